Source: an optimization exercise on an open RTL-to-GDS flow (aim: small area and a short achievable clock period). Production flows keep margins and buffers that such runs may drop.
Function was checked by simulation only, so behaviour that the tests miss may differ from the original.
Order is by start time. A run may have started before the one above it ended, and the first run may already hold edits.
The series may have gaps, and a smaller design here may also do less where the tests do not look.
Power and IR drop assume default switching activity.

**design/flow/config.mk**
```make
export PLATFORM = sky130hd
export DESIGN_NAME = etapa_decodificacion
export DESIGN_NICKNAME = etapa_decodificacion
export VERILOG_FILES = /design/flow/design.v
export SDC_FILE = /design/flow/constraint.sdc
export NUM_CORES = 4
export LEC_CHECK = 0
export CAP_MARGIN = 20
export CORE_MARGIN = 2
export CORE_UTILIZATION = 40
export SLEW_MARGIN = 20
```
**design/flow/constraint.sdc**
```tcl
create_clock -name core_clock -period 5.0 [get_ports {clk}]
set_input_delay 1.0000 -clock core_clock [delete_from_list [all_inputs] [get_ports {clk}]]
set_output_delay 1.0000 -clock core_clock [all_outputs]
set_load 0.01 [all_outputs]
```
**design/flow/design.v**
```verilog
package mips_pkg;
   typedef logic [3:0] alu_func_t;
   localparam logic [5:0] FUNCT_ADD = 6'h20;
   localparam logic [5:0] FUNCT_SUB = 6'h22;
   localparam logic [5:0] FUNCT_AND = 6'h24;
   localparam logic [5:0] FUNCT_OR  = 6'h25;
   localparam logic [5:0] FUNCT_NOR = 6'h27;
   localparam logic [5:0] FUNCT_SLT = 6'h2A;
   localparam alu_func_t ALU_ADD = 4'b0010;
   localparam alu_func_t ALU_SUB = 4'b0110;
   localparam alu_func_t ALU_AND = 4'b0000;
   localparam alu_func_t ALU_OR  = 4'b0001;
   localparam alu_func_t ALU_NOR = 4'b1100;
   localparam alu_func_t ALU_SLT = 4'b0111;
   localparam alu_func_t ALU_INV = 4'b1111;
endpackage
module banco_registros_p #(
   parameter int DATA_W = 32,
   parameter int NREG   = 32,
   parameter int REG_AW = 5
) (
   input  logic              clk,
   input  logic              rst,
   input  logic              we,
   input  logic [REG_AW-1:0] wr_addr,
   input  logic [DATA_W-1:0] wr_data,
   input  logic [REG_AW-1:0] rd_addr1,
   input  logic [REG_AW-1:0] rd_addr2,
   output logic [DATA_W-1:0] rd_data1,
   output logic [DATA_W-1:0] rd_data2
);
   logic [NREG-1:1][DATA_W-1:0] regs;
   logic                        wr_ok;
   assign wr_ok = we && (wr_addr != '0) && (32'(wr_addr) < NREG);
   always_ff @(posedge clk) begin
      if (rst) begin
         regs <= '0;
      end else begin
         for (int i = 1; i < NREG; i++) begin
            if (wr_ok && wr_addr == REG_AW'(i)) regs[i] <= wr_data;
         end
      end
   end
   always_comb begin
      rd_data1 = '0;
      rd_data2 = '0;
      for (int i = 1; i < NREG; i++) begin
         if (rd_addr1 == REG_AW'(i)) rd_data1 = regs[i];
         if (rd_addr2 == REG_AW'(i)) rd_data2 = regs[i];
      end
      if (wr_ok && wr_addr == rd_addr1) rd_data1 = wr_data;
      if (wr_ok && wr_addr == rd_addr2) rd_data2 = wr_data;
   end
endmodule
import mips_pkg::*;
module etapa_decodificacion #(
   parameter int DATA_W = 32,
   parameter int NREG   = 32,
   parameter int REG_AW = 5
) (
   input  logic              clk,
   input  logic              rst,
   input  logic [31:0]       instruccion,
   input  logic              in_valid,
   output logic              in_ready,
   input  logic              sel,
   input  logic              sel2,
   input  logic              flush,
   input  logic              we,
   input  logic [REG_AW-1:0] wr_addr,
   input  logic [DATA_W-1:0] wr_data,
   output logic [DATA_W-1:0] salida1,
   output logic [DATA_W-1:0] salida2,
   output logic [3:0]        salida3,
   output logic [REG_AW-1:0] dest,
   output logic              out_valid,
   input  logic              out_ready
);
   logic [REG_AW-1:0] rs, rt, rd;
   logic [15:0]       imm;
   logic [5:0]        funct;
   logic [DATA_W-1:0] rs_data, rt_data, imm_ext, op2;
   logic [REG_AW-1:0] dst_sel;
   logic [3:0]        alu_f;
   logic              xfer_in;
   logic              unused_opcode;
   assign rs    = REG_AW'(instruccion[25:21]);
   assign rt    = REG_AW'(instruccion[20:16]);
   assign rd    = REG_AW'(instruccion[15:11]);
   assign imm   = instruccion[15:0];
   assign funct = instruccion[5:0];
   assign unused_opcode = &{1'b0, instruccion[31:26]};
   banco_registros_p #(
      .DATA_W(DATA_W),
      .NREG  (NREG),
      .REG_AW(REG_AW)
   ) u_banco (
      .clk     (clk),
      .rst     (rst),
      .we      (we),
      .wr_addr (wr_addr),
      .wr_data (wr_data),
      .rd_addr1(rs),
      .rd_addr2(rt),
      .rd_data1(rs_data),
      .rd_data2(rt_data)
   );
   assign imm_ext = {{(DATA_W-16){imm[15]}}, imm};
   assign op2     = sel2 ? imm_ext : rt_data;
   assign dst_sel = sel ? rd : rt;
   always_comb begin
      alu_f = ALU_INV;
      case (funct)
         FUNCT_ADD: alu_f = ALU_ADD;
         FUNCT_SUB: alu_f = ALU_SUB;
         FUNCT_AND: alu_f = ALU_AND;
         FUNCT_OR:  alu_f = ALU_OR;
         FUNCT_NOR: alu_f = ALU_NOR;
         FUNCT_SLT: alu_f = ALU_SLT;
         default:   alu_f = ALU_INV;
      endcase
   end
   assign in_ready = !out_valid || out_ready;
   assign xfer_in  = in_valid && in_ready;
   always_ff @(posedge clk) begin
      if (rst) begin
         out_valid <= 1'b0;
         salida1   <= '0;
         salida2   <= '0;
         salida3   <= '0;
         dest      <= '0;
      end else if (flush) begin
         out_valid <= 1'b0;
      end else if (xfer_in) begin
         out_valid <= 1'b1;
         salida1   <= rs_data;
         salida2   <= op2;
         salida3   <= alu_f;
         dest      <= dst_sel;
      end else if (out_ready) begin
         out_valid <= 1'b0;
      end
   end
endmodule
```
**design/flow/run.sh**
```bash
#!/bin/bash
# synth_recipe.tcl (not shown) runs the flow's synth.tcl, then flattens the netlist and writes it again
# the make line also repeats each setting of config.mk as NAME=value (left out here)
make -C /OpenROAD-flow-scripts/flow DESIGN_CONFIG=/design/flow/config.mk WORK_HOME=/design/flow/orfs CLKGATE_MAP_FILE= SYNTH_SCRIPT=/design/flow/synth_recipe.tcl finish
```
==> results of run 1 <==
## final cells by class
type                       count  area share [%]
antenna                        6          0.0239
clock buffer                 175            5.71
clock inverter                39           0.834
inverter                      58           0.346
multi-input combinational   5820            47.9
sequential                  1066            33.9
tap                         1781            3.54
timing repair buffer         563            7.73
## layer usage
| layer | global-route usage (%) | routed length [um] | vias up |
|---|---|---|---|
| li1 | - | - | 27000 |
| met1 | 52.5 | 110000 | 30100 |
| met3 | 11.5 | 41700 | 1171 |
| met4 | 29.6 | 26100 | 8 |
| met5 | 0 | 271 | - |
| met2 | 56.5 | 118000 | 5230 |
## sequential cells by signal (all words and copies together), names as in the netlist
register      count
salida1          32
salida2          32
salida3           4
dest              5
out_valid         1
u_banco.regs    992
## where the power goes
part | internal, mW | total (mW) | leakage, nW | switching [mW]
sequential | 8.60 | 8.71 | 8.60 | 0.110
clock | 5.49 | 9.40 | 2.03 | 3.91
combinational | 0.701 | 2.49 | 10.6 | 1.79
total | 14.8 | 20.6 | 21.3 | 5.80
## metrics by stage
step                cells  setup slack (ns)
floorplan            7715              2.13
global placement     9288             0.595
detailed placement   9288             0.635
CTS                  9502              1.43
global route         9502              1.13
finish               9508              1.08
## worst paths after layout
check / endpoint / slack, ns / cells after the start
min reg2reg: u_banco.regs[839] / 0.46 / 2
max reg2reg: salida1[31] / 2.14 / 6
max: salida1[31] / 1.08 / 10
min: u_banco.regs[839] / 0.46 / 2
## cell families after synthesis
family                 after synthesis
AND/OR/NAND/NOR                   3071
multiplexers                        31
XOR/XNOR                            11
AO/OA/AOI/OAI                     2707
flip-flops                        1066
buffers and inverters              829
## worst max-delay path: cells and delay by family
kind | cells | cell delay, ns
compound gates | 5 | 2.13
buf+inv | 3 | 0.90
simple gates | 2 | 0.43
## cell usage in the layout, fill, tap and decap left out, types with 18 or more instances in the layout
cell type and n:
nand2_1 2227, a21oi_1 1269, dfxtp_1 1066, buf_4 401
nor2_1 305, o22ai_1 287, o21ai_0 285, a22oi_1 176
clkdlybuf4s50_1 134, clkbuf_16 120, nor3_1 102, nand3_1 89
a211oi_1 77, a221oi_1 67, and3_1 65, a22o_1 61
inv_1 57, o211ai_1 54, o221ai_1 51, a211o_1 43
nor4_1 41, a221o_1 40, clkbuf_8 38, a21o_1 36
nand2b_1 35, nor2b_1 32, nor2_2 31, o2bb2ai_1 31
o221a_2 27, or3_1 26, mux2i_1 25, o21ai_1 24
buf_12 24, a31oi_1 22, o21a_1 19, clkinv_2 18
==> results.cfg, run 1 <==
[critical_path]
critPathLaunch = instruccion[23]
cpMostUsedCell = buf_4
path_class = in2reg
crit_chain = buf_4 > nor3_2 > buf_4 > nand2_2 > buf_4 > o21ai_0 > a211oi_1 > o211ai_1 > a221oi_1 > o21ai_1
cp-start-kind = input port
cp-end-kind = flop
critPathMaxFanout = 38
cpPeakStageDelay_ns = 0.84
worstPathRequired_ns = 5.64
r2r_start = u_banco.regs[319]
worst_path_max_delay_cell = a221oi_1
worstPathArrival_ns = 4.55

[drt]
viasPerCell = 6.68
firstDrtPassIters = 13
wl_per_cell_um = 31.1
drtAntennaViolNets = 0
drc = 0
wirelength_um = 296000
via_count = 63500
drtIter0Drc = 11600

[logic_synthesis]
ys_seq_elements = 1066
synth_area_um2 = 54700
synth_top_area_share_pct = 39.0
ys_top_cells_by_count = nand2_1, a21oi_1, dfxtp_1
yosysSeqAreaShare_pct = 39.0
yosysMostFrequentCell = nand2_1
synth-edff-count = 0
synth-async-reset-ratio_pct = 0
syn_nets = 7792
syn_inst = 7715
synth_mux_area_share_pct = 0.581
synth_comb_area_leader = compound AO/OA/AOI/OAI gates
synth_xor_area_share_pct = 0.176
yosysWarnings = 2
synth_compound_area_share_pct = 30.6
synth-main-ff-cell = dfxtp_1
ys_types = 99
netlist_top_cells_area = dfxtp_1, nand2_1, a21oi_1
synthAdderAreaFrac_pct = 0
synth_area_per_cell_um2 = 7.09
yosys.area_share.simple_pct = 23.3
yosysTopAreaCell = dfxtp_1

[layout]
fill_cells = 13700
final_nets = 7703
regArea_um2 = 21300
final_area_um2 = 62900
drive_gt1_share_pct = 9.88
multiInputGateArea_um2 = 30100
final_core_utilization_pct = 46.4
syn_to_final_growth_pct = 15.0

[grt]
grt_overflow = 0
grt_first_pass_wirelength_um = 416000
grt_max_degree = 186
grt_pass1_vias = 57600
grt_usage_pct = 40.3
grt_antenna_before_repair = 5

[sta]
setup_viol = 0
whs_ns = 0.457
final-hold-violation-count = 0
max_slew_margin_pct = 21.2
fin_worst_skew_ns = 0.0364
fin_crit_ns = 3.92
tns_ns = 0
rsz0062_at_grt = no
worst_slew_pin_slew_ns = 1.18
maxSlewViolCount = 0
period_share_pct = 78.3
fmax_ghz = 0.255

[power]
p_leak_nw = 21.3
p_per_area_nw_per_um2 = 328
power_mw = 20.6
vdd_drop_max_v = 0.000295

[floorplan]
die_h_um = 374
die_w_um = 374
io_pins = 152
core_um2 = 136000
dieArea_um2 = 140000
initial_core_util_pct = 40.3
row_count = 135

[clock_network]
htree_levels = 3
cts_setup_buffers = 0
tritoncts = done
cts_inserted_buffers = 117
cts_resized = 0
clkSlewWorstSetupHoldPaths_ns = 0.07
clk_latency_ns = 0.78
clockBufferDepth = 3
clock-sinks = 1066
hold_buffers = 0
cts-root-buf = clkbuf_16

[placed_design]
place_area_um2 = 58800
io_buffers = 145
place_hpwl_um = 201000
finalWeightedCongestion = 1.03

[min_path]
min_from = u_banco.regs[839]
hp-class = reg2reg

[outcome]
status = timing/DRC/antenna clean

[job]
drv_cap = 0
==> run 2, diff against run 1 <==
--- a/design/flow/design.v
+++ b/design/flow/design.v
@@ -14,6 +14,39 @@
    localparam alu_func_t ALU_SLT = 4'b0111;
    localparam alu_func_t ALU_INV = 4'b1111;
 endpackage
+module rf_andor #(
+   parameter int N = 32
+) (
+   input  logic [N-1:0] s,
+   input  logic [N-1:0] d,
+   output logic         y
+);
+   assign y = |(s & d);
+endmodule
+module rf_sel #(
+   parameter int NREG   = 32,
+   parameter int REG_AW = 5
+) (
+   input  logic              we,
+   input  logic [REG_AW-1:0] wr_addr,
+   input  logic [REG_AW-1:0] rd_addr1,
+   input  logic [REG_AW-1:0] rd_addr2,
+   input  logic              ext2_sel,
+   output logic [NREG-1:1]   wen,
+   output logic [NREG-1:0]   s1,
+   output logic [NREG:0]     s2
+);
+   always_comb begin
+      s1[0] = we && (wr_addr != '0) && (wr_addr == rd_addr1);
+      s2[0] = we && (wr_addr != '0) && (wr_addr == rd_addr2) && !ext2_sel;
+      for (int i = 1; i < NREG; i++) begin
+         wen[i] = we && (wr_addr == REG_AW'(i));
+         s1[i]  = (rd_addr1 == REG_AW'(i)) && !wen[i];
+         s2[i]  = (rd_addr2 == REG_AW'(i)) && !wen[i] && !ext2_sel;
+      end
+      s2[NREG] = ext2_sel;
+   end
+endmodule
 module banco_registros_p #(
    parameter int DATA_W = 32,
    parameter int NREG   = 32,
@@ -26,30 +59,34 @@
    input  logic [DATA_W-1:0] wr_data,
    input  logic [REG_AW-1:0] rd_addr1,
    input  logic [REG_AW-1:0] rd_addr2,
+   input  logic              ext2_sel,
+   input  logic [DATA_W-1:0] ext2,
    output logic [DATA_W-1:0] rd_data1,
    output logic [DATA_W-1:0] rd_data2
 );
    logic [NREG-1:1][DATA_W-1:0] regs;
-   logic                        wr_ok;
-   assign wr_ok = we && (wr_addr != '0) && (32'(wr_addr) < NREG);
+   logic [NREG-1:1]             wen;
+   logic [NREG-1:0]             s1;
+   logic [NREG:0]               s2;
+   logic [DATA_W-1:0]           wdat;
+   rf_sel #(.NREG(NREG), .REG_AW(REG_AW)) u_sel (
+      .we(we), .wr_addr(wr_addr), .rd_addr1(rd_addr1), .rd_addr2(rd_addr2),
+      .ext2_sel(ext2_sel), .wen(wen), .s1(s1), .s2(s2)
+   );
+   assign wdat = wr_data & {DATA_W{!rst}};
    always_ff @(posedge clk) begin
-      if (rst) begin
-         regs <= '0;
-      end else begin
-         for (int i = 1; i < NREG; i++) begin
-            if (wr_ok && wr_addr == REG_AW'(i)) regs[i] <= wr_data;
-         end
+      for (int i = 1; i < NREG; i++) begin
+         if (rst || wen[i]) regs[i] <= wdat;
       end
    end
-   always_comb begin
-      rd_data1 = '0;
-      rd_data2 = '0;
-      for (int i = 1; i < NREG; i++) begin
-         if (rd_addr1 == REG_AW'(i)) rd_data1 = regs[i];
-         if (rd_addr2 == REG_AW'(i)) rd_data2 = regs[i];
+   for (genvar b = 0; b < DATA_W; b++) begin : g_rd
+      logic [NREG-1:0] d1;
+      assign d1[0] = wr_data[b];
+      for (genvar i = 1; i < NREG; i++) begin : g_d
+         assign d1[i] = regs[i][b];
       end
-      if (wr_ok && wr_addr == rd_addr1) rd_data1 = wr_data;
-      if (wr_ok && wr_addr == rd_addr2) rd_data2 = wr_data;
+      rf_andor #(.N(NREG))   u_rd1 (.s(s1), .d(d1), .y(rd_data1[b]));
+      rf_andor #(.N(NREG+1)) u_rd2 (.s(s2), .d({ext2[b], d1}), .y(rd_data2[b]));
    end
 endmodule
 import mips_pkg::*;
@@ -83,13 +120,11 @@
    logic [REG_AW-1:0] dst_sel;
    logic [3:0]        alu_f;
    logic              xfer_in;
-   logic              unused_opcode;
    assign rs    = REG_AW'(instruccion[25:21]);
    assign rt    = REG_AW'(instruccion[20:16]);
    assign rd    = REG_AW'(instruccion[15:11]);
    assign imm   = instruccion[15:0];
    assign funct = instruccion[5:0];
-   assign unused_opcode = &{1'b0, instruccion[31:26]};
    banco_registros_p #(
       .DATA_W(DATA_W),
       .NREG  (NREG),
@@ -102,11 +137,13 @@
       .wr_data (wr_data),
       .rd_addr1(rs),
       .rd_addr2(rt),
+      .ext2_sel(sel2),
+      .ext2    (imm_ext),
       .rd_data1(rs_data),
       .rd_data2(rt_data)
    );
    assign imm_ext = {{(DATA_W-16){imm[15]}}, imm};
-   assign op2     = sel2 ? imm_ext : rt_data;
+   assign op2     = rt_data;
    assign dst_sel = sel ? rd : rt;
    always_comb begin
       alu_f = ALU_INV;
@@ -125,20 +162,20 @@
    always_ff @(posedge clk) begin
       if (rst) begin
          out_valid <= 1'b0;
-         salida1   <= '0;
-         salida2   <= '0;
-         salida3   <= '0;
-         dest      <= '0;
       end else if (flush) begin
          out_valid <= 1'b0;
       end else if (xfer_in) begin
          out_valid <= 1'b1;
-         salida1   <= rs_data;
-         salida2   <= op2;
-         salida3   <= alu_f;
-         dest      <= dst_sel;
       end else if (out_ready) begin
          out_valid <= 1'b0;
       end
    end
+   always_ff @(posedge clk) begin
+      if (in_ready) begin
+         salida1 <= rs_data;
+         salida2 <= op2;
+         salida3 <= alu_f;
+         dest    <= dst_sel;
+      end
+   end
 endmodule
--- a/design/flow/config.mk
+++ b/design/flow/config.mk
@@ -8,4 +8,6 @@
 export CAP_MARGIN = 20
 export CORE_MARGIN = 2
 export CORE_UTILIZATION = 40
+export SETUP_SLACK_MARGIN = 2.6
 export SLEW_MARGIN = 20
+export SYNTH_HIERARCHICAL = 1
==> run 2 against run 1 <==
Effect of this change:
- sequential power is about 30% higher
- clock skew barely moved
- die area is 20% lower
- combinational power fell by 29%
- critical path type unchanged
==> results.cfg, run 2 <==
[outcome]
status = timing/DRC/antenna clean

[grt]
grt_overflow = 0
grt_usage_pct = 36.7
grt_max_degree = 55
grt_pass1_vias = 34300
grt_antenna_before_repair = 2
grt_first_pass_wirelength_um = 279000

[floorplan]
core_um2 = 109000
die_w_um = 335
die_h_um = 335
initial_core_util_pct = 40.2
row_count = 121
dieArea_um2 = 112000
io_pins = 152

[critical_path]
cp-end-kind = flop
reg2reg_slack_ns = 2.91
path_class = in2reg
r2r_start = out_valid
r2r-end = salida1[2]
cp-start-kind = input port
reg2reg_depth = 4
worstPathArrival_ns = 3.45
worstPathRequired_ns = 5.56
critPathLaunch = instruccion[22]
critPathMaxFanout = 7

[sta]
tns_ns = 0
fin_ws_ns = 2.11
final-hold-violation-count = 0
fin_worst_skew_ns = 0.0363
maxSlewViolCount = 0
fmax_ghz = 0.346
rsz0062_at_grt = yes
whs_ns = 0.585
fin_crit_ns = 2.89
period_share_pct = 57.8
setup_viol = 0
worst_slew_pin_slew_ns = 1.16
max_slew_margin_pct = 21.9

[clock_network]
htree_levels = 3
clk_latency_ns = 0.72
hold_buffers = 0
clockBufferDepth = 3
clkSlewWorstSetupHoldPaths_ns = 0.06
clock-sinks = 1066
cts_inserted_buffers = 108
cts-root-buf = clkbuf_16
tritoncts = done

[power]
p_per_area_nw_per_um2 = 378
p_sw_share_pct = 24.5
p_switching_mw = 5.20
p_leak_nw = 17.7
combPwrFrac_pct = 8.4
internal_power_mw = 16.0
p_clk_share_pct = 38.3
seqPwrFrac_pct = 53.3
vdd_drop_max_v = 0.000258

[placed_design]
io_buffers = 145
place_hpwl_um = 106000
finalWeightedCongestion = 0.955
post-place-ws_ns = 0.486
numPlacedInstances = 4395

[logic_synthesis]
yosysWarnings = 9
ys_types = 40
synth-async-reset-ratio_pct = 0
yosysSeqAreaShare_pct = 73.2
syn_inst = 2700
synth-main-ff-cell = edfxtp_1
yosysTopAreaCell = edfxtp_1
synth_top_area_share_pct = 73.1
synth_area_um2 = 43700
synth_area_per_cell_um2 = 16.2
netlist_top_cells_area = edfxtp_1, a22oi_1, nand4_1
syn_nets = 2777
synth-edff-count = 1065
ys_seq_elements = 1066
ys_top_cells_by_count = edfxtp_1, a22oi_1, nand4_1
yosysMostFrequentCell = edfxtp_1

[job]
drv_cap = 0

[layout]
syn_to_final_growth_pct = 28.1
largest_reg_flops = 992
final_common_cell = edfxtp_1
drive_gt1_share_pct = 27.1
layout_common_cells = edfxtp_1, a22oi_1, nand4_1, a22oi_2, buf_4
top_register = u_banco.regs
final_nets = 3283
top_regs = u_banco.regs: 992 flops, salida1: 32 flops, salida2: 32 flops
fin_cells = 4715

[drt]
viasPerCell = 7.66
wl_per_cell_um = 45.6
via_count = 36100
drtAntennaViolNets = 0
firstDrtPassIters = 9
drtIter0Drc = 8330
drc = 0
wirelength_um = 215000

[min_path]
min_from = u_banco.regs[419]
hold_end = salida2[3]
hp-class = reg2reg
min_path_cells = 2
[run 2: cell count changes in the layout (fill, tap and decap cells not counted), sizes merged, moves of 66 or more]
cell / previous run / this run
a211oi: 78 / 1
a21oi: 1270 / 1
a221oi: 68 / 0
a22oi: 176 / 992
buf: 429 / 275
clkdlybuf4s50: 134 / 51
dfxtp: 1066 / 1
edfxtp: 0 / 1065
nand2: 2231 / 43
nand4: 13 / 227
nor2: 349 / 35
nor3: 121 / 55
o21ai: 309 / 1
o22ai: 287 / 0
[run 2: critical path: stages]
cell	delay [ns]
buf_4	0.17
buf_4	0.17
or3_4	0.43
nor3_4	0.87
clkbuf_16	0.38
a22oi_2	0.10
nand4_1	0.15
or4_4	0.15
[run 2: layer usage]
metal / part of all wire [%] / global-route usage, % / vias up / routed length, um
met5: 0.18 / 0.174 / - / 392
met4: 8.7 / 24.6 / 10 / 18600
met3: 17 / 16.0 / 1086 / 36400
met2: 41 / 52.2 / 4029 / 87700
met1: 33 / 45.0 / 17800 / 71700
li1: - / - / 13200 / -
[run 2: worst max path at each step]
stage                        to  slack [ns]  cells past startpoint
global route         salida1[6]        2.17                      8
global placement    salida2[15]        0.45                      7
floorplan            salida1[0]        1.77                      7
detailed placement   salida1[9]        0.49                      8
finish              salida1[10]        2.11                      8
CTS                  salida1[9]        2.27                      8
[run 2: power by group through the flow]
stage / Clock, mW / Sequential (mW) / Combinational [mW]
final: 8.11 / 11.3 / 1.78
after global routing: 8.44 / 11.4 / 1.78
after CTS: 8.10 / 11.3 / 1.66
after detailed placement: 0 / 11.4 / 1.56
after global placement: 0 / 11.4 / 1.55
after floorplan: 0 / 11.3 / 0.603
[run 2: logic make-up (layout without fill, tap and decap cells)]
logic type,count (synthesis),in the layout,share of synthesized area (%)
AOI/OAI and AO/OA,1027,1027,18.5
and+or+nand+nor,568,573,7.66
xor gates and xnor gates,10,10,0.200
other,0,7,0
DFF,1066,1066,73.2
buffers and inverters,23,612,0.263
muxes,6,6,0.152
[run 2: layout make-up]
| class | instances | area (um^2) |
|---|---|---|
| tap | 1414 | 1770 |
| sequential | 1066 | 32000 |
| fill | 8734 | 52700 |
| timing repair buffer | 413 | 4780 |
| multi-input combinational | 1616 | 14000 |
| antenna | 7 | 17.5 |
| inverter | 1 | 3.75 |
| clock inverter | 61 | 538 |
| clock buffer | 137 | 2940 |
[run 2: timing repair]
item,CTS,global route
setup buffers,69,20
endpoints found under the setup margin,1159,248
pin swaps,118,103
resized for setup,532,121
gates cloned,15,11
[run 2: per-stage QoR]
stage               util (%)  instance area [um^2]  total power [mW]
finish                  51.5                 56000              21.2
global route            51.5                 56000              21.6
CTS                     50.8                 55200              21.0
detailed placement      45.3                 49200              13.0
global placement        45.2                 49100              12.9
floorplan                  -                 44500              11.9
==> run 3, diff against run 2 <==
==> design/flow/design.v (replaced) <==
package mips_pkg;
   typedef logic [3:0] alu_func_t;
   localparam logic [5:0] FUNCT_ADD = 6'h20;
   localparam logic [5:0] FUNCT_SUB = 6'h22;
   localparam logic [5:0] FUNCT_AND = 6'h24;
   localparam logic [5:0] FUNCT_OR  = 6'h25;
   localparam logic [5:0] FUNCT_NOR = 6'h27;
   localparam logic [5:0] FUNCT_SLT = 6'h2A;
   localparam alu_func_t ALU_ADD = 4'b0010;
   localparam alu_func_t ALU_SUB = 4'b0110;
   localparam alu_func_t ALU_AND = 4'b0000;
   localparam alu_func_t ALU_OR  = 4'b0001;
   localparam alu_func_t ALU_NOR = 4'b1100;
   localparam alu_func_t ALU_SLT = 4'b0111;
   localparam alu_func_t ALU_INV = 4'b1111;
endpackage
module rf_andor #(
   parameter int N = 8
) (
   input  logic [N-1:0] s,
   input  logic [N-1:0] d,
   output logic         y
);
   assign y = |(s & d);
endmodule
module rf_nor2 (
   input  logic a,
   input  logic b,
   output logic y
);
   assign y = !(a || b);
endmodule
module rf_nand3 (
   input  logic a,
   input  logic b,
   input  logic c,
   output logic y
);
   assign y = !(a && b && c);
endmodule
module rf_aoi222 (
   input  logic a1, a2, b1, b2, c1, c2,
   output logic y
);
   assign y = !((a1 && a2) || (b1 && b2) || (c1 && c2));
endmodule
module rf_aoi22 (
   input  logic a1, a2, b1, b2,
   output logic y
);
   assign y = !((a1 && a2) || (b1 && b2));
endmodule
module rf_sel #(
   parameter int NREG   = 32,
   parameter int REG_AW = 5
) (
   input  logic              rst,
   input  logic              we,
   input  logic [REG_AW-1:0] wr_addr,
   input  logic [REG_AW-1:0] rd_addr1,
   input  logic [REG_AW-1:0] rd_addr2,
   input  logic              imm_sel,   
   input  logic              load,      
   output logic [NREG-1:1]   ld,        
   output logic [NREG-1:1]   s1,        
   output logic [NREG-1:1]   s2,        
   output logic              b1,        
   output logic              b2,        
   output logic              x2,        
   output logic              h          
);
   logic [NREG-1:1] wen;
   logic            wr_any;
   always_comb begin
      for (int i = 1; i < NREG; i++) begin
         wen[i] = we && (wr_addr == REG_AW'(i));
         ld[i]  = rst || wen[i];
         s1[i]  = load && (rd_addr1 == REG_AW'(i)) && !wen[i];
         s2[i]  = load && !imm_sel && (rd_addr2 == REG_AW'(i)) && !wen[i];
      end
   end
   assign wr_any = we && (wr_addr != '0);
   assign b1 = load && wr_any && (wr_addr == rd_addr1);
   assign b2 = load && !imm_sel && wr_any && (wr_addr == rd_addr2);
   assign x2 = load && imm_sel;
   assign h  = !load;
endmodule
module rf_rdbit #(
   parameter int NREG = 32
) (
   input  logic [NREG-1:1] s,
   input  logic [NREG-1:1] d,
   input  logic            b,    
   input  logic            wd,   
   input  logic            x,    
   input  logic            imm,  
   input  logic            h,    
   input  logic            q,    
   output logic            y
);
   logic o0, o1, o2, o3, n01, n23, f;
   rf_andor #(.N(8)) u_g0 (.s(s[8:1]),   .d(d[8:1]),   .y(o0));
   rf_andor #(.N(8)) u_g1 (.s(s[16:9]),  .d(d[16:9]),  .y(o1));
   rf_andor #(.N(8)) u_g2 (.s(s[24:17]), .d(d[24:17]), .y(o2));
   rf_andor #(.N(7)) u_g3 (.s(s[31:25]), .d(d[31:25]), .y(o3));
   rf_nor2   u_n01 (.a(o0), .b(o1), .y(n01));
   rf_nor2   u_n23 (.a(o2), .b(o3), .y(n23));
   rf_aoi222 u_f   (.a1(b), .a2(wd), .b1(x), .b2(imm), .c1(h), .c2(q), .y(f));
   rf_nand3  u_y   (.a(n01), .b(n23), .c(f), .y(y));
endmodule
module rf_rdbit1 #(
   parameter int NREG = 32
) (
   input  logic [NREG-1:1] s,
   input  logic [NREG-1:1] d,
   input  logic            b,
   input  logic            wd,
   input  logic            h,
   input  logic            q,
   output logic            y
);
   logic o0, o1, o2, o3, n01, n23, f;
   rf_andor #(.N(8)) u_g0 (.s(s[8:1]),   .d(d[8:1]),   .y(o0));
   rf_andor #(.N(8)) u_g1 (.s(s[16:9]),  .d(d[16:9]),  .y(o1));
   rf_andor #(.N(8)) u_g2 (.s(s[24:17]), .d(d[24:17]), .y(o2));
   rf_andor #(.N(7)) u_g3 (.s(s[31:25]), .d(d[31:25]), .y(o3));
   rf_nor2   u_n01 (.a(o0), .b(o1), .y(n01));
   rf_nor2   u_n23 (.a(o2), .b(o3), .y(n23));
   rf_aoi22  u_f   (.a1(b), .a2(wd), .b1(h), .b2(q), .y(f));
   rf_nand3  u_y   (.a(n01), .b(n23), .c(f), .y(y));
endmodule
module banco_registros_p #(
   parameter int DATA_W = 32,
   parameter int NREG   = 32,
   parameter int REG_AW = 5
) (
   input  logic              clk,
   input  logic              rst,
   input  logic              we,
   input  logic [REG_AW-1:0] wr_addr,
   input  logic [DATA_W-1:0] wr_data,
   input  logic [REG_AW-1:0] rd_addr1,
   input  logic [REG_AW-1:0] rd_addr2,
   input  logic              imm_sel,
   input  logic [DATA_W-1:0] imm,
   input  logic              load,
   input  logic [DATA_W-1:0] q1,        
   input  logic [DATA_W-1:0] q2,
   output logic [DATA_W-1:0] nxt1,      
   output logic [DATA_W-1:0] nxt2
);
   logic [NREG-1:1][DATA_W-1:0] regs;
   logic [NREG-1:1]             ld, s1, s2;
   logic                        b1, b2, x2, h;
   logic [DATA_W-1:0]           wdat;
   rf_sel #(.NREG(NREG), .REG_AW(REG_AW)) u_sel (
      .rst(rst), .we(we), .wr_addr(wr_addr), .rd_addr1(rd_addr1),
      .rd_addr2(rd_addr2), .imm_sel(imm_sel), .load(load),
      .ld(ld), .s1(s1), .s2(s2), .b1(b1), .b2(b2), .x2(x2), .h(h)
   );
   assign wdat = wr_data & {DATA_W{!rst}};
   always_ff @(posedge clk) begin
      for (int i = 1; i < NREG; i++) begin
         if (ld[i]) regs[i] <= wdat;
      end
   end
   for (genvar b = 0; b < DATA_W; b++) begin : g_rd
      logic [NREG-1:1] d;
      for (genvar i = 1; i < NREG; i++) begin : g_d
         assign d[i] = regs[i][b];
      end
      rf_rdbit1 #(.NREG(NREG)) u_rd1 (
         .s(s1), .d(d), .b(b1), .wd(wr_data[b]), .h(h), .q(q1[b]), .y(nxt1[b])
      );
      rf_rdbit #(.NREG(NREG)) u_rd2 (
         .s(s2), .d(d), .b(b2), .wd(wr_data[b]), .x(x2), .imm(imm[b]),
         .h(h), .q(q2[b]), .y(nxt2[b])
      );
   end
endmodule
import mips_pkg::*;
module etapa_decodificacion #(
   parameter int DATA_W = 32,
   parameter int NREG   = 32,
   parameter int REG_AW = 5
) (
   input  logic              clk,
   input  logic              rst,
   input  logic [31:0]       instruccion,
   input  logic              in_valid,
   output logic              in_ready,
   input  logic              sel,
   input  logic              sel2,
   input  logic              flush,
   input  logic              we,
   input  logic [REG_AW-1:0] wr_addr,
   input  logic [DATA_W-1:0] wr_data,
   output logic [DATA_W-1:0] salida1,
   output logic [DATA_W-1:0] salida2,
   output logic [3:0]        salida3,
   output logic [REG_AW-1:0] dest,
   output logic              out_valid,
   input  logic              out_ready
);
   logic [REG_AW-1:0] rs, rt, rd;
   logic [15:0]       imm;
   logic [5:0]        funct;
   logic [DATA_W-1:0] imm_ext, nxt1, nxt2;
   logic [REG_AW-1:0] dst_sel;
   logic [3:0]        alu_f;
   logic              xfer_in;
   assign rs    = REG_AW'(instruccion[25:21]);
   assign rt    = REG_AW'(instruccion[20:16]);
   assign rd    = REG_AW'(instruccion[15:11]);
   assign imm   = instruccion[15:0];
   assign funct = instruccion[5:0];
   assign imm_ext = {{(DATA_W-16){imm[15]}}, imm};
   assign dst_sel = sel ? rd : rt;
   always_comb begin
      alu_f = ALU_INV;
      case (funct)
         FUNCT_ADD: alu_f = ALU_ADD;
         FUNCT_SUB: alu_f = ALU_SUB;
         FUNCT_AND: alu_f = ALU_AND;
         FUNCT_OR:  alu_f = ALU_OR;
         FUNCT_NOR: alu_f = ALU_NOR;
         FUNCT_SLT: alu_f = ALU_SLT;
         default:   alu_f = ALU_INV;
      endcase
   end
   assign in_ready = !out_valid || out_ready;
   assign xfer_in  = in_valid && in_ready;
   always_ff @(posedge clk) begin
      if (rst) begin
         out_valid <= 1'b0;
      end else if (flush) begin
         out_valid <= 1'b0;
      end else if (xfer_in) begin
         out_valid <= 1'b1;
      end else if (out_ready) begin
         out_valid <= 1'b0;
      end
   end
   banco_registros_p #(
      .DATA_W(DATA_W),
      .NREG  (NREG),
      .REG_AW(REG_AW)
   ) u_banco (
      .clk     (clk),
      .rst     (rst),
      .we      (we),
      .wr_addr (wr_addr),
      .wr_data (wr_data),
      .rd_addr1(rs),
      .rd_addr2(rt),
      .imm_sel (sel2),
      .imm     (imm_ext),
      .load    (in_ready),
      .q1      (salida1),
      .q2      (salida2),
      .nxt1    (nxt1),
      .nxt2    (nxt2)
   );
   always_ff @(posedge clk) begin
      salida1 <= nxt1;
      salida2 <= nxt2;
   end
   always_ff @(posedge clk) begin
      if (in_ready) begin
         salida3 <= alu_f;
         dest    <= dst_sel;
      end
   end
endmodule
--- a/design/flow/config.mk
+++ b/design/flow/config.mk
@@ -5,6 +5,7 @@
 export SDC_FILE = /design/flow/constraint.sdc
 export NUM_CORES = 4
 export LEC_CHECK = 0
+export ABC_CLOCK_PERIOD_IN_PS = 1000
 export CAP_MARGIN = 20
 export CORE_MARGIN = 2
 export CORE_UTILIZATION = 40
==> run 3 against run 2 <==
Effect of this change:
- flip-flop and latch count is the same
- clock skew shrank 0.012 ns
- die area shrank 0.98%
- power grew 2.4%
- setup slack gained 0.14 ns
- fmax grew 5.2%
- clock-buffer cell count shrank 2
- first-iteration DRC count shrank 28%
- combinational power is essentially flat
- global-route usage shrank 7.0 points
- final cell count grew 1.6%
- via count shrank 6.2%
==> results.cfg, run 3 <==
[clock_network]
htree_levels = 3
cts_inserted_buffers = 107
clkSlewWorstSetupHoldPaths_ns = 0.06
tritoncts = done
cts-root-buf = clkbuf_16
clock-sinks = 1066
clk_latency_ns = 0.70
clockBufferDepth = 3

[job]
drv_cap = 0

[sta]
rsz0062_at_grt = yes
final-hold-violation-count = 0
maxSlewViolCount = 0
period_share_pct = 54.9
setup_viol = 0
fin_worst_skew_ns = 0.0246
max_slew_margin_pct = 40.8
worst_slew_pin_slew_ns = 0.887
tns_ns = 0
fin_crit_ns = 2.75
fmax_ghz = 0.364

[floorplan]
io_pins = 152
die_h_um = 333
dieArea_um2 = 111000
initial_core_util_pct = 40.4
core_um2 = 107000
die_w_um = 333
row_count = 120

[layout]
layout_common_cells = edfxtp_1, a22oi_1, nand4_1, a22oi_2, buf_4
final_common_cell = edfxtp_1
drive_gt1_share_pct = 29.0
final_area_um2 = 56100
top_regs = u_banco.regs: 992 flops, salida1: 32 flops, salida2: 32 flops
final_nets = 3370
largest_reg_flops = 992
syn_to_final_growth_pct = 29.6
top_register = u_banco.regs

[critical_path]
cpMostUsedCell = buf_6
crit_family = simple AND/OR/NAND/NOR gates
path_class = in2reg
cpPeakStageDelay_ns = 0.59
cp-start-kind = input port
worstPathArrival_ns = 3.30
path_buf_inv = 6
worst_path_max_delay_cell = or4b_4
crit_chain = buf_8 > buf_6 > or4b_4 > nor2_4 > buf_6 > nor4_4 > buf_6 > buf_12 > buf_12 > a22oi_2 > nand4_1 > nor2_2 > nand3_1
worstPathRequired_ns = 5.55
cp-end-kind = flop
critPathMaxFanout = 6

[power]
p_leak_nw = 18.1
vdd_drop_max_v = 0.000302
p_per_area_nw_per_um2 = 386

[logic_synthesis]
ys_top_cells_by_count = edfxtp_1, a22oi_1, nand4_1
synth-main-ff-cell = edfxtp_1
ys_types = 38
yosysMostFrequentCell = edfxtp_1
synth_top_area_share_pct = 69.4
yosysSeqAreaShare_pct = 72.4
syn_inst = 2798
synth_area_um2 = 43300
netlist_top_cells_area = edfxtp_1, a22oi_1, dfxtp_1
synth_area_per_cell_um2 = 15.5
synth-async-reset-ratio_pct = 0
yosysTopAreaCell = edfxtp_1
synth-edff-count = 1001
ys_seq_elements = 1066
syn_nets = 2875
yosysWarnings = 9

[grt]
grt_usage_pct = 29.7
use_met3_pct = 8.10
grt_first_pass_wirelength_um = 236000
grt_max_degree = 40
grt_antenna_before_repair = 9
grt_overflow = 0
grt_pass1_vias = 32100
grt.met2_usage_pct = 44.7
top_usage_layer = met2
met1_usage_pct = 40.8

[drt]
via_count = 33900
wl_per_cell_um = 36.0
firstDrtPassIters = 10
drtIter0Drc = 6035
wirelength_um = 172000
viasPerCell = 7.07
drtAntennaViolNets = 0
drc = 0

[min_path]
hp-class = reg2reg

[placed_design]
place_hpwl_um = 95700
finalWeightedCongestion = 0.927
place_area_um2 = 48600
io_buffers = 145

[outcome]
status = timing/DRC/antenna clean
-- run 3: cell types whose count changed in the layout (fill, tap and decap cells not counted), moves of 27 or more --
cell      previous run  this run
nor2_1               2        37
nor2_2               4        69
nor2b_1             29         0
edfxtp_1          1065      1001
or4_4               29         0
nand3_1             32       104
a22oi_2            216       178
dfxtp_1              0        37
nand4_1            227       196
a222oi_1            32        96
nor2_4              29        57
nor4_2              27         0
-- run 3: final timing paths --
path,from,to,slack [ns],cells after the start
max,wr_addr[4],salida2[15],2.25,13
min,salida1[2],salida1[2],0.51,2
max reg2reg,out_valid,salida1[6],2.40,10
min reg2reg,salida1[2],salida1[2],0.51,2
-- run 3: routing by layer --
layer,vias up,routed length (um),share of wire (%)
met3,477,25300,15
met2,2906,76300,44
met5,-,62,0.036
met1,17000,62800,36
met4,10,7970,4.6
li1,13500,-,-
-- run 3: per-stage QoR --
step	instances	util, %	power (mW)	setup WS (ns)	hold slack [ns]
CTS	4773	51.6	21.6	2.34	0.504
global route	4790	52.4	22.2	2.28	0.526
detailed placement	4469	45.3	12.9	0.798	0.480
floorplan	2798	-	11.8	0.813	0.508
finish	4792	52.4	21.7	2.25	0.511
global placement	4469	45.2	12.8	0.755	0.471
-- run 3: cell type report --
type                    instances  area (um^2)
clock buffers                 135         2930
fillers                      8505        51100
well taps                    1403         1760
flip-flops and latches       1066        31400
diodes                          2         5.00
inverters                       2         11.3
repair buffers                402         4620
multi-input cells            1714        14500
clock inverters                68          947
-- run 3: worst register-to-register path, delay by kind of cell (launching register included) --
family	cells	cell delay [ns]
simple gates	6	1.60
buf+inv	3	0.56
flops	1	0.34
compound gates	1	0.06
-- run 3: timing repair --
item,CTS,global route
endpoints found under the setup margin,1193,267
gates cloned,19,10
hold buffers,0,0
setup buffers,82,7
gates resized for setup,622,149
pin swaps,305,152
-- run 3: power breakdown --
| part | internal [mW] | leakage [nW] | switching (mW) | total [mW] |
|---|---|---|---|---|
| clock | 5.25 | 1.89 | 3.47 | 8.72 |
| sequential | 10.7 | 10.2 | 0.538 | 11.2 |
| combinational | 0.563 | 5.98 | 1.18 | 1.75 |
| total | 16.5 | 18.1 | 5.19 | 21.7 |
-- run 3: cell families (layout without fill, tap and decap cells) --
family | count (synthesis) | count (layout) | synth area share [%]
AO/OA/AOI/OAI | 1028 | 1028 | 18.7
buffers and inverters | 23 | 607 | 0.246
XOR/XNOR | 10 | 10 | 0.202
AND/OR/NAND/NOR | 665 | 670 | 8.22
flip-flops | 1066 | 1066 | 72.4
other | 0 | 2 | 0
multiplexers | 6 | 6 | 0.153
-- run 3: Yosys stat by module (local to each module, per instance), a selection --
module | area, um^2 | cells inside
rf_aoi22 | 12.5 | 1
rf_nor2 | 3.75 | 1
etapa_decodificacion | 1730 | 92
rf_nand3 | 5.00 | 1
rf_aoi222 | 10.0 | 1
==> run 4, diff against run 3 <==
--- a/design/flow/config.mk
+++ b/design/flow/config.mk
@@ -8,7 +8,8 @@
 export ABC_CLOCK_PERIOD_IN_PS = 1000
 export CAP_MARGIN = 20
 export CORE_MARGIN = 2
-export CORE_UTILIZATION = 40
+export CORE_UTILIZATION = 60
+export CTS_BUF_LIST = sky130_fd_sc_hd__clkbuf_8 sky130_fd_sc_hd__clkbuf_4
 export SETUP_SLACK_MARGIN = 2.6
 export SLEW_MARGIN = 20
 export SYNTH_HIERARCHICAL = 1
==> run 4 against run 3 <==
Effect of this change:
- still clean
- power shrank 7.5%
- via count grew 1.1%
- first-iteration DRC count grew 14%
- non-clock buffer count shrank 48
- hold slack lost 0.049 ns
- clock power shrank 17%
- critical path type unchanged
- largest cell class unchanged
- largest power group unchanged
- highest routed layer unchanged
==> results.cfg, run 4 <==
[logic_synthesis]
yosysTopAreaCell = edfxtp_1
yosysWarnings = 9
synth_comb_area_leader = compound AO/OA/AOI/OAI gates
synth_area_per_cell_um2 = 15.5
synth-edff-count = 1001
synth_area_um2 = 43300
netlist_top_cells_area = edfxtp_1, a22oi_1, dfxtp_1
synth-main-ff-cell = edfxtp_1
ys_types = 38
ys_seq_elements = 1066
yosys.area_share.simple_pct = 8.22
yosysMostFrequentCell = edfxtp_1
synth_mux_area_share_pct = 0.153
yosysSeqAreaShare_pct = 72.4
synth_compound_area_share_pct = 18.7
synth-async-reset-ratio_pct = 0
synth_xor_area_share_pct = 0.202
synth_top_area_share_pct = 69.4
synthAdderAreaFrac_pct = 0
syn_nets = 2875
syn_inst = 2798
ys_top_cells_by_count = edfxtp_1, a22oi_1, nand4_1

[power]
seqPwrFrac_pct = 55.8
p_per_area_nw_per_um2 = 377
vdd_drop_max_v = 0.000323
internal_power_mw = 15.0
p_clk_share_pct = 35.9
combPwrFrac_pct = 8.3
p_leak_nw = 17.4
p_switching_mw = 5.04
p_sw_share_pct = 25.1

[grt]
grt_pass1_vias = 32500
grt_antenna_before_repair = 6
grt_max_degree = 66
grt_usage_pct = 41.9
grt_first_pass_wirelength_um = 221000
grt_overflow = 0

[floorplan]
die_w_um = 273
dieArea_um2 = 74300
initial_core_util_pct = 60.6
die_h_um = 273
io_pins = 152
core_um2 = 71500
row_count = 98

[clock_network]
cts-root-buf = clkbuf_8
hold_buffers = 0
clkSlewWorstSetupHoldPaths_ns = 0.07
htree_levels = 4
clock-sinks = 1066
clk_latency_ns = 0.83
tritoncts = done
cts_inserted_buffers = 164
clockBufferDepth = 3

[critical_path]
worstPathRequired_ns = 5.77
reg2reg_slack_ns = 2.45
critPathMaxFanout = 8
reg2reg_depth = 10
path_class = in2reg
critPathLaunch = instruccion[22]
cp-start-kind = input port
endpoint = salida1[1]
worstPathArrival_ns = 3.33
r2r-end = salida1[1]
r2r_start = out_valid
cp-end-kind = flop

[placed_design]
post-place-ws_ns = 0.873
place_hpwl_um = 89200
finalWeightedCongestion = 0.914
io_buffers = 145

[layout]
fill_cells = 4416
largest_reg_flops = 992
final_common_cell = edfxtp_1
drive_gt1_share_pct = 29.9
top_regs = u_banco.regs: 992 flops, salida1: 32 flops, salida2: 32 flops
layout_common_cells = edfxtp_1, a22oi_1, nand4_1, clkbuf_8, buf_4
syn_to_final_growth_pct = 22.9
top_register = u_banco.regs
final_nets = 3374

[sta]
setup_viol = 0
fin_worst_skew_ns = 0.0341
maxSlewViolCount = 0
rsz0062_at_grt = yes
tns_ns = 0
fin_crit_ns = 2.56
fin_ws_ns = 2.44
final-hold-violation-count = 0
max_slew_margin_pct = 22.8
fmax_ghz = 0.391
worst_slew_pin_slew_ns = 1.16
period_share_pct = 51.2

[job]
drv_cap = 0

[outcome]
status = timing/DRC/antenna clean

[drt]
wl_per_cell_um = 36.7
drc = 0
drtAntennaViolNets = 0
drtIter0Drc = 6895
via_count = 34200
viasPerCell = 7.82
wirelength_um = 161000
firstDrtPassIters = 10

[min_path]
hp-class = reg2reg
-- run 4: how the worst min path moves through the flow --
stage	startpoint	endpoint	slack [ns]	cells after the start
final	salida1[11]	salida1[11]	0.46	2
after floorplan	salida1[0]	salida1[0]	0.51	2
after global placement	salida1[1]	salida1[1]	0.46	2
after detailed placement	salida1[9]	salida1[9]	0.47	2
after global routing	salida1[10]	salida1[10]	0.48	2
after CTS	salida1[0]	salida1[0]	0.46	2
-- run 4: final cells by class --
cell class | count | area [um^2] | share of cell area, %
inverters | 2 | 11.3 | 0.0212
multi-input cells | 1709 | 13900 | 26.1
flip-flops and latches | 1066 | 31400 | 59.1
clock buffers | 237 | 2860 | 5.38
clock inverters | 56 | 360 | 0.677
diodes | 3 | 7.51 | 0.0141
well taps | 950 | 1190 | 2.23
repair buffers | 354 | 3450 | 6.49
-- run 4: routing by layer --
metal	vias to the layer above	GRT usage, %	wire length (um)
li1	13500	-	-
met4	10	24.3	10400
met3	638	12.5	25400
met5	-	0.449	126
met2	3354	61.7	70400
met1	16800	55.9	54300
-- run 4: power groups by stage --
stage | combinational [mW] | clock [mW] | sequential (mW)
4_1_cts | 1.54 | 7.20 | 11.1
3_3_place_gp | 1.48 | 0 | 11.2
3_5_place_dp | 1.51 | 0 | 11.3
6_report | 1.66 | 7.20 | 11.2
2_1_floorplan | 0.625 | 0 | 11.2
5_1_grt | 1.68 | 7.61 | 11.3
-- run 4: through the flow --
stage	hold slack (ns)	std cells	util, %	area [um^2]	power [mW]
after CTS	0.459	4346	73.0	52200	19.9
after global placement	0.459	4002	66.7	47700	12.7
after detailed placement	0.469	4002	66.8	47700	12.8
final	0.462	4377	74.4	53200	20.1
after floorplan	0.508	2798	-	43900	11.8
after global routing	0.484	4375	74.4	53200	20.6
-- run 4: modules after synthesis, one instance, submodules excluded, a selection --
module                cell area, um^2  cells inside  times used  flip-flops and latches
rf_aoi222                        10.0             1          32                       0
rf_nor2                          3.75             1         128                       0
etapa_decodificacion             1730            92           1                      74
rf_nand3                         5.00             1          64                       0
rf_aoi22                         12.5             1          32                       0
-- run 4: worst max-delay path: stages --
cell             delay [ns]
clkdlybuf4s15_2        0.30
nand2b_4               0.24
nand2b_4               0.21
nor4_4                 0.69
clkbuf_16              0.35
a22oi_2                0.09
nand4_1                0.25
nor2_4                 0.11
nand3_1                0.08
-- run 4: cell families (layout without fill, tap and decap cells) --
kind of cell / after synthesis / count (layout)
flops: 1066 / 1066
compound gates: 1028 / 1028
simple gates: 665 / 665
buf+inv: 23 / 649
xor+xnor: 10 / 10
mux: 6 / 6
other cells: 0 / 3
-- run 4: repair_timing --
item / CTS / global route
setup buffers: 40 / 21
gates cloned: 11 / 7
resized for setup: 684 / 193
pin swaps: 73 / 138
endpoints found under the setup margin: 1170 / 96
==> run 5, diff against run 4 <==
--- a/design/flow/design.v
+++ b/design/flow/design.v
@@ -14,41 +14,43 @@
    localparam alu_func_t ALU_SLT = 4'b0111;
    localparam alu_func_t ALU_INV = 4'b1111;
 endpackage
-module rf_andor #(
-   parameter int N = 8
-) (
-   input  logic [N-1:0] s,
-   input  logic [N-1:0] d,
-   output logic         y
-);
-   assign y = |(s & d);
-endmodule
-module rf_nor2 (
-   input  logic a,
-   input  logic b,
-   output logic y
-);
-   assign y = !(a || b);
-endmodule
-module rf_nand3 (
-   input  logic a,
-   input  logic b,
-   input  logic c,
-   output logic y
-);
-   assign y = !(a && b && c);
-endmodule
 module rf_aoi222 (
    input  logic a1, a2, b1, b2, c1, c2,
    output logic y
 );
    assign y = !((a1 && a2) || (b1 && b2) || (c1 && c2));
 endmodule
-module rf_aoi22 (
-   input  logic a1, a2, b1, b2,
-   output logic y
-);
-   assign y = !((a1 && a2) || (b1 && b2));
+module rf_nand2 (
+   input  logic a,
+   input  logic b,
+   output logic y
+);
+   assign y = !(a && b);
+endmodule
+module rf_nand3 (
+   input  logic a,
+   input  logic b,
+   input  logic c,
+   output logic y
+);
+   assign y = !(a && b && c);
+endmodule
+module rf_nand4 (
+   input  logic a,
+   input  logic b,
+   input  logic c,
+   input  logic d,
+   output logic y
+);
+   assign y = !(a && b && c && d);
+endmodule
+module rf_or3 (
+   input  logic a,
+   input  logic b,
+   input  logic c,
+   output logic y
+);
+   assign y = a || b || c;
 endmodule
 module rf_sel #(
    parameter int NREG   = 32,
@@ -98,15 +100,20 @@
    input  logic            q,    
    output logic            y
 );
-   logic o0, o1, o2, o3, n01, n23, f;
-   rf_andor #(.N(8)) u_g0 (.s(s[8:1]),   .d(d[8:1]),   .y(o0));
-   rf_andor #(.N(8)) u_g1 (.s(s[16:9]),  .d(d[16:9]),  .y(o1));
-   rf_andor #(.N(8)) u_g2 (.s(s[24:17]), .d(d[24:17]), .y(o2));
-   rf_andor #(.N(7)) u_g3 (.s(s[31:25]), .d(d[31:25]), .y(o3));
-   rf_nor2   u_n01 (.a(o0), .b(o1), .y(n01));
-   rf_nor2   u_n23 (.a(o2), .b(o3), .y(n23));
-   rf_aoi222 u_f   (.a1(b), .a2(wd), .b1(x), .b2(imm), .c1(h), .c2(q), .y(f));
-   rf_nand3  u_y   (.a(n01), .b(n23), .c(f), .y(y));
+   logic [11:0] g;
+   logic [2:0]  n;
+   for (genvar k = 0; k < 10; k++) begin : g_a
+      rf_aoi222 u_a (
+         .a1(s[3*k+1]), .a2(d[3*k+1]), .b1(s[3*k+2]), .b2(d[3*k+2]),
+         .c1(s[3*k+3]), .c2(d[3*k+3]), .y(g[k])
+      );
+   end
+   rf_aoi222 u_a10 (.a1(s[31]), .a2(d[31]), .b1(b), .b2(wd), .c1(x), .c2(imm), .y(g[10]));
+   rf_nand2  u_a11 (.a(h), .b(q), .y(g[11]));
+   rf_nand4  u_n0 (.a(g[0]), .b(g[1]), .c(g[2]),  .d(g[3]),  .y(n[0]));
+   rf_nand4  u_n1 (.a(g[4]), .b(g[5]), .c(g[6]),  .d(g[7]),  .y(n[1]));
+   rf_nand4  u_n2 (.a(g[8]), .b(g[9]), .c(g[10]), .d(g[11]), .y(n[2]));
+   rf_or3    u_y  (.a(n[0]), .b(n[1]), .c(n[2]), .y(y));
 endmodule
 module rf_rdbit1 #(
    parameter int NREG = 32
@@ -119,15 +126,19 @@
    input  logic            q,
    output logic            y
 );
-   logic o0, o1, o2, o3, n01, n23, f;
-   rf_andor #(.N(8)) u_g0 (.s(s[8:1]),   .d(d[8:1]),   .y(o0));
-   rf_andor #(.N(8)) u_g1 (.s(s[16:9]),  .d(d[16:9]),  .y(o1));
-   rf_andor #(.N(8)) u_g2 (.s(s[24:17]), .d(d[24:17]), .y(o2));
-   rf_andor #(.N(7)) u_g3 (.s(s[31:25]), .d(d[31:25]), .y(o3));
-   rf_nor2   u_n01 (.a(o0), .b(o1), .y(n01));
-   rf_nor2   u_n23 (.a(o2), .b(o3), .y(n23));
-   rf_aoi22  u_f   (.a1(b), .a2(wd), .b1(h), .b2(q), .y(f));
-   rf_nand3  u_y   (.a(n01), .b(n23), .c(f), .y(y));
+   logic [10:0] g;
+   logic [2:0]  n;
+   for (genvar k = 0; k < 10; k++) begin : g_a
+      rf_aoi222 u_a (
+         .a1(s[3*k+1]), .a2(d[3*k+1]), .b1(s[3*k+2]), .b2(d[3*k+2]),
+         .c1(s[3*k+3]), .c2(d[3*k+3]), .y(g[k])
+      );
+   end
+   rf_aoi222 u_a10 (.a1(s[31]), .a2(d[31]), .b1(b), .b2(wd), .c1(h), .c2(q), .y(g[10]));
+   rf_nand4  u_n0 (.a(g[0]), .b(g[1]), .c(g[2]), .d(g[3]), .y(n[0]));
+   rf_nand4  u_n1 (.a(g[4]), .b(g[5]), .c(g[6]), .d(g[7]), .y(n[1]));
+   rf_nand3  u_n2 (.a(g[8]), .b(g[9]), .c(g[10]), .y(n[2]));
+   rf_or3    u_y  (.a(n[0]), .b(n[1]), .c(n[2]), .y(y));
 endmodule
 module banco_registros_p #(
    parameter int DATA_W = 32,
@@ -209,6 +220,8 @@
    logic [REG_AW-1:0] dst_sel;
    logic [3:0]        alu_f;
    logic              xfer_in;
+   logic              out_empty;
+   logic              load;
    assign rs    = REG_AW'(instruccion[25:21]);
    assign rt    = REG_AW'(instruccion[20:16]);
    assign rd    = REG_AW'(instruccion[15:11]);
@@ -228,17 +241,22 @@
          default:   alu_f = ALU_INV;
       endcase
    end
-   assign in_ready = !out_valid || out_ready;
-   assign xfer_in  = in_valid && in_ready;
+   assign in_ready = out_empty || out_ready;
+   assign load     = !out_valid || out_ready;
+   assign xfer_in  = in_valid && load;
    always_ff @(posedge clk) begin
       if (rst) begin
          out_valid <= 1'b0;
+         out_empty <= 1'b1;
       end else if (flush) begin
          out_valid <= 1'b0;
+         out_empty <= 1'b1;
       end else if (xfer_in) begin
          out_valid <= 1'b1;
+         out_empty <= 1'b0;
       end else if (out_ready) begin
          out_valid <= 1'b0;
+         out_empty <= 1'b1;
       end
    end
    banco_registros_p #(
@@ -255,7 +273,7 @@
       .rd_addr2(rt),
       .imm_sel (sel2),
       .imm     (imm_ext),
-      .load    (in_ready),
+      .load    (load),
       .q1      (salida1),
       .q2      (salida2),
       .nxt1    (nxt1),
@@ -266,7 +284,7 @@
       salida2 <= nxt2;
    end
    always_ff @(posedge clk) begin
-      if (in_ready) begin
+      if (load) begin
          salida3 <= alu_f;
          dest    <= dst_sel;
       end
--- a/design/flow/config.mk
+++ b/design/flow/config.mk
@@ -8,8 +8,9 @@
 export ABC_CLOCK_PERIOD_IN_PS = 1000
 export CAP_MARGIN = 20
 export CORE_MARGIN = 2
-export CORE_UTILIZATION = 60
-export CTS_BUF_LIST = sky130_fd_sc_hd__clkbuf_8 sky130_fd_sc_hd__clkbuf_4
+export CORE_UTILIZATION = 65
+export CTS_CLUSTER_DIAMETER = 60
+export CTS_CLUSTER_SIZE = 30
 export SETUP_SLACK_MARGIN = 2.6
 export SLEW_MARGIN = 20
 export SYNTH_HIERARCHICAL = 1
==> run 5 against run 4 <==
Effect of this change:
- highest routed layer unchanged
- wire length up 5.3%
- critical path depth unchanged
- synthesized cell count down 17%
==> results.cfg, run 5 <==
[outcome]
status = timing/DRC/antenna clean

[placed_design]
numPlacedInstances = 3413
place_area_um2 = 45900
io_buffers = 145
finalWeightedCongestion = 0.966
place_hpwl_um = 88000
post-place-ws_ns = 0.533

[grt]
grt_overflow = 0
grt_first_pass_wirelength_um = 228000
grt_pass1_vias = 32200
grt_max_degree = 47
grt_usage_pct = 48.8
grt_antenna_before_repair = 6

[drt]
drtAntennaViolNets = 0
wl_per_cell_um = 45.3
viasPerCell = 9.11
via_count = 34000
firstDrtPassIters = 17
wirelength_um = 169000
drc = 0
drtIter0Drc = 12000

[logic_synthesis]
synth-async-reset-ratio_pct = 0
yosysSeqAreaShare_pct = 75.3
synth_top_area_share_pct = 72.2
ys_top_cells_by_count = edfxtp_1, a222oi_1, nand4_1
syn_nets = 2399
ys_seq_elements = 1067
ys_types = 37
yosysTopAreaCell = edfxtp_1
synth-main-ff-cell = edfxtp_1
syn_inst = 2322
yosysMostFrequentCell = edfxtp_1
yosysWarnings = 9
synth-edff-count = 1001
netlist_top_cells_area = edfxtp_1, a222oi_1, dfxtp_1
synth_area_um2 = 41600
synth_area_per_cell_um2 = 17.9

[clock_network]
cts_inserted_buffers = 54
clk_latency_ns = 0.70
cts-root-buf = clkbuf_16
htree_levels = 2
clockBufferDepth = 3
clkSlewWorstSetupHoldPaths_ns = 0.11
tritoncts = done
clock-sinks = 1067

[layout]
layout_common_cells = edfxtp_1, a222oi_1, buf_4, nand4_1, buf_6
syn_to_final_growth_pct = 23.5
fin_cells = 3737
final_nets = 2919
top_regs = u_banco.regs: 992 flops, salida1: 32 flops, salida2: 32 flops
multiInputGateArea_um2 = 11700
final_common_cell = edfxtp_1
regArea_um2 = 31400
fill_cells = 3133
drive_gt1_share_pct = 23.9
largest_reg_flops = 992
final_area_um2 = 51400
top_register = u_banco.regs

[critical_path]
crit_chain = buf_12 > or4b_4 > nor2_4 > nor4_4 > buf_12 > buf_4 > a222oi_1 > nand4_1 > or3_1
worstPathRequired_ns = 5.59
cp-start-kind = input port
critPathMaxFanout = 7
crit_family = simple AND/OR/NAND/NOR gates
path_buf_inv = 3
path_class = in2reg
cpPeakStageDelay_ns = 0.61
worst_path_max_delay_cell = or4b_4
worstPathArrival_ns = 3.72
cp-end-kind = flop
cpMostUsedCell = buf_12

[floorplan]
dieArea_um2 = 66100
core_um2 = 63200
initial_core_util_pct = 65.9
io_pins = 152
row_count = 92
die_w_um = 257
die_h_um = 257

[sta]
maxSlewViolCount = 0
tns_ns = 0
worst_slew_pin_slew_ns = 1.20
setup_viol = 0
max_slew_margin_pct = 20.2
fin_ws_ns = 1.87
final-hold-violation-count = 0
fin_crit_ns = 3.13
fin_worst_skew_ns = 0.0507
rsz0062_at_grt = yes
period_share_pct = 62.6
fmax_ghz = 0.320

[min_path]
hp-class = reg2reg

[power]
p_per_area_nw_per_um2 = 355
vdd_drop_max_v = 0.000399
p_leak_nw = 17.0

[job]
drv_cap = 0
## run 5: cell count changes after synthesis, moves of 32 or more
cell	previous run	this run
or3_1	2	66
nand2_1	8	41
a22oi_2	32	0
a222oi_1	96	704
nor2_1	163	35
nand3_1	133	37
nand4_1	196	164
a22oi_1	896	0
## run 5: where the power goes
group | switching [mW] | internal (mW) | total (mW)
registers | 0.518 | 10.7 | 11.2
clock network | 3.18 | 2.20 | 5.38
logic | 1.12 | 0.567 | 1.69
total | 4.82 | 13.4 | 18.3
## run 5: layout make-up
type                    instances  share of cell area (%)
diodes                          6                  0.0292
clock buffers                  59                    2.68
clock inverters                40                    1.00
inverters                       2                  0.0219
multi-input cells            1234                    22.7
flip-flops and latches       1067                    61.1
well taps                     846                    2.06
repair buffers                483                    10.4
## run 5: path summary, 6_finish.rpt
kind,startpoint,end,slack [ns],cells past startpoint
worst max-delay path,wr_addr[4],salida1[15],1.87,9
worst min-delay path,u_banco.regs[908],salida1[12],0.57,3
worst max register to register,out_valid,salida1[30],2.02,10
worst min register to register,u_banco.regs[908],salida1[12],0.57,3
## run 5: stage by stage
| stage | hold slack (ns) | util [%] | total power [mW] |
|---|---|---|---|
| floorplan | 0.535 | - | 11.8 |
| global placement | 0.523 | 72.6 | 12.7 |
| detailed placement | 0.541 | 72.7 | 12.8 |
| CTS | 0.560 | 79.8 | 18.0 |
| global route | 0.598 | 81.3 | 18.6 |
| finish | 0.566 | 81.4 | 18.3 |
## run 5: tightest hold or removal path: cells and delay by family, from the launching register on
family / cells / cell delay, ns
AO/OA/AOI/OAI: 1 / 0.07
flip-flops: 1 / 0.36
AND/OR/NAND/NOR: 2 / 0.16
## run 5: metal layers
layer / track usage, % / vias to the layer above / share of wire, % / routed length [um]
li1: - / 12500 / - / -
met1: 60.7 / 16100 / 29 / 48400
met2: 71.0 / 4390 / 42 / 71100
met3: 18.3 / 1035 / 20 / 33100
met4: 34.5 / 8 / 9.7 / 16400
met5: 0 / - / 0.086 / 145
## run 5: kinds of logic (layout without fill, tap and decap cells)
kind of cell / after synthesis / count (layout) / synth area share, %
xor+xnor: 10 / 10 / 0.210
flops: 1067 / 1067 / 75.3
simple gates: 507 / 509 / 7.02
other cells: 0 / 6 / 0
compound gates: 709 / 709 / 17.0
buf+inv: 23 / 584 / 0.255
mux: 6 / 6 / 0.159
## run 5: Yosys stat by module, one instance, submodules excluded, a selection
module,cell area (um^2),cells inside,flip-flops and latches
rf_nand3,5.00,1,0
rf_nand4,6.26,1,0
etapa_decodificacion,1760,96,75
rf_or3,6.26,1,0
rf_aoi222,10.0,1,0
rf_nand2,3.75,1,0
## run 5: repair_timing
| item | CTS | global route |
|---|---|---|
| pin swaps | 271 | 180 |
| setup buffers | 123 | 66 |
| resized for setup | 425 | 96 |
| hold buffers | 0 | 0 |
| cloned | 24 | 6 |
| endpoints found under the setup margin | 1696 | 210 |
==> run 6, diff against run 5 <==
==> design/flow/design.v (replaced) <==
package mips_pkg;
   typedef logic [3:0] alu_func_t;
   localparam logic [5:0] FUNCT_ADD = 6'h20;
   localparam logic [5:0] FUNCT_SUB = 6'h22;
   localparam logic [5:0] FUNCT_AND = 6'h24;
   localparam logic [5:0] FUNCT_OR  = 6'h25;
   localparam logic [5:0] FUNCT_NOR = 6'h27;
   localparam logic [5:0] FUNCT_SLT = 6'h2A;
   localparam alu_func_t ALU_ADD = 4'b0010;
   localparam alu_func_t ALU_SUB = 4'b0110;
   localparam alu_func_t ALU_AND = 4'b0000;
   localparam alu_func_t ALU_OR  = 4'b0001;
   localparam alu_func_t ALU_NOR = 4'b1100;
   localparam alu_func_t ALU_SLT = 4'b0111;
   localparam alu_func_t ALU_INV = 4'b1111;
endpackage
module rf_inv (input logic a, output logic y);
   assign y = !a;
endmodule
module rf_nand2 (input logic a, b, output logic y);
   assign y = !(a && b);
endmodule
module rf_nand3 (input logic a, b, c, output logic y);
   assign y = !(a && b && c);
endmodule
module rf_nand4 (input logic a, b, c, d, output logic y);
   assign y = !(a && b && c && d);
endmodule
module rf_nor2 (input logic a, b, output logic y);
   assign y = !(a || b);
endmodule
module rf_nor3 (input logic a, b, c, output logic y);
   assign y = !(a || b || c);
endmodule
module rf_and4 (input logic a, b, c, d, output logic y);
   assign y = a && b && c && d;
endmodule
module rf_o21ai (input logic a1, a2, b1, output logic y);
   assign y = !((a1 || a2) && b1);
endmodule
module rf_aoi222 (input logic a1, a2, b1, b2, c1, c2, output logic y);
   assign y = !((a1 && a2) || (b1 && b2) || (c1 && c2));
endmodule
module rf_byp #(
   parameter int AW = 5
) (
   input  logic          en,
   input  logic [AW-1:0] a,
   input  logic [AW-1:0] b,
   output logic          y
);
   assign y = en && (a == b) && (a != '0);
endmodule
module rf_pre2 (
   input  logic       en,
   input  logic [1:0] f,
   input  logic [1:0] f_n,
   output logic [3:0] y_n
);
   for (genvar v = 0; v < 4; v++) begin : g_v
      rf_nand3 u (.a(en), .b(v[1] ? f[1] : f_n[1]), .c(v[0] ? f[0] : f_n[0]), .y(y_n[v]));
   end
endmodule
module rf_pre3 (
   input  logic [2:0] f,
   input  logic [2:0] f_n,
   output logic [7:0] y_n
);
   for (genvar v = 0; v < 8; v++) begin : g_v
      rf_nand3 u (.a(v[2] ? f[2] : f_n[2]), .b(v[1] ? f[1] : f_n[1]),
                  .c(v[0] ? f[0] : f_n[0]), .y(y_n[v]));
   end
endmodule
module rf_sel (
   input  logic        rst,
   input  logic        we,
   input  logic [4:0]  wr_addr,
   input  logic [4:0]  rd_addr1,
   input  logic [4:0]  rd_addr2,
   input  logic        en1,    
   input  logic        en2,    
   output logic [31:1] ld,
   output logic [31:1] s1,
   output logic [31:1] s2
);
   logic [4:0] wa_n, ra1_n, ra2_n;
   logic       rst_n;
   logic [3:0] wh_n, h1_n, h2_n;
   logic [7:0] wl_n, l1_n, l2_n;
   for (genvar b = 0; b < 5; b++) begin : g_inv
      rf_inv u_w (.a(wr_addr[b]),  .y(wa_n[b]));
      rf_inv u_1 (.a(rd_addr1[b]), .y(ra1_n[b]));
      rf_inv u_2 (.a(rd_addr2[b]), .y(ra2_n[b]));
   end
   rf_inv u_rst (.a(rst), .y(rst_n));
   rf_pre2 u_wh (.en(we),  .f(wr_addr[4:3]),  .f_n(wa_n[4:3]),  .y_n(wh_n));
   rf_pre3 u_wl (          .f(wr_addr[2:0]),  .f_n(wa_n[2:0]),  .y_n(wl_n));
   rf_pre2 u_h1 (.en(en1), .f(rd_addr1[4:3]), .f_n(ra1_n[4:3]), .y_n(h1_n));
   rf_pre3 u_l1 (          .f(rd_addr1[2:0]), .f_n(ra1_n[2:0]), .y_n(l1_n));
   rf_pre2 u_h2 (.en(en2), .f(rd_addr2[4:3]), .f_n(ra2_n[4:3]), .y_n(h2_n));
   rf_pre3 u_l2 (          .f(rd_addr2[2:0]), .f_n(ra2_n[2:0]), .y_n(l2_n));
   for (genvar i = 1; i < 32; i++) begin : g_r
      rf_o21ai u_ld (.a1(wh_n[i/8]), .a2(wl_n[i%8]), .b1(rst_n), .y(ld[i]));
      rf_nor3  u_s1 (.a(h1_n[i/8]), .b(l1_n[i%8]), .c(ld[i]), .y(s1[i]));
      rf_nor3  u_s2 (.a(h2_n[i/8]), .b(l2_n[i%8]), .c(ld[i]), .y(s2[i]));
   end
endmodule
module rf_rd24 (
   input  logic [24:1] s,
   input  logic [24:1] d,
   output logic        m
);
   logic [7:0] g;
   logic [1:0] n;
   for (genvar k = 0; k < 8; k++) begin : g_a
      rf_aoi222 u_a (
         .a1(s[3*k+1]), .a2(d[3*k+1]), .b1(s[3*k+2]), .b2(d[3*k+2]),
         .c1(s[3*k+3]), .c2(d[3*k+3]), .y(g[k])
      );
   end
   rf_nand4 u_n0 (.a(g[0]), .b(g[1]), .c(g[2]), .d(g[3]), .y(n[0]));
   rf_nand4 u_n1 (.a(g[4]), .b(g[5]), .c(g[6]), .d(g[7]), .y(n[1]));
   rf_nor2  u_m  (.a(n[0]), .b(n[1]), .y(m));
endmodule
module rf_rdbit1 (
   input  logic [31:1] s,
   input  logic [31:1] d,
   input  logic        b,    
   input  logic        wd,   
   input  logic        h,    
   input  logic        q,    
   output logic        y
);
   logic       m;
   logic [2:0] g;
   rf_rd24   u_lo (.s(s[24:1]), .d(d[24:1]), .m(m));
   rf_aoi222 u_a8  (.a1(s[25]), .a2(d[25]), .b1(s[26]), .b2(d[26]), .c1(s[27]), .c2(d[27]), .y(g[0]));
   rf_aoi222 u_a9  (.a1(s[28]), .a2(d[28]), .b1(s[29]), .b2(d[29]), .c1(s[30]), .c2(d[30]), .y(g[1]));
   rf_aoi222 u_a10 (.a1(s[31]), .a2(d[31]), .b1(b), .b2(wd), .c1(h), .c2(q), .y(g[2]));
   rf_nand4  u_y   (.a(m), .b(g[0]), .c(g[1]), .d(g[2]), .y(y));
endmodule
module rf_rdbit2 (
   input  logic [31:1] s,
   input  logic [31:1] d,
   input  logic        b,    
   input  logic        wd,   
   input  logic        x,    
   input  logic        imm,  
   input  logic        h,    
   input  logic        q,    
   output logic        y
);
   logic       m, k;
   logic [3:0] g;
   rf_rd24   u_lo (.s(s[24:1]), .d(d[24:1]), .m(m));
   rf_aoi222 u_a8  (.a1(s[25]), .a2(d[25]), .b1(s[26]), .b2(d[26]), .c1(s[27]), .c2(d[27]), .y(g[0]));
   rf_aoi222 u_a9  (.a1(s[28]), .a2(d[28]), .b1(s[29]), .b2(d[29]), .c1(s[30]), .c2(d[30]), .y(g[1]));
   rf_aoi222 u_a10 (.a1(s[31]), .a2(d[31]), .b1(b), .b2(wd), .c1(x), .c2(imm), .y(g[2]));
   rf_nand2  u_a11 (.a(h), .b(q), .y(g[3]));
   rf_and4   u_k   (.a(g[0]), .b(g[1]), .c(g[2]), .d(g[3]), .y(k));
   rf_nand2  u_y   (.a(m), .b(k), .y(y));
endmodule
module banco_registros_p #(
   parameter int DATA_W = 32,
   parameter int NREG   = 32,
   parameter int REG_AW = 5
) (
   input  logic              clk,
   input  logic              rst,
   input  logic              we,
   input  logic [REG_AW-1:0] wr_addr,
   input  logic [DATA_W-1:0] wr_data,
   input  logic [REG_AW-1:0] rd_addr1,
   input  logic [REG_AW-1:0] rd_addr2,
   input  logic              load,      
   input  logic              imm_sel,   
   input  logic [DATA_W-1:0] imm,
   input  logic [DATA_W-1:0] q1,        
   input  logic [DATA_W-1:0] q2,
   output logic [DATA_W-1:0] nxt1,      
   output logic [DATA_W-1:0] nxt2
);
   logic [NREG-1:1][DATA_W-1:0] regs;
   logic [NREG-1:1]             ld, s1, s2;
   logic                        en2, b1, b2, x2, h;
   logic [DATA_W-1:0]           wdat;
   assign en2 = load && !imm_sel;
   assign x2  = load && imm_sel;
   assign h   = !load;
   rf_sel u_sel (
      .rst(rst), .we(we), .wr_addr(wr_addr), .rd_addr1(rd_addr1),
      .rd_addr2(rd_addr2), .en1(load), .en2(en2), .ld(ld), .s1(s1), .s2(s2)
   );
   rf_byp #(.AW(REG_AW)) u_b1 (.en(we && load), .a(wr_addr), .b(rd_addr1), .y(b1));
   rf_byp #(.AW(REG_AW)) u_b2 (.en(we && en2),  .a(wr_addr), .b(rd_addr2), .y(b2));
   assign wdat = wr_data & {DATA_W{!rst}};
   always_ff @(posedge clk) begin
      for (int i = 1; i < NREG; i++) begin
         if (ld[i]) regs[i] <= wdat;
      end
   end
   for (genvar b = 0; b < DATA_W; b++) begin : g_rd
      logic [NREG-1:1] d;
      for (genvar i = 1; i < NREG; i++) begin : g_d
         assign d[i] = regs[i][b];
      end
      rf_rdbit1 u_rd1 (
         .s(s1), .d(d), .b(b1), .wd(wr_data[b]), .h(h), .q(q1[b]), .y(nxt1[b])
      );
      rf_rdbit2 u_rd2 (
         .s(s2), .d(d), .b(b2), .wd(wr_data[b]), .x(x2), .imm(imm[b]),
         .h(h), .q(q2[b]), .y(nxt2[b])
      );
   end
endmodule
import mips_pkg::*;
module etapa_decodificacion #(
   parameter int DATA_W = 32,
   parameter int NREG   = 32,
   parameter int REG_AW = 5
) (
   input  logic              clk,
   input  logic              rst,
   input  logic [31:0]       instruccion,
   input  logic              in_valid,
   output logic              in_ready,
   input  logic              sel,
   input  logic              sel2,
   input  logic              flush,
   input  logic              we,
   input  logic [REG_AW-1:0] wr_addr,
   input  logic [DATA_W-1:0] wr_data,
   output logic [DATA_W-1:0] salida1,
   output logic [DATA_W-1:0] salida2,
   output logic [3:0]        salida3,
   output logic [REG_AW-1:0] dest,
   output logic              out_valid,
   input  logic              out_ready
);
   logic [REG_AW-1:0] rs, rt, rd;
   logic [15:0]       imm;
   logic [5:0]        funct;
   logic [DATA_W-1:0] imm_ext, nxt1, nxt2;
   logic [REG_AW-1:0] dst_sel;
   logic [3:0]        alu_f;
   logic              xfer_in;
   logic              load;
   logic              out_ready_n;
   assign rs    = REG_AW'(instruccion[25:21]);
   assign rt    = REG_AW'(instruccion[20:16]);
   assign rd    = REG_AW'(instruccion[15:11]);
   assign imm   = instruccion[15:0];
   assign funct = instruccion[5:0];
   assign imm_ext = {{(DATA_W-16){imm[15]}}, imm};
   assign dst_sel = sel ? rd : rt;
   always_comb begin
      alu_f = ALU_INV;
      case (funct)
         FUNCT_ADD: alu_f = ALU_ADD;
         FUNCT_SUB: alu_f = ALU_SUB;
         FUNCT_AND: alu_f = ALU_AND;
         FUNCT_OR:  alu_f = ALU_OR;
         FUNCT_NOR: alu_f = ALU_NOR;
         FUNCT_SLT: alu_f = ALU_SLT;
         default:   alu_f = ALU_INV;
      endcase
   end
   rf_inv   u_ordy_n (.a(out_ready), .y(out_ready_n));
   rf_nand2 u_in_rdy (.a(out_valid), .b(out_ready_n), .y(in_ready));
   assign load    = !out_valid || out_ready;
   assign xfer_in = in_valid && load;
   always_ff @(posedge clk) begin
      if (rst) begin
         out_valid <= 1'b0;
      end else if (flush) begin
         out_valid <= 1'b0;
      end else if (xfer_in) begin
         out_valid <= 1'b1;
      end else if (out_ready) begin
         out_valid <= 1'b0;
      end
   end
   banco_registros_p #(
      .DATA_W(DATA_W),
      .NREG  (NREG),
      .REG_AW(REG_AW)
   ) u_banco (
      .clk     (clk),
      .rst     (rst),
      .we      (we),
      .wr_addr (wr_addr),
      .wr_data (wr_data),
      .rd_addr1(rs),
      .rd_addr2(rt),
      .load    (load),
      .imm_sel (sel2),
      .imm     (imm_ext),
      .q1      (salida1),
      .q2      (salida2),
      .nxt1    (nxt1),
      .nxt2    (nxt2)
   );
   always_ff @(posedge clk) begin
      salida1 <= nxt1;
      salida2 <= nxt2;
   end
   always_ff @(posedge clk) begin
      if (load) begin
         salida3 <= alu_f;
         dest    <= dst_sel;
      end
   end
endmodule
==> design/flow/flow/run.sh (new file) <==
#!/bin/bash
# The standard layout (standard.sh, standard synthesis unchanged), with
# two placement/resizing settings changed:
#  - input and output ports are buffered with buf_2 instead of the buffer
#    buffer_ports picks by itself (a delay cell on this platform);
#  - the resizer may change a cell to one of another footprint, so those port
#    buffers can be resized like any other buffer.
# make's full output goes to flow_make.log in this folder; ORFS keeps each
# tool's own log under orfs/logs/.
set -euo pipefail
bash standard.sh \
  MATCH_CELL_FOOTPRINT=0 \
  "BUFFER_PORTS_ARGS=-buffer_cell sky130_fd_sc_hd__buf_2" \
  finish > flow_make.log 2>&1
==> design/flow/standard.sh (new file) <==
#!/bin/bash
# synth_recipe.tcl (not shown) runs the flow's synth.tcl, then flattens the netlist and writes it again
# the make line also repeats each setting of config.mk as NAME=value (left out here)
make -C /OpenROAD-flow-scripts/flow DESIGN_CONFIG=/design/flow/config.mk WORK_HOME=/design/flow/orfs CLKGATE_MAP_FILE= SYNTH_SCRIPT=/design/flow/synth_recipe.tcl "${@:-finish}"
--- a/design/flow/config.mk
+++ b/design/flow/config.mk
@@ -8,9 +8,10 @@
 export ABC_CLOCK_PERIOD_IN_PS = 1000
 export CAP_MARGIN = 20
 export CORE_MARGIN = 2
-export CORE_UTILIZATION = 65
+export CORE_UTILIZATION = 60
+export CTS_BUF_LIST = sky130_fd_sc_hd__clkbuf_16
 export CTS_CLUSTER_DIAMETER = 60
 export CTS_CLUSTER_SIZE = 30
-export SETUP_SLACK_MARGIN = 2.6
+export SETUP_SLACK_MARGIN = 2.65
 export SLEW_MARGIN = 20
 export SYNTH_HIERARCHICAL = 1
removed: design/flow/run.sh
==> run 6 against run 5 <==
Effect of this change:
- die area rose by 8.4%
- power is 1.8% higher
- sequential share of layout area up 0.36 points
==> results.cfg, run 6 <==
[outcome]
status = timing/DRC/antenna clean

[clock_network]
clock-sinks = 1066
cts_inserted_buffers = 61
tritoncts = done
clk_latency_ns = 0.69
clkSlewWorstSetupHoldPaths_ns = 0.10
hold_buffers = 0
clockBufferDepth = 3
cts-root-buf = clkbuf_16
htree_levels = 2

[critical_path]
path_class = in2reg
r2r_start = out_valid
reg2reg_depth = 10
cp-start-kind = input port
r2r-end = salida1[9]
worstPathRequired_ns = 5.55
cp-end-kind = flop
critPathMaxFanout = 8
worstPathArrival_ns = 3.53
reg2reg_slack_ns = 2.09

[logic_synthesis]
netlist_top_cells_area = edfxtp_1, a222oi_1, dfxtp_1
synth_area_um2 = 41700
synth_top_area_share_pct = 72.0
syn_nets = 2392
yosysMostFrequentCell = edfxtp_1
ys_top_cells_by_count = edfxtp_1, a222oi_1, nand4_1
yosysWarnings = 8
yosysTopAreaCell = edfxtp_1
ys_types = 31
ys_seq_elements = 1066
yosysSeqAreaShare_pct = 75.1
synth-main-ff-cell = edfxtp_1
synth_area_per_cell_um2 = 18.0
synth-async-reset-ratio_pct = 0
syn_inst = 2315
synth-edff-count = 1001

[grt]
grt_antenna_before_repair = 5
grt_overflow = 0
grt_first_pass_wirelength_um = 221000
grt_usage_pct = 44.1
grt_max_degree = 46
grt_pass1_vias = 30700

[sta]
maxSlewViolCount = 0
period_share_pct = 59.6
tns_ns = 0
worst_slew_pin_slew_ns = 1.08
fmax_ghz = 0.335
whs_ns = 0.466
fin_worst_skew_ns = 0.0228
setup_viol = 0
rsz0062_at_grt = yes
final-hold-violation-count = 0
fin_crit_ns = 2.98
fin_ws_ns = 2.02
max_slew_margin_pct = 28.0

[drt]
viasPerCell = 8.70
drc = 0
via_count = 32900
wl_per_cell_um = 44.5
drtIter0Drc = 10900
drtAntennaViolNets = 0
wirelength_um = 168000
firstDrtPassIters = 14

[layout]
final_nets = 2866
top_register = u_banco.regs
top_regs = u_banco.regs: 992 flops, salida1: 32 flops, salida2: 32 flops
final_area_um2 = 51000
fill_cells = 4121
layout_common_cells = edfxtp_1, a222oi_1, nand4_1, buf_2, buf_4
drive_gt1_share_pct = 26.7
syn_to_final_growth_pct = 22.2
final_common_cell = edfxtp_1
largest_reg_flops = 992

[placed_design]
finalWeightedCongestion = 0.947
post-place-ws_ns = 0.618
place_area_um2 = 45400
place_hpwl_um = 85900
io_buffers = 145

[min_path]
hp-class = in2reg
min_path_cells = 2
hold_end = out_valid
min_from = flush

[floorplan]
core_um2 = 68700
initial_core_util_pct = 60.8
row_count = 96
io_pins = 152
die_h_um = 268
dieArea_um2 = 71700
die_w_um = 268

[job]
drv_cap = 0

[power]
p_leak_nw = 17.0
power_mw = 18.6
vdd_drop_max_v = 0.000371
p_per_area_nw_per_um2 = 365
-- run 6: cell count changes after synthesis, sizes merged, moves of 15 or more --
| cell | delta |
|---|---|
| and4 | +34 |
| inv | +17 |
| nand2 | +26 |
| nand2b | -15 |
| nor2 | +29 |
| nor3 | +16 |
| o21ai | +33 |
| or2 | -31 |
| or3 | -66 |
-- run 6: Yosys stat by module, one instance, submodules excluded, excerpt --
| module | copies in the design | cells inside |
|---|---|---|
| etapa_decodificacion | 1 | 92 |
| rf_aoi222 | 704 | 1 |
| rf_nor3 | 62 | 1 |
| rf_and4 | 32 | 1 |
| rf_nand4 | 160 | 1 |
| rf_nand3 | 36 | 1 |
| rf_o21ai | 31 | 1 |
| rf_inv | 17 | 1 |
| rf_nand2 | 65 | 1 |
| rf_nor2 | 64 | 1 |
-- run 6: worst max-delay path: stages --
cell      delay (ns)
buf_6           0.09
nand2b_4        0.22
buf_12          0.19
nand3_4         0.13
buf_6           0.13
nor3_4          0.05
buf_12          0.17
a222oi_1        0.48
nand4_1         0.58
nor2_2          0.36
nand4_1         0.11
-- run 6: how the worst max path moves through the flow --
stage                           from     endpoint  depth (start not counted)
after global routing       out_ready   salida1[9]                         11
after global placement     out_ready  salida2[27]                         11
after floorplan           wr_addr[4]   salida1[0]                          8
after CTS                  out_ready   salida2[4]                         11
after detailed placement   out_ready  salida2[27]                         11
final                      out_ready   salida1[9]                         11
-- run 6: kinds of logic after synthesis --
logic type / count (synthesis) / share of synthesized area (%)
AOI/OAI and AO/OA: 740 / 17.3
and+or+nand+nor: 473 / 7.00
muxes: 6 / 0.159
xor gates and xnor gates: 8 / 0.168
buffers and inverters: 22 / 0.225
DFF: 1066 / 75.1
-- run 6: what timing repair did --
action                                  in CTS  in global routing
endpoints found under the setup margin     958                 64
gates cloned                                18                 15
resized for setup                          325                 75
pin swaps                                  172                176
setup buffers                               53                 58
hold endpoints to repair                     0                  0
-- run 6: report_power, final --
part	internal (mW)	switching, mW	total (mW)
clock network	2.85	3.25	6.10
registers	10.6	0.431	11.1
logic	0.407	1.03	1.44
-- run 6: stage by stage --
stage	util, %	cells
floorplan	-	2315
CTS	72.4	3700
global route	74.2	3775
global placement	66.0	3513
detailed placement	66.1	3513
finish	74.2	3776
-- run 6: final cells by class --
type	count	area, um^2	share of cell area [%]
inverter	19	126	0.248
multi-input combinational	1228	11800	23.2
clock buffer	63	1580	3.09
tap	931	1160	2.28
clock inverter	53	736	1.44
timing repair buffer	413	4190	8.22
sequential	1066	31400	61.5
antenna	3	7.51	0.0147
-- run 6: routing by layer --
layer  global-route usage (%)  part of all wire (%)
met1                     58.1                    31
met2                     64.6                    43
met3                     13.3                    18
met4                     28.1                   7.4
met5                    0.608                  0.11
==> run 7, diff against run 6 <==
--- a/design/flow/design.v
+++ b/design/flow/design.v
@@ -35,9 +35,18 @@
 module rf_and4 (input logic a, b, c, d, output logic y);
    assign y = a && b && c && d;
 endmodule
+module rf_o21a (input logic a1, a2, b1, output logic y);
+   assign y = (a1 || a2) && b1;
+endmodule
+module rf_a22o (input logic a1, a2, b1, b2, output logic y);
+   assign y = (a1 && a2) || (b1 && b2);
+endmodule
 module rf_o21ai (input logic a1, a2, b1, output logic y);
    assign y = !((a1 || a2) && b1);
 endmodule
+module rf_aoi22 (input logic a1, a2, b1, b2, output logic y);
+   assign y = !((a1 && a2) || (b1 && b2));
+endmodule
 module rf_aoi222 (input logic a1, a2, b1, b2, c1, c2, output logic y);
    assign y = !((a1 && a2) || (b1 && b2) || (c1 && c2));
 endmodule
@@ -80,6 +89,7 @@
    input  logic        en1,    
    input  logic        en2,    
    output logic [31:1] ld,
+   output logic [31:1] ld_n,
    output logic [31:1] s1,
    output logic [31:1] s2
 );
@@ -100,27 +110,42 @@
    rf_pre2 u_h2 (.en(en2), .f(rd_addr2[4:3]), .f_n(ra2_n[4:3]), .y_n(h2_n));
    rf_pre3 u_l2 (          .f(rd_addr2[2:0]), .f_n(ra2_n[2:0]), .y_n(l2_n));
    for (genvar i = 1; i < 32; i++) begin : g_r
+      logic wen;
       rf_o21ai u_ld (.a1(wh_n[i/8]), .a2(wl_n[i%8]), .b1(rst_n), .y(ld[i]));
-      rf_nor3  u_s1 (.a(h1_n[i/8]), .b(l1_n[i%8]), .c(ld[i]), .y(s1[i]));
-      rf_nor3  u_s2 (.a(h2_n[i/8]), .b(l2_n[i%8]), .c(ld[i]), .y(s2[i]));
-   end
-endmodule
-module rf_rd24 (
-   input  logic [24:1] s,
-   input  logic [24:1] d,
-   output logic        m
-);
-   logic [7:0] g;
-   logic [1:0] n;
-   for (genvar k = 0; k < 8; k++) begin : g_a
-      rf_aoi222 u_a (
-         .a1(s[3*k+1]), .a2(d[3*k+1]), .b1(s[3*k+2]), .b2(d[3*k+2]),
-         .c1(s[3*k+3]), .c2(d[3*k+3]), .y(g[k])
-      );
-   end
-   rf_nand4 u_n0 (.a(g[0]), .b(g[1]), .c(g[2]), .d(g[3]), .y(n[0]));
-   rf_nand4 u_n1 (.a(g[4]), .b(g[5]), .c(g[6]), .d(g[7]), .y(n[1]));
-   rf_nor2  u_m  (.a(n[0]), .b(n[1]), .y(m));
+      rf_o21a  u_ln (.a1(wh_n[i/8]), .a2(wl_n[i%8]), .b1(rst_n), .y(ld_n[i]));
+      rf_nor2  u_we (.a(wh_n[i/8]), .b(wl_n[i%8]), .y(wen));
+      rf_nor3  u_s1 (.a(h1_n[i/8]), .b(l1_n[i%8]), .c(wen), .y(s1[i]));
+      rf_nor3  u_s2 (.a(h2_n[i/8]), .b(l2_n[i%8]), .c(wen), .y(s2[i]));
+   end
+endmodule
+module rf_andor8 (
+   input  logic [7:0] s,
+   input  logic [7:0] d,
+   output logic       y
+);
+   assign y = |(s & d);
+endmodule
+module rf_andor6g (
+   input  logic [5:0] s,
+   input  logic [5:0] d,
+   input  logic       g,
+   output logic       y
+);
+   assign y = (|(s & d)) || !g;
+endmodule
+module rf_rd30 (
+   input  logic [30:1] s,
+   input  logic [30:1] d,
+   input  logic        g,
+   output logic [1:0]  x
+);
+   logic [3:0] n;
+   rf_andor8  u_n0 (.s(s[8:1]),   .d(d[8:1]),   .y(n[0]));
+   rf_andor8  u_n1 (.s(s[16:9]),  .d(d[16:9]),  .y(n[1]));
+   rf_andor8  u_n2 (.s(s[24:17]), .d(d[24:17]), .y(n[2]));
+   rf_andor6g u_n3 (.s(s[30:25]), .d(d[30:25]), .g(g), .y(n[3]));
+   rf_nor2 u_x0 (.a(n[0]), .b(n[1]), .y(x[0]));
+   rf_nor2 u_x1 (.a(n[2]), .b(n[3]), .y(x[1]));
 endmodule
 module rf_rdbit1 (
    input  logic [31:1] s,
@@ -131,13 +156,12 @@
    input  logic        q,    
    output logic        y
 );
-   logic       m;
-   logic [2:0] g;
-   rf_rd24   u_lo (.s(s[24:1]), .d(d[24:1]), .m(m));
-   rf_aoi222 u_a8  (.a1(s[25]), .a2(d[25]), .b1(s[26]), .b2(d[26]), .c1(s[27]), .c2(d[27]), .y(g[0]));
-   rf_aoi222 u_a9  (.a1(s[28]), .a2(d[28]), .b1(s[29]), .b2(d[29]), .c1(s[30]), .c2(d[30]), .y(g[1]));
-   rf_aoi222 u_a10 (.a1(s[31]), .a2(d[31]), .b1(b), .b2(wd), .c1(h), .c2(q), .y(g[2]));
-   rf_nand4  u_y   (.a(m), .b(g[0]), .c(g[1]), .d(g[2]), .y(y));
+   logic [1:0] x;
+   logic       g, gh;
+   rf_aoi22 u_g  (.a1(s[31]), .a2(d[31]), .b1(b), .b2(wd), .y(g));
+   rf_rd30  u_lo (.s(s[30:1]), .d(d[30:1]), .g(g), .x(x));
+   rf_nand2 u_gh (.a(h), .b(q), .y(gh));
+   rf_nand3 u_y  (.a(x[0]), .b(x[1]), .c(gh), .y(y));
 endmodule
 module rf_rdbit2 (
    input  logic [31:1] s,
@@ -150,15 +174,12 @@
    input  logic        q,    
    output logic        y
 );
-   logic       m, k;
-   logic [3:0] g;
-   rf_rd24   u_lo (.s(s[24:1]), .d(d[24:1]), .m(m));
-   rf_aoi222 u_a8  (.a1(s[25]), .a2(d[25]), .b1(s[26]), .b2(d[26]), .c1(s[27]), .c2(d[27]), .y(g[0]));
-   rf_aoi222 u_a9  (.a1(s[28]), .a2(d[28]), .b1(s[29]), .b2(d[29]), .c1(s[30]), .c2(d[30]), .y(g[1]));
-   rf_aoi222 u_a10 (.a1(s[31]), .a2(d[31]), .b1(b), .b2(wd), .c1(x), .c2(imm), .y(g[2]));
-   rf_nand2  u_a11 (.a(h), .b(q), .y(g[3]));
-   rf_and4   u_k   (.a(g[0]), .b(g[1]), .c(g[2]), .d(g[3]), .y(k));
-   rf_nand2  u_y   (.a(m), .b(k), .y(y));
+   logic [1:0] xo;
+   logic       g, gh;
+   rf_aoi222 u_g  (.a1(s[31]), .a2(d[31]), .b1(b), .b2(wd), .c1(x), .c2(imm), .y(g));
+   rf_rd30   u_lo (.s(s[30:1]), .d(d[30:1]), .g(g), .x(xo));
+   rf_nand2  u_gh (.a(h), .b(q), .y(gh));
+   rf_nand3  u_y  (.a(xo[0]), .b(xo[1]), .c(gh), .y(y));
 endmodule
 module banco_registros_p #(
    parameter int DATA_W = 32,
@@ -181,7 +202,8 @@
    output logic [DATA_W-1:0] nxt2
 );
    logic [NREG-1:1][DATA_W-1:0] regs;
-   logic [NREG-1:1]             ld, s1, s2;
+   logic [NREG-1:1]             ld, ld_n, s1, s2;
+   logic [NREG-1:1][DATA_W-1:0] nx;
    logic                        en2, b1, b2, x2, h;
    logic [DATA_W-1:0]           wdat;
    assign en2 = load && !imm_sel;
@@ -189,16 +211,19 @@
    assign h   = !load;
    rf_sel u_sel (
       .rst(rst), .we(we), .wr_addr(wr_addr), .rd_addr1(rd_addr1),
-      .rd_addr2(rd_addr2), .en1(load), .en2(en2), .ld(ld), .s1(s1), .s2(s2)
+      .rd_addr2(rd_addr2), .en1(load), .en2(en2), .ld(ld), .ld_n(ld_n), .s1(s1), .s2(s2)
    );
    rf_byp #(.AW(REG_AW)) u_b1 (.en(we && load), .a(wr_addr), .b(rd_addr1), .y(b1));
    rf_byp #(.AW(REG_AW)) u_b2 (.en(we && en2),  .a(wr_addr), .b(rd_addr2), .y(b2));
    assign wdat = wr_data & {DATA_W{!rst}};
-   always_ff @(posedge clk) begin
-      for (int i = 1; i < NREG; i++) begin
-         if (ld[i]) regs[i] <= wdat;
+   for (genvar i = 1; i < NREG; i++) begin : g_nx
+      for (genvar b = 0; b < DATA_W; b++) begin : g_b
+         rf_a22o u_mx (.a1(regs[i][b]), .a2(ld_n[i]), .b1(wdat[b]), .b2(ld[i]), .y(nx[i][b]));
       end
    end
+   always_ff @(posedge clk) begin
+      regs <= nx;
+   end
    for (genvar b = 0; b < DATA_W; b++) begin : g_rd
       logic [NREG-1:1] d;
       for (genvar i = 1; i < NREG; i++) begin : g_d
--- a/design/flow/config.mk
+++ b/design/flow/config.mk
@@ -8,10 +8,10 @@
 export ABC_CLOCK_PERIOD_IN_PS = 1000
 export CAP_MARGIN = 20
 export CORE_MARGIN = 2
-export CORE_UTILIZATION = 60
+export CORE_UTILIZATION = 55
 export CTS_BUF_LIST = sky130_fd_sc_hd__clkbuf_16
 export CTS_CLUSTER_DIAMETER = 60
-export CTS_CLUSTER_SIZE = 30
+export CTS_CLUSTER_SIZE = 25
 export SETUP_SLACK_MARGIN = 2.65
 export SLEW_MARGIN = 20
 export SYNTH_HIERARCHICAL = 1
==> run 7 against run 6 <==
Effect of this change:
- still clean
- clock skew increased by 0.012 ns
- clock power is 14% higher
- critical path depth grew 1
- non-clock buffer count up 181
- clock-buffer cell count up 13
- sequential power down 11%
- setup slack worse by 0.32 ns
- critical path type unchanged
- critical endpoint is now salida2[12]
==> results.cfg, run 7 <==
[drt]
via_count = 46900
wirelength_um = 222000
viasPerCell = 8.29
wl_per_cell_um = 39.2
drtIter0Drc = 10200
drc = 0
drtAntennaViolNets = 0
firstDrtPassIters = 11

[power]
p_sw_share_pct = 29.9
seqPwrFrac_pct = 51.0
p_leak_nw = 20.9
combPwrFrac_pct = 13.3
p_switching_mw = 5.82
internal_power_mw = 13.6
p_per_area_nw_per_um2 = 351
p_clk_share_pct = 35.7
vdd_drop_max_v = 0.000344

[clock_network]
hold_buffers = 0
clock-sinks = 1066
clk_latency_ns = 0.69
tritoncts = done
htree_levels = 3
clkSlewWorstSetupHoldPaths_ns = 0.09
clockBufferDepth = 3
cts_inserted_buffers = 74
cts-root-buf = clkbuf_16

[floorplan]
die_w_um = 282
row_count = 101
die_h_um = 282
core_um2 = 76200
dieArea_um2 = 79600
io_pins = 152
initial_core_util_pct = 55.8

[grt]
grt_first_pass_wirelength_um = 287000
grt_pass1_vias = 40600
grt_antenna_before_repair = 20
grt_max_degree = 39
grt_overflow = 0
grt_usage_pct = 49.7

[logic_synthesis]
yosysWarnings = 8
ys_seq_elements = 1066
yosysTopAreaCell = dfxtp_1
netlist_top_cells_area = dfxtp_1, a22o_1, a22oi_1
synth_xor_area_share_pct = 0.165
yosysMostFrequentCell = dfxtp_1
synth-edff-count = 9
yosys.area_share.simple_pct = 9.78
syn_nets = 3958
ys_types = 35
syn_inst = 3881
synth-async-reset-ratio_pct = 0
synth_top_area_share_pct = 49.8
synth_compound_area_share_pct = 39.3
synth-main-ff-cell = dfxtp_1
synthAdderAreaFrac_pct = 0
synth_mux_area_share_pct = 0.156
synth_comb_area_leader = compound AO/OA/AOI/OAI gates
synth_area_um2 = 42500
synth_area_per_cell_um2 = 11.0
ys_top_cells_by_count = dfxtp_1, a22o_1, a22oi_1
yosysSeqAreaShare_pct = 50.4

[critical_path]
path_class = in2reg
cp-start-kind = input port
r2r_start = out_valid
reg2reg_slack_ns = 1.80
worstPathArrival_ns = 3.85
cp-end-kind = flop
critPathMaxFanout = 19
reg2reg_depth = 11
r2r-end = salida2[12]
worstPathRequired_ns = 5.55

[min_path]
hp-class = reg2reg
min_from = salida2[23]
min_path_cells = 2
hold_end = salida2[23]

[layout]
final_core_utilization_pct = 72.8
layout_common_cells = dfxtp_1, a22o_1, a22oi_1, nand4_1, buf_4
top_regs = u_banco.regs: 992 flops, salida1: 32 flops, salida2: 32 flops
syn_to_final_growth_pct = 30.5
top_register = u_banco.regs
largest_reg_flops = 992
final_nets = 4635
drive_gt1_share_pct = 27.4
final_common_cell = dfxtp_1

[job]
drv_cap = 0

[sta]
fin_worst_skew_ns = 0.0352
period_share_pct = 66.0
worst_slew_pin_slew_ns = 1.25
maxSlewViolCount = 0
final-hold-violation-count = 0
max_slew_margin_pct = 16.7
fmax_ghz = 0.303
setup_viol = 0
fin_crit_ns = 3.30
rsz0062_at_grt = yes
tns_ns = 0

[placed_design]
place_hpwl_um = 111000
io_buffers = 145
finalWeightedCongestion = 0.936

[outcome]
status = timing/DRC/antenna clean
## run 7: cell types whose count changed after synthesis, sizes merged, moves of 32 or more
cell | before | now
edfxtp | 1001 | 9
dfxtp | 65 | 1057
nor2 | 64 | 159
a22oi | 0 | 864
nand2 | 67 | 131
nand3 | 37 | 101
nand4 | 160 | 256
a22o | 0 | 992
and4 | 34 | 2
a222oi | 704 | 96
## run 7: per-layer routing
| metal | share of wire (%) | GRT usage (%) | vias up |
|---|---|---|---|
| met4 | 9.8 | 32.0 | 28 |
| met1 | 34 | 63.3 | 22400 |
| met5 | 0.18 | 0.366 | - |
| met2 | 39 | 68.5 | 4836 |
| li1 | - | - | 18100 |
| met3 | 17 | 21.2 | 1495 |
## run 7: how the worst max path moves through the flow
stage / start / to / slack [ns] / cells past startpoint
3_5_place_dp: wr_addr[4] / salida1[1] / 0.99 / 11
3_3_place_gp: wr_addr[4] / salida1[1] / 1.03 / 11
5_1_grt: out_ready / salida2[12] / 1.91 / 12
4_1_cts: out_ready / salida2[7] / 2.53 / 12
6_report: out_ready / salida2[12] / 1.70 / 12
2_1_floorplan: wr_addr[2] / salida1[0] / 2.02 / 8
## run 7: power by group through the flow
stage               logic [mW]  clock network (mW)  registers (mW)
finish                    2.59                6.94            9.92
detailed placement        2.09                   0            10.0
floorplan                 1.20                   0            9.91
global placement          2.05                   0            10.0
global route              2.59                7.18            9.98
CTS                       2.25                6.87            9.83
## run 7: what timing repair did
item,4_1_cts,5_1_grt
gates resized for setup,393,277
gates cloned,22,27
setup buffers,134,111
pin swaps,160,306
endpoints found under the setup margin,1038,358
## run 7: per-stage QoR
step,hold slack [ns],instance area [um^2],cells,total power [mW],worst slack [ns]
global placement,0.447,46800,5218,12.0,1.03
global route,0.498,55500,5653,19.8,1.91
finish,0.473,55500,5657,19.5,1.70
CTS,0.474,52600,5510,19.0,2.53
floorplan,0.476,43300,3881,11.1,2.02
detailed placement,0.451,46800,5218,12.1,0.988
## run 7: worst max-delay path: stages
cell and delay [ns]:
buf_6 0.09, nand2b_4 0.20, nor2b_4 0.18, buf_6 0.13, nand3_4 0.12, buf_12 0.17, nor3_4 0.08, buf_12 0.19
a22oi_1 0.25, nand4_1 0.86, nor2_2 0.44, nand3_2 0.09
## run 7: kinds of logic after synthesis
group	count (synthesis)
mux	6
flops	1066
simple gates	760
xor+xnor	8
compound gates	2019
buf+inv	22
## run 7: layout make-up
| class | count | area (um^2) |
|---|---|---|
| clock buffer | 76 | 1900 |
| clock inverter | 60 | 788 |
| timing repair inverter | 1 | 7.51 |
| multi-input combinational | 2802 | 23900 |
| inverter | 19 | 96.3 |
| sequential | 1066 | 21400 |
| timing repair buffer | 594 | 6090 |
| tap | 1030 | 1290 |
| fill | 5280 | 20700 |
| antenna | 9 | 22.5 |
## run 7: modules after synthesis, one instance, submodules excluded, excerpt
module,flip-flops and latches,cell area [um^2],cells inside,copies in the design
rf_inv,0,3.75,1,17
rf_nor3,0,10.0,1,62
rf_aoi22,0,12.5,1,32
rf_nand3,0,5.00,1,100
rf_andor6g,0,27.5,4,64
rf_o21a,0,7.51,1,31
rf_nand2,0,3.75,1,65
rf_a22o,0,8.76,1,992
rf_nor2,0,3.75,1,159
rf_o21ai,0,5.00,1,31
rf_aoi222,0,10.0,1,32
==> run 8, diff against run 7 <==
--- a/design/flow/design.v
+++ b/design/flow/design.v
@@ -70,6 +70,15 @@
       rf_nand3 u (.a(en), .b(v[1] ? f[1] : f_n[1]), .c(v[0] ? f[0] : f_n[0]), .y(y_n[v]));
    end
 endmodule
+module rf_pre2n (
+   input  logic [1:0] f,
+   input  logic [1:0] f_n,
+   output logic [3:0] y_n
+);
+   for (genvar v = 0; v < 4; v++) begin : g_v
+      rf_nand2 u (.a(v[1] ? f[1] : f_n[1]), .b(v[0] ? f[0] : f_n[0]), .y(y_n[v]));
+   end
+endmodule
 module rf_pre3 (
    input  logic [2:0] f,
    input  logic [2:0] f_n,
@@ -86,7 +95,6 @@
    input  logic [4:0]  wr_addr,
    input  logic [4:0]  rd_addr1,
    input  logic [4:0]  rd_addr2,
-   input  logic        en1,    
    input  logic        en2,    
    output logic [31:1] ld,
    output logic [31:1] ld_n,
@@ -105,7 +113,7 @@
    rf_inv u_rst (.a(rst), .y(rst_n));
    rf_pre2 u_wh (.en(we),  .f(wr_addr[4:3]),  .f_n(wa_n[4:3]),  .y_n(wh_n));
    rf_pre3 u_wl (          .f(wr_addr[2:0]),  .f_n(wa_n[2:0]),  .y_n(wl_n));
-   rf_pre2 u_h1 (.en(en1), .f(rd_addr1[4:3]), .f_n(ra1_n[4:3]), .y_n(h1_n));
+   rf_pre2n u_h1 (        .f(rd_addr1[4:3]), .f_n(ra1_n[4:3]), .y_n(h1_n));
    rf_pre3 u_l1 (          .f(rd_addr1[2:0]), .f_n(ra1_n[2:0]), .y_n(l1_n));
    rf_pre2 u_h2 (.en(en2), .f(rd_addr2[4:3]), .f_n(ra2_n[4:3]), .y_n(h2_n));
    rf_pre3 u_l2 (          .f(rd_addr2[2:0]), .f_n(ra2_n[2:0]), .y_n(l2_n));
@@ -152,16 +160,17 @@
    input  logic [31:1] d,
    input  logic        b,    
    input  logic        wd,   
+   input  logic        l,    
    input  logic        h,    
    input  logic        q,    
    output logic        y
 );
    logic [1:0] x;
-   logic       g, gh;
+   logic       g, t;
    rf_aoi22 u_g  (.a1(s[31]), .a2(d[31]), .b1(b), .b2(wd), .y(g));
    rf_rd30  u_lo (.s(s[30:1]), .d(d[30:1]), .g(g), .x(x));
-   rf_nand2 u_gh (.a(h), .b(q), .y(gh));
-   rf_nand3 u_y  (.a(x[0]), .b(x[1]), .c(gh), .y(y));
+   rf_nand2 u_t  (.a(x[0]), .b(x[1]), .y(t));
+   rf_a22o  u_y  (.a1(t), .a2(l), .b1(q), .b2(h), .y(y));
 endmodule
 module rf_rdbit2 (
    input  logic [31:1] s,
@@ -170,16 +179,17 @@
    input  logic        wd,   
    input  logic        x,    
    input  logic        imm,  
+   input  logic        l,    
    input  logic        h,    
    input  logic        q,    
    output logic        y
 );
    logic [1:0] xo;
-   logic       g, gh;
+   logic       g, t;
    rf_aoi222 u_g  (.a1(s[31]), .a2(d[31]), .b1(b), .b2(wd), .c1(x), .c2(imm), .y(g));
    rf_rd30   u_lo (.s(s[30:1]), .d(d[30:1]), .g(g), .x(xo));
-   rf_nand2  u_gh (.a(h), .b(q), .y(gh));
-   rf_nand3  u_y  (.a(xo[0]), .b(xo[1]), .c(gh), .y(y));
+   rf_nand2  u_t  (.a(xo[0]), .b(xo[1]), .y(t));
+   rf_a22o   u_y  (.a1(t), .a2(l), .b1(q), .b2(h), .y(y));
 endmodule
 module banco_registros_p #(
    parameter int DATA_W = 32,
@@ -206,14 +216,14 @@
    logic [NREG-1:1][DATA_W-1:0] nx;
    logic                        en2, b1, b2, x2, h;
    logic [DATA_W-1:0]           wdat;
-   assign en2 = load && !imm_sel;
-   assign x2  = load && imm_sel;
+   assign en2 = !imm_sel;
+   assign x2  = imm_sel;
    assign h   = !load;
    rf_sel u_sel (
       .rst(rst), .we(we), .wr_addr(wr_addr), .rd_addr1(rd_addr1),
-      .rd_addr2(rd_addr2), .en1(load), .en2(en2), .ld(ld), .ld_n(ld_n), .s1(s1), .s2(s2)
+      .rd_addr2(rd_addr2), .en2(en2), .ld(ld), .ld_n(ld_n), .s1(s1), .s2(s2)
    );
-   rf_byp #(.AW(REG_AW)) u_b1 (.en(we && load), .a(wr_addr), .b(rd_addr1), .y(b1));
+   rf_byp #(.AW(REG_AW)) u_b1 (.en(we),         .a(wr_addr), .b(rd_addr1), .y(b1));
    rf_byp #(.AW(REG_AW)) u_b2 (.en(we && en2),  .a(wr_addr), .b(rd_addr2), .y(b2));
    assign wdat = wr_data & {DATA_W{!rst}};
    for (genvar i = 1; i < NREG; i++) begin : g_nx
@@ -230,11 +240,11 @@
          assign d[i] = regs[i][b];
       end
       rf_rdbit1 u_rd1 (
-         .s(s1), .d(d), .b(b1), .wd(wr_data[b]), .h(h), .q(q1[b]), .y(nxt1[b])
+         .s(s1), .d(d), .b(b1), .wd(wr_data[b]), .l(load), .h(h), .q(q1[b]), .y(nxt1[b])
       );
       rf_rdbit2 u_rd2 (
          .s(s2), .d(d), .b(b2), .wd(wr_data[b]), .x(x2), .imm(imm[b]),
-         .h(h), .q(q2[b]), .y(nxt2[b])
+         .l(load), .h(h), .q(q2[b]), .y(nxt2[b])
       );
    end
 endmodule
==> design/flow/run.sh (new file) <==
#!/bin/bash
# synth_recipe.tcl (not shown) runs the flow's synth.tcl, then flattens the netlist and writes it again
# the make line also repeats each setting of config.mk as NAME=value (left out here)
make -C /OpenROAD-flow-scripts/flow DESIGN_CONFIG=/design/flow/config.mk WORK_HOME=/design/flow/orfs CLKGATE_MAP_FILE= SYNTH_SCRIPT=/design/flow/synth_recipe.tcl finish
==> design/flow/config.mk (replaced) <==
export PLATFORM = sky130hd
export DESIGN_NAME = etapa_decodificacion
export DESIGN_NICKNAME = etapa_decodificacion
export VERILOG_FILES = /design/flow/design.v
export SDC_FILE = /design/flow/constraint.sdc
export NUM_CORES = 4
export LEC_CHECK = 0
export ABC_CLOCK_PERIOD_IN_PS = 1000
export CAP_MARGIN = 20
export CORE_MARGIN = 2
export CORE_UTILIZATION = 50
export CTS_BUF_LIST = sky130_fd_sc_hd__clkbuf_8 sky130_fd_sc_hd__clkbuf_4
export SETUP_SLACK_MARGIN = 2.6
export SLEW_MARGIN = 20
export SYNTH_HIERARCHICAL = 1
removed: design/flow/flow/run.sh
removed: design/flow/standard.sh
==> run 8 against run 7 <==
Effect of this change:
- flip-flop and latch count stayed put
- cell area decreased by 0.23%
- clock skew shrank 0.0074 ns
- utilization shrank 7.6 points
- sequential power about the same
- area after synthesis up 0.51%
- sequential share of layout area increased by 0.22 points
- largest power group unchanged
- highest routed layer unchanged
==> results.cfg, run 8 <==
[outcome]
status = timing/DRC/antenna clean

[logic_synthesis]
yosysMostFrequentCell = dfxtp_1
yosysWarnings = 8
ys_types = 33
netlist_top_cells_area = dfxtp_1, a22o_1, a22oi_1
syn_inst = 3879
syn_nets = 3956
synth_area_um2 = 42700
synth-edff-count = 9
yosysSeqAreaShare_pct = 50.1
ys_top_cells_by_count = dfxtp_1, a22o_1, a22oi_1
synth_area_per_cell_um2 = 11.0
synth-main-ff-cell = dfxtp_1
synth-async-reset-ratio_pct = 0
yosysTopAreaCell = dfxtp_1
ys_seq_elements = 1066
synth_top_area_share_pct = 49.5

[critical_path]
worstPathArrival_ns = 3.43
worstPathRequired_ns = 5.78
cp-end-kind = flop
worst_path_max_delay_cell = dlygate4sd2_1
critPathMaxFanout = 13
cpPeakStageDelay_ns = 0.60
reg2reg_slack_ns = 2.88
path_class = in2reg
crit_chain = dlygate4sd2_1 > buf_4 > a222oi_1 > nand4_1 > nor2_2 > nand2_1 > a22o_1
r2r-end = salida1[7]
path_buf_inv = 2
r2r_start = out_valid
critPathLaunch = instruccion[15]
cp-start-kind = input port
reg2reg_depth = 5
crit_family = buffers and inverters

[sta]
fin_crit_ns = 2.65
tns_ns = 0
max_slew_margin_pct = 16.6
period_share_pct = 53.1
fin_worst_skew_ns = 0.0277
final-hold-violation-count = 0
fin_ws_ns = 2.35
fmax_ghz = 0.377
maxSlewViolCount = 0
setup_viol = 0
worst_slew_pin_slew_ns = 1.25
rsz0062_at_grt = yes

[min_path]
min_from = salida2[21]
hp-class = reg2reg
hold_end = salida2[21]
min_path_cells = 1

[clock_network]
clockBufferDepth = 3
clk_latency_ns = 0.89
cts-root-buf = clkbuf_8
cts_inserted_buffers = 178
htree_levels = 4
clock-sinks = 1066
hold_buffers = 0
clkSlewWorstSetupHoldPaths_ns = 0.06
tritoncts = done

[layout]
top_register = u_banco.regs
final_common_cell = a22o_1
layout_common_cells = a22o_1, dfxtp_1, a22oi_1, buf_4, nand4_1
final_area_um2 = 55400
drive_gt1_share_pct = 26.0
top_regs = u_banco.regs: 992 flops, salida1: 32 flops, salida2: 32 flops
final_nets = 4677
fin_cells = 5884
final_core_utilization_pct = 65.2
syn_to_final_growth_pct = 29.5
largest_reg_flops = 992

[placed_design]
finalWeightedCongestion = 0.956
post-place-ws_ns = 0.303
place_area_um2 = 48600
io_buffers = 145
place_hpwl_um = 122000
numPlacedInstances = 5404

[floorplan]
die_h_um = 296
die_w_um = 296
core_um2 = 84900
dieArea_um2 = 87900
io_pins = 152
row_count = 107
initial_core_util_pct = 50.4

[drt]
firstDrtPassIters = 21
wl_per_cell_um = 35.1
drc = 0
drtIter0Drc = 8201
wirelength_um = 206000
via_count = 44700
viasPerCell = 7.60
drtAntennaViolNets = 0

[grt]
grt_pass1_vias = 41000
grt_usage_pct = 44.6
grt_max_degree = 53
grt_antenna_before_repair = 7
grt_overflow = 0
grt_first_pass_wirelength_um = 286000

[power]
vdd_drop_max_v = 0.000285
p_leak_nw = 21.2
p_per_area_nw_per_um2 = 376

[job]
drv_cap = 0
-- run 8: report_power, final --
group          internal [mW]  switching, mW
Sequential              9.29          0.619
Clock                   4.71           3.63
Combinational           1.05           1.54
Total                   15.1           5.79
-- run 8: how the worst max path moves through the flow --
stage / endpoint / slack (ns) / cells past startpoint
floorplan: salida1[0] / 2.06 / 8
global placement: salida1[13] / 0.37 / 11
detailed placement: salida1[13] / 0.30 / 11
CTS: dest[3] / 2.58 / 1
global route: salida2[22] / 2.46 / 12
finish: salida2[22] / 2.35 / 7
-- run 8: stage by stage --
step	power [mW]	hold slack, ns
after floorplan	11.2	0.475
after global placement	12.3	0.459
after detailed placement	12.4	0.459
after CTS	20.6	0.464
after global routing	21.3	0.471
final	20.8	0.461
-- run 8: final cells by class --
| cell class | count | area (um^2) |
|---|---|---|
| clock buffer | 292 | 3670 |
| tap | 1144 | 1430 |
| clock inverter | 20 | 164 |
| timing repair buffer | 540 | 5160 |
| fill | 6764 | 29500 |
| inverter | 20 | 120 |
| multi-input combinational | 2793 | 23300 |
| sequential | 1066 | 21500 |
| timing repair inverter | 1 | 7.51 |
| antenna | 8 | 20.0 |
-- run 8: metal layers --
| layer | part of all wire, % | wire length, um | vias to the layer above | GRT usage (%) |
|---|---|---|---|---|
| li1 | - | - | 18300 | - |
| met1 | 38 | 77500 | 21900 | 58.4 |
| met2 | 42 | 86000 | 3755 | 63.6 |
| met3 | 15 | 30600 | 794 | 16.5 |
| met4 | 5.8 | 12000 | 10 | 23.7 |
| met5 | 0.14 | 294 | - | 0.665 |
-- run 8: logic make-up after synthesis --
kind of cell	after synthesis	synth area share [%]
xor+xnor	8	0.164
flops	1066	50.1
buf+inv	23	0.228
simple gates	693	8.92
compound gates	2083	40.4
mux	6	0.155
-- run 8: Yosys stat by module (local to each module, per instance), a selection --
module                cells inside  copies in the design  area [um^2]
rf_nor3                          1                    62         10.0
rf_andor8                        5                   192         36.3
rf_aoi222                        1                    32         10.0
rf_nor2                          1                   159         3.75
rf_a22o                          1                  1056         8.76
rf_inv                           1                    17         3.75
rf_nand2                         1                    69         3.75
rf_o21a                          1                    31         7.51
etapa_decodificacion            92                     1         1730
rf_o21ai                         1                    31         5.00
rf_aoi22                         1                    32         12.5
rf_andor6g                       4                    64         27.5
rf_nand3                         1                    32         5.00
-- run 8: timing repair --
action / 4_1_cts / 5_1_grt
pin swaps: 86 / 84
gates resized for setup: 672 / 162
cloned: 4 / 5
endpoints found under the setup margin: 1070 / 149
endpoints found under the hold margin: 0 / 0
setup buffers: 109 / 42
==> run 9, diff against run 8 <==
--- a/design/flow/design.v
+++ b/design/flow/design.v
@@ -50,15 +50,23 @@
 module rf_aoi222 (input logic a1, a2, b1, b2, c1, c2, output logic y);
    assign y = !((a1 && a2) || (b1 && b2) || (c1 && c2));
 endmodule
-module rf_byp #(
-   parameter int AW = 5
-) (
-   input  logic          en,
-   input  logic [AW-1:0] a,
-   input  logic [AW-1:0] b,
-   output logic          y
+module rf_xnor2 (input logic a, b, output logic y);
+   assign y = !(a ^ b);
+endmodule
+module rf_byp (
+   input  logic       en,
+   input  logic [4:0] a,
+   input  logic [4:0] b,
+   output logic       y
 );
-   assign y = en && (a == b) && (a != '0);
+   logic [4:0] e;
+   logic [1:0] n;
+   for (genvar k = 0; k < 5; k++) begin : g_e
+      rf_xnor2 u_e (.a(a[k]), .b(b[k]), .y(e[k]));
+   end
+   rf_nand3 u_n0 (.a(e[0]), .b(e[1]), .c(e[2]), .y(n[0]));
+   rf_nand3 u_n1 (.a(e[3]), .b(e[4]), .c(en),   .y(n[1]));
+   rf_nor2  u_y  (.a(n[0]), .b(n[1]), .y(y));
 endmodule
 module rf_pre2 (
    input  logic       en,
@@ -133,25 +141,18 @@
 );
    assign y = |(s & d);
 endmodule
-module rf_andor6g (
-   input  logic [5:0] s,
-   input  logic [5:0] d,
-   input  logic       g,
-   output logic       y
-);
-   assign y = (|(s & d)) || !g;
-endmodule
-module rf_rd30 (
-   input  logic [30:1] s,
-   input  logic [30:1] d,
-   input  logic        g,
+module rf_rd31 (
+   input  logic [31:1] s,
+   input  logic [31:1] d,
+   input  logic        sx,
+   input  logic        dx,
    output logic [1:0]  x
 );
    logic [3:0] n;
-   rf_andor8  u_n0 (.s(s[8:1]),   .d(d[8:1]),   .y(n[0]));
-   rf_andor8  u_n1 (.s(s[16:9]),  .d(d[16:9]),  .y(n[1]));
-   rf_andor8  u_n2 (.s(s[24:17]), .d(d[24:17]), .y(n[2]));
-   rf_andor6g u_n3 (.s(s[30:25]), .d(d[30:25]), .g(g), .y(n[3]));
+   rf_andor8 u_n0 (.s(s[8:1]),          .d(d[8:1]),          .y(n[0]));
+   rf_andor8 u_n1 (.s(s[16:9]),         .d(d[16:9]),         .y(n[1]));
+   rf_andor8 u_n2 (.s(s[24:17]),        .d(d[24:17]),        .y(n[2]));
+   rf_andor8 u_n3 (.s({sx, s[31:25]}),  .d({dx, d[31:25]}),  .y(n[3]));
    rf_nor2 u_x0 (.a(n[0]), .b(n[1]), .y(x[0]));
    rf_nor2 u_x1 (.a(n[2]), .b(n[3]), .y(x[1]));
 endmodule
@@ -166,9 +167,8 @@
    output logic        y
 );
    logic [1:0] x;
-   logic       g, t;
-   rf_aoi22 u_g  (.a1(s[31]), .a2(d[31]), .b1(b), .b2(wd), .y(g));
-   rf_rd30  u_lo (.s(s[30:1]), .d(d[30:1]), .g(g), .x(x));
+   logic       t;
+   rf_rd31  u_rd (.s(s), .d(d), .sx(b), .dx(wd), .x(x));
    rf_nand2 u_t  (.a(x[0]), .b(x[1]), .y(t));
    rf_a22o  u_y  (.a1(t), .a2(l), .b1(q), .b2(h), .y(y));
 endmodule
@@ -185,10 +185,10 @@
    output logic        y
 );
    logic [1:0] xo;
-   logic       g, t;
-   rf_aoi222 u_g  (.a1(s[31]), .a2(d[31]), .b1(b), .b2(wd), .c1(x), .c2(imm), .y(g));
-   rf_rd30   u_lo (.s(s[30:1]), .d(d[30:1]), .g(g), .x(xo));
-   rf_nand2  u_t  (.a(xo[0]), .b(xo[1]), .y(t));
+   logic       gi, t;
+   rf_rd31   u_rd (.s(s), .d(d), .sx(b), .dx(wd), .x(xo));
+   rf_nand2  u_gi (.a(x), .b(imm), .y(gi));
+   rf_nand3  u_t  (.a(xo[0]), .b(xo[1]), .c(gi), .y(t));
    rf_a22o   u_y  (.a1(t), .a2(l), .b1(q), .b2(h), .y(y));
 endmodule
 module banco_registros_p #(
@@ -214,7 +214,7 @@
    logic [NREG-1:1][DATA_W-1:0] regs;
    logic [NREG-1:1]             ld, ld_n, s1, s2;
    logic [NREG-1:1][DATA_W-1:0] nx;
-   logic                        en2, b1, b2, x2, h;
+   logic                        en2, b1, b2, x2, h, wr_nz;
    logic [DATA_W-1:0]           wdat;
    assign en2 = !imm_sel;
    assign x2  = imm_sel;
@@ -223,8 +223,9 @@
       .rst(rst), .we(we), .wr_addr(wr_addr), .rd_addr1(rd_addr1),
       .rd_addr2(rd_addr2), .en2(en2), .ld(ld), .ld_n(ld_n), .s1(s1), .s2(s2)
    );
-   rf_byp #(.AW(REG_AW)) u_b1 (.en(we),         .a(wr_addr), .b(rd_addr1), .y(b1));
-   rf_byp #(.AW(REG_AW)) u_b2 (.en(we && en2),  .a(wr_addr), .b(rd_addr2), .y(b2));
+   assign wr_nz = we && (wr_addr != '0);
+   rf_byp u_b1 (.en(wr_nz),        .a(wr_addr), .b(rd_addr1), .y(b1));
+   rf_byp u_b2 (.en(wr_nz && en2), .a(wr_addr), .b(rd_addr2), .y(b2));
    assign wdat = wr_data & {DATA_W{!rst}};
    for (genvar i = 1; i < NREG; i++) begin : g_nx
       for (genvar b = 0; b < DATA_W; b++) begin : g_b
==> design/flow/flow/run.sh (new file) <==
#!/bin/bash
# The standard layout (standard.sh, standard synthesis unchanged), with
# two placement/resizing settings changed:
#  - input and output ports are buffered with buf_2 instead of the buffer
#    buffer_ports picks by itself (a delay cell on this platform);
#  - the resizer may change a cell to one of another footprint, so those port
#    buffers can be resized like any other buffer.
# make's full output goes to flow_make.log in this folder; ORFS keeps each
# tool's own log under orfs/logs/.
set -euo pipefail
bash standard.sh \
  MATCH_CELL_FOOTPRINT=0 \
  "BUFFER_PORTS_ARGS=-buffer_cell sky130_fd_sc_hd__buf_2" \
  finish > flow_make.log 2>&1
==> design/flow/standard.sh (new file) <==
#!/bin/bash
# synth_recipe.tcl (not shown) runs the flow's synth.tcl, then flattens the netlist and writes it again
# the make line also repeats each setting of config.mk as NAME=value (left out here)
make -C /OpenROAD-flow-scripts/flow DESIGN_CONFIG=/design/flow/config.mk WORK_HOME=/design/flow/orfs CLKGATE_MAP_FILE= SYNTH_SCRIPT=/design/flow/synth_recipe.tcl "${@:-finish}"
--- a/design/flow/config.mk
+++ b/design/flow/config.mk
@@ -8,7 +8,7 @@
 export ABC_CLOCK_PERIOD_IN_PS = 1000
 export CAP_MARGIN = 20
 export CORE_MARGIN = 2
-export CORE_UTILIZATION = 50
+export CORE_UTILIZATION = 55
 export CTS_BUF_LIST = sky130_fd_sc_hd__clkbuf_8 sky130_fd_sc_hd__clkbuf_4
 export SETUP_SLACK_MARGIN = 2.6
 export SLEW_MARGIN = 20
removed: design/flow/run.sh
==> run 9 against run 8 <==
Effect of this change:
- still clean on timing, DRC and antenna
- cell area is 3.1% lower
- via count increased by 0.97%
- sequential power is essentially flat
- largest power group unchanged
==> results.cfg, run 9 <==
[sta]
setup_viol = 0
fin_crit_ns = 2.57
fin_ws_ns = 2.43
fmax_ghz = 0.389
period_share_pct = 51.4
fin_worst_skew_ns = 0.0496
final-hold-violation-count = 0
tns_ns = 0
worst_slew_pin_slew_ns = 1.32
rsz0062_at_grt = yes
maxSlewViolCount = 0
max_slew_margin_pct = 12.3

[logic_synthesis]
yosysWarnings = 8
yosysSeqAreaShare_pct = 50.1
ys_types = 27
synth_area_per_cell_um2 = 10.9
netlist_top_cells_area = dfxtp_1, a22o_1, a22oi_1
yosysTopAreaCell = dfxtp_1
syn_nets = 3988
ys_top_cells_by_count = dfxtp_1, a22o_1, a22oi_1
synth-main-ff-cell = dfxtp_1
ys_seq_elements = 1066
syn_inst = 3911
synth_top_area_share_pct = 49.5
synth_area_um2 = 42700
synth-async-reset-ratio_pct = 0
synth-edff-count = 9
yosysMostFrequentCell = dfxtp_1

[critical_path]
cpPeakStageDelay_ns = 0.53
critPathMaxFanout = 1
worst_path_max_delay_cell = edfxtp_1
path_class = reg2out
crit_chain = buf_2
cp-end-kind = output port
cp-start-kind = flop
path_buf_inv = 1
worstPathArrival_ns = 1.57
crit_family = flip-flops
worstPathRequired_ns = 4.00

[placed_design]
io_buffers = 145
finalWeightedCongestion = 0.935
place_hpwl_um = 110000
post-place-ws_ns = 0.893

[floorplan]
dieArea_um2 = 80000
die_h_um = 283
initial_core_util_pct = 55.4
row_count = 102
core_um2 = 77200
die_w_um = 283
io_pins = 152

[min_path]
hp-class = in2reg

[clock_network]
clkSlewWorstSetupHoldPaths_ns = 0.07
tritoncts = done
clock-sinks = 1066
hold_buffers = 0
clk_latency_ns = 0.87
cts_inserted_buffers = 172
cts-root-buf = clkbuf_8
clockBufferDepth = 3
htree_levels = 4

[layout]
multiInputGateArea_um2 = 23500
syn_to_final_growth_pct = 25.5
fill_cells = 5946
largest_reg_flops = 992
top_regs = u_banco.regs: 992 flops, salida1: 32 flops, salida2: 32 flops
regArea_um2 = 21500
drive_gt1_share_pct = 24.1
top_register = u_banco.regs
final_common_cell = a22o_1
layout_common_cells = a22o_1, dfxtp_1, a22oi_1, nand4_1, clkbuf_8
final_nets = 4563

[grt]
grt_pass1_vias = 40900
grt_usage_pct = 48.6
grt_first_pass_wirelength_um = 282000
grt_max_degree = 44
grt_overflow = 0
grt_antenna_before_repair = 16

[drt]
via_count = 45200
viasPerCell = 7.96
firstDrtPassIters = 8
wl_per_cell_um = 36.6
drtIter0Drc = 9030
drtAntennaViolNets = 0
wirelength_um = 207000
drc = 0

[power]
p_per_area_nw_per_um2 = 385
p_leak_nw = 20.3
vdd_drop_max_v = 0.000280

[outcome]
status = timing/DRC/antenna clean

[job]
drv_cap = 0
## run 9: area by class of cell
cell class	count	area share [%]
Sequential cell	1066	40.0
Clock buffer	282	6.50
Tap cell	1040	2.43
Inverter	21	0.224
Antenna cell	10	0.0466
Timing Repair inverter	1	0.0140
Multi-Input combinational cell	2829	43.7
Timing Repair Buffer	395	6.53
Clock inverter	30	0.569
## run 9: path summary, 6_finish.rpt
check | startpoint | end | slack, ns | cells after the start
hold reg to reg | salida2[20] | salida2[20] | 0.47 | 1
hold / removal | flush | out_valid | 0.30 | 2
setup / recovery | dest[4] | dest[4] | 2.43 | 1
setup reg to reg | out_valid | salida1[22] | 2.78 | 5
## run 9: metrics by stage
step,utilization (%),hold WS [ns],cells,area (um^2),power (mW)
after CTS,67.5,0.266,5619,52100,20.3
after detailed placement,60.8,0.453,5237,46900,12.2
after global routing,69.5,0.288,5669,53600,21.1
after global placement,60.7,0.452,5236,46900,12.1
final,69.5,0.299,5674,53700,20.7
after floorplan,-,0.478,3911,43500,11.2
## run 9: what timing repair did
| item | CTS | global route |
|---|---|---|
| gates resized for setup | 239 | 244 |
| pin swaps | 49 | 128 |
| setup buffers | 64 | 32 |
| gates cloned | 6 | 13 |
| setup endpoints to repair | 91 | 482 |
## run 9: Yosys stat by module (local to each module, per instance), excerpt
| module | cell area [um^2] | flops+latches |
|---|---|---|
| rf_nand2 | 3.75 | 0 |
| rf_o21a | 7.51 | 0 |
| rf_nor2 | 3.75 | 0 |
| rf_andor8 | 36.3 | 0 |
| rf_nand3 | 5.00 | 0 |
| rf_a22o | 8.76 | 0 |
| rf_inv | 3.75 | 0 |
| rf_xnor2 | 8.76 | 0 |
| rf_o21ai | 5.00 | 0 |
| etapa_decodificacion | 1730 | 74 |
| rf_nor3 | 10.0 | 0 |
## run 9: per-layer routing
layer	vias to the layer above	track usage (%)	wire, um
li1	18000	-	-
met2	4212	65.3	82600
met5	-	0	128
met1	22000	63.3	75800
met3	964	22.7	34500
met4	14	28.2	14300
## run 9: logic make-up (layout without fill, tap and decap cells)
kind of cell / after synthesis / in the layout / share of synthesized area (%)
muxes: 6 / 6 / 0.155
AOI/OAI and AO/OA: 2147 / 2148 / 40.6
buffers and inverters: 24 / 729 / 0.220
DFF: 1066 / 1066 / 50.1
and+or+nand+nor: 658 / 665 / 8.68
other: 0 / 10 / 0
xor gates and xnor gates: 10 / 10 / 0.205
## run 9: where the power goes
group	leakage, nW	internal [mW]	switching [mW]
clock	2.02	4.62	3.67
sequential	8.88	9.28	0.609
combinational	9.41	0.948	1.54
==> run 10, diff against run 9 <==
--- a/design/flow/config.mk
+++ b/design/flow/config.mk
@@ -9,7 +9,9 @@
 export CAP_MARGIN = 20
 export CORE_MARGIN = 2
 export CORE_UTILIZATION = 55
-export CTS_BUF_LIST = sky130_fd_sc_hd__clkbuf_8 sky130_fd_sc_hd__clkbuf_4
+export CTS_BUF_LIST = sky130_fd_sc_hd__clkbuf_16
+export CTS_CLUSTER_DIAMETER = 60
+export CTS_CLUSTER_SIZE = 25
 export SETUP_SLACK_MARGIN = 2.6
 export SLEW_MARGIN = 20
 export SYNTH_HIERARCHICAL = 1
==> run 10 against run 9 <==
Effect of this change:
- highest routed layer unchanged
- wire length rose by 8.5%
- clock-buffer cell count fell by 198
- global-route usage rose by 3.1 points
- utilization rose by 2.7 points
- area after synthesis did not move
- critical path depth rose by 12
- still clean on timing, DRC and antenna
- clock skew fell by 0.010 ns
- flip-flop and latch count did not move
- hold slack improved by 0.18 ns
- critical endpoint is now salida2[31]
- die area did not move
- largest power group unchanged
==> results.cfg, run 10 <==
[sta]
period_share_pct = 56.4
tns_ns = 0
final-hold-violation-count = 0
maxSlewViolCount = 0
fmax_ghz = 0.354
max_slew_margin_pct = 22.9
worst_slew_pin_slew_ns = 1.16
rsz0062_at_grt = yes
setup_viol = 0
fin_worst_skew_ns = 0.0396
fin_crit_ns = 2.82

[layout]
final_core_utilization_pct = 72.2
syn_to_final_growth_pct = 30.5
final_common_cell = dfxtp_1
top_regs = u_banco.regs: 992 flops, salida1: 32 flops, salida2: 32 flops
drive_gt1_share_pct = 26.9
top_register = u_banco.regs
final_nets = 4602
layout_common_cells = dfxtp_1, a22o_1, a22oi_1, nand4_1, buf_4
largest_reg_flops = 992
final_area_um2 = 55800

[power]
p_clk_share_pct = 36.4
p_switching_mw = 5.97
vdd_drop_max_v = 0.000331
internal_power_mw = 13.8
p_sw_share_pct = 30.2
seqPwrFrac_pct = 50.1
p_per_area_nw_per_um2 = 355
p_leak_nw = 20.8
combPwrFrac_pct = 13.6

[clock_network]
tritoncts = done
clk_latency_ns = 0.70
clkSlewWorstSetupHoldPaths_ns = 0.09
cts_inserted_buffers = 79
clockBufferDepth = 3
hold_buffers = 0
cts-root-buf = clkbuf_16
clock-sinks = 1066
htree_levels = 3

[drt]
drc = 0
wl_per_cell_um = 39.9
wirelength_um = 225000
via_count = 47100
drtIter0Drc = 9650
firstDrtPassIters = 17
drtAntennaViolNets = 0
viasPerCell = 8.35

[grt]
use_met3_pct = 25.0
grt_first_pass_wirelength_um = 299000
top_usage_layer = met2
grt.met2_usage_pct = 70.5
grt_usage_pct = 51.7
met1_usage_pct = 64.4
grt_pass1_vias = 41700
grt_max_degree = 44
grt_antenna_before_repair = 18
grt_overflow = 0

[logic_synthesis]
yosysMostFrequentCell = dfxtp_1
yosysSeqAreaShare_pct = 50.1
ys_seq_elements = 1066
ys_top_cells_by_count = dfxtp_1, a22o_1, a22oi_1
synth_top_area_share_pct = 49.5
yosysTopAreaCell = dfxtp_1
synth_area_per_cell_um2 = 10.9
ys_types = 27
netlist_top_cells_area = dfxtp_1, a22o_1, a22oi_1
syn_inst = 3911
synth-main-ff-cell = dfxtp_1
synth-async-reset-ratio_pct = 0
synth-edff-count = 9
yosysWarnings = 8
synth_area_um2 = 42700
syn_nets = 3988

[critical_path]
cp-end-kind = flop
critPathLaunch = wr_addr[0]
path_buf_inv = 5
path_class = in2reg
critPathMaxFanout = 7
crit_family = simple AND/OR/NAND/NOR gates
crit_chain = buf_12 > clkinvlp_4 > buf_6 > nand3_4 > nor2_4 > nor3_4 > buf_8 > buf_4 > a22oi_2 > nand4_1 > nor2_2 > nand3_1 > a22o_1
worstPathArrival_ns = 3.39
r2r_start = out_valid
cp-start-kind = input port
worstPathRequired_ns = 5.57
cpPeakStageDelay_ns = 0.34
worst_path_max_delay_cell = nand4_1

[outcome]
status = timing/DRC/antenna clean

[floorplan]
die_w_um = 283
core_um2 = 77200
io_pins = 152
dieArea_um2 = 80000
initial_core_util_pct = 55.4
row_count = 102
die_h_um = 283

[placed_design]
place_hpwl_um = 110000
place_area_um2 = 46900
finalWeightedCongestion = 0.935
io_buffers = 145

[job]
drv_cap = 0

[min_path]
min_from = salida1[22]
hp-class = reg2reg
==> run 10: worst reg2reg max path: stages (launching register included) <==
cell and delay, ns:
dfxtp_1 0.35, nand2b_4 0.33, clkinvlp_4 0.80, buf_4 0.52
a22o_1 0.22
==> run 10: through the flow <==
step | worst slack [ns] | power [mW] | cells | hold slack [ns]
2_1_floorplan | 2.26 | 11.2 | 3911 | 0.478
3_3_place_gp | 0.963 | 12.1 | 5236 | 0.452
3_5_place_dp | 0.893 | 12.2 | 5237 | 0.453
4_1_cts | 2.51 | 19.3 | 5568 | 0.476
5_1_grt | 2.20 | 20.1 | 5636 | 0.480
6_report | 2.18 | 19.8 | 5641 | 0.478
==> run 10: timing repair <==
| action | 4_1_cts | 5_1_grt |
|---|---|---|
| endpoints found under the setup margin | 469 | 786 |
| setup buffers | 143 | 43 |
| gates resized for setup | 561 | 211 |
| cloned | 42 | 19 |
| pin swaps | 277 | 232 |
==> run 10: final cells by class <==
cell class                      instances  area (um^2)
Antenna cell                           11         27.5
Sequential cell                      1066        21400
Timing Repair Buffer                  521         5360
Fill cell                            5534        21400
Clock inverter                         62          758
Clock buffer                           84         2100
Tap cell                             1040         1300
Inverter                               21          124
Multi-Input combinational cell       2836        24700
==> run 10: power by group through the flow <==
stage	Clock [mW]	Sequential [mW]	Combinational [mW]
2_1_floorplan	0	9.91	1.25
3_3_place_gp	0	9.99	2.13
3_5_place_dp	0	10.0	2.17
4_1_cts	7.13	9.84	2.39
5_1_grt	7.45	9.98	2.69
6_report	7.20	9.91	2.68
==> run 10: cells by family after synthesis <==
family          share of synthesized area [%]
mux                                     0.155
simple gates                             8.68
flops                                    50.1
xor+xnor                                0.205
compound gates                           40.6
buf+inv                                 0.220
==> run 10: worst paths after layout <==
path | endpoint | depth (start not counted) | slack, ns
worst max register to register | salida2[24] | 4 | 2.68
worst max-delay path | salida2[31] | 13 | 2.18
worst min register to register | salida1[22] | 1 | 0.48
worst min-delay path | salida1[22] | 1 | 0.48
==> run 10: modules after synthesis, one instance, submodules excluded, a selection <==
module	cells inside	flip-flops and latches
rf_o21a	1	0
rf_andor8	5	0
rf_a22o	1	0
rf_nor2	1	0
etapa_decodificacion	92	74
rf_xnor2	1	0
rf_nand2	1	0
rf_nand3	1	0
rf_inv	1	0
rf_o21ai	1	0
rf_nor3	1	0
==> run 10: layer usage <==
metal	wire, um	up-vias
met2	87100	4844
li1	-	18100
met4	21400	16
met1	77100	22600
met3	39100	1511
met5	226	-
==> run 11, diff against run 10 <==
--- a/design/flow/design.v
+++ b/design/flow/design.v
@@ -340,10 +340,18 @@
       salida1 <= nxt1;
       salida2 <= nxt2;
    end
+   logic [3:0]        salida3_nx;
+   logic [REG_AW-1:0] dest_nx;
+   logic              hold;
+   assign hold = !load;
+   for (genvar b = 0; b < 4; b++) begin : g_s3
+      rf_a22o u_mx (.a1(alu_f[b]), .a2(load), .b1(salida3[b]), .b2(hold), .y(salida3_nx[b]));
+   end
+   for (genvar b = 0; b < REG_AW; b++) begin : g_dst
+      rf_a22o u_mx (.a1(dst_sel[b]), .a2(load), .b1(dest[b]), .b2(hold), .y(dest_nx[b]));
+   end
    always_ff @(posedge clk) begin
-      if (load) begin
-         salida3 <= alu_f;
-         dest    <= dst_sel;
-      end
+      salida3 <= salida3_nx;
+      dest    <= dest_nx;
    end
 endmodule
--- a/design/flow/config.mk
+++ b/design/flow/config.mk
@@ -9,9 +9,7 @@
 export CAP_MARGIN = 20
 export CORE_MARGIN = 2
 export CORE_UTILIZATION = 55
-export CTS_BUF_LIST = sky130_fd_sc_hd__clkbuf_16
-export CTS_CLUSTER_DIAMETER = 60
-export CTS_CLUSTER_SIZE = 25
+export CTS_BUF_LIST = sky130_fd_sc_hd__clkbuf_8 sky130_fd_sc_hd__clkbuf_4
 export SETUP_SLACK_MARGIN = 2.6
 export SLEW_MARGIN = 20
 export SYNTH_HIERARCHICAL = 1
==> run 11 against run 10 <==
Effect of this change:
- clock skew rose by 0.011 ns
- critical path depth shrank 2
- wire length fell by 10%
- final cell count increased by 1.3%
- critical path type unchanged
- area after synthesis is essentially flat
- synthesized cell count rose by 0.26%
- flip-flop and latch count is the same
- sequential share of layout area rose by 1.3 points
- clock power rose by 17%
- still clean
- setup slack improved by 0.17 ns
==> results.cfg, run 11 <==
[outcome]
status = timing/DRC/antenna clean

[placed_design]
post-place-ws_ns = 0.925
place_hpwl_um = 112000
finalWeightedCongestion = 0.917
place_area_um2 = 47000
io_buffers = 145
numPlacedInstances = 5248

[logic_synthesis]
yosysMostFrequentCell = dfxtp_1
syn_inst = 3921
yosysTopAreaCell = dfxtp_1
ys_seq_elements = 1066
synth_top_area_share_pct = 49.9
synth_area_um2 = 42700
syn_nets = 3998
synth-async-reset-ratio_pct = 0
ys_top_cells_by_count = dfxtp_1, a22o_1, a22oi_1
synth_area_per_cell_um2 = 10.9
synth-main-ff-cell = dfxtp_1
yosysWarnings = 8
synth-edff-count = 0
netlist_top_cells_area = dfxtp_1, a22o_1, a22oi_1
yosysSeqAreaShare_pct = 49.9
ys_types = 24

[power]
p_per_area_nw_per_um2 = 386
p_leak_nw = 20.5
power_mw = 20.7
vdd_drop_max_v = 0.000298

[layout]
syn_to_final_growth_pct = 25.9
fin_cells = 5717
fill_cells = 5927
final_common_cell = a22o_1
multiInputGateArea_um2 = 23400
final_core_utilization_pct = 69.7
final_area_um2 = 53800
top_regs = u_banco.regs: 992 flops, salida1: 32 flops, salida2: 32 flops
top_register = u_banco.regs
regArea_um2 = 21400
layout_common_cells = a22o_1, dfxtp_1, a22oi_1, nand4_1, clkbuf_8
final_nets = 4592
drive_gt1_share_pct = 24.1
largest_reg_flops = 992

[drt]
viasPerCell = 7.88
dr_wl_met2_um = 82400
drc = 0
wl_met3_um = 31500
via_count = 45100
firstDrtPassIters = 7
drtAntennaViolNets = 0
route.top_layer_used = met5
wl_met1_um = 73500
drtIter0Drc = 8050
wl_per_cell_um = 35.3
wirelength_um = 202000

[sta]
period_share_pct = 53.0
fin_crit_ns = 2.65
final-hold-violation-count = 0
whs_ns = 0.345
setup_viol = 0
maxSlewViolCount = 0
rsz0062_at_grt = yes
worst_slew_pin_slew_ns = 1.31
fmax_ghz = 0.378
max_slew_margin_pct = 12.5
fin_ws_ns = 2.35
tns_ns = 0
fin_worst_skew_ns = 0.0508

[critical_path]
endpoint = salida1[0]
path_class = in2reg
worst_path_max_delay_cell = nand4_1
crit_chain = buf_12 > clkinvlp_4 > nand3_4 > nor2_4 > nor3_4 > buf_4 > a22oi_1 > nand4_1 > nor2_2 > nand2_1 > a22o_1
cp-start-kind = input port
r2r_start = out_valid
reg2reg_depth = 5
cpPeakStageDelay_ns = 0.36
critPathLaunch = wr_addr[2]
r2r-end = dest[2]
critPathMaxFanout = 12
worstPathRequired_ns = 5.75
cp-end-kind = flop
reg2reg_slack_ns = 2.69
worstPathArrival_ns = 3.40

[floorplan]
core_um2 = 77200
row_count = 102
initial_core_util_pct = 55.3
dieArea_um2 = 79900
io_pins = 152
die_w_um = 283
die_h_um = 283

[clock_network]
clock-sinks = 1066
clkSlewWorstSetupHoldPaths_ns = 0.06
hold_buffers = 0
cts-root-buf = clkbuf_8
tritoncts = done
htree_levels = 4
clk_latency_ns = 0.89
cts_inserted_buffers = 173
clockBufferDepth = 3

[grt]
grt_antenna_before_repair = 18
grt_max_degree = 75
grt_first_pass_wirelength_um = 282000
grt_pass1_vias = 41500
grt_usage_pct = 48.1
grt_overflow = 0

[job]
drv_cap = 0

[min_path]
hp-class = in2reg
## run 11: repair_timing
item,in CTS,in global routing
pin swaps,72,89
endpoints found under the setup margin,137,343
setup buffers,80,39
gates resized for setup,234,191
gates cloned,6,6
## run 11: worst min path at each step
| stage | startpoint | endpoint | slack (ns) | depth (start not counted) |
|---|---|---|---|---|
| 2_1_floorplan | u_banco.regs[0] | u_banco.regs[0] | 0.48 | 1 |
| 3_3_place_gp | salida2[23] | salida2[23] | 0.45 | 1 |
| 3_5_place_dp | salida2[26] | salida2[26] | 0.45 | 1 |
| 4_1_cts | in_valid | out_valid | 0.32 | 2 |
| 5_1_grt | in_valid | out_valid | 0.34 | 2 |
| 6_report | in_valid | out_valid | 0.34 | 2 |
## run 11: cell families (layout without fill, tap and decap cells)
logic type	Yosys count	in the layout	share of synthesized area, %
multiplexers	6	6	0.155
buffers and inverters	24	756	0.220
AND/OR/NAND/NOR	659	665	8.68
XOR/XNOR	10	10	0.205
flip-flops	1066	1066	49.9
AO/OA/AOI/OAI	2156	2156	40.8
other	0	18	0
## run 11: area by class of cell
| class | count | share of cell area (%) |
|---|---|---|
| flip-flops and latches | 1066 | 39.8 |
| well taps | 1040 | 2.42 |
| multi-input cells | 2837 | 43.6 |
| clock inverters | 35 | 0.630 |
| repair buffers | 416 | 6.70 |
| inverters | 21 | 0.216 |
| diodes | 18 | 0.0837 |
| clock buffers | 284 | 6.64 |
## run 11: critical path, delay by kind of cell
| family | cells | cell delay (ns) |
|---|---|---|
| simple gates | 6 | 1.39 |
| buf+inv | 3 | 0.54 |
| compound gates | 2 | 0.46 |
## run 11: layer usage
layer  vias up  GRT usage [%]
met5         -          0.611
met1     21900           60.9
li1      18200              -
met4        18           30.4
met2      4002           66.5
met3      1012           21.2
## run 11: Yosys stat by module, one instance, submodules excluded, excerpt
module                area, um^2  cells inside
rf_nor3                     10.0             1
rf_o21a                     7.51             1
rf_nand3                    5.00             1
rf_andor8                   36.3             5
rf_o21ai                    5.00             1
rf_nor2                     3.75             1
rf_a22o                     8.76             1
etapa_decodificacion        1630            93
rf_inv                      3.75             1
rf_nand2                    3.75             1
rf_xnor2                    8.76             1
## run 11: power by group
part | leakage [nW] | internal (mW) | total (mW) | switching (mW)
clock network | 2.09 | 4.70 | 8.39 | 3.69
registers | 8.87 | 9.27 | 9.89 | 0.615
logic | 9.52 | 0.959 | 2.46 | 1.50
==> run 12, diff against run 11 <==
--- a/design/flow/design.v
+++ b/design/flow/design.v
@@ -78,6 +78,18 @@
       rf_nand3 u (.a(en), .b(v[1] ? f[1] : f_n[1]), .c(v[0] ? f[0] : f_n[0]), .y(y_n[v]));
    end
 endmodule
+module rf_pre2e2 (
+   input  logic       en_a,
+   input  logic       en_b,
+   input  logic [1:0] f,
+   input  logic [1:0] f_n,
+   output logic [3:0] y_n
+);
+   for (genvar v = 0; v < 4; v++) begin : g_v
+      rf_nand4 u (.a(en_a), .b(en_b), .c(v[1] ? f[1] : f_n[1]), .d(v[0] ? f[0] : f_n[0]),
+                  .y(y_n[v]));
+   end
+endmodule
 module rf_pre2n (
    input  logic [1:0] f,
    input  logic [1:0] f_n,
@@ -103,6 +115,7 @@
    input  logic [4:0]  wr_addr,
    input  logic [4:0]  rd_addr1,
    input  logic [4:0]  rd_addr2,
+   input  logic        en1,    
    input  logic        en2,    
    output logic [31:1] ld,
    output logic [31:1] ld_n,
@@ -121,9 +134,9 @@
    rf_inv u_rst (.a(rst), .y(rst_n));
    rf_pre2 u_wh (.en(we),  .f(wr_addr[4:3]),  .f_n(wa_n[4:3]),  .y_n(wh_n));
    rf_pre3 u_wl (          .f(wr_addr[2:0]),  .f_n(wa_n[2:0]),  .y_n(wl_n));
-   rf_pre2n u_h1 (        .f(rd_addr1[4:3]), .f_n(ra1_n[4:3]), .y_n(h1_n));
+   rf_pre2  u_h1 (.en(en1), .f(rd_addr1[4:3]), .f_n(ra1_n[4:3]), .y_n(h1_n));
    rf_pre3 u_l1 (          .f(rd_addr1[2:0]), .f_n(ra1_n[2:0]), .y_n(l1_n));
-   rf_pre2 u_h2 (.en(en2), .f(rd_addr2[4:3]), .f_n(ra2_n[4:3]), .y_n(h2_n));
+   rf_pre2e2 u_h2 (.en_a(en1), .en_b(en2), .f(rd_addr2[4:3]), .f_n(ra2_n[4:3]), .y_n(h2_n));
    rf_pre3 u_l2 (          .f(rd_addr2[2:0]), .f_n(ra2_n[2:0]), .y_n(l2_n));
    for (genvar i = 1; i < 32; i++) begin : g_r
       logic wen;
@@ -161,16 +174,15 @@
    input  logic [31:1] d,
    input  logic        b,    
    input  logic        wd,   
-   input  logic        l,    
    input  logic        h,    
    input  logic        q,    
    output logic        y
 );
    logic [1:0] x;
-   logic       t;
+   logic       gh;
    rf_rd31  u_rd (.s(s), .d(d), .sx(b), .dx(wd), .x(x));
-   rf_nand2 u_t  (.a(x[0]), .b(x[1]), .y(t));
-   rf_a22o  u_y  (.a1(t), .a2(l), .b1(q), .b2(h), .y(y));
+   rf_nand2 u_gh (.a(h), .b(q), .y(gh));
+   rf_nand3 u_y  (.a(x[0]), .b(x[1]), .c(gh), .y(y));
 endmodule
 module rf_rdbit2 (
    input  logic [31:1] s,
@@ -179,17 +191,16 @@
    input  logic        wd,   
    input  logic        x,    
    input  logic        imm,  
-   input  logic        l,    
    input  logic        h,    
    input  logic        q,    
    output logic        y
 );
    logic [1:0] xo;
-   logic       gi, t;
+   logic       gi, gh;
    rf_rd31   u_rd (.s(s), .d(d), .sx(b), .dx(wd), .x(xo));
    rf_nand2  u_gi (.a(x), .b(imm), .y(gi));
-   rf_nand3  u_t  (.a(xo[0]), .b(xo[1]), .c(gi), .y(t));
-   rf_a22o   u_y  (.a1(t), .a2(l), .b1(q), .b2(h), .y(y));
+   rf_nand2  u_gh (.a(h), .b(q), .y(gh));
+   rf_nand4  u_y  (.a(xo[0]), .b(xo[1]), .c(gi), .d(gh), .y(y));
 endmodule
 module banco_registros_p #(
    parameter int DATA_W = 32,
@@ -217,15 +228,15 @@
    logic                        en2, b1, b2, x2, h, wr_nz;
    logic [DATA_W-1:0]           wdat;
    assign en2 = !imm_sel;
-   assign x2  = imm_sel;
+   assign x2  = load && imm_sel;
    assign h   = !load;
    rf_sel u_sel (
       .rst(rst), .we(we), .wr_addr(wr_addr), .rd_addr1(rd_addr1),
-      .rd_addr2(rd_addr2), .en2(en2), .ld(ld), .ld_n(ld_n), .s1(s1), .s2(s2)
+      .rd_addr2(rd_addr2), .en1(load), .en2(en2), .ld(ld), .ld_n(ld_n), .s1(s1), .s2(s2)
    );
    assign wr_nz = we && (wr_addr != '0);
-   rf_byp u_b1 (.en(wr_nz),        .a(wr_addr), .b(rd_addr1), .y(b1));
-   rf_byp u_b2 (.en(wr_nz && en2), .a(wr_addr), .b(rd_addr2), .y(b2));
+   rf_byp u_b1 (.en(wr_nz && load),        .a(wr_addr), .b(rd_addr1), .y(b1));
+   rf_byp u_b2 (.en(wr_nz && load && en2), .a(wr_addr), .b(rd_addr2), .y(b2));
    assign wdat = wr_data & {DATA_W{!rst}};
    for (genvar i = 1; i < NREG; i++) begin : g_nx
       for (genvar b = 0; b < DATA_W; b++) begin : g_b
@@ -241,11 +252,11 @@
          assign d[i] = regs[i][b];
       end
       rf_rdbit1 u_rd1 (
-         .s(s1), .d(d), .b(b1), .wd(wr_data[b]), .l(load), .h(h), .q(q1[b]), .y(nxt1[b])
+         .s(s1), .d(d), .b(b1), .wd(wr_data[b]), .h(h), .q(q1[b]), .y(nxt1[b])
       );
       rf_rdbit2 u_rd2 (
          .s(s2), .d(d), .b(b2), .wd(wr_data[b]), .x(x2), .imm(imm[b]),
-         .l(load), .h(h), .q(q2[b]), .y(nxt2[b])
+         .h(h), .q(q2[b]), .y(nxt2[b])
       );
    end
 endmodule
==> run 12 against run 11 <==
Effect of this change:
- sequential share of layout area is 0.99 points higher
- via count down 1.1%
- setup slack improved by 0.090 ns
- first-iteration DRC count shrank 4.0%
- clock power shrank 3.3%
- hold slack gained 0.037 ns
- clock-buffer cell count decreased by 11
- synthesized cell count about the same
- final cell count is 0.61% lower
- die area decreased by 0.51%
- non-clock buffer count fell by 2
- fmax up 3.5%
- largest cell class unchanged
==> results.cfg, run 12 <==
[logic_synthesis]
yosysSeqAreaShare_pct = 50.2
synth_area_um2 = 42500
ys_top_cells_by_count = dfxtp_1, a22oi_1, a22o_1
yosysTopAreaCell = dfxtp_1
synth-edff-count = 0
synth_area_per_cell_um2 = 10.8
syn_nets = 3999
synth-main-ff-cell = dfxtp_1
yosysMostFrequentCell = dfxtp_1
synth_top_area_share_pct = 50.2
yosysWarnings = 8
netlist_top_cells_area = dfxtp_1, a22o_1, a22oi_1
synth-async-reset-ratio_pct = 0
ys_seq_elements = 1066
ys_types = 24
syn_inst = 3922

[layout]
multiInputGateArea_um2 = 22700
layout_common_cells = dfxtp_1, a22oi_1, a22o_1, nand4_1, clkbuf_8
syn_to_final_growth_pct = 23.7
fill_cells = 5909
largest_reg_flops = 992
final_nets = 4586
fin_cells = 5682
regArea_um2 = 21400
final_common_cell = dfxtp_1
top_register = u_banco.regs
final_area_um2 = 52600
drive_gt1_share_pct = 21.9
top_regs = u_banco.regs: 992 flops, salida1: 32 flops, salida2: 32 flops

[outcome]
status = timing/DRC/antenna clean

[sta]
rsz0062_at_grt = yes
worst_slew_pin_slew_ns = 1.04
fin_worst_skew_ns = 0.0460
final-hold-violation-count = 0
max_slew_margin_pct = 30.4
period_share_pct = 51.2
fin_crit_ns = 2.56
tns_ns = 0
setup_viol = 0
maxSlewViolCount = 0
fmax_ghz = 0.391

[power]
power_mw = 20.3
p_per_area_nw_per_um2 = 386
p_leak_nw = 20.0
vdd_drop_max_v = 0.000321

[floorplan]
core_um2 = 76200
io_pins = 152
die_w_um = 282
initial_core_util_pct = 55.8
die_h_um = 282
row_count = 101
dieArea_um2 = 79500

[drt]
firstDrtPassIters = 19
drc = 0
via_count = 44500
drtAntennaViolNets = 0
wirelength_um = 196000
drtIter0Drc = 7727
viasPerCell = 7.84
wl_per_cell_um = 34.4

[critical_path]
cp-start-kind = input port
critPathMaxFanout = 32
worstPathRequired_ns = 5.77
path_class = in2reg
cp-end-kind = flop
worstPathArrival_ns = 3.33

[grt]
grt_pass1_vias = 40400
grt_first_pass_wirelength_um = 273000
grt_overflow = 0
grt_usage_pct = 46.9
grt_max_degree = 65
grt_antenna_before_repair = 14

[clock_network]
clock-sinks = 1066
htree_levels = 4
cts-root-buf = clkbuf_8
tritoncts = done
clkSlewWorstSetupHoldPaths_ns = 0.06
cts_inserted_buffers = 171
clockBufferDepth = 3
clk_latency_ns = 0.86

[placed_design]
place_hpwl_um = 110000
place_area_um2 = 47000
finalWeightedCongestion = 0.947
numPlacedInstances = 5279
io_buffers = 145

[job]
drv_cap = 0

[min_path]
hp-class = in2reg
## run 12: changes by cell type after synthesis
cell	before	now
nor4_2	1	0
nand2_1	69	98
nor4_4	0	1
a21boi_1	1	0
nor2_1	162	163
a211oi_1	0	1
nand4_1	256	292
nand2b_1	4	3
a22o_1	1065	1001
## run 12: cell families (layout without fill, tap and decap cells)
| family | after synthesis | count (layout) | synth area share, % |
|---|---|---|---|
| buffers and inverters | 24 | 740 | 0.221 |
| AO/OA/AOI/OAI | 2092 | 2092 | 39.7 |
| XOR/XNOR | 10 | 10 | 0.206 |
| other | 0 | 11 | 0 |
| flip-flops | 1066 | 1066 | 50.2 |
| AND/OR/NAND/NOR | 724 | 727 | 9.52 |
| multiplexers | 6 | 6 | 0.156 |
## run 12: stage by stage
stage | utilization [%] | setup slack [ns] | hold slack, ns
finish | 69.0 | 2.44 | 0.382
global route | 69.0 | 2.55 | 0.367
CTS | 68.2 | 2.52 | 0.353
detailed placement | 61.6 | 0.964 | 0.450
global placement | 61.6 | 1.00 | 0.449
floorplan | - | 1.78 | 0.478
## run 12: report_power, final
| group | switching (mW) | leakage, nW | total (mW) | internal (mW) |
|---|---|---|---|---|
| Sequential | 0.642 | 8.88 | 9.92 | 9.28 |
| Combinational | 1.40 | 9.16 | 2.29 | 0.894 |
| Clock | 3.66 | 1.96 | 8.11 | 4.45 |
| Total | 5.70 | 20.0 | 20.3 | 14.6 |
## run 12: per-module statistics from Yosys (local to each module, per instance), excerpt
module | times used | flops+latches | area (um^2)
rf_nand3 | 68 | 0 | 5.00
rf_a22o | 1001 | 0 | 8.76
rf_xnor2 | 10 | 0 | 8.76
rf_nor2 | 161 | 0 | 3.75
rf_andor8 | 256 | 0 | 36.3
rf_o21a | 31 | 0 | 7.51
etapa_decodificacion | 1 | 74 | 1630
rf_o21ai | 31 | 0 | 5.00
rf_nand4 | 36 | 0 | 6.26
rf_inv | 17 | 0 | 3.75
rf_nor3 | 62 | 0 | 10.0
rf_nand2 | 97 | 0 | 3.75
## run 12: area by class of cell
class | count | share of cell area (%)
clock inverter | 32 | 0.618
antenna | 11 | 0.0523
multi-input combinational | 2835 | 43.1
sequential | 1066 | 40.7
tap | 1030 | 2.45
timing repair buffer | 414 | 6.44
inverter | 21 | 0.183
clock buffer | 273 | 6.41
## run 12: repair_timing
action,in CTS,in global routing
setup buffers,59,24
hold buffers,0,0
gates cloned,3,1
gates resized for setup,215,103
pin swaps,55,33
setup endpoints to repair,111,96
## run 12: final timing paths
check / cells past startpoint / slack, ns / start / to
worst min-delay path: 3 / 0.38 / instruccion[7] / salida2[7]
worst min register to register: 2 / 0.47 / salida1[24] / salida1[24]
worst max register to register: 9 / 2.54 / out_valid / salida2[0]
worst max-delay path: 9 / 2.44 / instruccion[23] / salida1[11]
## run 12: critical path: stages
cell     delay (ns)
buf_2          0.15
inv_1          0.14
nand3_1        0.46
nor3_4         0.32
buf_4          0.55
a22oi_1        0.20
nand4_1        0.31
nor2_4         0.09
nand3_1        0.08
## run 12: per-layer routing
layer	global-route usage, %	wire length, um	vias up
li1	-	-	18000
met1	61.7	72600	21500
met2	64.3	78200	4126
met3	18.3	30900	925
met4	28.4	13900	12
met5	0.183	86	-
==> run 13, diff against run 12 <==
--- a/design/flow/design.v
+++ b/design/flow/design.v
@@ -117,10 +117,10 @@
    input  logic [4:0]  rd_addr2,
    input  logic        en1,    
    input  logic        en2,    
-   output logic [31:1] ld,
-   output logic [31:1] ld_n,
-   output logic [31:1] s1,
-   output logic [31:1] s2
+   output logic [1:0][31:1] ld,
+   output logic [1:0][31:1] ld_n,
+   output logic [1:0][31:1] s1,
+   output logic [1:0][31:1] s2
 );
    logic [4:0] wa_n, ra1_n, ra2_n;
    logic       rst_n;
@@ -140,11 +140,13 @@
    rf_pre3 u_l2 (          .f(rd_addr2[2:0]), .f_n(ra2_n[2:0]), .y_n(l2_n));
    for (genvar i = 1; i < 32; i++) begin : g_r
       logic wen;
-      rf_o21ai u_ld (.a1(wh_n[i/8]), .a2(wl_n[i%8]), .b1(rst_n), .y(ld[i]));
-      rf_o21a  u_ln (.a1(wh_n[i/8]), .a2(wl_n[i%8]), .b1(rst_n), .y(ld_n[i]));
       rf_nor2  u_we (.a(wh_n[i/8]), .b(wl_n[i%8]), .y(wen));
-      rf_nor3  u_s1 (.a(h1_n[i/8]), .b(l1_n[i%8]), .c(wen), .y(s1[i]));
-      rf_nor3  u_s2 (.a(h2_n[i/8]), .b(l2_n[i%8]), .c(wen), .y(s2[i]));
+      for (genvar c = 0; c < 2; c++) begin : g_c
+         rf_o21ai u_ld (.a1(wh_n[i/8]), .a2(wl_n[i%8]), .b1(rst_n), .y(ld[c][i]));
+         rf_o21a  u_ln (.a1(wh_n[i/8]), .a2(wl_n[i%8]), .b1(rst_n), .y(ld_n[c][i]));
+         rf_nor3  u_s1 (.a(h1_n[i/8]), .b(l1_n[i%8]), .c(wen), .y(s1[c][i]));
+         rf_nor3  u_s2 (.a(h2_n[i/8]), .b(l2_n[i%8]), .c(wen), .y(s2[c][i]));
+      end
    end
 endmodule
 module rf_andor8 (
@@ -223,7 +225,7 @@
    output logic [DATA_W-1:0] nxt2
 );
    logic [NREG-1:1][DATA_W-1:0] regs;
-   logic [NREG-1:1]             ld, ld_n, s1, s2;
+   logic [1:0][NREG-1:1]        ld, ld_n, s1, s2;
    logic [NREG-1:1][DATA_W-1:0] nx;
    logic                        en2, b1, b2, x2, h, wr_nz;
    logic [DATA_W-1:0]           wdat;
@@ -240,7 +242,8 @@
    assign wdat = wr_data & {DATA_W{!rst}};
    for (genvar i = 1; i < NREG; i++) begin : g_nx
       for (genvar b = 0; b < DATA_W; b++) begin : g_b
-         rf_a22o u_mx (.a1(regs[i][b]), .a2(ld_n[i]), .b1(wdat[b]), .b2(ld[i]), .y(nx[i][b]));
+         rf_a22o u_mx (.a1(regs[i][b]), .a2(ld_n[b/16][i]), .b1(wdat[b]), .b2(ld[b/16][i]),
+                       .y(nx[i][b]));
       end
    end
    always_ff @(posedge clk) begin
@@ -252,10 +255,10 @@
          assign d[i] = regs[i][b];
       end
       rf_rdbit1 u_rd1 (
-         .s(s1), .d(d), .b(b1), .wd(wr_data[b]), .h(h), .q(q1[b]), .y(nxt1[b])
+         .s(s1[b/16]), .d(d), .b(b1), .wd(wr_data[b]), .h(h), .q(q1[b]), .y(nxt1[b])
       );
       rf_rdbit2 u_rd2 (
-         .s(s2), .d(d), .b(b2), .wd(wr_data[b]), .x(x2), .imm(imm[b]),
+         .s(s2[b/16]), .d(d), .b(b2), .wd(wr_data[b]), .x(x2), .imm(imm[b]),
          .h(h), .q(q2[b]), .y(nxt2[b])
       );
    end
==> design/flow/flow/run.sh (replaced) <==
#!/bin/bash
# The standard layout (standard.sh, standard synthesis unchanged), with
# these placement, resizing and clock-tree settings changed:
#  - input and output ports are buffered with buf_2 instead of the buffer
#    buffer_ports picks by itself (a delay cell on this platform);
#  - the resizer may change a cell to one of another footprint;
#  - clock-tree synthesis clusters up to 14 sinks per leaf buffer and inserts
#    no dummy loads (clock buffers from the same list as config.mk's).
# make's full output goes to flow_make.log in this folder; ORFS keeps each
# tool's own log under orfs/logs/.
set -euo pipefail
bash standard.sh \
  MATCH_CELL_FOOTPRINT=0 \
  "BUFFER_PORTS_ARGS=-buffer_cell sky130_fd_sc_hd__buf_2" \
  "CTS_ARGS=-sink_clustering_enable -repair_clock_nets -dont_use_dummy_load -sink_clustering_size 14 -sink_clustering_max_diameter 50 -buf_list {sky130_fd_sc_hd__clkbuf_8 sky130_fd_sc_hd__clkbuf_4}" \
  finish > flow_make.log 2>&1
==> run 13 against run 12 <==
Effect of this change:
- critical path type unchanged
- still clean on timing, DRC and antenna
- hold slack improved by 0.049 ns
- synthesized cell count increased by 3.2%
- cell area increased by 1.3%
- final cell count increased by 0.99%
- largest power group unchanged
- die area increased by 2.3%
- setup slack improved by 0.013 ns
- critical endpoint is now salida1[29]
- clock-buffer cell count decreased by 161
- clock skew increased by 0.028 ns
- global-route usage decreased by 7.1 points
- non-clock buffer count increased by 105
==> results.cfg, run 13 <==
[sta]
tns_ns = 0
final-hold-violation-count = 0
fin_ws_ns = 2.45
maxSlewViolCount = 0
whs_ns = 0.430
setup_viol = 0
fmax_ghz = 0.393
period_share_pct = 50.9
worst_slew_pin_slew_ns = 1.18
fin_crit_ns = 2.55
rsz0062_at_grt = yes
max_slew_margin_pct = 21.3
fin_worst_skew_ns = 0.0743

[placed_design]
post-place-ws_ns = 1.04
place_hpwl_um = 109000
io_buffers = 145
finalWeightedCongestion = 0.967
numPlacedInstances = 5364
place_area_um2 = 47400

[logic_synthesis]
netlist_top_cells_area = dfxtp_1, a22o_1, a22oi_1
synth-async-reset-ratio_pct = 0
ys_seq_elements = 1066
yosysWarnings = 8
yosysMostFrequentCell = dfxtp_1
synth-edff-count = 0
ys_top_cells_by_count = dfxtp_1, a22oi_1, a22o_1
syn_nets = 4123
synth_area_um2 = 43500
ys_types = 24
syn_inst = 4046
synth_area_per_cell_um2 = 10.8
synth_top_area_share_pct = 49.0
yosysSeqAreaShare_pct = 49.0
synth-main-ff-cell = dfxtp_1
yosysTopAreaCell = dfxtp_1

[layout]
final_area_um2 = 53300
final_nets = 4763
final_core_utilization_pct = 67.8
top_register = u_banco.regs
fin_cells = 5738
syn_to_final_growth_pct = 22.5
layout_common_cells = dfxtp_1, a22o_1, a22oi_1, nand4_1, buf_4
top_regs = u_banco.regs: 992 flops, salida1: 32 flops, salida2: 32 flops
largest_reg_flops = 992
fill_cells = 6039
drive_gt1_share_pct = 21.6
final_common_cell = dfxtp_1

[clock_network]
htree_levels = 3
clkSlewWorstSetupHoldPaths_ns = 0.09
cts-root-buf = clkbuf_8
hold_buffers = 0
cts_inserted_buffers = 112
clockBufferDepth = 3
clock-sinks = 1066
clk_latency_ns = 0.76
tritoncts = done

[drt]
drtAntennaViolNets = 0
drc = 0
via_count = 43400
viasPerCell = 7.56
wl_per_cell_um = 30.7
firstDrtPassIters = 9
drtIter0Drc = 6644
wirelength_um = 176000

[power]
vdd_drop_max_v = 0.000296
p_per_area_nw_per_um2 = 320
power_mw = 17.1
p_leak_nw = 19.6

[floorplan]
row_count = 103
die_w_um = 285
initial_core_util_pct = 55.4
io_pins = 152
die_h_um = 285
core_um2 = 78600
dieArea_um2 = 81400

[critical_path]
reg2reg_depth = 10
critPathMaxFanout = 8
cp-end-kind = flop
cp-start-kind = input port
path_class = in2reg
worstPathArrival_ns = 3.20
worstPathRequired_ns = 5.66

[job]
drv_cap = 0

[outcome]
status = timing/DRC/antenna clean

[grt]
grt_pass1_vias = 39100
grt_usage_pct = 39.7
grt_first_pass_wirelength_um = 251000
grt_max_degree = 125
grt_antenna_before_repair = 6
grt_overflow = 0

[min_path]
hp-class = in2reg
min_path_cells = 2
==> run 13: cell count changes after synthesis, sizes merged <==
| cell | delta |
|---|---|
| nor3 | +62 |
| o21a | +31 |
| o21ai | +31 |
==> run 13: worst paths after layout <==
path	startpoint	to	slack, ns
hold reg to reg	salida1[28]	salida1[28]	0.47
hold / removal	in_valid	out_valid	0.43
setup / recovery	instruccion[23]	salida1[29]	2.45
setup reg to reg	out_valid	salida1[15]	2.63
==> run 13: layer usage <==
layer / track usage, % / share of wire [%]
met1: 56.2 / 40
met2: 57.7 / 43
met3: 12.3 / 14
met5: 0 / 0.031
met4: 12.7 / 3.3
==> run 13: timing repair <==
| item | CTS | global route |
|---|---|---|
| resized for setup | 120 | 164 |
| gates cloned | 9 | 8 |
| pin swaps | 107 | 78 |
| endpoints found under the hold margin | 0 | 0 |
| setup buffers | 153 | 87 |
| endpoints found under the setup margin | 348 | 458 |
==> run 13: modules after synthesis (local to each module, per instance), a selection <==
module | cells inside | copies in the design
etapa_decodificacion | 93 | 1
rf_a22o | 1 | 1001
rf_andor8 | 5 | 256
rf_inv | 1 | 17
rf_nand2 | 1 | 97
rf_nand3 | 1 | 68
rf_nand4 | 1 | 36
rf_nor2 | 1 | 161
rf_nor3 | 1 | 124
rf_o21a | 1 | 62
rf_o21ai | 1 | 62
rf_xnor2 | 1 | 10
==> run 13: critical path, stage by stage <==
cell     delay (ns)
buf_2          0.19
inv_1          0.31
nand3_4        0.43
nor3_4         0.51
buf_12         0.20
a22oi_1        0.09
nand4_1        0.28
nor2_2         0.11
nand3_1        0.08
==> run 13: cell type report <==
| cell class | instances | area, um^2 | area share (%) |
|---|---|---|---|
| multi-input combinational | 2966 | 23900 | 44.9 |
| sequential | 1066 | 21400 | 40.1 |
| timing repair buffer | 519 | 5050 | 9.47 |
| clock buffer | 112 | 1540 | 2.89 |
| tap | 1050 | 1310 | 2.46 |
| inverter | 21 | 113 | 0.211 |
| antenna | 4 | 10.0 | 0.0188 |
==> run 13: cell families after synthesis <==
group / Yosys count / synth area share (%)
buf+inv: 24 / 0.216
flops: 1066 / 49.0
xor+xnor: 10 / 0.201
compound gates: 2154 / 39.7
mux: 6 / 0.152
simple gates: 786 / 10.7
==> run 13: power by group <==
| part | internal (mW) | leakage (nW) | switching (mW) | total [mW] |
|---|---|---|---|---|
| sequential | 9.26 | 8.86 | 0.645 | 9.90 |
| clock | 1.98 | 0.805 | 2.90 | 4.88 |
| combinational | 0.952 | 9.97 | 1.34 | 2.29 |
| total | 12.2 | 19.6 | 4.89 | 17.1 |
==> run 14, diff against run 13 <==
==> design/flow/design.v: back to that of run 12 <==
==> run 14 against run 13 <==
Effect of this change:
- still clean on timing, DRC and antenna
- highest routed layer unchanged
- die area is 2.3% lower
- largest cell class unchanged
- critical path depth grew 2
- hold slack gained 0.016 ns
- area after synthesis down 2.3%
- wire length is 11% higher
- first-iteration DRC count rose by 25%
- synthesized cell count down 3.1%
- fmax increased by 2.7%
- final cell count decreased by 4.2%
- largest power group unchanged
- combinational power about the same
- via count increased by 1.4%
==> results.cfg, run 14 <==
[critical_path]
cp-end-kind = flop
cp-start-kind = input port
r2r_start = out_valid
path_class = in2reg
critPathMaxFanout = 32
worstPathArrival_ns = 3.11
critPathLaunch = wr_addr[1]
worstPathRequired_ns = 5.64

[power]
p_sw_share_pct = 29.1
seqPwrFrac_pct = 58.2
combPwrFrac_pct = 13.5
internal_power_mw = 12.0
p_leak_nw = 19.0
vdd_drop_max_v = 0.000248
p_switching_mw = 4.95
p_per_area_nw_per_um2 = 334
p_clk_share_pct = 28.3
power_mw = 17.0

[logic_synthesis]
ys_types = 24
ys_seq_elements = 1066
synth_area_um2 = 42500
syn_nets = 3999
yosysMostFrequentCell = dfxtp_1
synth_area_per_cell_um2 = 10.8
netlist_top_cells_area = dfxtp_1, a22o_1, a22oi_1
yosysTopAreaCell = dfxtp_1
ys_top_cells_by_count = dfxtp_1, a22oi_1, a22o_1
syn_inst = 3922
synth-edff-count = 0
yosysSeqAreaShare_pct = 50.2
synth_top_area_share_pct = 50.2
yosysWarnings = 8
synth-async-reset-ratio_pct = 0
synth-main-ff-cell = dfxtp_1

[clock_network]
clkSlewWorstSetupHoldPaths_ns = 0.09
clk_latency_ns = 0.79
tritoncts = done
clock-sinks = 1066
hold_buffers = 0
clockBufferDepth = 3
cts_inserted_buffers = 107
htree_levels = 3
cts-root-buf = clkbuf_8

[layout]
final_common_cell = dfxtp_1
layout_common_cells = dfxtp_1, a22oi_1, a22o_1, nand4_1, buf_4
final_area_um2 = 50800
drive_gt1_share_pct = 19.1
fill_cells = 6048
syn_to_final_growth_pct = 19.6
regArea_um2 = 21400
final_nets = 4540
multiInputGateArea_um2 = 22800
top_register = u_banco.regs
top_regs = u_banco.regs: 992 flops, salida1: 32 flops, salida2: 32 flops
largest_reg_flops = 992

[grt]
grt_max_degree = 65
grt_first_pass_wirelength_um = 271000
grt_pass1_vias = 39600
grt_antenna_before_repair = 14
grt_overflow = 0
grt_usage_pct = 46.3

[job]
drv_cap = 0

[sta]
fin_crit_ns = 2.48
worst_slew_pin_slew_ns = 1.00
fin_ws_ns = 2.52
rsz0062_at_grt = yes
max_slew_margin_pct = 33.1
period_share_pct = 49.6
fmax_ghz = 0.403
tns_ns = 0
final-hold-violation-count = 0
maxSlewViolCount = 0
setup_viol = 0
fin_worst_skew_ns = 0.0979

[drt]
wirelength_um = 196000
firstDrtPassIters = 8
via_count = 44000
wl_per_cell_um = 35.6
drtIter0Drc = 8310
viasPerCell = 8.00
drc = 0
drtAntennaViolNets = 0

[placed_design]
place_area_um2 = 47000
post-place-ws_ns = 0.964
finalWeightedCongestion = 0.947
io_buffers = 145
place_hpwl_um = 110000

[floorplan]
initial_core_util_pct = 55.8
die_h_um = 282
dieArea_um2 = 79500
die_w_um = 282
io_pins = 152
row_count = 101
core_um2 = 76200

[outcome]
status = timing/DRC/antenna clean

[min_path]
min_from = in_valid
hp-class = in2reg
-- run 14: per-stage QoR --
stage,hold WS (ns),util [%],std cells
detailed placement,0.450,61.6,5279
finish,0.446,66.7,5495
CTS,0.428,65.5,5458
global placement,0.449,61.6,5278
floorplan,0.478,-,3922
global route,0.443,66.7,5493
-- run 14: repair_timing --
item,CTS,global route
endpoints found under the hold margin,0,0
pin swaps,62,53
gates resized for setup,230,131
setup buffers,69,28
setup endpoints to repair,205,151
gates cloned,3,5
-- run 14: metal layers --
layer	routed length (um)	track usage, %
met1	73000	61.5
met2	78300	63.8
met3	30600	16.9
met4	13800	28.2
met5	75	0
-- run 14: area by class of cell --
class | count | share of cell area [%]
multi-input combinational | 2835 | 44.9
inverter | 21 | 0.190
timing repair buffer | 432 | 7.45
clock buffer | 107 | 2.90
tap | 1030 | 2.54
antenna | 4 | 0.0197
sequential | 1066 | 42.0
-- run 14: kinds of logic after synthesis --
family / Yosys count / share of synthesized area, %
AOI/OAI and AO/OA: 2092 / 39.7
DFF: 1066 / 50.2
and+or+nand+nor: 724 / 9.52
buffers and inverters: 24 / 0.221
xor gates and xnor gates: 10 / 0.206
muxes: 6 / 0.156
-- run 14: Yosys stat by module, one instance, submodules excluded, a selection --
module                flops+latches  copies in the design  cells
etapa_decodificacion             74                     1     93
rf_a22o                           0                  1001      1
rf_andor8                         0                   256      5
rf_inv                            0                    17      1
rf_nand2                          0                    97      1
rf_nand3                          0                    68      1
rf_nand4                          0                    36      1
rf_nor2                           0                   161      1
rf_nor3                           0                    62      1
rf_o21a                           0                    31      1
rf_o21ai                          0                    31      1
rf_xnor2                          0                    10      1
-- run 14: path summary, 6_finish.rpt --
path	to	slack, ns	cells past startpoint
worst max register to register	salida2[21]	2.56	11
worst min register to register	salida1[24]	0.47	2
worst max-delay path	salida1[5]	2.52	11
worst min-delay path	out_valid	0.45	2
-- run 14: worst max-delay path, cell delays in order --
cell,delay (ns)
clkbuf_4,0.22
inv_6,0.13
nand3_4,0.12
buf_4,0.23
nor2_4,0.19
nor3_4,0.06
buf_6,0.23
a22oi_1,0.30
nand4_1,0.17
nor2_1,0.31
nand3_1,0.11
-- run 14: power by group through the flow --
stage                     clock network (mW)  registers (mW)  logic [mW]
after CTS                               4.76            9.85        2.14
after detailed placement                   0            10.0        2.07
final                                   4.80            9.90        2.30
after global routing                    5.08            9.97        2.34
after floorplan                            0            9.90        1.18
after global placement                     0            10.0        2.03
==> run 15, diff against run 14 <==
--- a/design/flow/config.mk
+++ b/design/flow/config.mk
@@ -10,6 +10,6 @@
 export CORE_MARGIN = 2
 export CORE_UTILIZATION = 55
 export CTS_BUF_LIST = sky130_fd_sc_hd__clkbuf_8 sky130_fd_sc_hd__clkbuf_4
-export SETUP_SLACK_MARGIN = 2.6
+export SETUP_SLACK_MARGIN = 2.8
 export SLEW_MARGIN = 20
 export SYNTH_HIERARCHICAL = 1
==> run 15 against run 14 <==
Effect of this change:
- area after synthesis unchanged
- register-to-register slack got worse by 0.03 ns
- synthesized cell count unchanged
- setup slack worse by 0.048 ns
- global-route usage is 2.6 points higher
- cell area grew 6.4%
- fmax fell by 1.9%
- sequential share of layout area decreased by 2.3 points
- combinational power increased by 13%
- critical path type unchanged
- largest power group unchanged
==> results.cfg, run 15 <==
[logic_synthesis]
synth_top_area_share_pct = 50.2
synth-edff-count = 0
synth_area_per_cell_um2 = 10.8
synth-async-reset-ratio_pct = 0
netlist_top_cells_area = dfxtp_1, a22o_1, a22oi_1
ys_types = 24
synth_area_um2 = 42500
ys_top_cells_by_count = dfxtp_1, a22oi_1, a22o_1
yosysSeqAreaShare_pct = 50.2
ys_seq_elements = 1066
syn_nets = 3999
syn_inst = 3922
yosysWarnings = 8
synth-main-ff-cell = dfxtp_1
yosysTopAreaCell = dfxtp_1
yosysMostFrequentCell = dfxtp_1

[critical_path]
cp-end-kind = flop
critPathMaxFanout = 6
critPathLaunch = instruccion[23]
path_class = in2reg
r2r_start = out_valid
worstPathRequired_ns = 5.66
worstPathArrival_ns = 3.18
cp-start-kind = input port

[grt]
grt_max_degree = 65
grt_overflow = 0
grt_pass1_vias = 41700
grt_usage_pct = 48.9
grt_antenna_before_repair = 8
grt_first_pass_wirelength_um = 285000

[power]
vdd_drop_max_v = 0.000245
p_per_area_nw_per_um2 = 326
p_leak_nw = 20.0

[drt]
via_count = 45800
firstDrtPassIters = 10
wl_per_cell_um = 38.3
wirelength_um = 214000
drc = 0
drtIter0Drc = 8616
drtAntennaViolNets = 0
viasPerCell = 8.21

[min_path]
min_from = instruccion[6]
hp-class = in2reg

[layout]
fill_cells = 5530
top_regs = u_banco.regs: 992 flops, salida1: 32 flops, salida2: 32 flops
final_area_um2 = 54100
top_register = u_banco.regs
largest_reg_flops = 992
final_common_cell = a22o_1
final_nets = 4623
layout_common_cells = a22o_1, dfxtp_1, a22oi_1, nand4_1, buf_4
drive_gt1_share_pct = 25.6
syn_to_final_growth_pct = 27.2

[sta]
fmax_ghz = 0.396
final-hold-violation-count = 0
tns_ns = 0
fin_worst_skew_ns = 0.0942
rsz0062_at_grt = yes
worst_slew_pin_slew_ns = 1.10
max_slew_margin_pct = 26.8
fin_ws_ns = 2.47
maxSlewViolCount = 0
setup_viol = 0
fin_crit_ns = 2.53
period_share_pct = 50.5

[placed_design]
post-place-ws_ns = 1.02
finalWeightedCongestion = 0.906
io_buffers = 145
place_hpwl_um = 109000
place_area_um2 = 46900

[clock_network]
tritoncts = done
clock-sinks = 1066
clockBufferDepth = 3
clk_latency_ns = 0.80
cts_inserted_buffers = 116
htree_levels = 3
cts-root-buf = clkbuf_8
clkSlewWorstSetupHoldPaths_ns = 0.09
hold_buffers = 0

[floorplan]
core_um2 = 76200
die_h_um = 282
die_w_um = 282
row_count = 101
dieArea_um2 = 79500
io_pins = 152
initial_core_util_pct = 55.8

[outcome]
status = timing/DRC/antenna clean

[job]
drv_cap = 0
## run 15: per-module statistics from Yosys, one instance, submodules excluded, excerpt
module                cells  flops+latches  copies in the design  cell area [um^2]
etapa_decodificacion     93             74                     1              1630
rf_a22o                   1              0                  1001              8.76
rf_andor8                 5              0                   256              36.3
rf_inv                    1              0                    17              3.75
rf_nand2                  1              0                    97              3.75
rf_nand3                  1              0                    68              5.00
rf_nand4                  1              0                    36              6.26
rf_nor2                   1              0                   161              3.75
rf_nor3                   1              0                    62              10.0
rf_o21a                   1              0                    31              7.51
rf_o21ai                  1              0                    31              5.00
rf_xnor2                  1              0                    10              8.76
## run 15: cells by family (layout without fill, tap and decap cells)
family	after synthesis	count (layout)	share of synthesized area (%)
mux	6	6	0.156
simple gates	724	726	9.52
buf+inv	24	642	0.221
compound gates	2092	2094	39.7
flops	1066	1066	50.2
other cells	0	3	0
xor+xnor	10	10	0.206
## run 15: path summary, 6_finish.rpt
kind | cells past startpoint | to | slack, ns
worst max-delay path | 11 | salida1[3] | 2.47
worst min-delay path | 3 | salida2[6] | 0.45
worst max register to register | 11 | salida1[3] | 2.53
worst min register to register | 2 | salida1[6] | 0.48
## run 15: critical path: stages
cell and delay [ns]:
buf_6 0.14, clkinvlp_4 0.25, nand3_4 0.20, nor3_4 0.07
buf_12 0.16, buf_4 0.15, buf_4 0.16, a22oi_1 0.32
nand4_1 0.35, nor2_2 0.26, nand3_1 0.11
## run 15: cell type report
cell class | count | area [um^2] | share of cell area [%]
diodes | 3 | 7.51 | 0.0139
clock buffers | 116 | 1600 | 2.95
inverters | 21 | 141 | 0.261
multi-input cells | 2836 | 23800 | 44.1
flip-flops and latches | 1066 | 21500 | 39.7
well taps | 1030 | 1290 | 2.38
repair buffers | 504 | 5710 | 10.6
repair inverters | 1 | 7.51 | 0.0139
## run 15: timing repair
item	CTS	global route
pin swaps	101	224
gates resized for setup	555	360
endpoints found under the setup margin	1073	273
cloned	10	21
setup buffers	81	68
## run 15: layer usage
metal  up-vias  GRT usage, %  part of all wire, %
li1      18000             -                    -
met1     22100          63.1                   36
met2      4572          67.0                   39
met3      1135          19.6                   17
met4         8          32.7                  8.0
met5         -         0.183                0.021
## run 15: where the power goes
| part | switching (mW) | total (mW) | internal, mW | leakage, nW |
|---|---|---|---|---|
| sequential | 0.697 | 9.98 | 9.28 | 8.88 |
| combinational | 1.53 | 2.61 | 1.09 | 10.3 |
| clock | 2.98 | 5.03 | 2.04 | 0.834 |
| total | 5.20 | 17.6 | 12.4 | 20.0 |
## run 15: per-stage QoR
step / util, % / power, mW / std cells / hold slack [ns]
finish: 71.0 / 17.6 / 5577 / 0.450
global placement: 61.6 / 12.0 / 5277 / 0.445
floorplan: - / 11.1 / 3922 / 0.478
detailed placement: 61.6 / 12.1 / 5278 / 0.450
global route: 71.0 / 18.0 / 5576 / 0.450
CTS: 67.4 / 17.2 / 5485 / 0.426
==> run 16, diff against run 15 <==
--- a/design/flow/config.mk
+++ b/design/flow/config.mk
@@ -10,6 +10,6 @@
 export CORE_MARGIN = 2
 export CORE_UTILIZATION = 55
 export CTS_BUF_LIST = sky130_fd_sc_hd__clkbuf_8 sky130_fd_sc_hd__clkbuf_4
-export SETUP_SLACK_MARGIN = 2.8
+export SETUP_SLACK_MARGIN = 2.5
 export SLEW_MARGIN = 20
 export SYNTH_HIERARCHICAL = 1
==> run 16 against run 15 <==
Effect of this change:
- power shrank 3.4%
- flip-flop and latch count did not move
- register-to-register slack lost 0.10 ns
- sequential power decreased by 1%
- wire length down 7.4%
- final cell count fell by 0.86%
- first-iteration DRC count is 8.9% lower
- sequential share of layout area is 2.3 points higher
- clock skew down 0.018 ns
- via count fell by 4.7%
- largest cell class unchanged
- largest power group unchanged
==> results.cfg, run 16 <==
[logic_synthesis]
synth_comb_area_leader = compound AO/OA/AOI/OAI gates
synth_top_area_share_pct = 50.2
synth_area_per_cell_um2 = 10.8
synthAdderAreaFrac_pct = 0
syn_inst = 3922
synth_area_um2 = 42500
synth_compound_area_share_pct = 39.7
yosys.area_share.simple_pct = 9.52
yosysTopAreaCell = dfxtp_1
synth_mux_area_share_pct = 0.156
synth-main-ff-cell = dfxtp_1
netlist_top_cells_area = dfxtp_1, a22o_1, a22oi_1
synth_xor_area_share_pct = 0.206
ys_top_cells_by_count = dfxtp_1, a22oi_1, a22o_1
synth-async-reset-ratio_pct = 0
synth-edff-count = 0
yosysSeqAreaShare_pct = 50.2
yosysWarnings = 8
yosysMostFrequentCell = dfxtp_1
ys_types = 24
syn_nets = 3999
ys_seq_elements = 1066

[power]
vdd_drop_max_v = 0.000270
p_leak_nw = 19.1
power_mw = 17.0
p_per_area_nw_per_um2 = 335

[drt]
drtIter0Drc = 7848
viasPerCell = 7.90
via_count = 43700
wirelength_um = 198000
drtAntennaViolNets = 0
firstDrtPassIters = 9
drc = 0
wl_per_cell_um = 35.7

[sta]
worst_slew_pin_slew_ns = 1.22
final-hold-violation-count = 0
rsz0062_at_grt = no
tns_ns = 0
fmax_ghz = 0.367
fin_crit_ns = 2.72
maxSlewViolCount = 0
max_slew_margin_pct = 18.9
fin_worst_skew_ns = 0.0759
period_share_pct = 54.5
setup_viol = 0

[layout]
layout_common_cells = dfxtp_1, a22oi_1, a22o_1, nand4_1, buf_4
top_register = u_banco.regs
largest_reg_flops = 992
final_common_cell = dfxtp_1
drive_gt1_share_pct = 19.1
multiInputGateArea_um2 = 22800
regArea_um2 = 21300
final_nets = 4569
syn_to_final_growth_pct = 19.5
top_regs = u_banco.regs: 992 flops, salida1: 32 flops, salida2: 32 flops
fill_cells = 6076

[placed_design]
io_buffers = 145
finalWeightedCongestion = 0.910
place_hpwl_um = 111000

[clock_network]
hold_buffers = 0
clockBufferDepth = 3
htree_levels = 3
cts-root-buf = clkbuf_8
clock-sinks = 1066
clk_latency_ns = 0.78
cts_inserted_buffers = 109
tritoncts = done
clkSlewWorstSetupHoldPaths_ns = 0.10

[critical_path]
cpPeakStageDelay_ns = 0.52
crit_chain = buf_2 > inv_1 > nand3_2 > nor3_4 > buf_12 > a22oi_1 > nand4_1 > nor2_2 > nand4_1
cp-end-kind = flop
worstPathRequired_ns = 5.66
cp-start-kind = input port
cpMostUsedCell = nand4_1
worstPathArrival_ns = 3.39
path_class = in2reg
worst_path_max_delay_cell = nand4_1
critPathMaxFanout = 7

[floorplan]
initial_core_util_pct = 55.8
io_pins = 152
core_um2 = 76200
die_h_um = 282
dieArea_um2 = 79500
row_count = 101
die_w_um = 282

[outcome]
status = timing/DRC/antenna clean

[grt]
grt_max_degree = 65
grt_pass1_vias = 40100
grt_antenna_before_repair = 8
grt_first_pass_wirelength_um = 274000
grt_overflow = 0
grt_usage_pct = 47.1

[min_path]
hp-class = in2reg

[job]
drv_cap = 0
==> run 16: per-module statistics from Yosys (local to each module, per instance), a selection <==
module                flops+latches  area (um^2)  cells inside
rf_andor8                         0         36.3             5
rf_o21a                           0         7.51             1
rf_a22o                           0         8.76             1
etapa_decodificacion             74         1630            93
rf_nand4                          0         6.26             1
rf_o21ai                          0         5.00             1
rf_nor2                           0         3.75             1
rf_nor3                           0         10.0             1
==> run 16: layer usage <==
layer	wire, um	vias up	track usage (%)	share of wire (%)
met1	71900	21100	58.7	36
met4	15900	10	36.0	8.1
li1	-	17900	-	-
met5	374	-	2.38	0.19
met2	80000	3823	65.5	40
met3	29400	862	17.5	15
==> run 16: final cells by class <==
class / instances / share of cell area [%]
Inverter: 21 / 0.199
Clock buffer: 109 / 2.95
Tap cell: 1030 / 2.54
Timing Repair Buffer: 459 / 7.43
Multi-Input combinational cell: 2835 / 44.8
Antenna cell: 9 / 0.0443
Sequential cell: 1066 / 42.0
==> run 16: timing repair <==
item | 4_1_cts | 5_1_grt
endpoints found under the hold margin | 0 | 0
setup buffers | 95 | 25
pin swaps | 60 | 33
resized for setup | 185 | 92
setup endpoints to repair | 156 | 64
cloned | 2 | 4
==> run 16: final timing paths <==
path                                       from          end  slack (ns)  cells after the start
worst min register to register      salida1[20]  salida1[20]        0.47                      2
worst max-delay path            instruccion[16]   salida2[1]        2.28                      9
worst min-delay path                   in_valid    out_valid        0.43                      2
worst max register to register        out_valid   salida1[2]        2.43                      9
==> run 16: critical path, delay by kind of cell <==
kind / cells / cell delay, ns
AOI/OAI and AO/OA: 1 / 0.18
buffers and inverters: 3 / 0.74
and+or+nand+nor: 5 / 1.45
==> run 16: through the flow <==
step,utilization [%],setup WS [ns],cell area (um^2),std cells,hold slack [ns]
6_report,66.7,2.28,50800,5529,0.433
5_1_grt,66.6,2.41,50800,5522,0.440
4_1_cts,65.7,2.45,50100,5490,0.405
3_5_place_dp,61.6,0.808,47000,5284,0.454
3_3_place_gp,61.6,0.836,46900,5283,0.447
2_1_floorplan,-,1.78,42900,3922,0.478
==> run 16: report_power, final <==
group | total (mW) | internal [mW] | switching, mW
logic | 2.32 | 0.891 | 1.43
registers | 9.86 | 9.26 | 0.608
clock network | 4.82 | 1.93 | 2.90
total | 17.0 | 12.1 | 4.94
==> run 16: logic make-up after synthesis <==
logic type	count (synthesis)
multiplexers	6
XOR/XNOR	10
buffers and inverters	24
flip-flops	1066
AO/OA/AOI/OAI	2092
AND/OR/NAND/NOR	724
==> run 17, diff against run 16 <==
--- a/design/flow/config.mk
+++ b/design/flow/config.mk
@@ -10,6 +10,7 @@
 export CORE_MARGIN = 2
 export CORE_UTILIZATION = 55
 export CTS_BUF_LIST = sky130_fd_sc_hd__clkbuf_8 sky130_fd_sc_hd__clkbuf_4
-export SETUP_SLACK_MARGIN = 2.5
+export SETUP_SLACK_MARGIN = 2.6
 export SLEW_MARGIN = 20
 export SYNTH_HIERARCHICAL = 1
+export TNS_END_PERCENT = 20
==> run 17 against run 16 <==
Effect of this change:
- global-route usage grew 0.22 points
- hold slack gained 0.0058 ns
- utilization shrank 0.42 points
- cell area shrank 0.62%
- register-to-register slack gained 0.13 ns
- synthesized cell count is the same
- non-clock buffer count shrank 53
- first-iteration DRC count is essentially flat
- clock-buffer cell count shrank 1
- flip-flop and latch count is the same
- combinational power is essentially flat
==> results.cfg, run 17 <==
[outcome]
status = timing/DRC/antenna clean

[critical_path]
critPathMaxFanout = 47
cp.depth = 6
cpPeakStageDelay_ns = 0.52
crit_chain = buf_2 > clkinvlp_4 > buf_12 > o21ai_4 > buf_4 > a22o_1
reg2reg_depth = 9
path_class = in2reg
worst_path_max_delay_cell = clkinvlp_4
cp-start-kind = input port
worstPathRequired_ns = 5.65
crit_family = buffers and inverters
cp-end-kind = flop
worstPathArrival_ns = 3.21
path_buf_inv = 4

[logic_synthesis]
yosysTopAreaCell = dfxtp_1
synth_top_area_share_pct = 50.2
synth_area_um2 = 42500
synth-edff-count = 0
ys_top_cells_by_count = dfxtp_1, a22oi_1, a22o_1
ys_types = 24
synth-async-reset-ratio_pct = 0
synth-main-ff-cell = dfxtp_1
yosysSeqAreaShare_pct = 50.2
syn_nets = 3999
ys_seq_elements = 1066
syn_inst = 3922
yosysWarnings = 8
synth_area_per_cell_um2 = 10.8
netlist_top_cells_area = dfxtp_1, a22o_1, a22oi_1
yosysMostFrequentCell = dfxtp_1

[power]
p_leak_nw = 18.8
power_mw = 17.0
p_per_area_nw_per_um2 = 338
vdd_drop_max_v = 0.000271

[floorplan]
io_pins = 152
initial_core_util_pct = 55.8
die_w_um = 282
dieArea_um2 = 79500
core_um2 = 76200
row_count = 101
die_h_um = 282

[layout]
fin_cells = 5470
top_register = u_banco.regs
layout_common_cells = dfxtp_1, a22oi_1, a22o_1, nand4_1, buf_4
final_nets = 4515
final_area_um2 = 50500
multiInputGateArea_um2 = 22800
fill_cells = 6138
syn_to_final_growth_pct = 18.8
final_common_cell = dfxtp_1
drive_gt1_share_pct = 18.0
regArea_um2 = 21300
largest_reg_flops = 992
final_core_utilization_pct = 66.3
top_regs = u_banco.regs: 992 flops, salida1: 32 flops, salida2: 32 flops

[clock_network]
tritoncts = done
clock-sinks = 1066
clkSlewWorstSetupHoldPaths_ns = 0.08
clockBufferDepth = 3
cts-root-buf = clkbuf_8
cts_inserted_buffers = 108
htree_levels = 3
clk_latency_ns = 0.78
hold_buffers = 0

[min_path]
min_path_cells = 3
hp-class = in2reg

[grt]
grt_pass1_vias = 40300
grt_max_degree = 65
grt_first_pass_wirelength_um = 275000
grt_usage_pct = 47.3
grt_overflow = 0
grt_antenna_before_repair = 12

[sta]
fin_ws_ns = 2.43
worst_slew_pin_slew_ns = 1.13
whs_ns = 0.438
max_slew_margin_pct = 24.2
maxSlewViolCount = 0
fin_crit_ns = 2.57
tns_ns = 0
setup_viol = 0
fin_worst_skew_ns = 0.0930
rsz0062_at_grt = yes
final-hold-violation-count = 0
period_share_pct = 51.3
fmax_ghz = 0.390

[drt]
via_count = 43600
drc = 0
drtIter0Drc = 7851
viasPerCell = 7.96
drtAntennaViolNets = 0
wirelength_um = 198000
wl_per_cell_um = 36.2
firstDrtPassIters = 9

[job]
drv_cap = 0

[placed_design]
io_buffers = 145
post-place-ws_ns = 0.950
place_hpwl_um = 108000
place_area_um2 = 47000
finalWeightedCongestion = 0.899
numPlacedInstances = 5283
-- run 17: kinds of logic (layout without fill, tap and decap cells) --
family,Yosys count,count (layout),synth area share (%)
and+or+nand+nor,724,727,9.52
other,0,4,0
xor gates and xnor gates,10,10,0.206
muxes,6,6,0.156
buffers and inverters,24,535,0.221
AOI/OAI and AO/OA,2092,2092,39.7
DFF,1066,1066,50.2
-- run 17: tightest hold or removal path: stages --
cell	delay, ns
buf_2	0.07
nand2_1	0.04
nand4_1	0.07
-- run 17: modules after synthesis, one instance, submodules excluded, a selection --
module                area [um^2]  flops+latches  cells  copies in the design
rf_nor3                      10.0              0      1                    62
rf_xnor2                     8.76              0      1                    10
rf_andor8                    36.3              0      5                   256
rf_o21ai                     5.00              0      1                    31
rf_nand4                     6.26              0      1                    36
rf_nand3                     5.00              0      1                    68
etapa_decodificacion         1630             74     93                     1
rf_inv                       3.75              0      1                    17
rf_o21a                      7.51              0      1                    31
rf_nand2                     3.75              0      1                    97
rf_a22o                      8.76              0      1                  1001
-- run 17: worst paths after layout --
kind | slack [ns] | endpoint | startpoint
max | 2.43 | u_banco.regs[239] | rst
min | 0.44 | salida2[6] | instruccion[6]
max reg2reg | 2.56 | salida2[28] | out_valid
min reg2reg | 0.47 | dest[0] | dest[0]
-- run 17: power breakdown --
group          internal [mW]  total (mW)  switching (mW)
combinational          0.893        2.32            1.43
clock                   1.91        4.83            2.92
sequential              9.26        9.89           0.633
-- run 17: metal layers --
metal / wire length, um / global-route usage, % / part of all wire, %
met1: 72900 / 60.3 / 37
met2: 81500 / 67.4 / 41
met5: 261 / 0.672 / 0.13
met3: 29700 / 16.8 / 15
met4: 13800 / 30.8 / 7.0
-- run 17: what timing repair did --
item | in CTS | in global routing
pin swaps | 37 | 43
setup endpoints to repair | 363 | 281
gates cloned | 2 | 6
setup buffers | 43 | 24
gates resized for setup | 239 | 106
-- run 17: area by class of cell --
cell class                 count  area share, %
multi-input combinational   2835           45.1
antenna                        4         0.0198
timing repair buffer         406           6.91
tap                         1030           2.55
inverter                      21          0.198
clock buffer                 108           2.94
sequential                  1066           42.3
==> run 18, diff against run 17 <==
--- a/design/flow/design.v
+++ b/design/flow/design.v
@@ -124,16 +124,20 @@
 );
    logic [4:0] wa_n, ra1_n, ra2_n;
    logic       rst_n;
-   logic [3:0] wh_n, h1_n, h2_n;
-   logic [7:0] wl_n, l1_n, l2_n;
+   logic [3:0] wh_n, h1_n, h2_n, sh_n;
+   logic [7:0] wl_n, l1_n, l2_n, sl_n;
+   logic [4:0] sa_n;
    for (genvar b = 0; b < 5; b++) begin : g_inv
       rf_inv u_w (.a(wr_addr[b]),  .y(wa_n[b]));
+      rf_inv u_s (.a(wr_addr[b]),  .y(sa_n[b]));
       rf_inv u_1 (.a(rd_addr1[b]), .y(ra1_n[b]));
       rf_inv u_2 (.a(rd_addr2[b]), .y(ra2_n[b]));
    end
    rf_inv u_rst (.a(rst), .y(rst_n));
    rf_pre2 u_wh (.en(we),  .f(wr_addr[4:3]),  .f_n(wa_n[4:3]),  .y_n(wh_n));
    rf_pre3 u_wl (          .f(wr_addr[2:0]),  .f_n(wa_n[2:0]),  .y_n(wl_n));
+   rf_pre2 u_sh (.en(we),  .f(wr_addr[4:3]),  .f_n(sa_n[4:3]),  .y_n(sh_n));
+   rf_pre3 u_sl (          .f(wr_addr[2:0]),  .f_n(sa_n[2:0]),  .y_n(sl_n));
    rf_pre2  u_h1 (.en(en1), .f(rd_addr1[4:3]), .f_n(ra1_n[4:3]), .y_n(h1_n));
    rf_pre3 u_l1 (          .f(rd_addr1[2:0]), .f_n(ra1_n[2:0]), .y_n(l1_n));
    rf_pre2e2 u_h2 (.en_a(en1), .en_b(en2), .f(rd_addr2[4:3]), .f_n(ra2_n[4:3]), .y_n(h2_n));
@@ -142,7 +146,7 @@
       logic wen;
       rf_o21ai u_ld (.a1(wh_n[i/8]), .a2(wl_n[i%8]), .b1(rst_n), .y(ld[i]));
       rf_o21a  u_ln (.a1(wh_n[i/8]), .a2(wl_n[i%8]), .b1(rst_n), .y(ld_n[i]));
-      rf_nor2  u_we (.a(wh_n[i/8]), .b(wl_n[i%8]), .y(wen));
+      rf_nor2  u_we (.a(sh_n[i/8]), .b(sl_n[i%8]), .y(wen));
       rf_nor3  u_s1 (.a(h1_n[i/8]), .b(l1_n[i%8]), .c(wen), .y(s1[i]));
       rf_nor3  u_s2 (.a(h2_n[i/8]), .b(l2_n[i%8]), .c(wen), .y(s2[i]));
    end
--- a/design/flow/config.mk
+++ b/design/flow/config.mk
@@ -13,4 +13,3 @@
 export SETUP_SLACK_MARGIN = 2.6
 export SLEW_MARGIN = 20
 export SYNTH_HIERARCHICAL = 1
-export TNS_END_PERCENT = 20
==> run 18 against run 17 <==
Effect of this change:
- sequential power about the same
- largest cell class unchanged
- power increased by 0.64%
- non-clock buffer count increased by 25
- critical endpoint is now salida1[24]
- critical path depth increased by 5
- combinational power about the same
- still clean
- highest routed layer unchanged
- utilization decreased by 0.23 points
- synthesized cell count increased by 0.43%
==> results.cfg, run 18 <==
[outcome]
status = timing/DRC/antenna clean

[drt]
drtIter0Drc = 8035
drtAntennaViolNets = 0
drc = 0
viasPerCell = 7.96
via_count = 44100
firstDrtPassIters = 10
wl_per_cell_um = 36.0
wirelength_um = 199000

[layout]
final_core_utilization_pct = 66.0
layout_common_cells = dfxtp_1, a22oi_1, a22o_1, nand4_1, buf_4
final_nets = 4564
top_register = u_banco.regs
top_regs = u_banco.regs: 992 flops, salida1: 32 flops, salida2: 32 flops
drive_gt1_share_pct = 19.1
largest_reg_flops = 992
syn_to_final_growth_pct = 19.5
final_common_cell = dfxtp_1
final_area_um2 = 50900
fin_cells = 5535

[logic_synthesis]
yosysSeqAreaShare_pct = 50.1
netlist_top_cells_area = dfxtp_1, a22o_1, a22oi_1
synth_compound_area_share_pct = 39.6
synth_top_area_share_pct = 50.1
synth_mux_area_share_pct = 0.156
ys_top_cells_by_count = dfxtp_1, a22oi_1, a22o_1
ys_seq_elements = 1066
yosysTopAreaCell = dfxtp_1
ys_types = 24
synth-main-ff-cell = dfxtp_1
synth-edff-count = 0
synthAdderAreaFrac_pct = 0
synth-async-reset-ratio_pct = 0
synth_area_um2 = 42600
synth_xor_area_share_pct = 0.206
yosysMostFrequentCell = dfxtp_1
syn_inst = 3939
synth_area_per_cell_um2 = 10.8
yosysWarnings = 8
synth_comb_area_leader = compound AO/OA/AOI/OAI gates
yosys.area_share.simple_pct = 9.65
syn_nets = 4016

[placed_design]
io_buffers = 145
post-place-ws_ns = 1.18
finalWeightedCongestion = 0.926
place_area_um2 = 47100
place_hpwl_um = 112000
numPlacedInstances = 5319

[sta]
period_share_pct = 50.0
tns_ns = 0
whs_ns = 0.451
fin_worst_skew_ns = 0.0602
maxSlewViolCount = 0
fin_crit_ns = 2.50
fin_ws_ns = 2.50
max_slew_margin_pct = 31.5
fmax_ghz = 0.400
rsz0062_at_grt = yes
worst_slew_pin_slew_ns = 1.03
setup_viol = 0
final-hold-violation-count = 0

[grt]
grt_max_degree = 44
grt_overflow = 0
grt_usage_pct = 47.6
grt_pass1_vias = 40700
grt_first_pass_wirelength_um = 277000
grt_antenna_before_repair = 13

[clock_network]
clockBufferDepth = 3
htree_levels = 3
clock-sinks = 1066
cts-root-buf = clkbuf_8
tritoncts = done
clk_latency_ns = 0.77
cts_inserted_buffers = 112
clkSlewWorstSetupHoldPaths_ns = 0.09

[power]
vdd_drop_max_v = 0.000254
power_mw = 17.1
p_per_area_nw_per_um2 = 337
p_leak_nw = 19.1

[critical_path]
worstPathRequired_ns = 5.61
cpPeakStageDelay_ns = 0.32
cp-start-kind = input port
cp-end-kind = flop
path_class = in2reg
crit_chain = buf_16 > clkinvlp_4 > nand3_4 > nor2_4 > buf_4 > nor3_4 > buf_6 > a22oi_2 > nand4_1 > nor2_4 > nand3_1
cpMostUsedCell = nor2_4
critPathMaxFanout = 32
worst_path_max_delay_cell = nor2_4
worstPathArrival_ns = 3.12
reg2reg_slack_ns = 2.53

[min_path]
hp-class = in2reg

[floorplan]
io_pins = 152
die_w_um = 282
dieArea_um2 = 79700
row_count = 102
die_h_um = 282
core_um2 = 77100
initial_core_util_pct = 55.2

[job]
drv_cap = 0
[run 18: cell types whose count changed after synthesis]
cell,delta
inv_1,+5
nand3_1,+12
[run 18: final timing paths]
kind / from / endpoint / depth (start not counted)
max: wr_addr[2] / salida1[24] / 11
min: instruccion[7] / salida2[7] / 3
max reg2reg: out_valid / salida2[27] / 9
min reg2reg: salida1[16] / salida1[16] / 2
[run 18: power by group]
group	internal [mW]	switching [mW]
Combinational	0.892	1.46
Clock	1.98	2.95
Sequential	9.26	0.613
Total	12.1	5.02
[run 18: area by class of cell]
cell class / count / area (um^2)
antenna: 10 / 25.0
clock buffer: 112 / 1540
fill: 6373 / 26200
inverter: 26 / 115
multi-input combinational: 2849 / 23100
sequential: 1066 / 21400
tap: 1040 / 1300
timing repair buffer: 431 / 3500
timing repair inverter: 1 / 5.00
[run 18: layer usage]
| metal | GRT usage (%) | part of all wire (%) | vias up |
|---|---|---|---|
| met3 | 17.5 | 15 | 912 |
| met5 | 0.916 | 0.027 | - |
| met4 | 33.4 | 7.6 | 8 |
| met1 | 60.0 | 37 | 21400 |
| li1 | - | - | 17900 |
| met2 | 67.0 | 41 | 3882 |
[run 18: critical path, delay by kind of cell]
kind,cells,cell delay (ns)
AO/OA/AOI/OAI,1,0.24
buffers and inverters,4,0.66
AND/OR/NAND/NOR,6,1.18
[run 18: per-module statistics from Yosys, one instance, submodules excluded, a selection]
module                area [um^2]  flip-flops and latches
rf_inv                       3.75                       0
rf_nand4                     6.26                       0
rf_o21a                      7.51                       0
rf_nand3                     5.00                       0
rf_nand2                     3.75                       0
etapa_decodificacion         1630                      74
[run 18: timing repair]
item	4_1_cts	5_1_grt
pin swaps	40	44
endpoints found under the hold margin	0	0
gates resized for setup	236	106
setup endpoints to repair	718	342
gates cloned	6	2
setup buffers	56	30
hold buffers	0	0
[run 18: logic make-up (layout without fill, tap and decap cells)]
family | after synthesis | after routing
compound gates | 2092 | 2095
other cells | 0 | 10
flops | 1066 | 1066
simple gates | 736 | 738
mux | 6 | 6
xor+xnor | 10 | 10
buf+inv | 29 | 570
==> run 19, diff against run 18 <==
--- a/design/flow/config.mk
+++ b/design/flow/config.mk
@@ -13,3 +13,4 @@
 export SETUP_SLACK_MARGIN = 2.6
 export SLEW_MARGIN = 20
 export SYNTH_HIERARCHICAL = 1
+export TNS_END_PERCENT = 20
==> run 19 against run 18 <==
Effect of this change:
- still clean on timing, DRC and antenna
- clock skew up 0.014 ns
- cell area down 1.1%
- final cell count down 0.69%
- highest routed layer unchanged
==> results.cfg, run 19 <==
[logic_synthesis]
synth-edff-count = 0
yosysTopAreaCell = dfxtp_1
yosysMostFrequentCell = dfxtp_1
synth_area_um2 = 42600
synth_area_per_cell_um2 = 10.8
ys_types = 24
yosysWarnings = 8
syn_nets = 4016
synth-async-reset-ratio_pct = 0
synth_top_area_share_pct = 50.1
yosysSeqAreaShare_pct = 50.1
syn_inst = 3939
synth-main-ff-cell = dfxtp_1
ys_seq_elements = 1066
netlist_top_cells_area = dfxtp_1, a22o_1, a22oi_1
ys_top_cells_by_count = dfxtp_1, a22oi_1, a22o_1

[sta]
worst_slew_pin_slew_ns = 1.25
period_share_pct = 54.3
final-hold-violation-count = 0
setup_viol = 0
fin_worst_skew_ns = 0.0743
rsz0062_at_grt = yes
maxSlewViolCount = 0
tns_ns = 0
fin_crit_ns = 2.72
max_slew_margin_pct = 16.6
fmax_ghz = 0.368

[placed_design]
io_buffers = 145
place_hpwl_um = 109000
finalWeightedCongestion = 0.944

[floorplan]
core_um2 = 77100
die_w_um = 282
initial_core_util_pct = 55.2
dieArea_um2 = 79700
row_count = 102
die_h_um = 282
io_pins = 152

[clock_network]
htree_levels = 3
clockBufferDepth = 3
cts_inserted_buffers = 111
clk_latency_ns = 0.78
tritoncts = done
cts-root-buf = clkbuf_8
clkSlewWorstSetupHoldPaths_ns = 0.09
clock-sinks = 1066

[layout]
final_core_utilization_pct = 65.3
final_nets = 4527
multiInputGateArea_um2 = 22900
top_regs = u_banco.regs: 992 flops, salida1: 32 flops, salida2: 32 flops
syn_to_final_growth_pct = 18.2
drive_gt1_share_pct = 18.1
layout_common_cells = dfxtp_1, a22oi_1, a22o_1, nand4_1, buf_4
top_register = u_banco.regs
largest_reg_flops = 992
fill_cells = 6338
final_common_cell = dfxtp_1
regArea_um2 = 21300

[power]
p_leak_nw = 18.8
p_per_area_nw_per_um2 = 340
vdd_drop_max_v = 0.000232

[grt]
grt_max_degree = 65
grt_usage_pct = 47.3
grt_overflow = 0
grt_pass1_vias = 40000
grt_first_pass_wirelength_um = 275000
grt_antenna_before_repair = 11

[drt]
drtIter0Drc = 8144
viasPerCell = 7.97
wirelength_um = 198000
drc = 0
wl_per_cell_um = 36.0
drtAntennaViolNets = 0
via_count = 43800
firstDrtPassIters = 7

[min_path]
hp-class = in2reg
min_path_cells = 2

[critical_path]
cp-end-kind = flop
path_class = in2reg
reg2reg_depth = 10
cp-start-kind = input port
critPathMaxFanout = 21
worstPathArrival_ns = 3.42
worstPathRequired_ns = 5.70

[outcome]
status = timing/DRC/antenna clean

[job]
drv_cap = 0
-- run 19: final cells by class --
cell class                 count  share of cell area, %
antenna                        9                 0.0447
clock buffer                 111                   3.03
inverter                      26                  0.226
multi-input combinational   2851                   45.4
sequential                  1066                   42.4
tap                         1040                   2.59
timing repair buffer         393                   6.30
timing repair inverter         1                 0.0149
-- run 19: worst paths after layout --
path / start / endpoint / slack, ns
hold / removal: in_valid / out_valid / 0.44
setup reg to reg: out_valid / salida2[9] / 2.52
hold reg to reg: salida1[10] / salida1[10] / 0.47
setup / recovery: wr_addr[3] / u_banco.regs[176] / 2.28
-- run 19: critical path, stage by stage --
cell     delay (ns)
buf_4          0.18
inv_1          0.12
nand3_2        0.61
o21ai_4        0.78
buf_4          0.50
a22o_1         0.21
-- run 19: where the power goes --
group | switching (mW) | total, mW | internal (mW)
Clock | 2.93 | 4.89 | 1.96
Combinational | 1.44 | 2.32 | 0.888
Sequential | 0.627 | 9.88 | 9.26
Total | 5.00 | 17.1 | 12.1
-- run 19: stage by stage --
stage               hold WS (ns)  power [mW]  area, um^2  worst slack [ns]  instances
global placement           0.447        12.0       47100              1.10       5303
floorplan                  0.478        11.1       42900              1.79       3939
finish                     0.442        17.1       50300              2.28       5497
detailed placement         0.452        12.1       47100              1.08       5303
global route               0.454        17.5       50300              2.36       5489
CTS                        0.416        16.9       49600              2.31       5466
-- run 19: per-module statistics from Yosys (local to each module, per instance), a selection --
module | copies in the design | flip-flops and latches | cell area [um^2]
etapa_decodificacion | 1 | 74 | 1630
rf_nand4 | 36 | 0 | 6.26
rf_a22o | 1001 | 0 | 8.76
rf_inv | 22 | 0 | 3.75
rf_nor3 | 62 | 0 | 10.0
rf_o21a | 31 | 0 | 7.51
rf_nor2 | 161 | 0 | 3.75
rf_o21ai | 31 | 0 | 5.00
rf_nand2 | 97 | 0 | 3.75
rf_nand3 | 80 | 0 | 5.00
-- run 19: logic make-up (layout without fill, tap and decap cells) --
logic type      Yosys count  count (layout)  synth area share, %
compound gates         2092            2098                 39.6
xor+xnor                 10              10                0.206
buf+inv                  29             531                0.264
flops                  1066            1066                 50.1
mux                       6               6                0.156
other cells               0               9                    0
simple gates            736             737                 9.65
-- run 19: routing by layer --
layer | vias to the layer above | routed length, um | global-route usage [%]
met1 | 21200 | 73500 | 61.5
met4 | 18 | 13900 | 32.1
met5 | - | 138 | 0.183
li1 | 17800 | - | -
met3 | 817 | 29900 | 16.9
met2 | 3918 | 80300 | 65.4
-- run 19: repair_timing --
item,CTS,global route
gates cloned,7,1
resized for setup,136,144
pin swaps,18,27
setup buffers,45,21
setup endpoints to repair,561,755
hold buffers,0,0

## separate check: timing with driven ports
Ports are ideal in the flow. The routed layouts listed here were re-timed in OpenROAD. Step 1 (the two cells are an assumption about what drives the block):
set clk [get_ports {clk}]
set_driving_cell -lib_cell sky130_fd_sc_hd__clkbuf_16 $clk
set_driving_cell -lib_cell sky130_fd_sc_hd__buf_2 [delete_from_list [all_inputs] $clk]
Step 2 times the ports against the registers' clock, not the clock port: input delays grow and output delays shrink by t, the midpoint of the rising clock arrivals with the driver on. Three values: ideal ports, drivers, drivers and shift; two values: the first two.
run | shift t [ns] | setup WS [ns] | worst setup path after step 2 | pins driven straight from the clock port
run 1 | 0.851 | 1.084 / 1.150 / 0.299 | input to register | 1
run 2 | 0.774 | 2.111 / 2.162 / 1.388 | input to register | 1
run 3 | 0.749 | 2.254 / 2.132 / 1.383 | input to register | 1
run 4 | 0.889 | 2.440 / 2.366 / 1.478 | input to register | 1
run 5 | 0.744 | 1.872 / 1.883 / 1.139 | input to register | 1
run 6 | 0.752 | 2.019 / 2.053 / 1.302 | input to register | 1
run 7 | 0.732 | 1.699 / 1.681 / 0.948 | input to register | 1
run 8 | 0.943 | 2.347 / 2.328 / 1.386 | input to register | 1
run 9 | 0.914 | 2.429 / 2.360 / 1.482 | input to register | 1
run 10 | 0.749 | 2.179 / 2.141 / 1.392 | input to register | 1
run 11 | 0.930 | 2.352 / 2.316 / 1.386 | input to register | 1
run 12 | 0.903 | 2.442 / 2.340 / 1.437 | input to register | 1
run 13 | 0.801 | 2.455 / 2.477 / 1.676 | input to register | 1
run 14 | 0.805 | 2.521 / 2.346 / 1.540 | input to register | 1
run 15 | 0.821 | 2.473 / 2.301 / 1.481 | input to register | 1
run 16 | 0.798 | 2.277 / 2.285 / 1.486 | input to register | 1
run 17 | 0.810 | 2.433 / 2.401 / 1.604 | input to register | 1
run 18 | 0.816 | 2.498 / 2.448 / 1.632 | input to register | 1
run 19 | 0.817 | 2.284 / 2.321 / 1.504 | input to register | 1
After both steps setup and hold are still met in every run listed. The setup slack of run 12, which loses most, moves by -0.102 ns with the drivers and by -1.005 ns with both steps.
